From an optimization exercise on the open Yosys and OpenROAD flow, aimed at small area, a short achievable clock period and few clock cycles; shortcuts taken in it are not production practice.
Where RTL was checked, it was by simulation tests only, not by an equivalence proof against the original.
The runs stand in the order in which they began. Some may have run side by side, so a run need not build on the results above it, and the first need not be the original design.
Not every run is shown, and edits may drop behaviour that the tests do not exercise.
The RTL of runs 7 and 8 was laid out without a check of its function.

==> design/flow/design.v <==
`default_nettype none
package bpa_pkg;
    localparam int MAP_WORDS = 16;
    localparam int WORD_BITS = 32;
    localparam int KIND_W   = 2;
    localparam int PAGE_W   = 9;
    localparam int COUNT_W  = 10;
    localparam int STATUS_W = 2;
    localparam logic [KIND_W-1:0] KIND_ALLOC = 2'd0;
    localparam logic [KIND_W-1:0] KIND_FREE  = 2'd1;
    localparam logic [KIND_W-1:0] KIND_INIT  = 2'd2;
    localparam logic [STATUS_W-1:0] ST_OK       = 2'd0;
    localparam logic [STATUS_W-1:0] ST_NO_FREE  = 2'd1;
    localparam logic [STATUS_W-1:0] ST_BAD_PAGE = 2'd2;
    localparam logic REG_FIRST_USABLE = 1'b0;
    localparam logic REG_PAGE_COUNT   = 1'b1;
    localparam logic [COUNT_W-1:0] TOTAL_MAX = 10'd1023;
    typedef struct packed {
        logic accept;
        logic set_nofree;
        logic set_bad;
        logic step;
        logic scan;
        logic alloc_wr;
        logic free_wr;
        logic init_wr;
        logic init_done;
        logic load_out;
    } bpa_cmd_t;
    typedef struct packed {
        logic total_zero;
        logic page_bad;
        logic seek_hit;
        logic word_last;
        logic scan_found;
        logic scan_empty;
        logic out_free;
    } bpa_sts_t;
endpackage
`default_nettype wire
`default_nettype none
import bpa_pkg::*;
module bpa_ctrl
(
    input  wire logic              clk,
    input  wire logic              rst_n,
    input  wire logic              in_valid,
    output logic                   in_ready,
    input  wire logic [bpa_pkg::KIND_W-1:0] kind,
    input  wire bpa_pkg::bpa_sts_t          sts,
    output bpa_pkg::bpa_cmd_t               cmd
);
    typedef enum logic [5:0] {
        S_IDLE = 6'b000001,
        S_SCAN = 6'b000010,
        S_SEEK = 6'b000100,
        S_FWR  = 6'b001000,
        S_INIT = 6'b010000,
        S_RESP = 6'b100000
    } state_t;
    state_t state_reg;
    state_t state_next;
    assign in_ready = (state_reg == S_IDLE);
    always_comb
    begin
        state_next = state_reg;
        cmd        = '0;
        unique case (state_reg)
            S_IDLE:
            begin
                if (in_valid)
                begin
                    cmd.accept = 1'b1;
                    unique case (kind)
                        KIND_ALLOC:
                        begin
                            if (sts.total_zero)
                            begin
                                cmd.set_nofree = 1'b1;
                                state_next     = S_RESP;
                            end
                            else
                            begin
                                state_next = S_SCAN;
                            end
                        end
                        KIND_FREE:
                        begin
                            if (sts.page_bad)
                            begin
                                cmd.set_bad = 1'b1;
                                state_next  = S_RESP;
                            end
                            else
                            begin
                                state_next = S_SEEK;
                            end
                        end
                        KIND_INIT:
                        begin
                            state_next = S_INIT;
                        end
                        default:
                        begin
                            state_next = S_RESP;
                        end
                    endcase
                end
            end
            S_SCAN:
            begin
                cmd.scan = 1'b1;
                cmd.step = 1'b1;
                if (sts.scan_found)
                begin
                    cmd.alloc_wr = 1'b1;
                    state_next   = S_RESP;
                end
                else if (sts.scan_empty)
                begin
                    cmd.set_nofree = 1'b1;
                    state_next     = S_RESP;
                end
            end
            S_SEEK:
            begin
                if (sts.seek_hit)
                begin
                    state_next = S_FWR;
                end
                else
                begin
                    cmd.step = 1'b1;
                end
            end
            S_FWR:
            begin
                cmd.free_wr = 1'b1;
                state_next  = S_RESP;
            end
            S_INIT:
            begin
                cmd.init_wr = 1'b1;
                cmd.step    = 1'b1;
                if (sts.word_last)
                begin
                    cmd.init_done = 1'b1;
                    state_next    = S_RESP;
                end
            end
            S_RESP:
            begin
                if (sts.out_free)
                begin
                    cmd.load_out = 1'b1;
                    state_next   = S_IDLE;
                end
            end
            default:
            begin
                state_next = S_IDLE;
            end
        endcase
    end
    always_ff @(posedge clk or negedge rst_n)
    begin
        if (!rst_n)
        begin
            state_reg <= S_IDLE;
        end
        else
        begin
            state_reg <= state_next;
        end
    end
endmodule
`default_nettype wire
`default_nettype none
import bpa_pkg::*;
module bpa_dp
(
    input  wire logic                clk,
    input  wire logic                rst_n,
    input  wire logic [bpa_pkg::PAGE_W-1:0]   page,
    input  wire logic [bpa_pkg::PAGE_W-1:0]   first_usable,
    input  wire logic [bpa_pkg::COUNT_W-1:0]  page_count,
    input  wire bpa_pkg::bpa_cmd_t            cmd,
    output bpa_pkg::bpa_sts_t                 sts,
    input  wire logic                out_ready,
    output logic                     out_valid,
    output logic [bpa_pkg::STATUS_W-1:0]      status,
    output logic [bpa_pkg::PAGE_W-1:0]        alloc_page,
    output logic [bpa_pkg::COUNT_W-1:0]       free_pages
);
    localparam int CAPACITY = MAP_WORDS * WORD_BITS;
    localparam int WB_W     = $clog2(WORD_BITS);
    localparam int W_W      = (MAP_WORDS > 1) ? $clog2(MAP_WORDS) : 1;
    localparam int AW       = $clog2(CAPACITY + 1024);
    localparam logic [W_W-1:0] LAST_WORD = W_W'(MAP_WORDS - 1);
    localparam logic [AW-1:0]  CAP_A     = AW'(CAPACITY);
    localparam logic [AW-1:0]  WB_A      = AW'(WORD_BITS);
    logic [WORD_BITS-1:0] mem [MAP_WORDS];
    logic [MAP_WORDS-1:0] wvalid_reg;
    logic [MAP_WORDS-1:0] wvalid_next;
    logic [W_W-1:0]       w_reg, w_next;
    logic [AW-1:0]        base_reg, base_next;
    logic [PAGE_W-1:0]    page_reg, page_next;
    logic [COUNT_W-1:0]   total_reg, total_next;
    logic [STATUS_W-1:0]  st_reg, st_next;
    logic [PAGE_W-1:0]    given_reg, given_next;
    logic [WORD_BITS-1:0] q_reg;
    logic                 qv_reg;
    logic [W_W-1:0]       q_w_reg;
    logic [AW-1:0]        q_base_reg;
    logic                 q_vld_reg;
    logic                 out_valid_reg, out_valid_next;
    logic [STATUS_W-1:0]  out_st_reg;
    logic [PAGE_W-1:0]    out_page_reg;
    logic [COUNT_W-1:0]   out_total_reg;
    logic [AW-1:0]        limit_a;
    logic [COUNT_W-1:0]   limit;
    logic [AW-1:0]        first_a;
    logic [COUNT_W-1:0]   init_count;
    logic [WORD_BITS-1:0] q_data;
    logic [WORD_BITS-1:0] q_low;
    logic [WB_W-1:0]      q_idx;
    logic [AW-1:0]        alloc_pos;
    logic [AW-1:0]        page_a;
    logic [AW-1:0]        page_off;
    logic [WORD_BITS-1:0] init_mask;
    logic                 wr_en;
    logic [W_W-1:0]       wr_addr;
    logic [WORD_BITS-1:0] wr_data;
    function automatic logic [WB_W-1:0] onehot_index(input logic [WORD_BITS-1:0] oh);
        logic [WB_W-1:0] idx;
        idx = '0;
        for (int k = 0; k < WB_W; k++)
        begin
            for (int b = 0; b < WORD_BITS; b++)
            begin
                idx[k] = idx[k] | (oh[b] & ((b >> k) & 1) == 1);
            end
        end
        onehot_index = idx;
    endfunction
    assign limit_a    = (AW'(page_count) > CAP_A) ? CAP_A : AW'(page_count);
    assign limit      = limit_a[COUNT_W-1:0];
    assign first_a    = AW'(first_usable);
    assign init_count = (AW'(first_usable) < limit_a) ?
                        COUNT_W'(limit_a - first_a) : '0;
    assign q_data    = qv_reg ? q_reg : '0;
    assign q_low     = q_data & (~q_data + WORD_BITS'(1));
    assign q_idx     = onehot_index(q_low);
    assign alloc_pos = q_base_reg + AW'(q_idx);
    assign page_a   = AW'(page_reg);
    assign page_off = page_a - base_reg;
    always_comb
    begin
        logic [AW-1:0] pos;
        init_mask = '0;
        for (int b = 0; b < WORD_BITS; b++)
        begin
            pos          = base_reg + AW'(b);
            init_mask[b] = (pos >= first_a) && (pos < limit_a);
        end
    end
    always_comb
    begin
        sts.total_zero = (total_reg == '0);
        sts.page_bad   = (COUNT_W'(page) >= limit);
        sts.seek_hit   = (page_a < (base_reg + WB_A));
        sts.word_last  = (w_reg == LAST_WORD);
        sts.scan_found = q_vld_reg && (q_data != '0);
        sts.scan_empty = q_vld_reg && (q_data == '0) && (q_w_reg == LAST_WORD);
        sts.out_free   = !out_valid_reg || out_ready;
    end
    always_comb
    begin
        wr_en   = 1'b0;
        wr_addr = w_reg;
        wr_data = init_mask;
        if (cmd.init_wr)
        begin
            wr_en = 1'b1;
        end
        else if (cmd.alloc_wr)
        begin
            wr_en   = 1'b1;
            wr_addr = q_w_reg;
            wr_data = q_data & ~q_low;
        end
        else if (cmd.free_wr)
        begin
            wr_en   = 1'b1;
            wr_data = q_data | (WORD_BITS'(1) << page_off[WB_W-1:0]);
        end
    end
    always_ff @(posedge clk)
    begin
        if (wr_en)
        begin
            mem[wr_addr] <= wr_data;
        end
        q_reg      <= mem[w_reg];
        q_w_reg    <= w_reg;
        q_base_reg <= base_reg;
    end
    always_comb
    begin
        w_next      = w_reg;
        base_next   = base_reg;
        page_next   = page_reg;
        total_next  = total_reg;
        st_next     = st_reg;
        given_next  = given_reg;
        wvalid_next = wvalid_reg;
        if (wr_en)
        begin
            wvalid_next[wr_addr] = 1'b1;
        end
        if (cmd.accept)
        begin
            w_next     = '0;
            base_next  = '0;
            page_next  = page;
            given_next = '0;
            st_next    = ST_OK;
        end
        else if (cmd.step && (w_reg != LAST_WORD))
        begin
            w_next    = w_reg + W_W'(1);
            base_next = base_reg + WB_A;
        end
        if (cmd.set_bad)
        begin
            st_next = ST_BAD_PAGE;
        end
        else if (cmd.set_nofree)
        begin
            st_next = ST_NO_FREE;
        end
        if (cmd.alloc_wr)
        begin
            given_next = alloc_pos[PAGE_W-1:0];
            total_next = total_reg - COUNT_W'(1);
        end
        if (cmd.free_wr && (total_reg != TOTAL_MAX))
        begin
            total_next = total_reg + COUNT_W'(1);
        end
        if (cmd.init_done)
        begin
            total_next = init_count;
        end
    end
    always_ff @(posedge clk)
    begin
        page_reg  <= page_next;
        st_reg    <= st_next;
        given_reg <= given_next;
        w_reg     <= w_next;
        base_reg  <= base_next;
    end
    always_ff @(posedge clk or negedge rst_n)
    begin
        if (!rst_n)
        begin
            wvalid_reg <= '0;
            total_reg  <= '0;
            q_vld_reg  <= 1'b0;
            qv_reg     <= 1'b0;
        end
        else
        begin
            wvalid_reg <= wvalid_next;
            total_reg  <= total_next;
            q_vld_reg  <= cmd.scan;
            qv_reg     <= wvalid_reg[w_reg];
        end
    end
    always_comb
    begin
        out_valid_next = out_valid_reg;
        if (cmd.load_out)
        begin
            out_valid_next = 1'b1;
        end
        else if (out_ready)
        begin
            out_valid_next = 1'b0;
        end
    end
    always_ff @(posedge clk or negedge rst_n)
    begin
        if (!rst_n)
        begin
            out_valid_reg <= 1'b0;
        end
        else
        begin
            out_valid_reg <= out_valid_next;
        end
    end
    always_ff @(posedge clk)
    begin
        if (cmd.load_out)
        begin
            out_st_reg    <= st_reg;
            out_page_reg  <= given_reg;
            out_total_reg <= total_reg;
        end
    end
    assign out_valid  = out_valid_reg;
    assign status     = out_st_reg;
    assign alloc_page = out_page_reg;
    assign free_pages = out_total_reg;
endmodule
`default_nettype wire
`default_nettype none
import bpa_pkg::*;
module bitmap_page_allocator_top
(
    input  wire logic                clk,
    input  wire logic                rst_n,
    input  wire logic                in_valid,
    output logic                     in_ready,
    input  wire logic [bpa_pkg::KIND_W-1:0]   kind,
    input  wire logic [bpa_pkg::PAGE_W-1:0]   page,
    output logic                     out_valid,
    input  wire logic                out_ready,
    output logic [bpa_pkg::STATUS_W-1:0]      status,
    output logic [bpa_pkg::PAGE_W-1:0]        alloc_page,
    output logic [bpa_pkg::COUNT_W-1:0]       free_pages,
    input  wire logic                cfg_valid,
    output logic                     cfg_ready,
    input  wire logic                cfg_index,
    input  wire logic [bpa_pkg::COUNT_W-1:0]  cfg_data
);
    logic [PAGE_W-1:0]  first_usable_reg, first_usable_next;
    logic [COUNT_W-1:0] page_count_reg, page_count_next;
    bpa_pkg::bpa_cmd_t  cmd;
    bpa_pkg::bpa_sts_t  sts;
    assign cfg_ready = 1'b1;
    always_comb
    begin
        first_usable_next = first_usable_reg;
        page_count_next   = page_count_reg;
        if (cfg_valid)
        begin
            unique case (cfg_index)
                REG_FIRST_USABLE: first_usable_next = cfg_data[PAGE_W-1:0];
                REG_PAGE_COUNT:   page_count_next   = cfg_data;
                default:          page_count_next   = page_count_reg;
            endcase
        end
    end
    always_ff @(posedge clk or negedge rst_n)
    begin
        if (!rst_n)
        begin
            first_usable_reg <= PAGE_W'(1);
            page_count_reg   <= COUNT_W'(512);
        end
        else
        begin
            first_usable_reg <= first_usable_next;
            page_count_reg   <= page_count_next;
        end
    end
    bpa_ctrl u_ctrl (
        .clk      (clk),
        .rst_n    (rst_n),
        .in_valid (in_valid),
        .in_ready (in_ready),
        .kind     (kind),
        .sts      (sts),
        .cmd      (cmd)
    );
    bpa_dp u_dp (
        .clk          (clk),
        .rst_n        (rst_n),
        .page         (page),
        .first_usable (first_usable_reg),
        .page_count   (page_count_reg),
        .cmd          (cmd),
        .sts          (sts),
        .out_ready    (out_ready),
        .out_valid    (out_valid),
        .status       (status),
        .alloc_page   (alloc_page),
        .free_pages   (free_pages)
    );
endmodule
`default_nettype wire
==> design/flow/run.sh <==
#!/bin/bash
# synth_recipe.tcl (not shown) runs the flow's synth.tcl, then flattens the netlist and writes it again
# the make line also repeats each setting of config.mk as NAME=value (left out here)
make -C /OpenROAD-flow-scripts/flow DESIGN_CONFIG=/design/flow/config.mk WORK_HOME=/design/flow/orfs CLKGATE_MAP_FILE= SYNTH_SCRIPT=/design/flow/synth_recipe.tcl finish
==> design/flow/config.mk <==
export PLATFORM = sky130hd
export DESIGN_NAME = bitmap_page_allocator_top
export DESIGN_NICKNAME = bitmap_page_allocator_top
export VERILOG_FILES = /design/flow/design.v
export SDC_FILE = /design/flow/constraint.sdc
export NUM_CORES = 4
export LEC_CHECK = 0
export CAP_MARGIN = 20
export CORE_MARGIN = 2
export CORE_UTILIZATION = 40
export SLEW_MARGIN = 20
==> design/flow/constraint.sdc <==
create_clock -name core_clock -period 5.0 [get_ports {clk}]
set_input_delay 1.0000 -clock core_clock [delete_from_list [all_inputs] [get_ports {clk}]]
set_output_delay 1.0000 -clock core_clock [all_outputs]
set_load 0.01 [all_outputs]
==> results of run 1 <==
path summary, 6_finish.rpt:
kind,from,endpoint,cells after the start
setup / recovery,u_dp.q_reg[9],u_dp.mem[0][19],9
hold / removal,u_dp.given_reg[5],u_dp.out_page_reg[5],0
setup reg to reg,u_dp.q_reg[9],u_dp.mem[0][19],9
hold reg to reg,u_dp.given_reg[5],u_dp.out_page_reg[5],0
max in group asynchronous,rst_n,u_dp.qv_reg,2
min in group asynchronous,rst_n,u_ctrl.state_reg[4],2
cell usage in the layout, fill, tap and decap left out, drive strengths merged, types with 52 or more instances in the layout:
cell and instances:
dfxtp 52, buf 62, o21ai 77, clkbuf 91, edfxtp 551, mux4 165
a21oi 77, inv 54, nand2 104, nor2 79, ha 55
cell type report:
cell class                      count  area, sq um  share of cell area [%]
Clock inverter                     38        362.8                   1.110
Multi-Input combinational cell    949         8987                   27.49
Inverter                           51        191.4                  0.5855
Clock buffer                       91         1934                   5.916
Timing Repair Buffer              110         1094                   3.344
Tap cell                          940         1176                   3.597
Sequential cell                   657        18950                   57.96
through the flow:
| step | instance area (sq um) | util, % | worst slack, ps | hold WS [ps] | std cells |
|---|---|---|---|---|---|
| detailed placement | 30400 | 43.41 | 534.4 | 411.1 | 2707 |
| global route | 32700 | 46.69 | 183.5 | 431.1 | 2836 |
| floorplan | 28330 | - | 293.8 | 329.0 | 1740 |
| finish | 32700 | 46.69 | 508.0 | 422.1 | 2836 |
| CTS | 32700 | 46.69 | 500.7 | 425.2 | 2836 |
| global placement | 30390 | 43.40 | 688.1 | 409.1 | 2707 |
metal layers:
| metal | up-vias | wire length [um] | global-route usage [%] |
|---|---|---|---|
| li1 | 7230 | - | - |
| met1 | 8531 | 32330 | 28.93 |
| met2 | 631 | 33220 | 30.36 |
| met3 | 99 | 4325 | 3.032 |
| met4 | 0 | 1746 | 5.936 |
| met5 | - | 0 | 0 |
critical path: stages (launching register included):
cell,delay (ps)
dfxtp_1,360
nor4_1,580
nand4_2,360
or4_1,740
and2_4,350
mux2i_1,340
ha_1,310
nand2_1,300
nor2_4,550
buf_12,240
kinds of logic after synthesis:
| kind of cell | synth area share, % |
|---|---|
| other | 0.01324 |
| xor gates and xnor gates | 0.8569 |
| adders and majority gates | 2.571 |
| AOI/OAI and AO/OA | 7.805 |
| and+or+nand+nor | 6.206 |
| buffers and inverters | 1.899 |
| DFF | 66.87 |
| muxes | 13.78 |
==> results.toml, run 1 <==
[routing]
antenna_left = 0
vias_per_cell = 5.815
wl_per_cell_um = 25.25
drt_iter0_drc = 1761
dr.pass1.iters = 5
wl_mm = 71.61
vias = 16491
drc_errors = 0

[sta]
hold_viol_final = 0
slew_violations = 0
fin_crit_ps = 4492
tns_ps = 0
rsz0062_at_grt = "no"
max-slew-margin-rel_pct = 17.27
final-setup-viol-count = 0
max_freq_ghz = 0.2226
fin_crit_sh_pct = 89.84
worst_slew_pin_slew_ps = 1225
finalClockSkew_ps = 23.60

[yosys]
yosys-top-cells-count = "edfxtp_1 (551), mux4_2 (165), nand2_1 (103)"
ys_seq_elements = 657
syn_area_sq_um = 28330
synth_largest_area_cell = "edfxtp_1"
async_flop_share_pct = 8.219
synth_nets = 1824
synth_edf_count = 551
ys_seq_area_share_pct = 66.87
yosys.area.top_type_share_pct = 58.41
syn_area_per_cell_sq_um = 16.28
synth.distinct_cells = 86
synth_most_common_cell = "edfxtp_1"
syn_inst = 1740
synth_flop_cell = "edfxtp_1"
synth_warnings = 3
ys_top_cells_by_area = "edfxtp_1 (58%), mux4_2 (13%), dfrtp_1 (4.5%)"

[setup_path]
cp.required_ps = 5300
cp-end-kind = "flip-flop"
crit_fanout = 21
reg2reg_slack_ps = 510
path_class = "flip-flop to flip-flop"
critPathLaunchType = "flip-flop"
crit_arrival_ps = 4790

[clock_network]
cts_resized = 0
clock_sinks = 657
clk_pin_slew_worst_paths_ps = 70
clk_latency_ps = 610
numCtsBuffers = 70
tritoncts = "built"
postCtsSetupRepairBufs = 0
clock_path_buffers = 3
root_buffer = "clkbuf_16"
cts-hold-fix-buffers = 0
cts_max_level = 3

[grt]
grt_pass1_vias = 16298
grt_pass1_wl_mm = 108.2
grt_antenna_before_repair = 1
grt_util_all_layers_pct = 19.70
grt_start_max_net_pins = 137
gr-total-overflow = 0

[floorplanning]
io_pins = 51
start_util_pct = 40.45
die_y_um = 270.1
die_area_sq_um = 72960
core_sq_um = 70030
die_x_um = 270.1
rows = 97

[place]
post-dp-hpwl_mm = 48.42
io_buffers = 49
gp_congestion = 0.9188

[hold_path]
hold_class = "flip-flop to flip-flop"

[layout]
num-nets-final = 1923
diodes = 0
area_growth_pct = 15.43
drive_gt1_share_pct = 20.83
largest_reg_flops = 512
fill_cells = 5957

[run]
drv_cap = 0

[outcome]
status = "complete, no violations"
Testbench counts, summed over its fixed seeds: cycles 60,521.
Power of run 1 is not shown: the default activity estimate is doubtful for this run.
==> inputs of run 2 (changes only) <==
==> design/flow/design.v (replaced) <==
`default_nettype none
package bpa_pkg;
    localparam int MAP_ROWS = 16;
    localparam int ROW_BITS = 32;
    localparam int KIND_W   = 2;
    localparam int PAGE_W   = 9;
    localparam int COUNT_W  = 10;
    localparam int STATUS_W = 2;
    localparam logic [KIND_W-1:0] KIND_ALLOC = 2'd0;
    localparam logic [KIND_W-1:0] KIND_FREE  = 2'd1;
    localparam logic [KIND_W-1:0] KIND_INIT  = 2'd2;
    localparam logic [STATUS_W-1:0] ST_OK       = 2'd0;
    localparam logic [STATUS_W-1:0] ST_NO_FREE  = 2'd1;
    localparam logic [STATUS_W-1:0] ST_BAD_PAGE = 2'd2;
    localparam logic [COUNT_W-1:0] TOTAL_MAX = 10'd1023;
endpackage
`default_nettype wire
`default_nettype none
import bpa_pkg::*;
module bpa_dp
(
    input  wire logic                                  clk,
    input  wire logic [bpa_pkg::MAP_ROWS-1:0]          row_hold,
    input  wire logic [bpa_pkg::MAP_ROWS-1:0]          row_wr,
    input  wire logic [bpa_pkg::ROW_BITS-1:0]          wr_data,
    input  wire logic [bpa_pkg::MAP_ROWS-1:0]          rd_sel,
    output logic      [bpa_pkg::MAP_ROWS-1:0]          row_nz,
    output logic      [bpa_pkg::ROW_BITS-1:0]          rd_data
);
    logic [ROW_BITS-1:0] map_q [MAP_ROWS];
    always_ff @(posedge clk)
    begin
        for (int r = 0; r < MAP_ROWS; r++)
        begin
            map_q[r] <= (map_q[r] & {ROW_BITS{row_hold[r]}}) |
                        (wr_data & {ROW_BITS{row_wr[r]}});
        end
    end
    always_comb
    begin
        rd_data = '0;
        for (int r = 0; r < MAP_ROWS; r++)
        begin
            row_nz[r] = |map_q[r];
            rd_data   = rd_data | (map_q[r] & {ROW_BITS{rd_sel[r]}});
        end
    end
endmodule
`default_nettype wire
`default_nettype none
import bpa_pkg::*;
module bitmap_page_allocator_top
(
    input  wire logic                clk,
    input  wire logic                rst_n,
    input  wire logic                in_valid,
    output logic                     in_ready,
    input  wire logic [bpa_pkg::KIND_W-1:0]   kind,
    input  wire logic [bpa_pkg::PAGE_W-1:0]   page,
    output logic                     out_valid,
    input  wire logic                out_ready,
    output logic [bpa_pkg::STATUS_W-1:0]      status,
    output logic [bpa_pkg::PAGE_W-1:0]        alloc_page,
    output logic [bpa_pkg::COUNT_W-1:0]       free_pages,
    input  wire logic                cfg_valid,
    output logic                     cfg_ready,
    input  wire logic                cfg_index,
    input  wire logic [bpa_pkg::COUNT_W-1:0]  cfg_data
);
    localparam int R  = MAP_ROWS;
    localparam int W  = ROW_BITS;
    localparam int RB = $clog2(R);
    localparam int WB = $clog2(W);
    logic [PAGE_W-1:0]  first_q;
    logic [COUNT_W-1:0] pcount_q;
    assign cfg_ready = 1'b1;
    always_ff @(posedge clk or negedge rst_n)
    begin
        if (!rst_n)
        begin
            first_q  <= PAGE_W'(1);
            pcount_q <= COUNT_W'(512);
        end
        else if (cfg_valid)
        begin
            if (cfg_index)
                pcount_q <= cfg_data;
            else
                first_q  <= cfg_data[PAGE_W-1:0];
        end
    end
    logic                clr_q;
    logic [1:0]          ph_q;
    logic [COUNT_W-1:0]  cnt_q;
    logic                ov_q;
    logic [STATUS_W-1:0] st_q;
    logic [PAGE_W-1:0]   pg_q;
    logic [R-1:0] row_hold;
    logic [R-1:0] row_wr;
    logic [W-1:0] wr_data;
    logic [R-1:0] row_nz;
    logic [R-1:0] first_row;
    logic [W-1:0] rd_data;
    bpa_dp u_dp (
        .clk      (clk),
        .row_hold (row_hold),
        .row_wr   (row_wr),
        .wr_data  (wr_data),
        .rd_sel   (first_row),
        .row_nz   (row_nz),
        .rd_data  (rd_data)
    );
    logic [COUNT_W-1:0] limit;
    logic               nonempty;
    logic [COUNT_W-1:0] init_cnt;
    logic [RB-1:0]      f_row;
    logic [WB-1:0]      f_col;
    logic [RB:0]        l_row;
    logic [WB-1:0]      l_col;
    logic               need1, need2;
    logic [R-1:0]       row_in;
    logic [W-1:0]       f_suffix, l_prefix, mask1;
    assign limit    = pcount_q[COUNT_W-1] ? COUNT_W'(512) : pcount_q;
    assign nonempty = (COUNT_W'(first_q) < limit);
    assign init_cnt = nonempty ? (limit - COUNT_W'(first_q)) : '0;
    assign f_row    = first_q[PAGE_W-1:WB];
    assign f_col    = first_q[WB-1:0];
    assign l_row    = limit[COUNT_W-1:WB];
    assign l_col    = limit[WB-1:0];
    assign need1    = nonempty && (f_col != '0);
    assign need2    = nonempty && (l_col != '0) && !(({1'b0, f_row} == l_row) && (f_col != '0));
    always_comb
    begin
        for (int g = 0; g < R; g++)
        begin
            row_in[g] = (g > int'(f_row) ||
                         (g == int'(f_row) && f_col == '0)) &&
                        (g < int'(l_row));
        end
        for (int j = 0; j < W; j++)
        begin
            f_suffix[j] = (WB'(j) >= f_col);
            l_prefix[j] = (WB'(j) < l_col);
        end
        mask1 = f_suffix & ((({1'b0, f_row} == l_row)) ? l_prefix : '1);
    end
    logic acc, is_alloc, is_free, is_init, bad, free_ok, found, respond;
    logic ph1, ph2;
    assign ph1      = (ph_q == 2'd1);
    assign ph2      = (ph_q == 2'd2);
    assign in_ready = !clr_q && (ph_q == 2'd0) && (!ov_q || out_ready);
    assign acc      = in_valid && in_ready;
    assign is_alloc = acc && (kind == KIND_ALLOC);
    assign is_free  = acc && (kind == KIND_FREE);
    assign is_init  = acc && (kind == KIND_INIT);
    assign bad      = !pcount_q[COUNT_W-1] && (COUNT_W'(page) >= pcount_q);
    assign free_ok  = is_free && !bad;
    logic [R-1:0] row_pre;
    logic [W-1:0] bit_pre;
    logic [W-1:0] low_bit;
    logic [W-1:0] alloc_data;
    logic         any_free;
    logic         cnt_nz;
    logic [RB-1:0] first_row_idx;
    logic [WB-1:0] low_bit_idx;
    function automatic logic [R-1:0] prefix_r(input logic [R-1:0] v);
        logic [R-1:0] p;
        p = v;
        for (int s = 1; s < R; s = s * 2)
            for (int i = R - 1; i >= 0; i--)
                if (i >= s) p[i] = p[i] | p[i-s];
        prefix_r = {p[R-2:0], 1'b0};
    endfunction
    function automatic logic [W-1:0] prefix_w(input logic [W-1:0] v);
        logic [W-1:0] p;
        p = v;
        for (int s = 1; s < W; s = s * 2)
            for (int i = W - 1; i >= 0; i--)
                if (i >= s) p[i] = p[i] | p[i-s];
        prefix_w = {p[W-2:0], 1'b0};
    endfunction
    always_comb
    begin
        row_pre    = prefix_r(row_nz);
        first_row  = row_nz & ~row_pre;
        bit_pre    = prefix_w(rd_data);
        low_bit    = rd_data & ~bit_pre;
        alloc_data = rd_data & bit_pre;
        first_row_idx = '0;
        for (int g = 0; g < R; g++)
            if (first_row[g]) first_row_idx = first_row_idx | RB'(g);
        low_bit_idx = '0;
        for (int j = 0; j < W; j++)
            if (low_bit[j]) low_bit_idx = low_bit_idx | WB'(j);
    end
    assign any_free = |row_nz;
    assign cnt_nz   = (cnt_q != '0);
    assign found    = is_alloc && any_free && cnt_nz;
    logic [R-1:0] page_row;
    logic [W-1:0] page_col;
    always_comb
    begin
        for (int g = 0; g < R; g++)
            page_row[g] = (page[PAGE_W-1:WB] == RB'(g));
        for (int j = 0; j < W; j++)
            page_col[j] = (page[WB-1:0] == WB'(j));
    end
    always_comb
    begin
        for (int g = 0; g < R; g++)
        begin
            row_hold[g] = !(clr_q || is_init || (is_alloc && cnt_nz && first_row[g]));
            row_wr[g]   = (is_init && row_in[g]) ||
                          (free_ok && page_row[g]) ||
                          (is_alloc && cnt_nz && first_row[g]) ||
                          (ph1 && (int'(f_row) == g)) ||
                          (ph2 && (int'(l_row) == g));
        end
        if (is_alloc)
            wr_data = alloc_data;
        else if (is_free)
            wr_data = page_col;
        else if (is_init)
            wr_data = '1;
        else if (ph1)
            wr_data = mask1;
        else
            wr_data = l_prefix;
    end
    assign respond = (acc && !(is_init && (need1 || need2))) ||
                     (ph1 && !need2) || ph2;
    always_ff @(posedge clk or negedge rst_n)
    begin
        if (!rst_n)
        begin
            clr_q <= 1'b1;
            ph_q  <= 2'd0;
            cnt_q <= '0;
            ov_q  <= 1'b0;
        end
        else
        begin
            clr_q <= 1'b0;
            if (is_init)
                ph_q <= need1 ? 2'd1 : (need2 ? 2'd2 : 2'd0);
            else if (ph1)
                ph_q <= need2 ? 2'd2 : 2'd0;
            else if (ph2)
                ph_q <= 2'd0;
            if (found)
                cnt_q <= cnt_q - COUNT_W'(1);
            else if (free_ok && cnt_q != TOTAL_MAX)
                cnt_q <= cnt_q + COUNT_W'(1);
            else if (is_init)
                cnt_q <= init_cnt;
            if (respond)
                ov_q <= 1'b1;
            else if (out_ready)
                ov_q <= 1'b0;
        end
    end
    always_ff @(posedge clk)
    begin
        if (respond)
        begin
            st_q <= (is_alloc && !found) ? ST_NO_FREE :
                    (is_free && bad)     ? ST_BAD_PAGE : ST_OK;
            pg_q <= found ? {first_row_idx, low_bit_idx} : '0;
        end
    end
    assign out_valid  = ov_q;
    assign status     = st_q;
    assign alloc_page = pg_q;
    assign free_pages = cnt_q;
endmodule
`default_nettype wire
==> results.toml, run 2 <==
[yosys]
synth_most_common_cell = "dfxtp_1"
syn_area_sq_um = 26290
syn_area_per_cell_sq_um = 9.195
ys_top_cells_by_area = "dfxtp_1 (39%), a22o_1 (14%), a21oi_1 (4.0%)"
syn_inst = 2859
yosys.area.top_type_share_pct = 38.99
synth_nets = 2907
ys_seq_elements = 556
async_flop_share_pct = 5.935
synth_largest_area_cell = "dfxtp_1"
synth_warnings = 3
ys_seq_area_share_pct = 43.40
yosys-top-cells-count = "dfxtp_1 (512), a22o_1 (433), nand2_1 (218)"
synth_flop_cell = "dfxtp_1"
synth.distinct_cells = 106
synth_edf_count = 11

[routing]
antenna_left = 0
vias = 27749
wl_per_cell_um = 31.91
dr.pass1.iters = 9
wl_mm = 131.2
drc_errors = 0
drt_iter0_drc = 4126
vias_per_cell = 6.750

[clock_network]
clock_sinks = 556
clk_pin_slew_worst_paths_ps = 60
tritoncts = "built"
clk_latency_ps = 660
root_buffer = "clkbuf_16"
cts_max_level = 2
clock_path_buffers = 3
cts-hold-fix-buffers = 0
numCtsBuffers = 61

[place]
post-dp-hpwl_mm = 97.78
dp.cells = 3995
gp_congestion = 1.043
io_buffers = 49

[setup_path]
critPathLaunchType = "flip-flop"
crit_arrival_ps = 5410
cp-end-kind = "flip-flop"
slowest_delay_ps = 670
r2r_cells = 16
critPathSlowestCell = "nor4_4"
cp.depth = 16
critPathTopFamily = "simple AND/OR/NAND/NOR gates"
critPathBufInv = 4
path_class = "flip-flop to flip-flop"
critPathMostFrequentCell = "buf_4"
crit_fanout = 6
critical_path.cell_chain = "nor4_1, nand4_1, nor4_4, buf_4, nand4_4, buf_4, or3_1, o221ai_1, buf_4, or3b_2, or2_2, nor3_1, and4_1, a2111oi_1, a31oi_1, buf_4"
cp.required_ps = 5390

[sta]
max_freq_ghz = 0.1990
final-setup-viol-count = 1
hold_ws_ps = 471.4
slew_violations = 0
worst_slack_ps = -23.96
finalClockSkew_ps = 40.69
worst_slew_pin_slew_ps = 1209
hold_viol_final = 0
fin_crit_ps = 5024
tns_ps = -23.96
max-slew-margin-rel_pct = 18.79
rsz0062_at_grt = "no"
fin_crit_sh_pct = 100.5

[grt]
grt_pass1_vias = 26451
grt_start_max_net_pins = 38
grt_util_all_layers_pct = 37.95
gr-total-overflow = 0
grt_antenna_before_repair = 10
grt_pass1_wl_mm = 188.1

[layout]
utilization_pct = 51.72
area_growth_pct = 27.29
finalNonFillerCells = 4111
largest_register = "u_dp.map_q"
largest_reg_flops = 512
num-nets-final = 3252
mostFrequentLayoutCell = "dfxtp_1"
final_cell_mix = "dfxtp_1 (512), a22o_1 (433), buf_4 (392)"
drive_gt1_share_pct = 22.00

[hold_path]
min_delay_path_depth = 2
hold_class = "flip-flop to flip-flop"

[run]
drv_cap = 0

[floorplanning]
start_util_pct = 40.63
core_sq_um = 64700
die_x_um = 260.4
die_y_um = 260.4
rows = 93
die_area_sq_um = 67780
io_pins = 51

[outcome]
status = "finished with violations"
failed_checks = "setup timing"
[run 2: cell types whose count changed after synthesis, sizes merged, moves of 110 or more]
cell    change
o21ai     +110
dfxtp     +460
nand2     +116
nor4      +147
edfxtp    -540
mux4      -165
a21oi     +136
a22o      +433
[run 2: area by class of cell]
class,instances,area [sq um]
fillers,6035,31240
clock inverters,29,389.1
flip-flops and latches,556,11410
inverters,58,217.7
multi-input cells,2027,13990
clock buffers,84,1764
diodes,2,5.005
repair buffers,500,4614
well taps,855,1070
[run 2: cell families (layout without fill, tap and decap cells)]
family,count (synthesis),after routing,share of synthesized area (%)
AOI/OAI and AO/OA,1188,1188,33.52
and+or+nand+nor,793,793,16.60
DFF,556,556,43.40
buffers and inverters,276,671,4.550
adders and majority gates,21,21,1.028
xor gates and xnor gates,12,12,0.3998
muxes,11,11,0.4712
other,2,4,0.02857
[run 2: what timing repair did]
| action | in CTS | in global routing |
|---|---|---|
| setup endpoints to repair | 1 | 51 |
| resized for setup | 1 | 10 |
| setup buffers | 0 | 1 |
| pin swaps | 0 | 2 |
[run 2: worst min-delay path, delay by kind of cell, from the launching register on]
| kind | cells | cell delay, ps |
|---|---|---|
| AO/OA/AOI/OAI | 1 | 50 |
| flip-flops | 1 | 320 |
| AND/OR/NAND/NOR | 1 | 50 |
[run 2: layer usage]
layer  share of wire (%)  GRT usage, %  vias up  wire, um
met4                 6.3         20.92        8      8322
met3                  10         8.411      381     13460
li1                    -             -    11902         -
met2                  43         57.46     1781     56460
met5               0.035             0        -        46
met1                  40         50.14    13677     52890
[run 2: per-stage QoR]
step	setup WS, ps	instance area [sq um]
2_1_floorplan	625.3	26290
3_3_place_gp	-24.53	31220
3_5_place_dp	-30.30	31220
4_1_cts	75.19	33380
5_1_grt	4.670	33460
6_report	-23.96	33460
[run 2: path summary, 6_finish.rpt]
check | start | end | slack [ps]
worst max register to register | u_dp.map_q[3][29] | pg_q[0] | -20
max in group asynchronous | rst_n | first_q[0] | 3850
worst min register to register | u_dp.map_q[11][19] | u_dp.map_q[11][19] | 470
worst min-delay path | u_dp.map_q[11][19] | u_dp.map_q[11][19] | 470
worst max-delay path | u_dp.map_q[3][29] | pg_q[0] | -20
min in group asynchronous | rst_n | pcount_q[6] | 760
Testbench counts for the RTL of run 2, summed over its fixed seeds: cycles 12,170.
Power of run 2 is not shown: the default activity estimate is doubtful for this run.
==> inputs of run 3 (changes only) <==
--- a/design/flow/design.v
+++ b/design/flow/design.v
@@ -25,2 +25,3 @@
     input  wire logic [bpa_pkg::ROW_BITS-1:0]          wr_data,
+    input  wire logic                                  wr_data_nz,
     input  wire logic [bpa_pkg::MAP_ROWS-1:0]          rd_sel,
@@ -30,2 +31,3 @@
     logic [ROW_BITS-1:0] map_q [MAP_ROWS];
+    logic [MAP_ROWS-1:0] nz_q;
     always_ff @(posedge clk)
@@ -37,3 +39,5 @@
         end
-    end
+        nz_q <= (nz_q & row_hold) | (row_wr & {MAP_ROWS{wr_data_nz}});
+    end
+    assign row_nz = nz_q;
     always_comb
@@ -43,4 +47,3 @@
         begin
-            row_nz[r] = |map_q[r];
-            rd_data   = rd_data | (map_q[r] & {ROW_BITS{rd_sel[r]}});
+            rd_data = rd_data | (map_q[r] & {ROW_BITS{rd_sel[r]}});
         end
@@ -74,3 +77,3 @@
     logic [PAGE_W-1:0]  first_q;
-    logic [COUNT_W-1:0] pcount_q;
+    logic [COUNT_W-1:0] lim_q;       
     assign cfg_ready = 1'b1;
@@ -81,3 +84,3 @@
             first_q  <= PAGE_W'(1);
-            pcount_q <= COUNT_W'(512);
+            lim_q    <= COUNT_W'(512);
         end
@@ -86,3 +89,3 @@
             if (cfg_index)
-                pcount_q <= cfg_data;
+                lim_q    <= cfg_data[COUNT_W-1] ? COUNT_W'(512) : cfg_data;
             else
@@ -103,2 +106,3 @@
     logic [W-1:0] rd_data;
+    logic         wr_data_nz;
     bpa_dp u_dp (
@@ -108,2 +112,3 @@
         .wr_data  (wr_data),
+        .wr_data_nz (wr_data_nz),
         .rd_sel   (first_row),
@@ -122,3 +127,3 @@
     logic [W-1:0]       f_suffix, l_prefix, mask1;
-    assign limit    = pcount_q[COUNT_W-1] ? COUNT_W'(512) : pcount_q;
+    assign limit    = lim_q;
     assign nonempty = (COUNT_W'(first_q) < limit);
@@ -155,3 +160,3 @@
     assign is_init  = acc && (kind == KIND_INIT);
-    assign bad      = !pcount_q[COUNT_W-1] && (COUNT_W'(page) >= pcount_q);
+    assign bad      = (COUNT_W'(page) >= lim_q);
     assign free_ok  = is_free && !bad;
@@ -161,2 +166,3 @@
     logic [W-1:0] alloc_data;
+    logic         alloc_data_nz;
     logic         any_free;
@@ -188,2 +194,3 @@
         alloc_data = rd_data & bit_pre;
+        alloc_data_nz = |alloc_data;
         first_row_idx = '0;
@@ -218,2 +225,3 @@
         end
+        wr_data_nz = is_alloc ? alloc_data_nz : 1'b1;
         if (is_alloc)
@@ -263,3 +271,3 @@
     begin
-        if (respond)
+        if (acc)
         begin
==> results.toml, run 3 <==
[outcome]
status = "complete, no violations"

[setup_path]
crit_path_end = "u_dp.map_q[8][18]"
critPathLaunchType = "flip-flop"
r2r_cells = 19
startpoint = "u_dp.nz_q[4]"
reg2reg_slack_ps = 200
cp.required_ps = 5430
path_class = "flip-flop to flip-flop"
reg2reg_to = "u_dp.map_q[8][18]"
rr_startpoint = "u_dp.nz_q[4]"
crit_arrival_ps = 5230
crit_fanout = 16
cp-end-kind = "flip-flop"

[yosys]
syn_area_sq_um = 25710
yosys.area.top_type_share_pct = 41.11
synth_nets = 3253
ys_top_cells_by_area = "dfxtp_1 (41%), o21ai_0 (13%), nand2_1 (10%)"
synthXorXnorAreaFrac_pct = 0.3406
synth_most_common_cell = "nand2_1"
yosys-top-cells-count = "nand2_1 (695), o21ai_0 (647), dfxtp_1 (528)"
synth_compound_gate_area_share_pct = 27.99
synth.distinct_cells = 95
syn_inst = 3205
synth_comb_area_leader = "compound AO/OA/AOI/OAI gates"
syn_area_per_cell_sq_um = 8.023
ys_seq_elements = 572
synth-simple-area-share_pct = 19.68
synth_largest_area_cell = "dfxtp_1"
synthMuxAreaShare_pct = 0.1654
async_flop_share_pct = 5.769
synth_flop_cell = "dfxtp_1"
ys_seq_area_share_pct = 45.62
synth_edf_count = 11
synthAdderAreaFrac_pct = 1.168
synth_warnings = 3

[clock_network]
cts_max_level = 3
cts-hold-fix-buffers = 0
clk_latency_ps = 620
root_buffer = "clkbuf_16"
numCtsBuffers = 66
clk_pin_slew_worst_paths_ps = 60
tritoncts = "built"
clock_path_buffers = 3
postCtsSetupRepairBufs = 0
clock_sinks = 572
cts_resized = 0

[sta]
hold_viol_final = 0
fin_crit_ps = 4800
fin_crit_sh_pct = 96.00
slew_violations = 0
final-setup-viol-count = 0
tns_ps = 0
max-slew-margin-rel_pct = 23.73
finalClockSkew_ps = 37.43
rsz0062_at_grt = "no"
max_freq_ghz = 0.2083
worst_slew_pin_slew_ps = 1141

[routing]
wl_mm = 108.6
drc_errors = 0
drt_iter0_drc = 3344
antenna_left = 0
vias = 26262
dr.pass1.iters = 8
vias_per_cell = 6.292
wl_per_cell_um = 26.03

[place]
io_buffers = 49
gp_congestion = 0.9773
post-dp-hpwl_mm = 74.83

[hold_path]
hold_class = "flip-flop to flip-flop"
hp-start = "u_dp.map_q[3][10]"

[layout]
area_growth_pct = 19.83
num-nets-final = 3333
largest_register = "u_dp.map_q"
drive_gt1_share_pct = 12.62
largest_reg_flops = 512
final_cell_mix = "nand2_1 (695), o21ai_0 (640), dfxtp_1 (526)"
diodes = 0
mostFrequentLayoutCell = "nand2_1"

[floorplanning]
start_util_pct = 40.62
io_pins = 51
core_sq_um = 63310
die_y_um = 257.6
die_x_um = 257.6
die_area_sq_um = 66330
rows = 92

[grt]
grt_pass1_wl_mm = 160.1
grt_antenna_before_repair = 3
grt_start_max_net_pins = 34
grt_util_all_layers_pct = 31.66
grt_pass1_vias = 24548
gr-total-overflow = 0

[run]
drv_cap = 0
[run 3: changes by cell type after synthesis, moves of 33 or more]
cell      previous run  this run
a22oi_1             27        77
a22o_1             433        38
a21o_1              44        11
o21ai_0            147       647
nand2_1            218       695
a21oi_1            208       117
nor4_1             145        13
clkbuf_1           138       210
[run 3: routing by layer]
| metal | share of wire, % | up-vias | global-route usage, % |
|---|---|---|---|
| li1 | - | 11660 | - |
| met1 | 41 | 12825 | 42.68 |
| met2 | 45 | 1509 | 49.72 |
| met3 | 9.6 | 264 | 6.046 |
| met4 | 4.2 | 4 | 13.23 |
| met5 | 0.029 | - | 0 |
[run 3: worst max-delay path, cell delays in order (launching register included)]
cell	delay, ps
dfxtp_1	530
or4_1	160
buf_4	260
nor3_1	140
buf_4	180
a32oi_1	380
nand4_1	330
a211oi_1	400
buf_4	200
nand2b_1	100
nor4_2	300
buf_4	200
buf_4	130
buf_4	140
and3_1	220
or2_2	140
nor2_1	70
nor3_2	410
buf_12	210
o21ai_0	100
[run 3: final cells by class]
| cell class | instances | area [sq um] |
|---|---|---|
| flip-flops and latches | 572 | 11730 |
| repair buffers | 279 | 2587 |
| clock buffers | 89 | 1889 |
| clock inverters | 22 | 271.5 |
| multi-input cells | 2328 | 13130 |
| well taps | 846 | 1059 |
| inverters | 38 | 142.6 |
| fillers | 6181 | 32500 |
[run 3: worst min-delay path by stage]
| stage | slack (ps) | cells after the start | endpoint |
|---|---|---|---|
| floorplan | 420 | 2 | u_dp.map_q[10][19] |
| global placement | 430 | 2 | u_dp.map_q[3][27] |
| detailed placement | 440 | 2 | u_dp.map_q[3][10] |
| CTS | 450 | 2 | u_dp.map_q[3][10] |
| global route | 460 | 2 | u_dp.map_q[3][27] |
| finish | 440 | 2 | u_dp.map_q[3][10] |
[run 3: kinds of logic after synthesis]
| group | Yosys count |
|---|---|
| AO/OA/AOI/OAI | 1183 |
| AND/OR/NAND/NOR | 1105 |
| flip-flops | 572 |
| buffers and inverters | 305 |
| adder cells (fa/ha/maj) | 24 |
| XOR/XNOR | 10 |
| multiplexers | 4 |
| other | 2 |
[run 3: stage by stage]
| step | util, % | instances | area (sq um) | setup slack, ps | hold slack, ps |
|---|---|---|---|---|---|
| 5_1_grt | 48.67 | 4174 | 30810 | 9.490 | 464.3 |
| 3_3_place_gp | 44.79 | 4052 | 28360 | 256.8 | 425.4 |
| 3_5_place_dp | 45.01 | 4057 | 28490 | 292.8 | 435.5 |
| 6_report | 48.67 | 4174 | 30810 | 200.0 | 444.3 |
| 2_1_floorplan | - | 3205 | 25710 | 1334 | 416.2 |
| 4_1_cts | 48.42 | 4168 | 30660 | 249.9 | 448.3 |
Testbench counts for the RTL of run 3, summed over its fixed seeds: cycles 12,170.
Power of run 3 is not shown: the default activity estimate is doubtful for this run.
==> inputs of run 4 (changes only) <==
--- a/design/flow/design.v
+++ b/design/flow/design.v
@@ -77,3 +77,3 @@
     logic [PAGE_W-1:0]  first_q;
-    logic [COUNT_W-1:0] lim_q;       
+    logic [COUNT_W-1:0] lim_q;
     assign cfg_ready = 1'b1;
@@ -83,4 +83,4 @@
         begin
-            first_q  <= PAGE_W'(1);
-            lim_q    <= COUNT_W'(512);
+            first_q <= PAGE_W'(1);
+            lim_q   <= COUNT_W'(512);
         end
@@ -89,5 +89,5 @@
             if (cfg_index)
-                lim_q    <= cfg_data[COUNT_W-1] ? COUNT_W'(512) : cfg_data;
+                lim_q   <= cfg_data[COUNT_W-1] ? COUNT_W'(512) : cfg_data;
             else
-                first_q  <= cfg_data[PAGE_W-1:0];
+                first_q <= cfg_data[PAGE_W-1:0];
         end
@@ -100,2 +100,4 @@
     logic [PAGE_W-1:0]   pg_q;
+    logic [W-1:0]        fw_q;      
+    logic [R-1:0]        fr_q;      
     logic [R-1:0] row_hold;
@@ -103,17 +105,16 @@
     logic [W-1:0] wr_data;
+    logic         wr_data_nz;
     logic [R-1:0] row_nz;
-    logic [R-1:0] first_row;
+    logic [R-1:0] next_row;
     logic [W-1:0] rd_data;
-    logic         wr_data_nz;
     bpa_dp u_dp (
-        .clk      (clk),
-        .row_hold (row_hold),
-        .row_wr   (row_wr),
-        .wr_data  (wr_data),
+        .clk        (clk),
+        .row_hold   (row_hold),
+        .row_wr     (row_wr),
+        .wr_data    (wr_data),
         .wr_data_nz (wr_data_nz),
-        .rd_sel   (first_row),
-        .row_nz   (row_nz),
-        .rd_data  (rd_data)
+        .rd_sel     (next_row),
+        .row_nz     (row_nz),
+        .rd_data    (rd_data)
     );
-    logic [COUNT_W-1:0] limit;
     logic               nonempty;
@@ -124,14 +125,16 @@
     logic [WB-1:0]      l_col;
+    logic               same_row;
     logic               need1, need2;
     logic [R-1:0]       row_in;
+    logic [R-1:0]       f_row_oh;
     logic [W-1:0]       f_suffix, l_prefix, mask1;
-    assign limit    = lim_q;
-    assign nonempty = (COUNT_W'(first_q) < limit);
-    assign init_cnt = nonempty ? (limit - COUNT_W'(first_q)) : '0;
+    assign nonempty = (COUNT_W'(first_q) < lim_q);
+    assign init_cnt = nonempty ? (lim_q - COUNT_W'(first_q)) : '0;
     assign f_row    = first_q[PAGE_W-1:WB];
     assign f_col    = first_q[WB-1:0];
-    assign l_row    = limit[COUNT_W-1:WB];
-    assign l_col    = limit[WB-1:0];
+    assign l_row    = lim_q[COUNT_W-1:WB];
+    assign l_col    = lim_q[WB-1:0];
+    assign same_row = ({1'b0, f_row} == l_row);
     assign need1    = nonempty && (f_col != '0);
-    assign need2    = nonempty && (l_col != '0) && !(({1'b0, f_row} == l_row) && (f_col != '0));
+    assign need2    = nonempty && (l_col != '0) && !(same_row && (f_col != '0));
     always_comb
@@ -140,5 +143,5 @@
         begin
-            row_in[g] = (g > int'(f_row) ||
-                         (g == int'(f_row) && f_col == '0)) &&
-                        (g < int'(l_row));
+            row_in[g]   = (g > int'(f_row) || (g == int'(f_row) && f_col == '0)) &&
+                          (g < int'(l_row));
+            f_row_oh[g] = (g == int'(f_row));
         end
@@ -149,5 +152,5 @@
         end
-        mask1 = f_suffix & ((({1'b0, f_row} == l_row)) ? l_prefix : '1);
+        mask1 = f_suffix & (same_row ? l_prefix : '1);
     end
-    logic acc, is_alloc, is_free, is_init, bad, free_ok, found, respond;
+    logic acc, is_alloc, is_free, is_init, bad, free_ok, respond;
     logic ph1, ph2;
@@ -162,11 +165,2 @@
     assign free_ok  = is_free && !bad;
-    logic [R-1:0] row_pre;
-    logic [W-1:0] bit_pre;
-    logic [W-1:0] low_bit;
-    logic [W-1:0] alloc_data;
-    logic         alloc_data_nz;
-    logic         any_free;
-    logic         cnt_nz;
-    logic [RB-1:0] first_row_idx;
-    logic [WB-1:0] low_bit_idx;
     function automatic logic [R-1:0] prefix_r(input logic [R-1:0] v);
@@ -187,16 +181,27 @@
     endfunction
+    logic [W-1:0]  bit_pre;
+    logic [W-1:0]  low_bit;
+    logic [W-1:0]  alloc_data;
+    logic          alloc_data_nz;
+    logic [R-1:0]  above;
+    logic          any_free;
+    logic          cnt_nz;
+    logic          alloc_go;
+    logic          found;
+    logic [RB-1:0] fr_idx;
+    logic [WB-1:0] low_idx;
     always_comb
     begin
-        row_pre    = prefix_r(row_nz);
-        first_row  = row_nz & ~row_pre;
-        bit_pre    = prefix_w(rd_data);
-        low_bit    = rd_data & ~bit_pre;
-        alloc_data = rd_data & bit_pre;
+        bit_pre       = prefix_w(fw_q);
+        low_bit       = fw_q & ~bit_pre;
+        alloc_data    = fw_q & bit_pre;
         alloc_data_nz = |alloc_data;
-        first_row_idx = '0;
+        above         = row_nz & ~fr_q;
+        next_row      = above & ~prefix_r(above);
+        fr_idx = '0;
         for (int g = 0; g < R; g++)
-            if (first_row[g]) first_row_idx = first_row_idx | RB'(g);
-        low_bit_idx = '0;
+            if (fr_q[g]) fr_idx = fr_idx | RB'(g);
+        low_idx = '0;
         for (int j = 0; j < W; j++)
-            if (low_bit[j]) low_bit_idx = low_bit_idx | WB'(j);
+            if (low_bit[j]) low_idx = low_idx | WB'(j);
     end
@@ -204,5 +209,7 @@
     assign cnt_nz   = (cnt_q != '0);
-    assign found    = is_alloc && any_free && cnt_nz;
+    assign alloc_go = is_alloc && cnt_nz;
+    assign found    = alloc_go && any_free;
     logic [R-1:0] page_row;
     logic [W-1:0] page_col;
+    logic         page_below, page_same;
     always_comb
@@ -214,2 +221,4 @@
     end
+    assign page_below = !any_free || (page[PAGE_W-1:WB] < fr_idx);
+    assign page_same  = (page[PAGE_W-1:WB] == fr_idx);
     always_comb
@@ -218,7 +227,7 @@
         begin
-            row_hold[g] = !(clr_q || is_init || (is_alloc && cnt_nz && first_row[g]));
+            row_hold[g] = !(clr_q || is_init || (alloc_go && fr_q[g]));
             row_wr[g]   = (is_init && row_in[g]) ||
                           (free_ok && page_row[g]) ||
-                          (is_alloc && cnt_nz && first_row[g]) ||
-                          (ph1 && (int'(f_row) == g)) ||
+                          (alloc_go && fr_q[g]) ||
+                          (ph1 && f_row_oh[g]) ||
                           (ph2 && (int'(l_row) == g));
@@ -237,2 +246,38 @@
     end
+    always_ff @(posedge clk)
+    begin
+        if (clr_q)
+        begin
+            fw_q <= '0;
+        end
+        else if (is_init)
+        begin
+            fw_q <= nonempty ? mask1 : '0;
+            fr_q <= f_row_oh;
+        end
+        else if (found)
+        begin
+            if (alloc_data_nz)
+            begin
+                fw_q <= alloc_data;
+            end
+            else
+            begin
+                fw_q <= rd_data;
+                fr_q <= next_row;
+            end
+        end
+        else if (free_ok)
+        begin
+            if (page_below)
+            begin
+                fw_q <= page_col;
+                fr_q <= page_row;
+            end
+            else if (page_same)
+            begin
+                fw_q <= fw_q | page_col;
+            end
+        end
+    end
     assign respond = (acc && !(is_init && (need1 || need2))) ||
@@ -275,3 +320,3 @@
                     (is_free && bad)     ? ST_BAD_PAGE : ST_OK;
-            pg_q <= found ? {first_row_idx, low_bit_idx} : '0;
+            pg_q <= found ? {fr_idx, low_idx} : '0;
         end
==> results.toml, run 4 <==
[yosys]
synth_nets = 3084
syn_inst = 3032
ys_seq_elements = 620
synth_edf_count = 27
syn_area_per_cell_sq_um = 9.290
synth_most_common_cell = "dfxtp_1"
ys_seq_area_share_pct = 45.62
syn_area_sq_um = 28170
ys_top_cells_by_area = "dfxtp_1 (40%), a22o_1 (16%), clkbuf_1 (3.6%)"
synth.distinct_cells = 94
synth_warnings = 3
synth_largest_area_cell = "dfxtp_1"
yosys.area.top_type_share_pct = 39.80
yosys-top-cells-count = "dfxtp_1 (560), a22o_1 (525), clkbuf_1 (270)"
async_flop_share_pct = 5.323
synth_flop_cell = "dfxtp_1"

[setup_path]
path_class = "flip-flop to flip-flop"
critPathLaunchType = "flip-flop"
cp-end-kind = "flip-flop"
reg2reg_to = "fw_q[8]"
crit_arrival_ps = 4740
crit_fanout = 16
cp.required_ps = 5530
rr_startpoint = "fw_q[10]"
reg2reg_slack_ps = 790
r2r_cells = 10

[grt]
grt_antenna_before_repair = 2
grt_pass1_wl_mm = 178.0
grt_pass1_vias = 25813
gr-total-overflow = 0
grt_start_max_net_pins = 40
grt_util_all_layers_pct = 31.88

[clock_network]
cts_resized = 0
clock_path_buffers = 3
tritoncts = "built"
clock_sinks = 620
clk_pin_slew_worst_paths_ps = 60
root_buffer = "clkbuf_16"
postCtsSetupRepairBufs = 0
numCtsBuffers = 70
cts-hold-fix-buffers = 0
clk_latency_ps = 620
cts_max_level = 3

[sta]
fin_crit_ps = 4213
max_freq_ghz = 0.2374
hold_viol_final = 0
rsz0062_at_grt = "no"
fin_crit_sh_pct = 84.26
tns_ps = 0
finalClockSkew_ps = 51.24
worst_slack_ps = 787.0
worst_slew_pin_slew_ps = 1145
max-slew-margin-rel_pct = 23.67
slew_violations = 0
final-setup-viol-count = 0

[floorplanning]
rows = 97
start_util_pct = 40.29
core_sq_um = 69910
io_pins = 51
die_x_um = 269.4
die_y_um = 269.4
die_area_sq_um = 72560

[routing]
wl_per_cell_um = 30.01
drt_iter0_drc = 3828
dr.pass1.iters = 10
vias = 27406
wl_mm = 120.5
drc_errors = 0
vias_per_cell = 6.828
antenna_left = 0

[place]
dp_slack_ps = 370.8
dpl_cell_area_sq_um = 30510
gp_congestion = 0.9609
post-dp-hpwl_mm = 81.14
io_buffers = 49

[layout]
final_cell_area_sq_um = 32850
largest_reg_flops = 512
area_growth_pct = 16.62
final_cell_mix = "dfxtp_1 (560), a22o_1 (525), nand2_1 (251)"
drive_gt1_share_pct = 11.52
diodes = 0
largest_register = "u_dp.map_q"
num-nets-final = 3076
utilization_pct = 46.99
mostFrequentLayoutCell = "dfxtp_1"

[hold_path]
hp-start = "u_dp.map_q[11][29]"
hold_end = "u_dp.map_q[11][29]"
min_delay_path_depth = 2
hold_class = "flip-flop to flip-flop"

[outcome]
status = "complete, no violations"

[run]
drv_cap = 0
## run 4: cell type report
cell class | count | area [sq um]
Tap cell | 940 | 1176
Clock inverter | 21 | 212.7
Multi-Input combinational cell | 2055 | 14300
Inverter | 57 | 214.0
Sequential cell | 620 | 12850
Timing Repair Buffer | 220 | 2054
Clock buffer | 101 | 2042
Fill cell | 6617 | 37060
## run 4: worst max-delay path by stage
stage              from  slack (ps)       end
3_5_place_dp    page[0]         370  fw_q[22]
5_1_grt        fw_q[10]         660   fw_q[5]
6_report       fw_q[10]         790   fw_q[8]
4_1_cts        lim_q[0]         940  fw_q[15]
3_3_place_gp    page[0]         420  fw_q[22]
2_1_floorplan   page[0]        1010   fr_q[0]
## run 4: cell families (layout without fill, tap and decap cells)
kind of cell	count (synthesis)	after routing	synth area share [%]
compound gates	1314	1314	35.62
simple gates	698	698	12.15
xor+xnor	11	11	0.3421
fa+ha+maj	26	26	1.173
flops	620	620	45.62
other cells	2	2	0.02666
mux	4	4	0.1555
buf+inv	357	399	4.904
## run 4: per-stage QoR
step | cells | hold WS [ps]
4_1_cts | 4011 | 457.7
2_1_floorplan | 3032 | 424.0
6_report | 4014 | 455.7
3_3_place_gp | 3888 | 435.1
3_5_place_dp | 3889 | 443.6
5_1_grt | 4014 | 474.2
## run 4: critical path: stages, from the launching register on
cell and delay [ps]:
dfxtp_1 450, nor4_2 450, nand4_2 430, o41ai_2 870, o211ai_1 250, nor4b_1 520
nand2_1 100, buf_4 250, a21oi_1 420, o21ai_0 190, a31oi_1 190
## run 4: routing by layer
| metal | vias up | part of all wire, % | GRT usage, % |
|---|---|---|---|
| met1 | 13801 | 43 | 44.64 |
| met2 | 1557 | 44 | 49.21 |
| met5 | - | 0.011 | 0 |
| li1 | 11814 | - | - |
| met4 | 2 | 3.9 | 12.15 |
| met3 | 232 | 9.0 | 5.165 |
Testbench counts for the RTL of run 4, summed over its fixed seeds: cycles 12,170.
Power of run 4 is not shown: the default activity estimate is doubtful for this run.
==> inputs of run 5 (changes only) <==
--- a/design/flow/config.mk
+++ b/design/flow/config.mk
@@ -10,2 +10,3 @@
 export CORE_UTILIZATION = 40
+export SETUP_SLACK_MARGIN = 1.5
 export SLEW_MARGIN = 20
==> results.toml, run 5 <==
[yosys]
synth_nets = 3084
synth_largest_area_cell = "dfxtp_1"
ys_seq_area_share_pct = 45.62
synth_flop_cell = "dfxtp_1"
syn_area_per_cell_sq_um = 9.290
synth_most_common_cell = "dfxtp_1"
syn_inst = 3032
synth_edf_count = 27
syn_area_sq_um = 28170
ys_top_cells_by_area = "dfxtp_1 (40%), a22o_1 (16%), clkbuf_1 (3.6%)"
yosys.area.top_type_share_pct = 39.80
async_flop_share_pct = 5.323
synth_warnings = 3
synth.distinct_cells = 94
yosys-top-cells-count = "dfxtp_1 (560), a22o_1 (525), clkbuf_1 (270)"
ys_seq_elements = 620

[floorplanning]
io_pins = 51
die_x_um = 269.4
die_area_sq_um = 72560
die_y_um = 269.4
rows = 97
core_sq_um = 69910
start_util_pct = 40.29

[hold_path]
hold_class = "flip-flop to flip-flop"

[clock_network]
root_buffer = "clkbuf_16"
clock_path_buffers = 3
clk_latency_ps = 610
clock_sinks = 620
clk_pin_slew_worst_paths_ps = 70
tritoncts = "built"
numCtsBuffers = 69
cts_max_level = 3

[layout]
largest_register = "u_dp.map_q"
drive_gt1_share_pct = 16.94
final_cell_area_sq_um = 34380
mostFrequentLayoutCell = "dfxtp_1"
area_growth_pct = 22.04
final_cell_mix = "dfxtp_1 (556), a22o_1 (525), nand2_1 (247)"
fill_cells = 6496
multi_input_area_sq_um = 14940
largest_reg_flops = 512
num-nets-final = 3152
regArea_sq_um = 12870

[sta]
worst_slew_pin_slew_ps = 1031
tns_ps = 0
rsz0062_at_grt = "yes"
fin_crit_ps = 3488
max-slew-margin-rel_pct = 30.98
fin_crit_sh_pct = 69.75
finalClockSkew_ps = 28.94
max_freq_ghz = 0.2867
slew_violations = 0
final-setup-viol-count = 0
hold_viol_final = 0

[routing]
wl_per_cell_um = 31.12
vias_per_cell = 6.886
vias = 28193
drt_iter0_drc = 4555
drc_errors = 0
wl_mm = 127.4
antenna_left = 0
dr.pass1.iters = 10

[setup_path]
crit_arrival_ps = 4030
critPathLaunchType = "flip-flop"
path_class = "flip-flop to flip-flop"
cp-end-kind = "flip-flop"
crit_fanout = 12
cp.required_ps = 5550

[grt]
grt_antenna_before_repair = 7
gr-total-overflow = 0
grt_util_all_layers_pct = 33.30
grt_pass1_vias = 26613
grt_pass1_wl_mm = 183.7
grt_start_max_net_pins = 38

[place]
dpl_cell_area_sq_um = 30520
gp_congestion = 0.9603
post-dp-hpwl_mm = 80.57
io_buffers = 49

[run]
drv_cap = 0

[outcome]
status = "complete, no violations"
[run 5: cells by family after synthesis]
kind of cell	count (synthesis)	share of synthesized area (%)
buffers and inverters	357	4.904
AND/OR/NAND/NOR	698	12.15
AO/OA/AOI/OAI	1314	35.62
multiplexers	4	0.1555
adder cells (fa/ha/maj)	26	1.173
other	2	0.02666
XOR/XNOR	11	0.3421
flip-flops	620	45.62
[run 5: worst paths after layout]
| kind | slack [ps] | startpoint | endpoint | cells after the start |
|---|---|---|---|---|
| setup / recovery | 1510 | first_q[3] | fw_q[11] | 13 |
| hold / removal | 460 | u_dp.map_q[5][10] | u_dp.map_q[5][10] | 2 |
| setup reg to reg | 1510 | first_q[3] | fw_q[11] | 13 |
| hold reg to reg | 460 | u_dp.map_q[5][10] | u_dp.map_q[5][10] | 2 |
| max in group asynchronous | 3830 | rst_n | clr_q | 2 |
| min in group asynchronous | 810 | rst_n | first_q[6] | 2 |
[run 5: per-stage QoR]
stage | std cells | hold slack [ps] | util [%] | worst slack [ps]
2_1_floorplan | 3032 | 424.0 | - | 1501
3_3_place_gp | 3877 | 434.3 | 43.64 | 548.0
3_5_place_dp | 3877 | 444.9 | 43.65 | 589.5
4_1_cts | 4038 | 457.2 | 48.03 | 1405
5_1_grt | 4092 | 481.3 | 49.17 | 1483
6_report | 4094 | 457.8 | 49.17 | 1512
[run 5: critical path, stage by stage (launching register included)]
cell	delay, ps
dfrtp_1	510
inv_1	330
ha_1	450
and3_1	240
a221oi_2	100
o21ai_0	240
a21oi_2	80
buf_4	180
nand2b_4	190
buf_4	170
a2111oi_2	540
buf_4	200
nor3_1	60
a21oi_1	140
[run 5: layout make-up]
class / instances / area share (%)
Antenna cell: 2 / 0.01456
Timing Repair Buffer: 291 / 8.281
Sequential cell: 620 / 37.44
Clock buffer: 91 / 5.616
Tap cell: 940 / 3.421
Clock inverter: 32 / 1.128
Inverter: 57 / 0.6370
Multi-Input combinational cell: 2061 / 43.47
[run 5: repair_timing]
item                       in CTS  in global routing
hold endpoints to repair        0                  0
cloned                          9                  7
hold buffers                    0                  0
resized for setup              91                 79
setup endpoints to repair     580                542
setup buffers                  29                 47
pin swaps                      20                 27
[run 5: metal layers]
metal  share of wire, %  GRT usage (%)  up-vias
met5              0.031              0        -
met4                5.1          15.85        6
met3                9.4          6.626      350
met2                 45          51.59     1746
met1                 41          44.51    14083
li1                   -              -    12008
Power of run 5 is not shown: the default activity estimate is doubtful for this run.
==> inputs of run 6 (changes only) <==
--- a/design/flow/config.mk
+++ b/design/flow/config.mk
@@ -10,3 +10,3 @@
 export CORE_UTILIZATION = 40
-export SETUP_SLACK_MARGIN = 1.5
+export CTS_BUF_LIST = sky130_fd_sc_hd__clkbuf_4 sky130_fd_sc_hd__clkbuf_8
 export SLEW_MARGIN = 20
==> results.toml, run 6 <==
[outcome]
status = "complete, no violations"

[clock_network]
clk_latency_ps = 750
postCtsSetupRepairBufs = 0
clock_path_buffers = 3
clk_pin_slew_worst_paths_ps = 60
cts-hold-fix-buffers = 0
cts_resized = 0
numCtsBuffers = 105
clock_sinks = 620
root_buffer = "clkbuf_8"
tritoncts = "built"
cts_max_level = 3

[yosys]
synth_edf_count = 27
yosys.area.top_type_share_pct = 39.80
synth_largest_area_cell = "dfxtp_1"
ys_seq_area_share_pct = 45.62
syn_area_per_cell_sq_um = 9.290
ys_seq_elements = 620
ys_top_cells_by_area = "dfxtp_1 (40%), a22o_1 (16%), clkbuf_1 (3.6%)"
syn_inst = 3032
syn_area_sq_um = 28170
async_flop_share_pct = 5.323
synth_most_common_cell = "dfxtp_1"
synth_warnings = 3
synth.distinct_cells = 94
synth_flop_cell = "dfxtp_1"
yosys-top-cells-count = "dfxtp_1 (560), a22o_1 (525), clkbuf_1 (270)"
synth_nets = 3084

[grt]
grt.busiest_layer = "met2"
grt_util_all_layers_pct = 31.95
grt_use_met2_pct = 49.13
grt_antenna_before_repair = 2
grt_pass1_wl_mm = 178.7
grt_pass1_vias = 26334
grt.met3_usage_pct = 5.183
use_met1_pct = 44.10
gr-total-overflow = 0
grt_start_max_net_pins = 40

[setup_path]
reg2reg_to = "fw_q[15]"
reg2reg_slack_ps = 790
crit_fanout = 8
r2r_cells = 15
cp-end-kind = "flip-flop"
cp.required_ps = 5580
crit_arrival_ps = 4790
critPathLaunchType = "flip-flop"
rr_startpoint = "lim_q[0]"
path_class = "flip-flop to flip-flop"

[layout]
area_growth_pct = 17.48
final_cell_mix = "dfxtp_1 (560), a22o_1 (525), nand2_1 (251)"
drive_gt1_share_pct = 14.11
fill_cells = 6612
largest_reg_flops = 512
largest_register = "u_dp.map_q"
mostFrequentLayoutCell = "dfxtp_1"
num-nets-final = 3112
final_cell_area_sq_um = 33090

[floorplanning]
core_sq_um = 69910
start_util_pct = 40.29
rows = 97
die_x_um = 269.4
io_pins = 51
die_y_um = 269.4
die_area_sq_um = 72560

[place]
dpl_cell_area_sq_um = 30510
gp_congestion = 0.9609
io_buffers = 49
post-dp-hpwl_mm = 81.14

[routing]
drc_errors = 0
antenna_left = 0
wl_per_cell_um = 29.51
vias = 27556
drt_iter0_drc = 3923
vias_per_cell = 6.739
dr.pass1.iters = 9
wl_mm = 120.6

[sta]
finalClockSkew_ps = 99.50
max_freq_ghz = 0.2377
final-setup-viol-count = 0
rsz0062_at_grt = "no"
tns_ps = 0
max-slew-margin-rel_pct = 23.00
fin_crit_sh_pct = 84.15
worst_slew_pin_slew_ps = 1151
slew_violations = 0
hold_viol_final = 0
fin_crit_ps = 4207

[hold_path]
hold_class = "flip-flop to flip-flop"
hp-start = "u_dp.map_q[11][29]"
hold_end = "u_dp.map_q[11][29]"
min_delay_path_depth = 2

[run]
drv_cap = 0
run 6: changes by cell type in the layout (fill, tap and decap cells not counted), sizes merged:
| cell | previous run | this run |
|---|---|---|
| clkinvlp | 3 | 2 |
| bufbuf | 5 | 0 |
| a21oi | 163 | 159 |
| dlygate4sd2 | 3 | 0 |
| clkdlybuf4s50 | 42 | 49 |
| nand4 | 34 | 33 |
| dlymetal6s2s | 2 | 0 |
| diode | 2 | 3 |
| inv | 59 | 56 |
| buf | 232 | 172 |
| clkbuf | 98 | 165 |
| nand2b | 29 | 28 |
run 6: how the worst max path moves through the flow:
stage                from  endpoint  slack [ps]  cells after the start
5_1_grt        first_q[2]  fw_q[29]         640                     13
3_3_place_gp      page[0]  fw_q[22]         420                     14
2_1_floorplan     page[0]   fr_q[0]        1010                      9
3_5_place_dp      page[0]  fw_q[22]         370                     14
6_report         lim_q[0]  fw_q[15]         790                     15
4_1_cts          lim_q[0]  fw_q[15]         910                     15
run 6: worst max-delay path: stages (launching register included):
cell and delay, ps:
dfrtp_1 500, clkinv_1 260, ha_1 220, inv_1 50
fa_1 390, a21o_1 200, a221oi_1 520, o21ai_0 180
a21oi_1 180, buf_4 180, nand2b_1 410, buf_4 300
nor3_1 90, a211oi_1 290, o31a_1 190, o32ai_1 70
run 6: final cells by class:
class,count,area (sq um),share of cell area [%]
multi-input combinational,2055,14300,43.21
sequential,620,12850,38.83
clock buffer,165,2090,6.314
timing repair buffer,221,2082,6.292
tap,940,1176,3.554
clock inverter,28,374.1,1.131
inverter,57,214.0,0.6466
antenna,3,7.507,0.02269
run 6: per-layer routing:
metal,up-vias,routed length (um)
met1,13883,51720
met3,252,10230
met4,0,5260
li1,11900,-
met5,-,0
met2,1521,53440
run 6: cell families after synthesis:
family | count (synthesis) | share of synthesized area, %
AOI/OAI and AO/OA | 1314 | 35.62
and+or+nand+nor | 698 | 12.15
DFF | 620 | 45.62
buffers and inverters | 357 | 4.904
adders and majority gates | 26 | 1.173
xor gates and xnor gates | 11 | 0.3421
muxes | 4 | 0.1555
other | 2 | 0.02666
run 6: stage by stage:
stage	hold slack (ps)	std cells	setup slack, ps	utilization, %
after floorplan	424.0	3032	1007	-
after CTS	458.0	4082	910.7	47.16
final	459.8	4089	792.7	47.34
after global routing	476.0	4087	642.8	47.33
after global placement	435.1	3888	417.2	43.60
after detailed placement	443.6	3889	370.8	43.64
Power of run 6 is not shown: the default activity estimate is doubtful for this run.
==> inputs of run 7 (changes only) <==
--- a/design/flow/design.v
+++ b/design/flow/design.v
@@ -76,5 +76,10 @@
     localparam int WB = $clog2(W);
+    localparam int ROW_W = WB;
     logic [PAGE_W-1:0]  first_q;
     logic [COUNT_W-1:0] lim_q;
+    logic               nonempty_q;
+    logic               same_row_q;
+    logic [COUNT_W-1:0] cfg_lim;
     assign cfg_ready = 1'b1;
+    assign cfg_lim   = cfg_data[COUNT_W-1] ? COUNT_W'(512) : cfg_data;
     always_ff @(posedge clk or negedge rst_n)
@@ -83,4 +88,6 @@
         begin
-            first_q <= PAGE_W'(1);
-            lim_q   <= COUNT_W'(512);
+            first_q    <= PAGE_W'(1);
+            lim_q      <= COUNT_W'(512);
+            nonempty_q <= 1'b1;
+            same_row_q <= 1'b0;
         end
@@ -89,5 +96,13 @@
             if (cfg_index)
-                lim_q   <= cfg_data[COUNT_W-1] ? COUNT_W'(512) : cfg_data;
+            begin
+                lim_q      <= cfg_lim;
+                nonempty_q <= (COUNT_W'(first_q) < cfg_lim);
+                same_row_q <= ({1'b0, first_q[PAGE_W-1:ROW_W]} == cfg_lim[COUNT_W-1:ROW_W]);
+            end
             else
-                first_q <= cfg_data[PAGE_W-1:0];
+            begin
+                first_q    <= cfg_data[PAGE_W-1:0];
+                nonempty_q <= (COUNT_W'(cfg_data[PAGE_W-1:0]) < lim_q);
+                same_row_q <= ({1'b0, cfg_data[PAGE_W-1:ROW_W]} == lim_q[COUNT_W-1:ROW_W]);
+            end
         end
@@ -102,2 +117,3 @@
     logic [R-1:0]        fr_q;      
+    logic [R-1:0]        nr_q;      
     logic [R-1:0] row_hold;
@@ -107,3 +123,2 @@
     logic [R-1:0] row_nz;
-    logic [R-1:0] next_row;
     logic [W-1:0] rd_data;
@@ -115,3 +130,3 @@
         .wr_data_nz (wr_data_nz),
-        .rd_sel     (next_row),
+        .rd_sel     (nr_q),
         .row_nz     (row_nz),
@@ -130,3 +145,3 @@
     logic [W-1:0]       f_suffix, l_prefix, mask1;
-    assign nonempty = (COUNT_W'(first_q) < lim_q);
+    assign nonempty = nonempty_q;
     assign init_cnt = nonempty ? (lim_q - COUNT_W'(first_q)) : '0;
@@ -136,3 +151,3 @@
     assign l_col    = lim_q[WB-1:0];
-    assign same_row = ({1'b0, f_row} == l_row);
+    assign same_row = same_row_q;
     assign need1    = nonempty && (f_col != '0);
@@ -181,2 +196,14 @@
     endfunction
+    function automatic logic two_set(input logic [W-1:0] v);
+        logic [W-1:0] a, t;
+        a = v;
+        t = '0;
+        for (int s = 1; s < W; s = s * 2)
+            for (int i = 0; i < W; i = i + 2 * s)
+            begin
+                t[i] = t[i] | t[i+s] | (a[i] & a[i+s]);
+                a[i] = a[i] | a[i+s];
+            end
+        two_set = t[0];
+    endfunction
     logic [W-1:0]  bit_pre;
@@ -184,6 +211,6 @@
     logic [W-1:0]  alloc_data;
-    logic          alloc_data_nz;
-    logic [R-1:0]  above;
+    logic          fw_two;
+    logic [R-1:0]  third_src;
+    logic [R-1:0]  third_row;
     logic          any_free;
-    logic          cnt_nz;
     logic          alloc_go;
@@ -191,2 +218,4 @@
     logic [RB-1:0] fr_idx;
+    logic [RB-1:0] nr_idx;
+    logic          nr_none;
     logic [WB-1:0] low_idx;
@@ -194,11 +223,15 @@
     begin
-        bit_pre       = prefix_w(fw_q);
-        low_bit       = fw_q & ~bit_pre;
-        alloc_data    = fw_q & bit_pre;
-        alloc_data_nz = |alloc_data;
-        above         = row_nz & ~fr_q;
-        next_row      = above & ~prefix_r(above);
+        bit_pre    = prefix_w(fw_q);
+        low_bit    = fw_q & ~bit_pre;
+        alloc_data = fw_q & bit_pre;
+        fw_two     = two_set(fw_q);
+        third_src  = row_nz & ~fr_q & ~nr_q;
+        third_row  = third_src & ~prefix_r(third_src);
         fr_idx = '0;
+        nr_idx = '0;
         for (int g = 0; g < R; g++)
+        begin
             if (fr_q[g]) fr_idx = fr_idx | RB'(g);
+            if (nr_q[g]) nr_idx = nr_idx | RB'(g);
+        end
         low_idx = '0;
@@ -208,8 +241,8 @@
     assign any_free = |row_nz;
-    assign cnt_nz   = (cnt_q != '0);
-    assign alloc_go = is_alloc && cnt_nz;
-    assign found    = alloc_go && any_free;
-    logic [R-1:0] page_row;
-    logic [W-1:0] page_col;
-    logic         page_below, page_same;
+    assign nr_none  = !(|nr_q);
+    assign alloc_go = is_alloc;
+    assign found    = is_alloc && any_free;
+    logic [R-1:0]  page_row;
+    logic [W-1:0]  page_col;
+    logic          page_below, page_same, page_next;
     always_comb
@@ -221,4 +254,20 @@
     end
-    assign page_below = !any_free || (page[PAGE_W-1:WB] < fr_idx);
-    assign page_same  = (page[PAGE_W-1:WB] == fr_idx);
+    logic [R-1:0]  page_gt;          
+    always_comb
+    begin
+        for (int g = 0; g < R; g++)
+            page_gt[g] = (RB'(g) > page[PAGE_W-1:WB]);
+    end
+    assign page_below = !any_free || (|(fr_q & page_gt));
+    assign page_same  = |(fr_q & page_row);
+    assign page_next  = !(|(fr_q & (page_gt | page_row))) && (nr_none || (|(nr_q & page_gt)));
+    logic [R-1:0] init_nr;
+    always_comb
+    begin
+        for (int g = 0; g < R; g++)
+            init_nr[g] = (g == int'(f_row) + 1) &&
+                         (COUNT_W'((g) * W) < lim_q) && nonempty;
+    end
+    logic [W-1:0] init_data;
+    assign init_data = ph1 ? mask1 : (ph2 ? l_prefix : '1);
     always_comb
@@ -234,3 +283,3 @@
         end
-        wr_data_nz = is_alloc ? alloc_data_nz : 1'b1;
+        wr_data_nz = is_alloc ? fw_two : 1'b1;
         if (is_alloc)
@@ -239,8 +288,4 @@
             wr_data = page_col;
-        else if (is_init)
-            wr_data = '1;
-        else if (ph1)
-            wr_data = mask1;
         else
-            wr_data = l_prefix;
+            wr_data = init_data;
     end
@@ -251,2 +296,4 @@
             fw_q <= '0;
+            fr_q <= '0;
+            nr_q <= '0;
         end
@@ -256,2 +303,3 @@
             fr_q <= f_row_oh;
+            nr_q <= init_nr;
         end
@@ -259,3 +307,3 @@
         begin
-            if (alloc_data_nz)
+            if (fw_two)
             begin
@@ -266,3 +314,4 @@
                 fw_q <= rd_data;
-                fr_q <= next_row;
+                fr_q <= nr_q;
+                nr_q <= third_row;
             end
@@ -275,2 +324,3 @@
                 fr_q <= page_row;
+                nr_q <= any_free ? fr_q : '0;
             end
@@ -280,2 +330,6 @@
             end
+            else if (page_next)
+            begin
+                nr_q <= page_row;
+            end
         end
--- a/design/flow/config.mk
+++ b/design/flow/config.mk
@@ -10,3 +10,3 @@
 export CORE_UTILIZATION = 40
-export CTS_BUF_LIST = sky130_fd_sc_hd__clkbuf_4 sky130_fd_sc_hd__clkbuf_8
+export SETUP_SLACK_MARGIN = 2.0
 export SLEW_MARGIN = 20
==> results.toml, run 7 <==
[outcome]
status = "complete, no violations"

[grt]
grt_util_all_layers_pct = 36.53
gr-total-overflow = 0
grt_start_max_net_pins = 61
grt_pass1_wl_mm = 208.6
grt_antenna_before_repair = 3
grt_pass1_vias = 29391

[floorplanning]
die_x_um = 276.6
io_pins = 51
die_area_sq_um = 76490
start_util_pct = 40.59
rows = 99
die_y_um = 276.6
core_sq_um = 73210

[yosys]
ys_top_cells_by_area = "dfxtp_1 (40%), a22o_1 (9.8%), o21ai_0 (6.7%)"
ys_seq_area_share_pct = 43.96
synth_edf_count = 11
synth_warnings = 3
synth_nets = 3564
synthXorXnorAreaFrac_pct = 0.2653
synth.distinct_cells = 91
ys_seq_elements = 638
synthMuxAreaShare_pct = 0.4758
yosys-top-cells-count = "dfxtp_1 (592), nand2_1 (499), o21ai_0 (399)"
syn_inst = 3500
yosys.area.top_type_share_pct = 39.88
synth_compound_gate_area_share_pct = 34.02
syn_area_per_cell_sq_um = 8.491
synth-simple-area-share_pct = 14.84
synth_most_common_cell = "dfxtp_1"
synthAdderAreaFrac_pct = 1.617
synth_largest_area_cell = "dfxtp_1"
syn_area_sq_um = 29720
synth_flop_cell = "dfxtp_1"
async_flop_share_pct = 5.486
synth_comb_area_leader = "compound AO/OA/AOI/OAI gates"

[clock_network]
clk_latency_ps = 670
root_buffer = "clkbuf_16"
clock_sinks = 638
cts_max_level = 3
cts-hold-fix-buffers = 0
tritoncts = "built"
numCtsBuffers = 71
clock_path_buffers = 3
clk_pin_slew_worst_paths_ps = 70

[setup_path]
cp-end-kind = "flip-flop"
crit_fanout = 7
cp.required_ps = 5570
crit_arrival_ps = 4060
path_class = "flip-flop to flip-flop"
critical_path.cell_chain = "or4_4, or4_4, maj3_2, o31a_4, or3_4, buf_4, buf_6, buf_12, a31oi_4, a221o_1"
critPathSlowestCell = "or4_4"
critPathLaunchType = "flip-flop"
slowest_delay_ps = 600
critPathMostFrequentCell = "or4_4"

[layout]
final_cell_area_sq_um = 38350
largest_reg_flops = 512
fill_cells = 6792
final_cell_mix = "dfxtp_1 (572), nand2_1 (477), a22o_1 (334)"
area_growth_pct = 29.05
largest_register = "u_dp.map_q"
num-nets-final = 3680
drive_gt1_share_pct = 21.85
mostFrequentLayoutCell = "dfxtp_1"

[routing]
wl_mm = 153.2
vias = 32744
wl_per_cell_um = 33.06
dr.pass1.iters = 9
antenna_left = 0
drt_iter0_drc = 5479
drc_errors = 0
vias_per_cell = 7.063

[place]
post-dp-hpwl_mm = 89.08
gp_congestion = 1.046
dpl_cell_area_sq_um = 32030
io_buffers = 49

[hold_path]
hold_class = "flip-flop to flip-flop"

[sta]
fin_crit_sh_pct = 69.95
tns_ps = 0
rsz0062_at_grt = "yes"
max-slew-margin-rel_pct = 18.18
worst_slew_pin_slew_ps = 1227
fin_crit_ps = 3497
finalClockSkew_ps = 53.00
hold_viol_final = 0
final-setup-viol-count = 0
max_freq_ghz = 0.2859
slew_violations = 0

[run]
drv_cap = 0
-- run 7: cell count changes after synthesis, sizes merged, moves of 12 or more --
cell	delta
edfxtp	-16
o21ai	+255
nor2	+21
dfxtp	+32
buf	+18
nand3	+26
a22oi	+49
a221oi	+61
ha	+12
nor3	+12
a22o	-191
a222oi	-72
nand2	+247
and3	+12
-- run 7: final timing paths --
path	start	to	slack, ps	cells past startpoint
max	fw_q[7]	fw_q[23]	1500	10
min	u_dp.map_q[3][22]	u_dp.map_q[3][22]	440	2
max reg2reg	fw_q[7]	fw_q[23]	1500	10
min reg2reg	u_dp.map_q[3][22]	u_dp.map_q[3][22]	440	2
max in group asynchronous	rst_n	first_q[3]	3900	1
min in group asynchronous	rst_n	first_q[8]	480	1
-- run 7: cell type report --
cell class                 instances  area (sq um)  share of cell area [%]
clock buffer                     105          2044                   5.331
tap                              959          1200                   3.129
sequential                       638         13100                   34.15
multi-input combinational       2506         17330                   45.19
antenna                            2         5.005                 0.01305
timing repair buffer             354          4068                   10.61
clock inverter                    27         422.9                   1.103
inverter                          45         185.2                  0.4829
-- run 7: per-stage QoR --
stage                     hold WS (ps)  worst slack, ps  utilization, %  std cells
final                            444.6             1503           52.39       4636
after global routing             458.1             1497           52.38       4635
after CTS                        456.2             1597           49.25       4559
after detailed placement         442.4            262.4           43.75       4356
after global placement           433.7            313.8           43.65       4352
after floorplan                  425.4             1830               -       3500
-- run 7: worst max-delay path: cells and delay by family (launching register included) --
kind | cells | cell delay, ps
AND/OR/NAND/NOR | 3 | 1580
AO/OA/AOI/OAI | 3 | 740
buffers and inverters | 3 | 440
flip-flops | 1 | 330
adder cells (fa/ha/maj) | 1 | 320
-- run 7: routing by layer --
| metal | global-route usage, % | share of wire, % | vias up |
|---|---|---|---|
| met4 | 19.63 | 6.9 | 0 |
| li1 | - | - | 13477 |
| met5 | 0 | 0 | - |
| met2 | 54.43 | 41 | 2794 |
| met1 | 47.61 | 38 | 15767 |
| met3 | 10.59 | 14 | 706 |
-- run 7: what timing repair did --
action,in CTS,in global routing
pin swaps,42,154
setup buffers,54,42
setup endpoints to repair,603,600
gates resized for setup,244,405
gates cloned,17,33
-- run 7: cells by family after synthesis --
| group | count (synthesis) |
|---|---|
| AND/OR/NAND/NOR | 985 |
| flip-flops | 638 |
| multiplexers | 11 |
| buffers and inverters | 366 |
| other | 2 |
| adder cells (fa/ha/maj) | 38 |
| AO/OA/AOI/OAI | 1451 |
| XOR/XNOR | 9 |
Power of run 7 is not shown: the default activity estimate is doubtful for this run.
==> inputs of run 8 (changes only) <==
--- a/design/flow/config.mk
+++ b/design/flow/config.mk
@@ -10,3 +10,3 @@
 export CORE_UTILIZATION = 40
-export SETUP_SLACK_MARGIN = 2.0
+export SETUP_SLACK_MARGIN = 1.0
 export SLEW_MARGIN = 20
==> results.toml, run 8 <==
[floorplanning]
die_x_um = 276.6
die_area_sq_um = 76490
io_pins = 51
die_y_um = 276.6
rows = 99
start_util_pct = 40.59
core_sq_um = 73210

[routing]
dr.pass1.iters = 7
drt_iter0_drc = 4969
antenna_left = 0
wl_per_cell_um = 30.76
drc_errors = 0
vias = 30781
wl_mm = 137.9
vias_per_cell = 6.868

[clock_network]
clock_path_buffers = 3
postCtsSetupRepairBufs = 0
root_buffer = "clkbuf_16"
tritoncts = "built"
clock_sinks = 638
cts_max_level = 3
clk_pin_slew_worst_paths_ps = 60
numCtsBuffers = 73
cts-hold-fix-buffers = 0
clk_latency_ps = 650

[sta]
slew_violations = 0
worst_slack_ps = 1124
fin_crit_sh_pct = 77.52
final-setup-viol-count = 0
max_freq_ghz = 0.2580
rsz0062_at_grt = "no"
fin_crit_ps = 3876
max-slew-margin-rel_pct = 20.00
worst_slew_pin_slew_ps = 1193
tns_ps = 0
hold_viol_final = 0
finalClockSkew_ps = 30.96

[yosys]
syn_area_sq_um = 29720
yosys.area.top_type_share_pct = 39.88
synth_warnings = 3
synth_edf_count = 11
synth_largest_area_cell = "dfxtp_1"
yosys-top-cells-count = "dfxtp_1 (592), nand2_1 (499), o21ai_0 (399)"
ys_seq_area_share_pct = 43.96
synth_most_common_cell = "dfxtp_1"
syn_area_per_cell_sq_um = 8.491
async_flop_share_pct = 5.486
synth_flop_cell = "dfxtp_1"
synth_nets = 3564
ys_seq_elements = 638
ys_top_cells_by_area = "dfxtp_1 (40%), a22o_1 (9.8%), o21ai_0 (6.7%)"
syn_inst = 3500
synth.distinct_cells = 91

[setup_path]
path_class = "primary input to flip-flop"
crit_fanout = 17
r2r_cells = 7
rr_startpoint = "fw_q[14]"
cp-end-kind = "flip-flop"
cp.required_ps = 5460
critPathLaunchType = "primary input"
startpoint = "page[5]"
reg2reg_to = "u_dp.nz_q[9]"
reg2reg_slack_ps = 1140
crit_arrival_ps = 4330

[grt]
grt_util_all_layers_pct = 34.79
grt_antenna_before_repair = 2
grt_pass1_wl_mm = 199.9
gr-total-overflow = 0
grt_pass1_vias = 28536
grt_start_max_net_pins = 59

[outcome]
status = "complete, no violations"

[layout]
largest_register = "u_dp.map_q"
final_cell_mix = "dfxtp_1 (576), nand2_1 (499), o21ai_0 (397)"
largest_reg_flops = 512
mostFrequentLayoutCell = "dfxtp_1"
num-nets-final = 3532
fill_cells = 7081
multi_input_area_sq_um = 15550
finalNonFillerCells = 4482
area_growth_pct = 15.40
drive_gt1_share_pct = 10.79
regArea_sq_um = 13080

[place]
dp.cells = 4352
dp_slack_ps = 133.6
post-dp-hpwl_mm = 87.27
io_buffers = 49
gp_congestion = 1.063

[hold_path]
hold_class = "primary input to asynchronous set/reset pin"

[run]
drv_cap = 0
## run 8: cell count changes in the layout (fill, tap and decap cells not counted), sizes merged, moves of 2 or more
cell	delta
inv	+4
clkdlybuf4s15	-3
clkinvlp	-2
clkdlybuf4s50	+13
clkinv	-4
dlygate4sd2	-2
bufinv	-2
buf	-113
a21oi	-6
a21bo	-3
clkbuf	-33
## run 8: repair_timing
item,in CTS,in global routing
hold endpoints to repair,0,0
endpoints found under the setup margin,29,30
resized for setup,4,6
## run 8: per-stage QoR
step                      instance area (sq um)  utilization (%)  hold slack, ps
after floorplan                           29720                -           425.4
final                                     34290            46.84           451.6
after detailed placement                  31800            43.44           442.3
after global placement                    31790            43.43           433.3
after global routing                      34290            46.84           470.9
after CTS                                 34260            46.80           454.9
## run 8: cell families after synthesis
family	count (synthesis)	synth area share [%]
adder cells (fa/ha/maj)	38	1.617
other	2	0.02527
AO/OA/AOI/OAI	1451	34.02
buffers and inverters	366	4.800
flip-flops	638	43.96
multiplexers	11	0.4758
AND/OR/NAND/NOR	985	14.84
XOR/XNOR	9	0.2653
## run 8: cell type report
cell class                      instances  share of cell area [%]
Clock buffer                          105                   6.294
Antenna cell                            2                 0.01459
Clock inverter                         23                  0.8319
Multi-Input combinational cell       2496                   45.36
Inverter                               45                  0.4926
Timing Repair Buffer                  214                   5.363
Sequential cell                       638                   38.15
Tap cell                              959                   3.499
## run 8: layer usage
layer  up-vias  track usage (%)  share of wire (%)
met2      2398            51.52                 42
met5         -                0              0.010
met3       534            9.523                 13
li1      13116                -                  -
met4         2            16.18                5.4
met1     14731            46.88                 40
## run 8: worst max-delay path by stage
stage	slack [ps]	end	depth (start not counted)
after global routing	1020	u_dp.nz_q[15]	9
after global placement	110	nr_q[13]	12
after detailed placement	130	nr_q[12]	12
after CTS	1010	nr_q[13]	12
after floorplan	1140	fw_q[15]	11
final	1120	u_dp.nz_q[15]	9
## run 8: critical path, cell delays in order
cell and delay [ps]:
clkdlybuf4s50_1 550, ha_1 410, o21ai_0 80, or3_1 370, o21bai_1 130, a21oi_1 120, o21a_1 410, a21boi_2 1010
o21ai_0 220
Power of run 8 is not shown: the default activity estimate is doubtful for this run.
==> inputs of run 9 (changes only) <==
--- a/design/flow/design.v
+++ b/design/flow/design.v
@@ -116,4 +116,4 @@
     logic [W-1:0]        fw_q;      
+    logic [R-1:0]        next_row;  
     logic [R-1:0]        fr_q;      
-    logic [R-1:0]        nr_q;      
     logic [R-1:0] row_hold;
@@ -130,3 +130,3 @@
         .wr_data_nz (wr_data_nz),
-        .rd_sel     (nr_q),
+        .rd_sel     (next_row),
         .row_nz     (row_nz),
@@ -213,3 +213,2 @@
     logic [R-1:0]  third_src;
-    logic [R-1:0]  third_row;
     logic          any_free;
@@ -218,4 +217,2 @@
     logic [RB-1:0] fr_idx;
-    logic [RB-1:0] nr_idx;
-    logic          nr_none;
     logic [WB-1:0] low_idx;
@@ -227,6 +224,5 @@
         fw_two     = two_set(fw_q);
-        third_src  = row_nz & ~fr_q & ~nr_q;
-        third_row  = third_src & ~prefix_r(third_src);
+        third_src  = row_nz & ~fr_q;
+        next_row   = third_src & ~prefix_r(third_src);
         fr_idx = '0;
-        nr_idx = '0;
         for (int g = 0; g < R; g++)
@@ -234,3 +230,2 @@
             if (fr_q[g]) fr_idx = fr_idx | RB'(g);
-            if (nr_q[g]) nr_idx = nr_idx | RB'(g);
         end
@@ -241,3 +236,2 @@
     assign any_free = |row_nz;
-    assign nr_none  = !(|nr_q);
     assign alloc_go = is_alloc;
@@ -246,3 +240,3 @@
     logic [W-1:0]  page_col;
-    logic          page_below, page_same, page_next;
+    logic          page_below, page_same;
     always_comb
@@ -262,10 +256,2 @@
     assign page_same  = |(fr_q & page_row);
-    assign page_next  = !(|(fr_q & (page_gt | page_row))) && (nr_none || (|(nr_q & page_gt)));
-    logic [R-1:0] init_nr;
-    always_comb
-    begin
-        for (int g = 0; g < R; g++)
-            init_nr[g] = (g == int'(f_row) + 1) &&
-                         (COUNT_W'((g) * W) < lim_q) && nonempty;
-    end
     logic [W-1:0] init_data;
@@ -297,3 +283,2 @@
             fr_q <= '0;
-            nr_q <= '0;
         end
@@ -303,3 +288,2 @@
             fr_q <= f_row_oh;
-            nr_q <= init_nr;
         end
@@ -314,4 +298,3 @@
                 fw_q <= rd_data;
-                fr_q <= nr_q;
-                nr_q <= third_row;
+                fr_q <= next_row;
             end
@@ -324,3 +307,2 @@
                 fr_q <= page_row;
-                nr_q <= any_free ? fr_q : '0;
             end
@@ -330,6 +312,2 @@
             end
-            else if (page_next)
-            begin
-                nr_q <= page_row;
-            end
         end
--- a/design/flow/config.mk
+++ b/design/flow/config.mk
@@ -10,3 +10,3 @@
 export CORE_UTILIZATION = 40
-export SETUP_SLACK_MARGIN = 1.0
+export SETUP_SLACK_MARGIN = 1.5
 export SLEW_MARGIN = 20
==> results.toml, run 9 <==
[place]
post-dp-hpwl_mm = 83.99
io_buffers = 49
dpl_cell_area_sq_um = 30730
gp_congestion = 1.031
dp.cells = 4193

[yosys]
syn_inst = 3333
synth_nets = 3397
syn_area_per_cell_sq_um = 8.577
ys_seq_elements = 622
synthAdderAreaFrac_pct = 1.646
syn_area_sq_um = 28590
ys_seq_area_share_pct = 44.57
synth_compound_gate_area_share_pct = 33.06
synth.distinct_cells = 88
synthMuxAreaShare_pct = 0.3020
yosys.area.top_type_share_pct = 40.34
synth-simple-area-share_pct = 15.42
async_flop_share_pct = 5.627
yosys-top-cells-count = "dfxtp_1 (576), nand2_1 (499), o21ai_0 (392)"
synth_most_common_cell = "dfxtp_1"
synth_flop_cell = "dfxtp_1"
ys_top_cells_by_area = "dfxtp_1 (40%), a22o_1 (8.6%), o21ai_0 (6.9%)"
synth_edf_count = 11
synth_comb_area_leader = "compound AO/OA/AOI/OAI gates"
synth_warnings = 3
synthXorXnorAreaFrac_pct = 0.3370
synth_largest_area_cell = "dfxtp_1"

[layout]
final_cell_mix = "dfxtp_1 (571), nand2_1 (494), o21ai_0 (387)"
finalNonFillerCells = 4347
final_cell_area_sq_um = 33590
area_growth_pct = 17.52
utilization_pct = 47.24
drive_gt1_share_pct = 12.30
diodes = 0
largest_register = "u_dp.map_q"
num-nets-final = 3406
largest_reg_flops = 512
fill_cells = 6921
mostFrequentLayoutCell = "dfxtp_1"

[clock_network]
clk_latency_ps = 640
cts_max_level = 3
clock_sinks = 622
root_buffer = "clkbuf_16"
tritoncts = "built"
clk_pin_slew_worst_paths_ps = 50
cts-hold-fix-buffers = 0
clock_path_buffers = 3
numCtsBuffers = 70

[setup_path]
crit_fanout = 33
path_class = "primary input to flip-flop"
critPathLaunchType = "primary input"
crit_arrival_ps = 4090
cp.required_ps = 5540
critical_path.cell_chain = "clkdlybuf4s50_1, nor3b_2, and4_4, buf_6, a222oi_1, o21ai_0, o21bai_1, buf_4, a22o_1"
critPathSlowestCell = "nor3b_2"
slowest_delay_ps = 520
cp-end-kind = "flip-flop"

[sta]
rsz0062_at_grt = "yes"
fin_crit_sh_pct = 70.81
fin_crit_ps = 3540
slew_violations = 0
hold_viol_final = 0
max-slew-margin-rel_pct = 11.26
worst_slew_pin_slew_ps = 1326
tns_ps = 0
max_freq_ghz = 0.2825
finalClockSkew_ps = 39.01
final-setup-viol-count = 0

[grt]
gr-total-overflow = 0
grt_antenna_before_repair = 2
grt_pass1_vias = 26394
grt_start_max_net_pins = 36
grt_pass1_wl_mm = 179.0
grt_util_all_layers_pct = 31.74

[routing]
dr.pass1.iters = 10
wl_mm = 123.4
drt_iter0_drc = 4801
vias = 28855
antenna_left = 0
drc_errors = 0
vias_per_cell = 6.638
wl_per_cell_um = 28.38

[floorplanning]
core_sq_um = 71120
die_area_sq_um = 73620
rows = 98
start_util_pct = 40.20
die_x_um = 271.3
io_pins = 51
die_y_um = 271.3

[outcome]
status = "complete, no violations"

[run]
drv_cap = 0

[hold_path]
hold_class = "flip-flop to flip-flop"
==> run 9: cell type report <==
cell class / instances / area, sq um / share of cell area, %
Tap cell: 950 / 1189 / 3.538
Clock inverter: 23 / 192.7 / 0.5736
Sequential cell: 622 / 12750 / 37.96
Clock buffer: 104 / 2041 / 6.075
Inverter: 44 / 168.9 / 0.5028
Multi-Input combinational cell: 2372 / 15160 / 45.12
Timing Repair Buffer: 232 / 2093 / 6.231
==> run 9: kinds of logic after synthesis <==
group / Yosys count
AOI/OAI and AO/OA: 1331
and+or+nand+nor: 979
DFF: 622
buffers and inverters: 344
adders and majority gates: 37
xor gates and xnor gates: 11
muxes: 7
other: 2
==> run 9: metal layers <==
layer	part of all wire (%)	up-vias	global-route usage, %
met5	0.0073	-	0
met4	4.9	2	13.61
met3	11	372	7.023
met2	42	1918	47.05
met1	41	13943	44.26
li1	-	12620	-
==> run 9: critical path, delay by kind of cell <==
family,cells,cell delay (ps)
AO/OA/AOI/OAI,4,830
buffers and inverters,3,1290
AND/OR/NAND/NOR,2,950
==> run 9: repair_timing <==
| action | in CTS | in global routing |
|---|---|---|
| resized for setup | 40 | 52 |
| setup endpoints to repair | 548 | 567 |
| gates cloned | 2 | 5 |
| setup buffers | 6 | 9 |
| pin swaps | 5 | 8 |
==> run 9: final timing paths <==
| check | from | end | slack, ps | depth (start not counted) |
|---|---|---|---|---|
| setup / recovery | kind[0] | u_dp.map_q[13][25] | 1460 | 9 |
| hold / removal | u_dp.map_q[2][9] | u_dp.map_q[2][9] | 450 | 2 |
| setup reg to reg | u_dp.nz_q[0] | fw_q[29] | 1550 | 10 |
| hold reg to reg | u_dp.map_q[2][9] | u_dp.map_q[2][9] | 450 | 2 |
| max in group asynchronous | rst_n | first_q[6] | 3960 | 1 |
| min in group asynchronous | rst_n | ov_q | 480 | 1 |
==> run 9: stage by stage <==
step                worst slack (ps)  hold slack (ps)
detailed placement             560.2            439.2
CTS                             1478            452.6
finish                          1460            452.2
global route                    1479            469.5
floorplan                       1622            416.7
global placement               548.8            427.1
Testbench counts for the RTL of run 9, summed over its fixed seeds: cycles 12,170.
Power of run 9 is not shown: the default activity estimate is doubtful for this run.
==> inputs of run 10 (changes only) <==
--- a/design/flow/config.mk
+++ b/design/flow/config.mk
@@ -10,3 +10,3 @@
 export CORE_UTILIZATION = 40
-export SETUP_SLACK_MARGIN = 1.5
+export SETUP_SLACK_MARGIN = 1.8
 export SLEW_MARGIN = 20
==> results.toml, run 10 <==
[outcome]
status = "complete, no violations"

[place]
dpl_cell_area_sq_um = 30860
post-dp-hpwl_mm = 92.82
gp_congestion = 0.9782
io_buffers = 49
dp_slack_ps = 385.2

[grt]
grt_pass1_wl_mm = 199.0
grt_antenna_before_repair = 3
grt_pass1_vias = 28397
grt_start_max_net_pins = 36
grt_util_all_layers_pct = 36.13
gr-total-overflow = 0

[layout]
area_growth_pct = 21.64
num-nets-final = 3472
drive_gt1_share_pct = 15.69
final_cell_mix = "dfxtp_1 (568), nand2_1 (486), o21ai_0 (375)"
largest_reg_flops = 512
final_cell_area_sq_um = 34770
mostFrequentLayoutCell = "dfxtp_1"
largest_register = "u_dp.map_q"

[routing]
wl_per_cell_um = 31.40
vias_per_cell = 6.829
dr.pass1.iters = 9
wl_mm = 138.3
drt_iter0_drc = 4726
antenna_left = 0
drc_errors = 0
vias = 30090

[setup_path]
reg2reg_slack_ps = 1700
critPathMostFrequentCell = "buf_4"
critical_path.cell_chain = "nor2b_4, buf_4, nor3_2, buf_4, and2_1, buf_6, a221oi_1, a31oi_1, a211oi_1, o21ai_1"
cp-end-kind = "flip-flop"
critPathLaunchType = "flip-flop"
crit_arrival_ps = 3810
crit_fanout = 19
r2r_cells = 10
critPathSlowestCell = "a221oi_1"
slowest_delay_ps = 780
cp.required_ps = 5510
path_class = "flip-flop to flip-flop"

[clock_network]
clk_latency_ps = 630
cts_max_level = 3
clock_sinks = 622
clock_path_buffers = 3
root_buffer = "clkbuf_16"
clk_pin_slew_worst_paths_ps = 60
tritoncts = "built"
cts-hold-fix-buffers = 0
numCtsBuffers = 68

[yosys]
syn_area_sq_um = 28590
synth.distinct_cells = 88
ys_seq_elements = 622
synth_flop_cell = "dfxtp_1"
ys_top_cells_by_area = "dfxtp_1 (40%), a22o_1 (8.6%), o21ai_0 (6.9%)"
synth_warnings = 3
async_flop_share_pct = 5.627
yosys-top-cells-count = "dfxtp_1 (576), nand2_1 (499), o21ai_0 (392)"
synth_edf_count = 11
synth_most_common_cell = "dfxtp_1"
synth_largest_area_cell = "dfxtp_1"
synth_nets = 3397
syn_area_per_cell_sq_um = 8.577
yosys.area.top_type_share_pct = 40.34
syn_inst = 3333
ys_seq_area_share_pct = 44.57

[sta]
hold_ws_ps = 450.4
final-setup-viol-count = 0
rsz0062_at_grt = "yes"
worst_slack_ps = 1702
fin_crit_sh_pct = 65.96
worst_slew_pin_slew_ps = 1021
max_freq_ghz = 0.3032
slew_violations = 0
hold_viol_final = 0
finalClockSkew_ps = 35.03
tns_ps = 0
fin_crit_ps = 3298
max-slew-margin-rel_pct = 31.66

[floorplanning]
die_area_sq_um = 73620
io_pins = 51
start_util_pct = 40.20
core_sq_um = 71120
rows = 98
die_y_um = 271.3
die_x_um = 271.3

[hold_path]
hold_class = "flip-flop to flip-flop"
min_delay_path_depth = 2

[run]
drv_cap = 0
==> run 10: cell counts after synthesis <==
No cell type changed its count.
==> run 10: worst max-delay path, delay by kind of cell, from the launching register on <==
kind	cells	cell delay [ps]
buf+inv	3	660
compound gates	4	1530
flops	1	380
simple gates	3	630
==> run 10: layout make-up <==
| class | instances | area [sq um] |
|---|---|---|
| Inverter | 44 | 170.2 |
| Timing Repair Buffer | 293 | 2694 |
| Antenna cell | 2 | 5.005 |
| Sequential cell | 622 | 12770 |
| Clock buffer | 96 | 2001 |
| Fill cell | 6766 | 36340 |
| Clock inverter | 20 | 246.5 |
| Multi-Input combinational cell | 2379 | 15700 |
| Tap cell | 950 | 1189 |
==> run 10: what timing repair did <==
action                                 CTS  global route
gates cloned                            19             2
pin swaps                               24            23
setup endpoints to repair              588           540
setup buffers                           29            23
resized for setup                      158            92
endpoints found under the hold margin    0             0
==> run 10: logic make-up after synthesis <==
group | share of synthesized area (%)
compound gates | 33.06
xor+xnor | 0.3371
fa+ha+maj | 1.646
buf+inv | 4.635
flops | 44.57
mux | 0.3020
other cells | 0.02627
simple gates | 15.42
==> run 10: worst paths after layout <==
check / to / start
worst min-delay path: u_dp.map_q[4][8] / u_dp.map_q[4][8]
worst max-delay path: fw_q[29] / u_dp.nz_q[0]
worst max register to register: fw_q[29] / u_dp.nz_q[0]
max in group asynchronous: lim_q[0] / rst_n
min in group asynchronous: lim_q[5] / rst_n
worst min register to register: u_dp.map_q[4][8] / u_dp.map_q[4][8]
==> run 10: per-layer routing <==
layer  routed length (um)  part of all wire (%)  vias to the layer above  global-route usage [%]
met2                61580                    45                     2079                   56.55
li1                     -                     -                    12767                       -
met4                 8075                   5.8                        0                   19.82
met1                55030                    40                    14822                   47.15
met3                13650                   9.9                      422                   6.599
met5                    0                     0                        -                       0
==> run 10: through the flow <==
step | util [%] | cells
floorplan | - | 3333
global placement | 43.34 | 4213
detailed placement | 43.40 | 4214
CTS | 47.94 | 4378
global route | 48.89 | 4404
finish | 48.90 | 4406
Power of run 10 is not shown: the default activity estimate is doubtful for this run.
==> inputs of run 11 (changes only) <==
--- a/design/flow/config.mk
+++ b/design/flow/config.mk
@@ -10,3 +10,3 @@
 export CORE_UTILIZATION = 40
-export SETUP_SLACK_MARGIN = 1.8
+export SETUP_SLACK_MARGIN = 2.1
 export SLEW_MARGIN = 20
==> results.toml, run 11 <==
[setup_path]
r2r_cells = 8
reg2reg_to = "fw_q[8]"
critPathLaunchType = "flip-flop"
startpoint = "fr_q[13]"
reg2reg_slack_ps = 1910
crit_path_end = "fw_q[8]"
critPathTopFamily = "simple AND/OR/NAND/NOR gates"
crit_fanout = 10
slowest_delay_ps = 750
cp-end-kind = "flip-flop"
critical_path.cell_chain = "nand2b_1, and4b_1, nand3_1, a211oi_1, a21oi_1, nand4_1, a211oi_4, o221ai_1"
critPathSlowestCell = "dfxtp_1"
crit_arrival_ps = 3640
critPathBufInv = 0
path_class = "flip-flop to flip-flop"
cp.required_ps = 5550
cp.depth = 8
rr_startpoint = "fr_q[13]"

[clock_network]
root_buffer = "clkbuf_16"
clk_latency_ps = 640
cts-hold-fix-buffers = 0
clock_path_buffers = 3
numCtsBuffers = 70
tritoncts = "built"
clk_pin_slew_worst_paths_ps = 60
cts_max_level = 3
clock_sinks = 622

[yosys]
ys_top_cells_by_area = "dfxtp_1 (40%), a22o_1 (8.6%), o21ai_0 (6.9%)"
synth_warnings = 3
synth_flop_cell = "dfxtp_1"
syn_area_sq_um = 28590
synth_largest_area_cell = "dfxtp_1"
syn_inst = 3333
yosys.area.top_type_share_pct = 40.34
yosys-top-cells-count = "dfxtp_1 (576), nand2_1 (499), o21ai_0 (392)"
ys_seq_area_share_pct = 44.57
ys_seq_elements = 622
synth_nets = 3397
async_flop_share_pct = 5.627
synth.distinct_cells = 88
syn_area_per_cell_sq_um = 8.577
synth_most_common_cell = "dfxtp_1"
synth_edf_count = 11

[routing]
antenna_left = 0
vias = 31803
drt_iter0_drc = 5223
vias_per_cell = 6.929
drc_errors = 0
dr.pass1.iters = 9
wl_mm = 149.1
wl_per_cell_um = 32.49

[place]
io_buffers = 49
dp_slack_ps = 503.1
gp_congestion = 0.9688
dp.cells = 4234
post-dp-hpwl_mm = 95.30

[grt]
grt_start_max_net_pins = 36
grt_util_all_layers_pct = 37.31
grt_antenna_before_repair = 7
grt_pass1_vias = 28832
grt_pass1_wl_mm = 204.3
gr-total-overflow = 0

[sta]
worst_slew_pin_slew_ps = 1099
slew_violations = 0
tns_ps = 0
rsz0062_at_grt = "yes"
worst_slack_ps = 1906
hold_viol_final = 0
max_freq_ghz = 0.3232
max-slew-margin-rel_pct = 26.71
final-setup-viol-count = 0
fin_crit_ps = 3094
fin_crit_sh_pct = 61.87
finalClockSkew_ps = 24.93

[layout]
final_cell_mix = "dfxtp_1 (567), nand2_1 (480), a22o_1 (281)"
multi_input_area_sq_um = 16710
largest_reg_flops = 512
fill_cells = 6356
mostFrequentLayoutCell = "dfxtp_1"
num-nets-final = 3654
area_growth_pct = 33.47
finalNonFillerCells = 4590
drive_gt1_share_pct = 23.44
largest_register = "u_dp.map_q"
regArea_sq_um = 12770

[floorplanning]
start_util_pct = 40.20
io_pins = 51
core_sq_um = 71120
die_area_sq_um = 73620
die_y_um = 271.3
rows = 98
die_x_um = 271.3

[run]
drv_cap = 0

[outcome]
status = "complete, no violations"

[hold_path]
hold_class = "flip-flop to flip-flop"
==> run 11: cell types whose count changed in the layout (fill, tap and decap cells not counted), moves of 10 or more <==
cell / change
buf_12: +25
buf_4: +89
buf_6: +36
buf_8: +10
clkbuf_16: +10
nor2_1: -11
o21ai_0: -128
o21ai_1: +100
o21ai_2: +25
==> run 11: area by class of cell <==
cell class | instances | area share, %
Multi-Input combinational cell | 2384 | 43.79
Sequential cell | 622 | 33.46
Timing Repair Buffer | 468 | 12.66
Clock buffer | 99 | 5.388
Tap cell | 950 | 3.115
Clock inverter | 22 | 1.063
Inverter | 44 | 0.5149
Antenna cell | 1 | 0.006559
==> run 11: worst min-delay path: cells and delay by family, from the launching register on <==
| family | cells | cell delay (ps) |
|---|---|---|
| DFF | 1 | 310 |
| AOI/OAI and AO/OA | 1 | 50 |
| and+or+nand+nor | 1 | 50 |
==> run 11: repair_timing <==
action / CTS / global route
cloned: 25 / 20
setup buffers: 83 / 106
resized for setup: 264 / 339
endpoints found under the setup margin: 595 / 562
pin swaps: 62 / 128
==> run 11: kinds of logic (layout without fill, tap and decap cells) <==
logic type                 after synthesis  in the layout  share of synthesized area, %
adders and majority gates               37             37                         1.646
AOI/OAI and AO/OA                     1331           1346                         33.06
and+or+nand+nor                        979            981                         15.42
muxes                                    7              7                        0.3020
DFF                                    622            622                         44.57
xor gates and xnor gates                11             11                        0.3371
other                                    2              3                       0.02627
buffers and inverters                  344            633                         4.635
==> run 11: per-stage QoR <==
step	hold slack [ps]	cell area, sq um	utilization [%]
floorplan	416.7	29040	-
global placement	428.1	31260	43.96
detailed placement	435.3	31330	44.05
CTS	449.0	35810	50.36
global route	469.6	38150	53.65
finish	448.6	38150	53.65
==> run 11: worst min path at each step <==
stage	end	depth (start not counted)	from	slack, ps
6_report	u_dp.map_q[10][8]	2	u_dp.map_q[10][8]	450
3_5_place_dp	u_dp.map_q[13][13]	2	u_dp.map_q[13][13]	440
5_1_grt	u_dp.map_q[10][10]	2	u_dp.map_q[10][10]	470
2_1_floorplan	u_dp.map_q[9][7]	2	u_dp.map_q[9][7]	420
4_1_cts	u_dp.map_q[13][13]	2	u_dp.map_q[13][13]	450
3_3_place_gp	u_dp.map_q[0][2]	2	u_dp.map_q[0][2]	430
==> run 11: per-layer routing <==
metal  wire, um  share of wire, %  vias up  track usage (%)
li1           -                 -    13183                -
met2      62280                42     2483            54.86
met1      58990                40    15574            51.22
met4       9702               6.5        6            19.45
met5         39             0.026        -                0
met3      18110                12      557            8.050
Power of run 11 is not shown: the default activity estimate is doubtful for this run.
==> inputs of run 12 (changes only) <==
--- a/design/flow/config.mk
+++ b/design/flow/config.mk
@@ -10,3 +10,6 @@
 export CORE_UTILIZATION = 40
-export SETUP_SLACK_MARGIN = 2.1
+export CTS_CLUSTER_DIAMETER = 120
+export CTS_CLUSTER_SIZE = 24
+export SETUP_SLACK_MARGIN = 1.8
 export SLEW_MARGIN = 20
+export TNS_END_PERCENT = 10
==> results.toml, run 12 <==
[clock_network]
root_buffer = "clkbuf_16"
tritoncts = "built"
cts-hold-fix-buffers = 0
clk_pin_slew_worst_paths_ps = 110
clock_sinks = 622
clk_latency_ps = 670
numCtsBuffers = 30
clock_path_buffers = 3
cts_max_level = 1

[place]
post-dp-hpwl_mm = 84.89
io_buffers = 49
gp_congestion = 1.032

[layout]
largest_register = "u_dp.map_q"
area_growth_pct = 14.33
drive_gt1_share_pct = 12.00
num-nets-final = 3394
final_cell_mix = "dfxtp_1 (572), nand2_1 (491), o21ai_0 (386)"
regArea_sq_um = 12760
mostFrequentLayoutCell = "dfxtp_1"
fill_cells = 6979
multi_input_area_sq_um = 15420
largest_reg_flops = 512

[yosys]
yosys-top-cells-count = "dfxtp_1 (576), nand2_1 (499), o21ai_0 (392)"
synth_flop_cell = "dfxtp_1"
ys_top_cells_by_area = "dfxtp_1 (40%), a22o_1 (8.6%), o21ai_0 (6.9%)"
syn_inst = 3333
synth_warnings = 3
synth_largest_area_cell = "dfxtp_1"
async_flop_share_pct = 5.627
syn_area_per_cell_sq_um = 8.577
synth_most_common_cell = "dfxtp_1"
synth_nets = 3397
syn_area_sq_um = 28590
ys_seq_elements = 622
ys_seq_area_share_pct = 44.57
synth_edf_count = 11
yosys.area.top_type_share_pct = 40.34
synth.distinct_cells = 88

[floorplanning]
core_sq_um = 71120
start_util_pct = 40.20
die_y_um = 271.3
die_area_sq_um = 73620
rows = 98
io_pins = 51
die_x_um = 271.3

[sta]
final-setup-viol-count = 0
max_freq_ghz = 0.2929
fin_crit_sh_pct = 68.29
slew_violations = 0
finalClockSkew_ps = 30.02
tns_ps = 0
worst_slew_pin_slew_ps = 1286
fin_crit_ps = 3415
hold_viol_final = 0
hold_ws_ps = 449.8
rsz0062_at_grt = "yes"
max-slew-margin-rel_pct = 14.26

[routing]
vias_per_cell = 6.718
dr_wl_met3_mm = 13.42
drt_iter0_drc = 4846
dr.pass1.iters = 10
wl_per_cell_um = 29.24
wl_mm = 125.3
antenna_left = 0
vias = 28799
drc_errors = 0
route.met2.wl_mm = 53.92
routed.top_layer = "met5"
drt-met1-wl_mm = 51.92

[grt]
grt_util_all_layers_pct = 31.85
grt_pass1_wl_mm = 180.0
grt_pass1_vias = 26240
grt_antenna_before_repair = 4
grt_start_max_net_pins = 36
gr-total-overflow = 0

[setup_path]
critPathSlowestCell = "o21ai_0"
path_class = "primary input to flip-flop"
critPathTopFamily = "buffers and inverters"
cp-end-kind = "flip-flop"
cp.required_ps = 5590
slowest_delay_ps = 630
reg2reg_slack_ps = 1660
critical_path.cell_chain = "clkdlybuf4s50_1, and3b_1, nand4_1, buf_4, nor2_1, nand2_1, o21ai_0, o21bai_1, buf_6, a22o_1"
crit_fanout = 16
reg2reg_to = "fw_q[19]"
r2r_cells = 10
critPathLaunchType = "primary input"
critPathBufInv = 3
crit_arrival_ps = 4000
rr_startpoint = "u_dp.nz_q[3]"

[outcome]
status = "complete, no violations"

[run]
drv_cap = 0

[hold_path]
hold_class = "primary input to asynchronous set/reset pin"
## run 12: cell count changes in the layout (fill, tap and decap cells not counted), sizes merged, moves of 3 or more
| cell | delta |
|---|---|
| bufinv | -11 |
| clkinv | -6 |
| clkdlybuf4s50 | +7 |
| dlymetal6s2s | +3 |
| o311a | -9 |
| buf | -209 |
| clkbuf | -76 |
## run 12: worst max path at each step
stage | start | end | slack, ps | cells past startpoint
after floorplan | page[7] | fw_q[10] | 1680 | 10
after global placement | page[2] | u_dp.map_q[4][31] | 570 | 11
after detailed placement | page[2] | u_dp.map_q[9][6] | 580 | 11
after CTS | page[0] | u_dp.map_q[5][16] | 1620 | 13
after global routing | kind[0] | u_dp.map_q[11][31] | 1670 | 9
final | kind[0] | u_dp.map_q[2][30] | 1590 | 10
## run 12: cell type report
cell class	count	area share, %
multi-input cells	2376	47.17
flip-flops and latches	622	39.03
repair buffers	256	7.055
well taps	950	3.637
clock buffers	32	2.381
inverters	44	0.5206
clock inverters	4	0.1799
diodes	3	0.02297
## run 12: repair_timing
| action | in CTS | in global routing |
|---|---|---|
| endpoints found under the setup margin | 587 | 572 |
| resized for setup | 59 | 94 |
| gates cloned | 4 | 11 |
| setup buffers | 12 | 27 |
| pin swaps | 8 | 22 |
## run 12: cell families (layout without fill, tap and decap cells)
kind of cell / after synthesis / in the layout / synth area share [%]
DFF: 622 / 622 / 44.57
adders and majority gates: 37 / 37 / 1.646
other: 2 / 5 / 0.02627
muxes: 7 / 7 / 0.3020
AOI/OAI and AO/OA: 1331 / 1338 / 33.06
xor gates and xnor gates: 11 / 11 / 0.3371
and+or+nand+nor: 979 / 981 / 15.42
buffers and inverters: 344 / 336 / 4.635
## run 12: per-layer routing
metal,track usage (%),up-vias
met5,0,-
met4,12.83,6
met3,5.882,354
met2,48.32,1878
met1,44.53,14017
li1,-,12544
## run 12: through the flow
step	util (%)	cell area [sq um]	setup slack (ps)	std cells
2_1_floorplan	-	28620	1682	3333
3_3_place_gp	43.13	30670	566.3	4190
3_5_place_dp	43.27	30770	576.4	4193
4_1_cts	44.95	31970	1624	4245
5_1_grt	45.95	32680	1668	4284
6_report	45.96	32680	1585	4287
Power of run 12 is not shown: the default activity estimate is doubtful for this run.
==> inputs of run 13 (changes only) <==
--- a/design/flow/config.mk
+++ b/design/flow/config.mk
@@ -12,4 +12,3 @@
 export CTS_CLUSTER_SIZE = 24
-export SETUP_SLACK_MARGIN = 1.8
+export SETUP_SLACK_MARGIN = 2.0
 export SLEW_MARGIN = 20
-export TNS_END_PERCENT = 10
==> results.toml, run 13 <==
[outcome]
status = "complete, no violations"

[setup_path]
cp.required_ps = 5530
startpoint = "out_ready"
reg2reg_to = "u_dp.map_q[4][27]"
reg2reg_slack_ps = 1910
crit_arrival_ps = 3640
cp-end-kind = "flip-flop"
crit_fanout = 8
critPathLaunchType = "primary input"
crit_path_end = "u_dp.map_q[4][27]"
r2r_cells = 10
path_class = "primary input to flip-flop"
rr_startpoint = "clr_q"

[yosys]
yosys.area.top_type_share_pct = 40.34
async_flop_share_pct = 5.627
syn_area_sq_um = 28590
ys_top_cells_by_area = "dfxtp_1 (40%), a22o_1 (8.6%), o21ai_0 (6.9%)"
synth_warnings = 3
synth_edf_count = 11
synth_most_common_cell = "dfxtp_1"
synth_flop_cell = "dfxtp_1"
synth.distinct_cells = 88
syn_area_per_cell_sq_um = 8.577
ys_seq_area_share_pct = 44.57
synth_nets = 3397
synth_largest_area_cell = "dfxtp_1"
ys_seq_elements = 622
yosys-top-cells-count = "dfxtp_1 (576), nand2_1 (499), o21ai_0 (392)"
syn_inst = 3333

[routing]
vias_per_cell = 6.785
drt_iter0_drc = 4750
antenna_left = 0
drc_errors = 0
wl_mm = 137.1
dr.pass1.iters = 9
wl_per_cell_um = 31.17
vias = 29846

[floorplanning]
die_area_sq_um = 73620
io_pins = 51
core_sq_um = 71120
start_util_pct = 40.20
die_x_um = 271.3
die_y_um = 271.3
rows = 98

[layout]
area_growth_pct = 21.15
drive_gt1_share_pct = 18.28
mostFrequentLayoutCell = "dfxtp_1"
largest_reg_flops = 512
final_cell_mix = "dfxtp_1 (555), nand2_1 (482), o21ai_0 (346)"
num-nets-final = 3504
final_cell_area_sq_um = 34630
utilization_pct = 48.70
fill_cells = 6796
largest_register = "u_dp.map_q"

[clock_network]
cts_max_level = 2
clock_sinks = 622
root_buffer = "clkbuf_16"
clock_path_buffers = 3
clk_pin_slew_worst_paths_ps = 90
tritoncts = "built"
numCtsBuffers = 34
clk_latency_ps = 600
cts-hold-fix-buffers = 0

[sta]
max_freq_ghz = 0.3209
worst_slew_pin_slew_ps = 1159
hold_viol_final = 0
final-setup-viol-count = 0
rsz0062_at_grt = "yes"
finalClockSkew_ps = 27.28
fin_crit_ps = 3116
fin_crit_sh_pct = 62.33
tns_ps = 0
max-slew-margin-rel_pct = 22.70
slew_violations = 0

[place]
io_buffers = 49
gp_congestion = 0.9678
dpl_cell_area_sq_um = 30970
post-dp-hpwl_mm = 92.45

[grt]
grt_pass1_wl_mm = 197.4
grt_start_max_net_pins = 38
grt_antenna_before_repair = 5
grt_util_all_layers_pct = 35.70
grt_pass1_vias = 28295
gr-total-overflow = 0

[hold_path]
hold_class = "flip-flop to flip-flop"

[run]
drv_cap = 0
-- run 13: cell counts after synthesis --
No cell type changed its count.
-- run 13: worst min-delay path by stage --
stage                    endpoint                from  cells past startpoint
2_1_floorplan   u_dp.map_q[10][7]   u_dp.map_q[10][7]                      2
3_3_place_gp    u_dp.map_q[10][7]   u_dp.map_q[10][7]                      2
3_5_place_dp     u_dp.map_q[5][9]    u_dp.map_q[5][9]                      2
4_1_cts          u_dp.map_q[5][9]    u_dp.map_q[5][9]                      2
5_1_grt          u_dp.map_q[2][1]    u_dp.map_q[2][1]                      2
6_report       u_dp.map_q[10][27]  u_dp.map_q[10][27]                      2
-- run 13: cells by family after synthesis --
group                    Yosys count  share of synthesized area (%)
multiplexers                       7                         0.3020
AND/OR/NAND/NOR                  979                          15.42
adder cells (fa/ha/maj)           37                          1.646
other                              2                        0.02627
buffers and inverters            344                          4.635
AO/OA/AOI/OAI                   1331                          33.06
XOR/XNOR                          11                         0.3371
flip-flops                       622                          44.57
-- run 13: timing repair --
item	in CTS	in global routing
gates resized for setup	239	190
setup buffers	71	51
hold endpoints to repair	0	0
pin swaps	37	64
endpoints found under the setup margin	594	531
gates cloned	11	3
-- run 13: per-stage QoR --
stage | std cells | hold WS (ps) | setup slack [ps]
2_1_floorplan | 3333 | 416.7 | 1860
4_1_cts | 4343 | 461.5 | 1856
3_3_place_gp | 4217 | 430.2 | 339.6
3_5_place_dp | 4218 | 439.6 | 348.1
5_1_grt | 4397 | 479.7 | 1931
6_report | 4399 | 457.5 | 1884
-- run 13: critical path, cell delays in order --
cell,delay (ps)
dlygate4sd2_1,230
nand2b_4,160
nand4_1,120
bufinv_8,200
and3_4,170
buf_6,130
a222oi_1,980
a21oi_2,150
buf_6,190
buf_12,150
o21ai_1,150
-- run 13: final cells by class --
cell class | count | area (sq um) | share of cell area (%)
Antenna cell | 2 | 5.005 | 0.01445
Clock buffer | 36 | 858.3 | 2.478
Clock inverter | 7 | 105.1 | 0.3035
Inverter | 44 | 190.2 | 0.5492
Multi-Input combinational cell | 2369 | 15980 | 46.15
Sequential cell | 622 | 12790 | 36.93
Tap cell | 950 | 1189 | 3.432
Timing Repair Buffer | 369 | 3513 | 10.14
-- run 13: metal layers --
layer | GRT usage [%] | part of all wire (%)
met1 | 48.56 | 40
met2 | 53.83 | 43
met3 | 7.457 | 11
met4 | 17.29 | 5.8
met5 | 0 | 0
Power of run 13 is not shown: the default activity estimate is doubtful for this run.
==> inputs of run 14 (changes only) <==
--- a/design/flow/config.mk
+++ b/design/flow/config.mk
@@ -10,5 +10,5 @@
 export CORE_UTILIZATION = 40
-export CTS_CLUSTER_DIAMETER = 120
-export CTS_CLUSTER_SIZE = 24
-export SETUP_SLACK_MARGIN = 2.0
+export CTS_CLUSTER_DIAMETER = 100
+export CTS_CLUSTER_SIZE = 30
+export SETUP_SLACK_MARGIN = 1.8
 export SLEW_MARGIN = 20
==> results.toml, run 14 <==
[grt]
gr-total-overflow = 0
grt_pass1_wl_mm = 195.5
grt_start_max_net_pins = 36
grt_pass1_vias = 27590
grt_util_all_layers_pct = 35.32
grt_antenna_before_repair = 4

[yosys]
synth.distinct_cells = 88
async_flop_share_pct = 5.627
synth_edf_count = 11
synth_flop_cell = "dfxtp_1"
synth_warnings = 3
ys_seq_area_share_pct = 44.57
syn_inst = 3333
syn_area_sq_um = 28590
yosys-top-cells-count = "dfxtp_1 (576), nand2_1 (499), o21ai_0 (392)"
synth_nets = 3397
syn_area_per_cell_sq_um = 8.577
synth_most_common_cell = "dfxtp_1"
yosys.area.top_type_share_pct = 40.34
ys_seq_elements = 622
ys_top_cells_by_area = "dfxtp_1 (40%), a22o_1 (8.6%), o21ai_0 (6.9%)"
synth_largest_area_cell = "dfxtp_1"

[routing]
dr_wl_met3_mm = 13.36
drt-met1-wl_mm = 54.66
drc_errors = 0
route.met2.wl_mm = 61.57
drt_iter0_drc = 4674
vias_per_cell = 6.851
antenna_left = 0
dr.pass1.iters = 6
routed.top_layer = "met5"
vias = 29708
wl_per_cell_um = 31.56
wl_mm = 136.8

[setup_path]
rr_startpoint = "u_dp.nz_q[0]"
cp-end-kind = "flip-flop"
critical_path.cell_chain = "nor2b_4, buf_4, nor3_2, buf_4, and2_2, buf_6, a22oi_1, nand4_1, a221oi_1, nand4_1, a32o_1"
cp.required_ps = 5540
critPathTopFamily = "compound AO/OA/AOI/OAI gates"
critPathBufInv = 3
crit_arrival_ps = 3800
path_class = "flip-flop to flip-flop"
crit_fanout = 19
critPathLaunchType = "flip-flop"
slowest_delay_ps = 530
startpoint = "u_dp.nz_q[0]"
critPathSlowestCell = "a221oi_1"

[layout]
fill_cells = 6896
largest_reg_flops = 512
multi_input_area_sq_um = 15610
final_cell_mix = "dfxtp_1 (567), nand2_1 (487), o21ai_0 (374)"
mostFrequentLayoutCell = "dfxtp_1"
largest_register = "u_dp.map_q"
drive_gt1_share_pct = 14.25
num-nets-final = 3438
area_growth_pct = 16.63
regArea_sq_um = 12770

[floorplanning]
start_util_pct = 40.20
rows = 98
io_pins = 51
die_y_um = 271.3
die_x_um = 271.3
die_area_sq_um = 73620
core_sq_um = 71120

[sta]
hold_viol_final = 0
fin_crit_ps = 3260
finalClockSkew_ps = 41.25
max_freq_ghz = 0.3068
worst_slew_pin_slew_ps = 1025
final-setup-viol-count = 0
max-slew-margin-rel_pct = 31.67
slew_violations = 0
tns_ps = 0
fin_crit_sh_pct = 65.20
rsz0062_at_grt = "yes"

[place]
gp_congestion = 0.9782
io_buffers = 49
post-dp-hpwl_mm = 92.82

[clock_network]
clock_sinks = 622
numCtsBuffers = 27
root_buffer = "clkbuf_16"
clock_path_buffers = 3
cts-hold-fix-buffers = 0
clk_pin_slew_worst_paths_ps = 120
clk_latency_ps = 670
cts_max_level = 1
tritoncts = "built"

[hold_path]
hold_class = "primary input to asynchronous set/reset pin"

[run]
drv_cap = 0

[outcome]
status = "complete, no violations"
==> run 14: cell counts after synthesis <==
Identical to the previous run, type by type.
==> run 14: routing by layer <==
metal	GRT usage [%]	up-vias
met1	46.75	14703
met2	56.42	1977
met3	6.148	355
met5	0	-
met4	15.70	6
li1	-	12667
==> run 14: logic make-up after synthesis <==
group                    count (synthesis)  share of synthesized area [%]
multiplexers                             7                         0.3020
adder cells (fa/ha/maj)                 37                          1.646
XOR/XNOR                                11                         0.3371
other                                    2                        0.02627
AO/OA/AOI/OAI                         1331                          33.06
AND/OR/NAND/NOR                        979                          15.42
flip-flops                             622                          44.57
buffers and inverters                  344                          4.635
==> run 14: final timing paths <==
kind	endpoint	slack [ps]	cells past startpoint
setup / recovery	fw_q[12]	1740	11
hold / removal	first_q[6]	460	1
setup reg to reg	fw_q[12]	1740	11
hold reg to reg	u_dp.map_q[9][7]	460	2
max in group asynchronous	first_q[3]	3930	1
min in group core_clock	u_dp.map_q[9][7]	460	2
==> run 14: repair_timing <==
action,4_1_cts,5_1_grt
pin swaps,25,27
setup endpoints to repair,588,530
gates cloned,17,3
setup buffers,31,30
resized for setup,142,106
==> run 14: worst reg2reg max path, stage by stage, from the launching register on <==
cell and delay (ps):
dfxtp_1 400, nor2b_4 270, buf_4 190, nor3_2 50
buf_4 250, and2_2 280, buf_6 200, a22oi_1 320
nand4_1 130, a221oi_1 530, nand4_1 210, a32o_1 310
==> run 14: cell type report <==
type / instances / share of cell area (%)
Clock inverter: 10 / 0.4091
Sequential cell: 622 / 38.32
Clock buffer: 27 / 2.027
Timing Repair Buffer: 301 / 8.313
Multi-Input combinational cell: 2378 / 46.82
Tap cell: 950 / 3.565
Antenna cell: 4 / 0.03002
Inverter: 44 / 0.5179
==> run 14: per-stage QoR <==
step	hold WS [ps]	std cells	utilization, %	setup WS, ps	area, sq um
after floorplan	416.7	3333	-	1751	28650
after global placement	429.6	4213	43.34	359.4	30820
after detailed placement	439.2	4214	43.40	385.2	30860
after CTS	466.4	4299	45.85	1760	32610
after global routing	483.1	4332	46.86	1755	33330
final	456.3	4336	46.88	1740	33340
Power of run 14 is not shown: the default activity estimate is doubtful for this run.
==> inputs of run 15 (changes only) <==
--- a/design/flow/config.mk
+++ b/design/flow/config.mk
@@ -10,4 +10,4 @@
 export CORE_UTILIZATION = 40
-export CTS_CLUSTER_DIAMETER = 100
-export CTS_CLUSTER_SIZE = 30
+export CTS_CLUSTER_DIAMETER = 120
+export CTS_CLUSTER_SIZE = 24
 export SETUP_SLACK_MARGIN = 1.8
==> results.toml, run 15 <==
[yosys]
synth_comb_area_leader = "compound AO/OA/AOI/OAI gates"
synthXorXnorAreaFrac_pct = 0.3370
synth_warnings = 3
ys_seq_elements = 622
synth_most_common_cell = "dfxtp_1"
synth-simple-area-share_pct = 15.42
syn_area_per_cell_sq_um = 8.577
synth_nets = 3397
synth_largest_area_cell = "dfxtp_1"
synthMuxAreaShare_pct = 0.3020
synth_edf_count = 11
synth_compound_gate_area_share_pct = 33.06
ys_top_cells_by_area = "dfxtp_1 (40%), a22o_1 (8.6%), o21ai_0 (6.9%)"
syn_area_sq_um = 28590
async_flop_share_pct = 5.627
synth.distinct_cells = 88
ys_seq_area_share_pct = 44.57
yosys-top-cells-count = "dfxtp_1 (576), nand2_1 (499), o21ai_0 (392)"
synth_flop_cell = "dfxtp_1"
synthAdderAreaFrac_pct = 1.646
yosys.area.top_type_share_pct = 40.34
syn_inst = 3333

[routing]
drt_iter0_drc = 4507
antenna_left = 0
dr.pass1.iters = 11
drc_errors = 0
wl_per_cell_um = 31.51
wl_mm = 135.9
vias_per_cell = 6.824
vias = 29434

[sta]
slew_violations = 0
fin_crit_sh_pct = 64.58
worst_slew_pin_slew_ps = 1007
max_freq_ghz = 0.3097
final-setup-viol-count = 0
max-slew-margin-rel_pct = 32.64
tns_ps = 0
hold_viol_final = 0
fin_crit_ps = 3229
rsz0062_at_grt = "yes"
finalClockSkew_ps = 82.24

[layout]
final_cell_mix = "dfxtp_1 (568), nand2_1 (488), o21ai_0 (374)"
fill_cells = 6922
finalNonFillerCells = 4313
area_growth_pct = 15.65
utilization_pct = 46.49
multi_input_area_sq_um = 15580
drive_gt1_share_pct = 13.59
largest_reg_flops = 512
mostFrequentLayoutCell = "dfxtp_1"
regArea_sq_um = 12770
largest_register = "u_dp.map_q"
num-nets-final = 3421
final_cell_area_sq_um = 33060

[place]
dp.cells = 4214
gp_congestion = 0.9782
post-dp-hpwl_mm = 92.82
dpl_cell_area_sq_um = 30860
io_buffers = 49

[floorplanning]
io_pins = 51
rows = 98
die_area_sq_um = 73620
core_sq_um = 71120
die_x_um = 271.3
start_util_pct = 40.20
die_y_um = 271.3

[grt]
grt_pass1_vias = 27527
grt_util_all_layers_pct = 35.05
grt_antenna_before_repair = 6
grt_pass1_wl_mm = 194.4
gr-total-overflow = 0
grt_start_max_net_pins = 36

[run]
drv_cap = 0

[setup_path]
crit_arrival_ps = 3780
cp.required_ps = 5550
r2r_cells = 11
path_class = "flip-flop to flip-flop"
crit_fanout = 32
cp-end-kind = "flip-flop"
critPathLaunchType = "flip-flop"

[hold_path]
min_delay_path_depth = 2
hold_class = "flip-flop to flip-flop"

[clock_network]
root_buffer = "clkbuf_16"
cts_max_level = 1
clk_latency_ps = 690
clock_path_buffers = 3
tritoncts = "built"
clk_pin_slew_worst_paths_ps = 100
clock_sinks = 622
numCtsBuffers = 30

[outcome]
status = "complete, no violations"
[run 15: final cells by class]
type	count	share of cell area, %
multi-input combinational	2377	47.13
sequential	622	38.63
timing repair buffer	282	7.573
tap	950	3.595
clock buffer	32	2.293
inverter	44	0.5109
clock inverter	5	0.2611
antenna	1	0.007569
[run 15: cell families after synthesis]
group                    count (synthesis)
AO/OA/AOI/OAI                         1331
XOR/XNOR                                11
adder cells (fa/ha/maj)                 37
buffers and inverters                  344
flip-flops                             622
multiplexers                             7
other                                    2
AND/OR/NAND/NOR                        979
[run 15: critical path, stage by stage (launching register included)]
cell and delay [ps]:
dfxtp_2 460, nor2b_4 110, or3_1 420, buf_12 220, nor4_2 420, buf_6 280, buf_4 290, a22o_1 190
nor3_1 60, a31oi_2 330, a311oi_1 90, o21ai_0 190
[run 15: path summary, 6_finish.rpt]
check                                  startpoint           endpoint  slack [ps]
worst min-delay path            u_dp.map_q[1][11]  u_dp.map_q[1][11]         460
worst min register to register  u_dp.map_q[1][11]  u_dp.map_q[1][11]         460
min in group asynchronous                   rst_n           cnt_q[9]         470
max in group asynchronous                   rst_n           lim_q[1]        3930
worst max register to register            fr_q[0]           fw_q[30]        1770
worst max-delay path                      fr_q[0]           fw_q[30]        1770
[run 15: stage by stage]
step,hold WS [ps],setup WS (ps)
global placement,429.6,359.4
finish,455.7,1771
detailed placement,439.2,385.2
CTS,462.6,1746
floorplan,416.7,1751
global route,481.9,1743
[run 15: layer usage]
layer,vias up,track usage [%],wire (um)
li1,12606,-,-
met5,-,0,26
met3,347,5.856,13370
met4,4,15.38,6897
met2,2000,56.30,61380
met1,14477,46.38,54250
[run 15: what timing repair did]
item                                   CTS  global route
hold buffers                             0             0
pin swaps                               21            16
cloned                                  13             4
setup endpoints to repair              588           511
resized for setup                      137            81
endpoints found under the hold margin    0             0
setup buffers                           28            16
Power of run 15 is not shown: the default activity estimate is doubtful for this run.
==> inputs of run 16 (changes only) <==
--- a/design/flow/config.mk
+++ b/design/flow/config.mk
@@ -7,3 +7,3 @@
 export LEC_CHECK = 0
-export CAP_MARGIN = 20
+export CAP_MARGIN = 0
 export CORE_MARGIN = 2
@@ -13,2 +13,2 @@
 export SETUP_SLACK_MARGIN = 1.8
-export SLEW_MARGIN = 20
+export SLEW_MARGIN = 0
==> results.toml, run 16 <==
[outcome]
status = "complete, no violations"

[layout]
largest_reg_flops = 512
num-nets-final = 3430
drive_gt1_share_pct = 14.00
area_growth_pct = 15.99
finalNonFillerCells = 4321
diodes = 0
mostFrequentLayoutCell = "dfxtp_1"
final_cell_area_sq_um = 33160
largest_register = "u_dp.map_q"
fill_cells = 6889
final_cell_mix = "dfxtp_1 (568), nand2_1 (488), o21ai_0 (381)"

[routing]
drt_iter0_drc = 4623
vias_per_cell = 6.858
drc_errors = 0
dr.pass1.iters = 9
antenna_left = 0
wl_per_cell_um = 31.28
wl_mm = 135.1
vias = 29632

[yosys]
yosys.area.top_type_share_pct = 40.34
syn_inst = 3333
syn_area_per_cell_sq_um = 8.577
ys_seq_area_share_pct = 44.57
synth_warnings = 3
async_flop_share_pct = 5.627
ys_top_cells_by_area = "dfxtp_1 (40%), a22o_1 (8.6%), o21ai_0 (6.9%)"
synth_edf_count = 11
synth_largest_area_cell = "dfxtp_1"
synth_nets = 3397
syn_area_sq_um = 28590
synth_flop_cell = "dfxtp_1"
ys_seq_elements = 622
synth_most_common_cell = "dfxtp_1"
yosys-top-cells-count = "dfxtp_1 (576), nand2_1 (499), o21ai_0 (392)"
synth.distinct_cells = 88

[sta]
hold_viol_final = 0
worst_slew_pin_slew_ps = 1194
final-setup-viol-count = 0
hold_ws_ps = 462.0
finalClockSkew_ps = 71.75
max-slew-margin-rel_pct = 19.56
rsz0062_at_grt = "yes"
slew_violations = 0
tns_ps = 0
fin_crit_ps = 3223
fin_crit_sh_pct = 64.46
max_freq_ghz = 0.3103

[clock_network]
clk_latency_ps = 690
numCtsBuffers = 30
root_buffer = "clkbuf_16"
clock_path_buffers = 3
tritoncts = "built"
cts_max_level = 1
clock_sinks = 622
cts-hold-fix-buffers = 0
clk_pin_slew_worst_paths_ps = 90

[floorplanning]
core_sq_um = 71120
io_pins = 51
die_x_um = 271.3
rows = 98
start_util_pct = 40.20
die_area_sq_um = 73620
die_y_um = 271.3

[grt]
grt_pass1_wl_mm = 193.4
grt_pass1_vias = 27816
gr-total-overflow = 0
grt_start_max_net_pins = 36
grt_antenna_before_repair = 4
grt_util_all_layers_pct = 34.88

[setup_path]
startpoint = "fw_q[0]"
rr_startpoint = "fw_q[0]"
path_class = "flip-flop to flip-flop"
crit_fanout = 11
critPathLaunchType = "flip-flop"
cp.required_ps = 5500
cp-end-kind = "flip-flop"
crit_arrival_ps = 3720

[hold_path]
hold_class = "flip-flop to flip-flop"
hp-start = "u_dp.map_q[4][5]"

[place]
post-dp-hpwl_mm = 92.58
dp.cells = 4213
dpl_cell_area_sq_um = 30820
gp_congestion = 0.9782
io_buffers = 49

[run]
drv_cap = 0
-- run 16: cell counts after synthesis --
No cell type changed its count.
-- run 16: final timing paths --
path / cells after the start / to / slack (ps)
setup / recovery: 8 / fw_q[2] / 1780
hold / removal: 2 / u_dp.map_q[4][5] / 460
setup reg to reg: 8 / fw_q[2] / 1780
hold reg to reg: 2 / u_dp.map_q[4][5] / 460
max in group asynchronous: 1 / same_row_q / 3910
min in group asynchronous: 1 / cnt_q[5] / 470
-- run 16: logic make-up after synthesis --
family / Yosys count / share of synthesized area, %
AOI/OAI and AO/OA: 1331 / 33.06
and+or+nand+nor: 979 / 15.42
DFF: 622 / 44.57
buffers and inverters: 344 / 4.635
adders and majority gates: 37 / 1.646
xor gates and xnor gates: 11 / 0.3371
muxes: 7 / 0.3020
other: 2 / 0.02627
-- run 16: worst max-delay path, cell delays in order (launching register included) --
cell and delay [ps]:
dfxtp_1 340, buf_4 220, o21ai_0 950, a21boi_0 290, o2111ai_1 170, a221oi_1 290, nand4_1 320, o21ai_0 400
nand3_1 110
-- run 16: layout make-up --
cell class,instances,area [sq um],area share [%]
clock buffer,33,772.0,2.328
timing repair buffer,290,2575,7.766
clock inverter,4,62.56,0.1887
inverter,44,173.9,0.5245
tap,950,1189,3.585
sequential,622,12770,38.52
multi-input combinational,2378,15610,47.08
-- run 16: repair_timing --
| action | in CTS | in global routing |
|---|---|---|
| gates resized for setup | 133 | 106 |
| gates cloned | 12 | 5 |
| hold endpoints to repair | 0 | 0 |
| pin swaps | 16 | 24 |
| endpoints found under the setup margin | 588 | 457 |
| setup buffers | 25 | 29 |
-- run 16: per-layer routing --
| metal | global-route usage (%) | share of wire (%) | wire [um] | up-vias |
|---|---|---|---|---|
| met5 | 0 | 0.0081 | 11 | - |
| met4 | 16.56 | 5.8 | 7870 | 2 |
| met3 | 5.405 | 9.3 | 12520 | 381 |
| met2 | 55.45 | 45 | 60390 | 1924 |
| met1 | 46.39 | 40 | 54360 | 14705 |
| li1 | - | - | - | 12620 |
-- run 16: stage by stage --
stage                     util [%]  setup slack (ps)
final                        46.62              1777
after global routing         46.62              1766
after CTS                    45.59              1726
after detailed placement     43.34             398.9
after global placement       43.34             359.4
after floorplan                  -              1751
Power of run 16 is not shown: the default activity estimate is doubtful for this run.
==> inputs of run 17 (changes only) <==
--- a/design/flow/config.mk
+++ b/design/flow/config.mk
@@ -12,3 +12,3 @@
 export CTS_CLUSTER_SIZE = 24
-export SETUP_SLACK_MARGIN = 1.8
+export SETUP_SLACK_MARGIN = 2.0
 export SLEW_MARGIN = 0
==> results.toml, run 17 <==
[layout]
largest_register = "u_dp.map_q"
largest_reg_flops = 512
drive_gt1_share_pct = 18.19
utilization_pct = 48.49
multi_input_area_sq_um = 15860
area_growth_pct = 20.63
final_cell_mix = "dfxtp_1 (555), nand2_1 (486), o21ai_0 (347)"
fill_cells = 6848
finalNonFillerCells = 4410
num-nets-final = 3516
mostFrequentLayoutCell = "dfxtp_1"
regArea_sq_um = 12790

[grt]
gr-total-overflow = 0
grt_pass1_vias = 28453
grt_util_all_layers_pct = 35.85
grt_pass1_wl_mm = 198.7
grt_start_max_net_pins = 38
grt_antenna_before_repair = 10

[sta]
slew_violations = 0
fin_crit_sh_pct = 62.04
max_freq_ghz = 0.3224
rsz0062_at_grt = "yes"
finalClockSkew_ps = 21.61
hold_viol_final = 0
fin_crit_ps = 3102
final-setup-viol-count = 0
hold_ws_ps = 455.9
worst_slew_pin_slew_ps = 1218
max-slew-margin-rel_pct = 18.79
tns_ps = 0

[run]
drv_cap = 0

[routing]
wl_mm = 138.1
vias_per_cell = 6.829
vias = 30118
wl_per_cell_um = 31.31
dr.pass1.iters = 11
drc_errors = 0
antenna_left = 0
drt_iter0_drc = 5137

[place]
dp.cells = 4217
post-dp-hpwl_mm = 92.31
gp_congestion = 0.9678
io_buffers = 49

[yosys]
synth.distinct_cells = 88
ys_top_cells_by_area = "dfxtp_1 (40%), a22o_1 (8.6%), o21ai_0 (6.9%)"
synth_warnings = 3
yosys-top-cells-count = "dfxtp_1 (576), nand2_1 (499), o21ai_0 (392)"
yosys.area.top_type_share_pct = 40.34
ys_seq_elements = 622
synth_edf_count = 11
syn_area_sq_um = 28590
syn_inst = 3333
synth_nets = 3397
ys_seq_area_share_pct = 44.57
syn_area_per_cell_sq_um = 8.577
synth_largest_area_cell = "dfxtp_1"
synth_most_common_cell = "dfxtp_1"
async_flop_share_pct = 5.627
synth_flop_cell = "dfxtp_1"

[hold_path]
hold_class = "primary input to asynchronous set/reset pin"

[clock_network]
cts-hold-fix-buffers = 0
clk_latency_ps = 670
tritoncts = "built"
clock_sinks = 622
numCtsBuffers = 31
cts_max_level = 1
clk_pin_slew_worst_paths_ps = 100
clock_path_buffers = 3
root_buffer = "clkbuf_16"

[floorplanning]
die_x_um = 271.3
core_sq_um = 71120
start_util_pct = 40.20
die_y_um = 271.3
rows = 98
io_pins = 51
die_area_sq_um = 73620

[setup_path]
critPathLaunchType = "primary input"
cp.required_ps = 5600
crit_arrival_ps = 3700
cp-end-kind = "flip-flop"
path_class = "primary input to flip-flop"
crit_fanout = 8

[outcome]
status = "complete, no violations"
-- run 17: cell counts after synthesis --
No cell type changed its count.
-- run 17: cell type report --
cell class	instances	area share, %
Clock buffer	33	2.300
Multi-Input combinational cell	2370	45.99
Sequential cell	622	37.10
Clock inverter	6	0.2358
Inverter	44	0.5769
Timing Repair Buffer	383	10.33
Antenna cell	2	0.01451
Tap cell	950	3.447
-- run 17: routing by layer --
| metal | vias to the layer above | routed length (um) | track usage [%] |
|---|---|---|---|
| met2 | 2072 | 60190 | 54.81 |
| met4 | 2 | 7253 | 16.61 |
| met1 | 14871 | 55810 | 48.82 |
| li1 | 12792 | - | - |
| met3 | 381 | 14800 | 6.864 |
| met5 | - | 10 | 0 |
-- run 17: path summary, 6_finish.rpt --
kind	from	endpoint	slack, ps	cells past startpoint
max	out_ready	u_dp.map_q[7][27]	1900	10
min	rst_n	ov_q	460	1
max reg2reg	clr_q	u_dp.map_q[7][27]	1910	9
min reg2reg	u_dp.map_q[2][9]	u_dp.map_q[2][9]	460	2
max in group asynchronous	rst_n	lim_q[6]	3880	1
min in group core_clock	u_dp.map_q[2][9]	u_dp.map_q[2][9]	460	2
-- run 17: per-stage QoR --
step | instance area, sq um | setup slack, ps
after floorplan | 28820 | 1860
after global placement | 30940 | 339.6
after detailed placement | 30940 | 331.0
after CTS | 33580 | 1916
after global routing | 34480 | 1936
final | 34480 | 1898
-- run 17: critical path, cell delays in order --
cell and delay [ps]:
dlygate4sd2_1 230, nand2b_4 150, nand4_1 160, bufinv_8 210
and3_4 170, buf_6 120, a222oi_1 1020, a21oi_2 260
buf_6 240, o21ai_2 130
-- run 17: cells by family after synthesis --
group	share of synthesized area [%]
buf+inv	4.635
other cells	0.02627
flops	44.57
mux	0.3020
fa+ha+maj	1.646
compound gates	33.06
xor+xnor	0.3371
simple gates	15.42
-- run 17: what timing repair did --
action,4_1_cts,5_1_grt
setup endpoints to repair,593,573
pin swaps,40,57
resized for setup,229,186
setup buffers,100,35
gates cloned,13,4
Power of run 17 is not shown: the default activity estimate is doubtful for this run.

==> static timing again, ports no longer ideal <==
The results above use ideal ports. As a check the final layouts listed here were re-extracted and re-timed, cells and wires unchanged.
Step 1: set_driving_cell puts a clkbuf_16 on clk and a buf_2 on each other input, an assumption about the parent block.
Step 2 moves the port delays by t, midway between the first and last clock arrival at a register: inputs arrive t later, outputs are due t later. That takes back most of the time a late clock gives input paths.
Slacks: ideal ports / drivers / drivers and shift; pairs: ideal ports / drivers.
run | t, ns | slack for setup (ns) | hold WS [ns] | worst register clock-pin slew, ns | pins driven straight from the clock port
run 1 | 0.665 | 0.508 / 0.508 / 0.508 | 0.422 / 0.422 / 0.422 | 0.07 / 0.07 | 1
run 2 | 0.707 | -0.024 / -0.024 / -0.024 | 0.471 / 0.471 / 0.471 | 0.07 / 0.07 | 1
run 3 | 0.669 | 0.200 / 0.200 / 0.200 | 0.444 / 0.444 / 0.444 | 0.07 / 0.07 | 1
run 4 | 0.666 | 0.787 / 0.787 / 0.307 | 0.456 / 0.456 / 0.456 | 0.08 / 0.08 | 1
run 5 | 0.664 | 1.512 / 1.512 / 0.973 | 0.458 / 0.458 / 0.458 | 0.07 / 0.07 | 1
run 6 | 0.769 | 0.793 / 0.793 / 0.320 | 0.460 / 0.460 / 0.460 | 0.07 / 0.07 | 1
run 7 | 0.710 | 1.503 / 1.503 / 1.162 | 0.445 / 0.445 / 0.445 | 0.07 / 0.07 | 1
run 8 | 0.702 | 1.124 / 1.142 / 0.470 | 0.452 / 0.407 / 0.452 | 0.07 / 0.07 | 1
run 9 | 0.681 | 1.460 / 1.493 / 0.811 | 0.452 / 0.436 / 0.452 | 0.06 / 0.06 | 1
run 10 | 0.676 | 1.702 / 1.702 / 1.126 | 0.450 / 0.450 / 0.450 | 0.07 / 0.07 | 1
run 11 | 0.692 | 1.906 / 1.906 / 1.374 | 0.449 / 0.449 / 0.449 | 0.07 / 0.07 | 1
run 12 | 0.720 | 1.585 / 1.619 / 0.899 | 0.450 / 0.408 / 0.457 | 0.12 / 0.12 | 1
run 13 | 0.647 | 1.884 / 1.909 / 1.273 | 0.458 / 0.458 / 0.458 | 0.11 / 0.11 | 1
run 14 | 0.712 | 1.740 / 1.740 / 1.087 | 0.456 / 0.416 / 0.461 | 0.12 / 0.12 | 1
run 15 | 0.716 | 1.771 / 1.771 / 1.113 | 0.456 / 0.431 / 0.456 | 0.11 / 0.11 | 1
run 16 | 0.717 | 1.777 / 1.777 / 1.147 | 0.462 / 0.430 / 0.462 | 0.12 / 0.12 | 1
run 17 | 0.723 | 1.898 / 1.911 / 1.209 | 0.456 / 0.424 / 0.456 | 0.11 / 0.11 | 1
For run 17, which loses most, drivers alone change the setup slack by +0.013 ns; drivers and shift together by -0.689 ns.
